This design comes from an exercise in tuning for small area on the open sky130 flow, not from production work.
Where RTL was checked, it was by simulation tests only, not by an equivalence proof against the original.
Runs are listed by start time; runs that overlapped did not see each other's results, and the first one shown may already differ from the original design.
The series may have gaps, and a smaller design here may also do less where the tests do not look.
Only the layout flow was run in run 6; the RTL was not checked for function there.
The flow treats the clock pin as an ideal source, which a real chip does not have.
Power and IR drop assume default switching activity.

### flow/config.mk
export PLATFORM = sky130hd
export DESIGN_NAME = bmp24_stream_to_rgb565
export DESIGN_NICKNAME = bmp24_stream_to_rgb565
export VERILOG_FILES = /design/flow/design.v
export SDC_FILE = /design/flow/constraint.sdc
export NUM_CORES = 4
export LEC_CHECK = 0
export CAP_MARGIN = 20
export CORE_MARGIN = 2
export CORE_UTILIZATION = 40
export SLEW_MARGIN = 20
### flow/constraint.sdc
create_clock -name core_clock -period 5.0 [get_ports {clock}]
set_input_delay 1.0000 -clock core_clock [delete_from_list [all_inputs] [get_ports {clock}]]
set_output_delay 1.0000 -clock core_clock [all_outputs]
set_load 0.01 [all_outputs]
### flow/design.v
`timescale 1ns / 1ps
package bsr_pkg;
   localparam logic [31:0] HEADER_LEN = 32'd30;
   localparam logic [7:0]  SIG_B      = 8'h42;
   localparam logic [7:0]  SIG_M      = 8'h4D;
   localparam logic [15:0] DEPTH_24   = 16'd24;
   localparam logic [31:0] POS_SIG_M     = 32'd1;
   localparam logic [31:0] POS_OFFSET_B0 = 32'd10;
   localparam logic [31:0] POS_OFFSET_B1 = 32'd11;
   localparam logic [31:0] POS_OFFSET_B2 = 32'd12;
   localparam logic [31:0] POS_OFFSET_B3 = 32'd13;
   localparam logic [31:0] POS_WIDTH_LO  = 32'd18;
   localparam logic [31:0] POS_WIDTH_HI  = 32'd19;
   localparam logic [31:0] POS_HEIGHT_LO = 32'd22;
   localparam logic [31:0] POS_HEIGHT_HI = 32'd23;
   localparam logic [31:0] POS_DEPTH_LO  = 32'd28;
   localparam logic [31:0] POS_DEPTH_HI  = 32'd29;
   localparam logic [15:0] SCREEN_WIDTH_RST  = 16'd320;
   localparam logic [15:0] SCREEN_HEIGHT_RST = 16'd240;
   localparam int COORD_W    = 18;
   localparam int COLOR_W    = 16;
   localparam int RSP_DATA_W = 56;
   typedef enum logic [1:0] {
      CSR_ORIGIN_X      = 2'd0,
      CSR_ORIGIN_Y      = 2'd1,
      CSR_SCREEN_WIDTH  = 2'd2,
      CSR_SCREEN_HEIGHT = 2'd3
   } csr_index_type;
   typedef enum logic [2:0] {
      PH_IDLE   = 3'd0,
      PH_HEADER = 3'd1,
      PH_SKIP   = 3'd2,
      PH_PIXEL  = 3'd3,
      PH_PAD    = 3'd4,
      PH_DONE   = 3'd5
   } phase_type;
   typedef enum logic [2:0] {
      KIND_PIXEL      = 3'd0,
      KIND_BAD_SIG    = 3'd1,
      KIND_BAD_DEPTH  = 3'd2,
      KIND_OFF_SCREEN = 3'd3,
      KIND_BAD_OFFSET = 3'd4
   } kind_type;
   typedef struct packed {
      logic [15:0] origin_x;
      logic [15:0] origin_y;
      logic        off_screen;
   } cfg_type;
   typedef struct packed {
      logic [7:0] data_byte;
      logic       start_of_file;
   } item_type;
   typedef struct packed {
      kind_type           kind;
      logic [COORD_W-1:0] pixel_x;
      logic [COORD_W-1:0] pixel_y;
      logic [COLOR_W-1:0] color;
      logic               last;
   } result_type;
endpackage
`timescale 1ns / 1ps
module bsr_csr (
   input  logic        clock,
   input  logic        reset,
   input  logic        csr_valid,
   output logic        csr_ready,
   input  logic [1:0]  csr_index,
   input  logic [15:0] csr_wdata,
   output bsr_pkg::cfg_type     cfg
);
   logic [15:0] origin_x_ff, origin_x_in;
   logic [15:0] origin_y_ff, origin_y_in;
   logic [15:0] screen_width_ff, screen_width_in;
   logic [15:0] screen_height_ff, screen_height_in;
   assign csr_ready = 1'b1;
   always_comb begin
      origin_x_in      = origin_x_ff;
      origin_y_in      = origin_y_ff;
      screen_width_in  = screen_width_ff;
      screen_height_in = screen_height_ff;
      if (csr_valid) begin
         unique case (csr_index)
            bsr_pkg::CSR_ORIGIN_X:      origin_x_in      = csr_wdata;
            bsr_pkg::CSR_ORIGIN_Y:      origin_y_in      = csr_wdata;
            bsr_pkg::CSR_SCREEN_WIDTH:  screen_width_in  = csr_wdata;
            bsr_pkg::CSR_SCREEN_HEIGHT: screen_height_in = csr_wdata;
            default:           origin_x_in      = origin_x_ff;
         endcase
      end
   end
   always_ff @(posedge clock) begin
      if (reset) begin
         origin_x_ff      <= '0;
         origin_y_ff      <= '0;
         screen_width_ff  <= bsr_pkg::SCREEN_WIDTH_RST;
         screen_height_ff <= bsr_pkg::SCREEN_HEIGHT_RST;
      end else begin
         origin_x_ff      <= origin_x_in;
         origin_y_ff      <= origin_y_in;
         screen_width_ff  <= screen_width_in;
         screen_height_ff <= screen_height_in;
      end
   end
   assign cfg.origin_x   = origin_x_ff;
   assign cfg.origin_y   = origin_y_ff;
   assign cfg.off_screen =
      ($signed({origin_x_ff[15], origin_x_ff}) >= $signed({1'b0, screen_width_ff})) ||
      ($signed({origin_y_ff[15], origin_y_ff}) >= $signed({1'b0, screen_height_ff}));
endmodule
`timescale 1ns / 1ps
module bsr_in_reg (
   input  logic       clock,
   input  logic       reset,
   input  logic       req_tvalid,
   output logic       req_tready,
   input  logic [7:0] req_tdata,
   input  logic       req_tuser,
   input  logic       advance,
   output logic       item_valid,
   output bsr_pkg::item_type   item
);
   logic     valid_ff, valid_in;
   bsr_pkg::item_type item_ff, item_in;
   assign req_tready = !valid_ff || advance;
   always_comb begin
      valid_in = valid_ff;
      item_in  = item_ff;
      if (req_tready) begin
         valid_in = req_tvalid;
         item_in  = {req_tdata, req_tuser};
      end
   end
   always_ff @(posedge clock) begin
      if (reset) begin
         valid_ff <= 1'b0;
      end else begin
         valid_ff <= valid_in;
      end
   end
   always_ff @(posedge clock) begin
      item_ff <= item_in;
   end
   assign item_valid = valid_ff;
   assign item       = item_ff;
endmodule
`timescale 1ns / 1ps
module bsr_parser (
   input  logic       clock,
   input  logic       reset,
   input  logic       advance,
   input  bsr_pkg::item_type   item,
   input  bsr_pkg::cfg_type    cfg,
   output logic       emit,
   output bsr_pkg::result_type result
);
   bsr_pkg::phase_type   phase_ff, phase_in;
   logic [31:0] pos_ff, pos_in;
   logic [31:0] offset_ff, offset_in;
   logic [15:0] width_ff, width_in;
   logic [15:0] height_ff, height_in;
   logic [15:0] depth_ff, depth_in;
   logic [15:0] col_ff, col_in;
   logic [15:0] row_ff, row_in;
   logic [1:0]  bip_ff, bip_in;
   logic [1:0]  pad_ff, pad_in;
   logic [7:0]  blue_ff, blue_in;
   logic [7:0]  green_ff, green_in;
   logic [7:0]         b;
   logic [31:0]        pos_inc;
   logic [15:0]        depth_full;
   logic [16:0]        col_inc;
   logic [16:0]        row_inc;
   logic [1:0]         pad_dec;
   logic [bsr_pkg::COORD_W-1:0] px;
   logic [bsr_pkg::COORD_W-1:0] py;
   logic [bsr_pkg::COLOR_W-1:0] color;
   assign b          = item.data_byte;
   assign pos_inc    = pos_ff + 32'd1;
   assign depth_full = {b, depth_ff[7:0]};
   assign col_inc    = {1'b0, col_ff} + 17'd1;
   assign row_inc    = {1'b0, row_ff} + 17'd1;
   assign pad_dec    = pad_ff - 2'd1;
   assign px    = {{2{cfg.origin_x[15]}}, cfg.origin_x} + {2'b00, col_ff};
   assign py    = {{2{cfg.origin_y[15]}}, cfg.origin_y} + {2'b00, height_ff}
                  - 18'd1 - {2'b00, row_ff};
   assign color = {b[7:3], green_ff[7:2], blue_ff[7:3]};
   always_comb begin
      phase_in  = phase_ff;
      pos_in    = pos_ff;
      offset_in = offset_ff;
      width_in  = width_ff;
      height_in = height_ff;
      depth_in  = depth_ff;
      col_in    = col_ff;
      row_in    = row_ff;
      bip_in    = bip_ff;
      pad_in    = pad_ff;
      blue_in   = blue_ff;
      green_in  = green_ff;
      emit      = 1'b0;
      result    = '0;
      if (item.start_of_file) begin
         pos_in    = '0;
         offset_in = '0;
         width_in  = '0;
         height_in = '0;
         depth_in  = '0;
         col_in    = '0;
         row_in    = '0;
         bip_in    = '0;
         pad_in    = '0;
         blue_in   = '0;
         green_in  = '0;
         phase_in  = bsr_pkg::PH_HEADER;
         if (cfg.off_screen) begin
            phase_in    = bsr_pkg::PH_DONE;
            emit        = 1'b1;
            result.kind = bsr_pkg::KIND_OFF_SCREEN;
         end else begin
            pos_in = 32'd1;
            if (b != bsr_pkg::SIG_B) begin
               phase_in    = bsr_pkg::PH_DONE;
               emit        = 1'b1;
               result.kind = bsr_pkg::KIND_BAD_SIG;
            end
         end
      end else begin
         unique case (phase_ff)
            bsr_pkg::PH_HEADER: begin
               pos_in = pos_inc;
               if (pos_ff == bsr_pkg::POS_SIG_M && b != bsr_pkg::SIG_M) begin
                  phase_in    = bsr_pkg::PH_DONE;
                  emit        = 1'b1;
                  result.kind = bsr_pkg::KIND_BAD_SIG;
               end
               if (pos_ff == bsr_pkg::POS_OFFSET_B0) offset_in[7:0]   = b;
               if (pos_ff == bsr_pkg::POS_OFFSET_B1) offset_in[15:8]  = b;
               if (pos_ff == bsr_pkg::POS_OFFSET_B2) offset_in[23:16] = b;
               if (pos_ff == bsr_pkg::POS_OFFSET_B3) offset_in[31:24] = b;
               if (pos_ff == bsr_pkg::POS_WIDTH_LO)  width_in[7:0]    = b;
               if (pos_ff == bsr_pkg::POS_WIDTH_HI)  width_in[15:8]   = b;
               if (pos_ff == bsr_pkg::POS_HEIGHT_LO) height_in[7:0]   = b;
               if (pos_ff == bsr_pkg::POS_HEIGHT_HI) height_in[15:8]  = b;
               if (pos_ff == bsr_pkg::POS_DEPTH_LO)  depth_in[7:0]    = b;
               if (pos_ff == bsr_pkg::POS_DEPTH_HI) begin
                  depth_in = depth_full;
                  if (depth_full != bsr_pkg::DEPTH_24) begin
                     phase_in    = bsr_pkg::PH_DONE;
                     emit        = 1'b1;
                     result.kind = bsr_pkg::KIND_BAD_DEPTH;
                  end else if (offset_ff < bsr_pkg::HEADER_LEN) begin
                     phase_in    = bsr_pkg::PH_DONE;
                     emit        = 1'b1;
                     result.kind = bsr_pkg::KIND_BAD_OFFSET;
                  end else if (width_ff == '0 || height_ff == '0) begin
                     phase_in = bsr_pkg::PH_DONE;
                  end else if (offset_ff == bsr_pkg::HEADER_LEN) begin
                     phase_in = bsr_pkg::PH_PIXEL;
                  end else begin
                     phase_in = bsr_pkg::PH_SKIP;
                  end
               end
            end
            bsr_pkg::PH_SKIP: begin
               pos_in = pos_inc;
               if (pos_inc == offset_ff) phase_in = bsr_pkg::PH_PIXEL;
            end
            bsr_pkg::PH_PIXEL: begin
               unique case (bip_ff)
                  2'd0: begin
                     blue_in = b;
                     bip_in  = 2'd1;
                  end
                  2'd1: begin
                     green_in = b;
                     bip_in   = 2'd2;
                  end
                  default: begin
                     bip_in         = 2'd0;
                     emit           = 1'b1;
                     result.pixel_x = px;
                     result.pixel_y = py;
                     result.color   = color;
                     col_in         = col_inc[15:0];
                     if (col_inc >= {1'b0, width_ff}) begin
                        col_in = '0;
                        row_in = row_inc[15:0];
                        if (row_inc >= {1'b0, height_ff}) begin
                           result.last = 1'b1;
                           phase_in    = bsr_pkg::PH_DONE;
                        end else begin
                           pad_in = width_ff[1:0];
                           if (width_ff[1:0] != 2'd0) phase_in = bsr_pkg::PH_PAD;
                        end
                     end
                  end
               endcase
            end
            bsr_pkg::PH_PAD: begin
               if (pad_ff != 2'd0) pad_in = pad_dec;
               if (pad_ff <= 2'd1) phase_in = bsr_pkg::PH_PIXEL;
            end
            default: begin
               phase_in = phase_ff;
            end
         endcase
      end
   end
   always_ff @(posedge clock) begin
      if (reset) begin
         phase_ff  <= bsr_pkg::PH_IDLE;
         pos_ff    <= '0;
         offset_ff <= '0;
         width_ff  <= '0;
         height_ff <= '0;
         depth_ff  <= '0;
         col_ff    <= '0;
         row_ff    <= '0;
         bip_ff    <= '0;
         pad_ff    <= '0;
         blue_ff   <= '0;
         green_ff  <= '0;
      end else if (advance) begin
         phase_ff  <= phase_in;
         pos_ff    <= pos_in;
         offset_ff <= offset_in;
         width_ff  <= width_in;
         height_ff <= height_in;
         depth_ff  <= depth_in;
         col_ff    <= col_in;
         row_ff    <= row_in;
         bip_ff    <= bip_in;
         pad_ff    <= pad_in;
         blue_ff   <= blue_in;
         green_ff  <= green_in;
      end
   end
endmodule
`timescale 1ns / 1ps
module bsr_out_reg (
   input  logic                  clock,
   input  logic                  reset,
   input  logic                  advance,
   input  logic                  emit,
   input  bsr_pkg::result_type            result,
   output logic                  out_free,
   output logic                  rsp_tvalid,
   input  logic                  rsp_tready,
   output logic [bsr_pkg::RSP_DATA_W-1:0] rsp_tdata,
   output logic [2:0]            rsp_tuser,
   output logic                  rsp_tlast
);
   logic       valid_ff, valid_in;
   bsr_pkg::result_type result_ff, result_in;
   assign out_free = !valid_ff || rsp_tready;
   always_comb begin
      valid_in  = valid_ff;
      result_in = result_ff;
      if (advance) begin
         valid_in  = emit;
         result_in = result;
      end else if (rsp_tready) begin
         valid_in = 1'b0;
      end
   end
   always_ff @(posedge clock) begin
      if (reset) begin
         valid_ff <= 1'b0;
      end else begin
         valid_ff <= valid_in;
      end
   end
   always_ff @(posedge clock) begin
      result_ff <= result_in;
   end
   assign rsp_tvalid = valid_ff;
   assign rsp_tdata  = {{(bsr_pkg::RSP_DATA_W - 2 * bsr_pkg::COORD_W - bsr_pkg::COLOR_W){1'b0}},
                        result_ff.color, result_ff.pixel_y, result_ff.pixel_x};
   assign rsp_tuser  = result_ff.kind;
   assign rsp_tlast  = result_ff.last;
endmodule
`timescale 1ns / 1ps
module bmp24_stream_to_rgb565 (
   input  logic                  clock,
   input  logic                  reset,
   input  logic                  req_tvalid,
   output logic                  req_tready,
   input  logic [7:0]            req_tdata,    
   input  logic                  req_tuser,    
   output logic                  rsp_tvalid,
   input  logic                  rsp_tready,
   output logic [bsr_pkg::RSP_DATA_W-1:0] rsp_tdata,    
   output logic [2:0]            rsp_tuser,    
   output logic                  rsp_tlast,
   input  logic                  csr_valid,
   output logic                  csr_ready,
   input  logic [1:0]            csr_index,
   input  logic [15:0]           csr_wdata
);
   bsr_pkg::cfg_type    cfg;
   bsr_pkg::item_type   item;
   bsr_pkg::result_type result;
   logic       item_valid;
   logic       out_free;
   logic       advance;
   logic       emit;
   assign advance = item_valid && out_free;
   bsr_csr u_csr (
      .clock     (clock),
      .reset     (reset),
      .csr_valid (csr_valid),
      .csr_ready (csr_ready),
      .csr_index (csr_index),
      .csr_wdata (csr_wdata),
      .cfg       (cfg)
   );
   bsr_in_reg u_in_reg (
      .clock      (clock),
      .reset      (reset),
      .req_tvalid (req_tvalid),
      .req_tready (req_tready),
      .req_tdata  (req_tdata),
      .req_tuser  (req_tuser),
      .advance    (advance),
      .item_valid (item_valid),
      .item       (item)
   );
   bsr_parser u_parser (
      .clock   (clock),
      .reset   (reset),
      .advance (advance),
      .item    (item),
      .cfg     (cfg),
      .emit    (emit),
      .result  (result)
   );
   bsr_out_reg u_out_reg (
      .clock      (clock),
      .reset      (reset),
      .advance    (advance),
      .emit       (emit),
      .result     (result),
      .out_free   (out_free),
      .rsp_tvalid (rsp_tvalid),
      .rsp_tready (rsp_tready),
      .rsp_tdata  (rsp_tdata),
      .rsp_tuser  (rsp_tuser),
      .rsp_tlast  (rsp_tlast)
   );
endmodule
### flow/run.sh
#!/bin/bash
# synth_recipe.tcl (not shown) runs the flow's synth.tcl, then flattens the netlist and writes it again
# the make line also repeats each setting of config.mk as NAME=value (left out here)
make -C /OpenROAD-flow-scripts/flow DESIGN_CONFIG=/design/flow/config.mk WORK_HOME=/design/flow/orfs CLKGATE_MAP_FILE= SYNTH_SCRIPT=/design/flow/synth_recipe.tcl finish
==> summary.txt, run 1 <==
Final Setup Violations - 0
WL met3 - 2.27 mm
num rows - 75
initial core utilization - 40.2%
pre-CTS setup slack - 976 ps
syn avg cell area - 8.32 um^2
Final Hold Vio Count - 0
Final Cycle Share - 81.8%
R2R Setup Slk - 910 ps
post-DP HPWL - 33.3 mm
sequential share of power - 45.1%
NetSw - 1340 uW
Clock Skew - 17.8 ps
Synth Flop Type - dfxtp_1
mapped cell area - 0.0168 mm^2
Fill cells - 4071
core area - 0.0417 mm^2
Die Area - 0.0436 mm^2
H-tree depth - 2
DR WL/cell - 17.8 um
Tmin final - 4090 ps
largest net degree at the start of global routing - 78
nets - 2189
antenna-violating nets left - 0
Max IR drop VDD - 0.219 mV
Residual DRC - 0
Clock Path Buffers - 3
Worst Path Required - 5420 ps
Final Max Slew Viols - 0
Async S/R FF share, synth - 0%
min setup slack post-route - 911 ps
Root Driver - clkbuf_16
Syn-to-layout area delta - 13.7%
Worst-Skew Late Latency - 540 ps
Netlist cell types - 81
Worst Setup Start Kind - flip-flop
Power Internal - 4060 uW
layout cell share with drive strength beyond 1 - 4.96%
setup TNS - 0 ps
#FFs+latches synth - 285
Post-Route M1 WL - 21.5 mm
first-pass GRT wire length - 74.3 mm
IO Port Bufs - 89
crit-path max FO - 14
Yosys warnings - 4
Worst setup EP type - flip-flop
Worst Max-Slew Pin Slew - 1060 ps
worst-case hold slack - 455 ps
CTS sink count - 285
Clk pwr share - 46.2%
TritonCTS clock tree - done
GRT Overall Usage - 21.0%
WS Path Type - flip-flop to flip-flop
CTS Buf Count - 34
status - timing/DRC/antenna clean
clock-pin slew on the worst setup and hold paths - 60 ps
Cells after Synth - 2014
initial antenna violation count - 0
cts hold-fix bufs - 0
switching share of total power - 24.8%
Ports - 95
Max Cap Viol - 0
Worst EP arrival - 4510 ps
Die Y - 209 um
Horiz. Die Dim - 209 um
via count - 14.5k
pwr dens - 283 mW/mm^2
Post-synth EDFFs - 65
Met2 Wirelength - 21.6 mm
FMAX - 245 MHz
relative slew slack - 29.4%
vias per inst - 5.60
# Post-CTS Setup Buffers - 0
DR pass1 iterations - 5
Combinational Power Share - 8.7%
sequential fraction of the synthesis area - 37.9%
initial DRC count - 1087
worst min path class - flip-flop to flip-flop
Leak - 0.00727 uW
post-cts sizing count - 0
vias in the first global route - 13.8k
Total Routed Length - 46.4 mm
DR top layer - met4
# diodes - 0
RSZ-0062 raised after global routing - false
Placer Congestion - 0.893
remaining global-route overflow - 0
==> registers in the layout, indices dropped and copies added (netlist names), 2 cells and up <==
signal,cells
u_out_reg.result_ff,56
u_parser.pos_ff,32
u_parser.green_ff,6
u_csr.screen_height_ff,16
u_parser.col_ff,16
u_parser.pad_ff,2
u_csr.origin_y_ff,16
u_parser.blue_ff,5
u_csr.origin_x_ff,16
u_parser.offset_ff,32
u_parser.height_ff,16
u_parser.width_ff,16
u_parser.phase_ff,3
u_csr.screen_width_ff,16
u_parser.bip_ff,2
u_parser.depth_ff,8
u_parser.row_ff,16
u_in_reg.item_ff,9
==> area by class of cell <==
| cell class | count | area (um^2) | area share [%] |
|---|---|---|---|
| Clock buffer | 43 | 925 | 4.85 |
| Clock inverter | 19 | 200 | 1.05 |
| Inverter | 140 | 526 | 2.76 |
| Multi-Input combinational cell | 1464 | 9350 | 49.1 |
| Sequential cell | 285 | 6360 | 33.4 |
| Tap cell | 539 | 674 | 3.54 |
| Timing Repair Buffer | 107 | 1030 | 5.39 |
==> per-layer routing <==
layer  up-vias  global-route usage (%)
met5         -                       0
met4         0                    6.33
met3        77                    2.84
met2       419                    34.9
met1      6936                    28.5
li1       7117                       -
==> metrics by stage <==
step	cell area [um^2]	power, uW	util (%)	cells
finish	19100	5390	45.7	2597
global route	19100	5580	45.7	2597
CTS	19100	5440	45.7	2597
detailed placement	17900	2950	43.0	2535
global placement	17900	2940	43.0	2535
floorplan	16800	2780	-	2017
==> Yosys cell counts, types with 10 or more instances <==
master,number,area share (%)
o21ai_0,83,2.5
nand3b_1,12,0.54
nand2_1,237,5.3
nand3_1,87,2.6
and3_1,39,1.5
nand2b_1,18,0.67
edfxtp_1,65,12
ha_1,107,8.0
a211oi_1,17,0.76
dfxtp_1,220,26
a22oi_1,13,0.58
a21o_1,25,1.1
xnor2_1,44,2.3
nor2b_1,29,1.1
fa_1,18,2.1
o211ai_1,11,0.49
nor3_1,35,1.0
mux2i_1,34,2.0
a21oi_1,187,5.6
xor2_1,38,2.0
nand4_1,36,1.3
inv_1,140,3.1
and2_1,10,0.37
or4_1,10,0.45
nor2_1,168,3.8
or3_1,19,0.71
clkbuf_1,95,2.1
a31oi_1,17,0.63
buf_2,13,0.39
nor3b_1,13,0.58
o21a_1,12,0.54
nor4_1,38,1.4
buf_4,11,0.49
==> kinds of logic after synthesis <==
family,Yosys count,synth area share [%]
compound gates,431,15.6
fa+ha+maj,125,10.1
simple gates,787,23.5
flops,285,37.9
mux,34,2.03
other cells,2,0.0448
xor+xnor,82,4.28
buf+inv,268,6.49
==> power by group through the flow <==
stage               Combinational, uW  Sequential [uW]  Clock (uW)
floorplan                         304             2480           0
global placement                  460             2480           0
detailed placement                466             2480           0
CTS                               469             2430        2540
global route                      520             2440        2630
finish                            470             2430        2490
==> path summary, 6_finish.rpt <==
path	startpoint	end	depth (start not counted)
setup / recovery	u_parser.col_ff[2]	u_parser.row_ff[8]	16
hold / removal	u_csr.screen_width_ff[5]	u_csr.screen_width_ff[5]	2
setup reg to reg	u_parser.col_ff[2]	u_parser.row_ff[8]	16
hold reg to reg	u_csr.screen_width_ff[5]	u_csr.screen_width_ff[5]	2
==> cell usage in the layout, fill, tap and decap left out, types with 6 or more instances in the layout <==
master	count
xor2_1	38
a21oi_1	187
clkdlybuf4s50_1	88
o211ai_1	11
and3_1	39
mux2i_1	34
or2_2	6
a21o_1	25
buf_4	18
fa_1	18
a211oi_1	17
nand4_1	36
and2_1	10
nand2b_1	18
a32o_1	9
a31oi_1	17
or4_1	10
nor2b_1	28
nor3b_1	13
nand3_1	87
o31ai_1	7
nor2_2	6
nor3_1	35
nor4_1	38
clkinv_1	6
or3_1	19
nand2_1	237
ha_1	107
clkbuf_16	34
a22oi_1	13
o21ai_0	82
nand3b_1	12
and4_1	6
nor2_1	166
o21a_1	12
xnor2_1	44
edfxtp_1	65
dfxtp_1	220
inv_1	140
==> critical path, stage by stage (launching register included) <==
cell,delay [ps]
dfxtp_1,420
nand3_1,210
nor3_1,520
and3_1,240
nand3_1,100
xnor2_1,250
ha_1,280
o21a_1,180
o21ai_0,230
a21oi_1,70
a211o_1,290
a21oi_1,310
nand2b_1,230
a21oi_1,230
buf_4,240
o21ai_0,110
o41ai_1,80
==> run 2: changes to the inputs <==
==> flow/design.v (replaced) <==
`timescale 1ns / 1ps
package bsr_pkg;
   localparam logic [7:0]  SIG_B = 8'h42;
   localparam logic [7:0]  SIG_M = 8'h4D;
   localparam logic [15:0] SCREEN_WIDTH_RST  = 16'd320;
   localparam logic [15:0] SCREEN_HEIGHT_RST = 16'd240;
   localparam logic [2:0] KIND_PIXEL      = 3'd0;
   localparam logic [2:0] KIND_BAD_SIG    = 3'd1;
   localparam logic [2:0] KIND_BAD_DEPTH  = 3'd2;
   localparam logic [2:0] KIND_OFF_SCREEN = 3'd3;
   localparam logic [2:0] KIND_BAD_OFFSET = 3'd4;
   localparam logic [1:0] PH_DONE   = 2'd0;
   localparam logic [1:0] PH_HEADER = 2'd1;
   localparam logic [1:0] PH_SKIP   = 2'd2;
   localparam logic [1:0] PH_PIXEL  = 2'd3;
endpackage
`timescale 1ns / 1ps
module bsr_csr (
   input  logic        clock,
   input  logic        reset,
   input  logic        csr_valid,
   output logic        csr_ready,
   input  logic [1:0]  csr_index,
   input  logic [15:0] csr_wdata,
   output logic [15:0] origin_x,
   output logic [15:0] origin_y,
   output logic        off_screen
);
   logic [15:0] ox_ff, oy_ff, sw_ff, sh_ff;
   assign csr_ready = 1'b1;
   always_ff @(posedge clock) begin
      if (reset) begin
         ox_ff <= '0;
         oy_ff <= '0;
         sw_ff <= bsr_pkg::SCREEN_WIDTH_RST;
         sh_ff <= bsr_pkg::SCREEN_HEIGHT_RST;
      end else if (csr_valid) begin
         case (csr_index)
            2'd0:    ox_ff <= csr_wdata;
            2'd1:    oy_ff <= csr_wdata;
            2'd2:    sw_ff <= csr_wdata;
            default: sh_ff <= csr_wdata;
         endcase
      end
   end
   assign origin_x = ox_ff;
   assign origin_y = oy_ff;
   assign off_screen = (!ox_ff[15] && (ox_ff >= sw_ff)) ||
                       (!oy_ff[15] && (oy_ff >= sh_ff));
endmodule
`timescale 1ns / 1ps
module bsr_parser (
   input  logic        clock,
   input  logic        reset,
   input  logic        req_tvalid,
   output logic        req_tready,
   input  logic [7:0]  req_tdata,
   input  logic        req_tuser,
   output logic        rsp_tvalid,
   input  logic        rsp_tready,
   output logic [55:0] rsp_tdata,
   output logic [2:0]  rsp_tuser,
   output logic        rsp_tlast,
   input  logic [15:0] origin_x,
   input  logic [15:0] origin_y,
   input  logic        off_screen
);
   logic [1:0]  phase_ff, phase_in;
   logic [4:0]  pos_ff, pos_in;
   logic [31:0] cnt_ff, cnt_in;
   logic [15:0] wid_ff, wid_in;
   logic [15:0] col_ff, col_in;
   logic        valid_ff;
   logic        advance, emit;
   logic [7:0]  b;
   logic [16:0] low_inc;
   logic [15:0] high_inc;
   logic        high_cin;
   logic [15:0] height;
   logic        at_30;
   logic        off_lt30;
   logic        row_end;
   logic        is_err;
   logic [17:0] px, py;
   assign b = req_tdata;
   assign req_tready = !valid_ff || rsp_tready;
   assign advance    = req_tvalid && req_tready;
   assign height = {col_ff[10:5], col_ff[15:14], col_ff[4:0], col_ff[13:11]};
   assign low_inc  = {1'b0, cnt_ff[15:0]} + 17'd1;
   assign high_cin = (phase_ff == bsr_pkg::PH_PIXEL) ? pos_ff[4] : low_inc[16];
   assign high_inc = cnt_ff[31:16] + {15'd0, high_cin};
   assign at_30    = (cnt_ff == ~32'd30);
   assign off_lt30 = (&cnt_ff[31:5]) && (cnt_ff[4:1] != 4'd0);
   assign row_end = (low_inc[15:0] == wid_ff);
   always_comb begin
      phase_in = phase_ff;
      pos_in   = pos_ff;
      cnt_in   = cnt_ff;
      wid_in   = wid_ff;
      col_in   = col_ff;
      emit     = 1'b0;
      if (req_tuser) begin
         phase_in = bsr_pkg::PH_HEADER;
         pos_in   = 5'd1;
         if (off_screen) begin
            phase_in = bsr_pkg::PH_DONE;
            emit     = 1'b1;
            pos_in   = {2'b00, bsr_pkg::KIND_OFF_SCREEN};
         end else if (b != bsr_pkg::SIG_B) begin
            phase_in = bsr_pkg::PH_DONE;
            emit     = 1'b1;
            pos_in   = {2'b00, bsr_pkg::KIND_BAD_SIG};
         end
      end else begin
         case (phase_ff)
            bsr_pkg::PH_HEADER: begin
               pos_in = pos_ff + 5'd1;
               case (pos_ff)
                  5'd1: if (b != bsr_pkg::SIG_M) begin
                     phase_in = bsr_pkg::PH_DONE;
                     emit     = 1'b1;
                     pos_in   = {2'b00, bsr_pkg::KIND_BAD_SIG};
                  end
                  5'd10: cnt_in[7:0]   = ~b;
                  5'd11: cnt_in[15:8]  = ~b;
                  5'd12: cnt_in[23:16] = ~b;
                  5'd13: cnt_in[31:24] = ~b;
                  5'd18: wid_in[7:0]   = b;
                  5'd19: wid_in[15:8]  = b;
                  5'd22: begin
                     col_in[4:0]   = b[7:3];
                     col_in[13:11] = b[2:0];
                  end
                  5'd23: begin
                     col_in[10:5]  = b[7:2];
                     col_in[15:14] = b[1:0];
                  end
                  5'd28: if (b != 8'd24) pos_in = 5'd30;
                  5'd29, 5'd30: begin
                     cnt_in = {high_inc, low_inc[15:0]};
                     pos_in = 5'b10000;
                     if (pos_ff[1] || b != 8'd0) begin
                        phase_in = bsr_pkg::PH_DONE;
                        emit     = 1'b1;
                        pos_in   = {2'b00, bsr_pkg::KIND_BAD_DEPTH};
                     end else if (off_lt30) begin
                        phase_in = bsr_pkg::PH_DONE;
                        emit     = 1'b1;
                        pos_in   = {2'b00, bsr_pkg::KIND_BAD_OFFSET};
                     end else if (wid_ff == '0 || height == '0) begin
                        phase_in = bsr_pkg::PH_DONE;
                     end else if (at_30) begin
                        phase_in      = bsr_pkg::PH_PIXEL;
                        cnt_in[31:16] = ~height;
                     end else begin
                        phase_in = bsr_pkg::PH_SKIP;
                     end
                  end
                  default: ;
               endcase
            end
            bsr_pkg::PH_SKIP: begin
               cnt_in = {high_inc, low_inc[15:0]};
               pos_in = 5'b10000;
               if (at_30) begin
                  phase_in      = bsr_pkg::PH_PIXEL;
                  cnt_in[31:16] = ~height;
               end
            end
            bsr_pkg::PH_PIXEL: begin
               if (pos_ff[3:2] != 2'd0) begin
                  pos_in[3:2] = pos_ff[3:2] - 2'd1;
               end else begin
                  case (pos_ff[1:0])
                     2'd0: begin
                        col_in[4:0] = b[7:3];
                        pos_in      = 5'b00001;
                        cnt_in      = {high_inc, pos_ff[4] ? 16'd0 : low_inc[15:0]};
                     end
                     2'd1: begin
                        col_in[10:5] = b[7:2];
                        pos_in       = 5'b00010;
                     end
                     default: begin
                        col_in[15:11] = b[7:3];
                        emit          = 1'b1;
                        pos_in        = 5'b00000;
                        if (row_end) begin
                           if (&cnt_ff[31:16]) begin
                              phase_in = bsr_pkg::PH_DONE;
                           end else begin
                              pos_in = {1'b1, wid_ff[1:0], 2'b00};
                           end
                        end
                     end
                  endcase
               end
            end
            default: ;
         endcase
      end
   end
   always_ff @(posedge clock) begin
      if (reset) begin
         phase_ff <= bsr_pkg::PH_DONE;
         valid_ff <= 1'b0;
      end else begin
         if (advance) begin
            phase_ff <= phase_in;
            valid_ff <= emit;
         end else if (rsp_tready) begin
            valid_ff <= 1'b0;
         end
      end
   end
   always_ff @(posedge clock) begin
      if (advance) begin
         pos_ff <= pos_in;
         cnt_ff <= cnt_in;
         wid_ff <= wid_in;
         col_ff <= col_in;
      end
   end
   assign is_err = (phase_ff == bsr_pkg::PH_DONE) && (pos_ff[2:0] != 3'd0);
   assign px     = {{2{origin_x[15]}}, origin_x} + {2'b00, cnt_ff[15:0]};
   assign py     = {{2{origin_y[15]}}, origin_y} + {2'b00, ~cnt_ff[31:16]};
   assign rsp_tvalid = valid_ff;
   assign rsp_tdata  = is_err ? 56'd0 : {4'd0, col_ff, py, px};
   assign rsp_tuser  = (phase_ff == bsr_pkg::PH_DONE) ? pos_ff[2:0] : 3'd0;
   assign rsp_tlast  = (phase_ff == bsr_pkg::PH_DONE) && (pos_ff[2:0] == 3'd0);
endmodule
`timescale 1ns / 1ps
module bmp24_stream_to_rgb565 (
   input  logic                  clock,
   input  logic                  reset,
   input  logic                  req_tvalid,
   output logic                  req_tready,
   input  logic [7:0]            req_tdata,    
   input  logic                  req_tuser,    
   output logic                  rsp_tvalid,
   input  logic                  rsp_tready,
   output logic [55:0]           rsp_tdata,    
   output logic [2:0]            rsp_tuser,    
   output logic                  rsp_tlast,
   input  logic                  csr_valid,
   output logic                  csr_ready,
   input  logic [1:0]            csr_index,
   input  logic [15:0]           csr_wdata
);
   logic [15:0] origin_x, origin_y;
   logic        off_screen;
   bsr_csr u_csr (
      .clock      (clock),
      .reset      (reset),
      .csr_valid  (csr_valid),
      .csr_ready  (csr_ready),
      .csr_index  (csr_index),
      .csr_wdata  (csr_wdata),
      .origin_x   (origin_x),
      .origin_y   (origin_y),
      .off_screen (off_screen)
   );
   bsr_parser u_parser (
      .clock      (clock),
      .reset      (reset),
      .req_tvalid (req_tvalid),
      .req_tready (req_tready),
      .req_tdata  (req_tdata),
      .req_tuser  (req_tuser),
      .rsp_tvalid (rsp_tvalid),
      .rsp_tready (rsp_tready),
      .rsp_tdata  (rsp_tdata),
      .rsp_tuser  (rsp_tuser),
      .rsp_tlast  (rsp_tlast),
      .origin_x   (origin_x),
      .origin_y   (origin_y),
      .off_screen (off_screen)
   );
endmodule
==> summary.txt, run 2 <==
status - timing/DRC/antenna clean
vias per inst - 5.66
commonest non-fill, non-tap cell in the layout - nand2_1
cell area after layout - 0.0114 mm^2
DP Area - 0.0107 mm^2
# diodes - 0
switching share of total power - 26.1%
Synth area leader - edfxtp_1
Final Hold Vio Count - 0
largest cells by area after synthesis - edfxtp_1 (22%), dfxtp_1 (14%), ha_1 (9.9%)
Netlist cell types - 84
TritonCTS clock tree - done
remaining global-route overflow - 0
Worst Setup Start Kind - flip-flop
Yosys warnings - 2
Horiz. Die Dim - 159 um
final core occ - 48.6%
Clock Skew - 8.49 ps
crit-path max FO - 4
Final Max Slew Viols - 0
Final Cycle Share - 96.6%
initial DRC count - 762
Combinational Power Share - 14.2%
H-tree depth - 4
Root Driver - clkbuf_16
RSZ-0062 raised after global routing - false
#FFs+latches synth - 136
DR pass1 iterations - 5
FMAX - 207 MHz
Clock Path Buffers - 2
Largest register FFs - 32
worst min path class - flip-flop to flip-flop
vias in the first global route - 8086
Leak - 0.00440 uW
Post-synth EDFFs - 69
post-DP HPWL - 22.0 mm
Largest Register - u_parser.cnt_ff
Worst Max-Slew Pin Slew - 1090 ps
initial antenna violation count - 0
Tmin final - 4830 ps
Worst EP arrival - 3830 ps
relative slew slack - 26.7%
first-pass GRT wire length - 46.3 mm
sequential share of power - 41.2%
antenna-violating nets left - 0
Worst-Skew Late Latency - 420 ps
Async S/R FF share, synth - 0%
CTS Buf Count - 17
Die Y - 159 um
pwr dens - 262 mW/mm^2
sequential fraction of the synthesis area - 35.6%
DR WL/cell - 19.3 um
NetSw - 778 uW
Clk pwr share - 44.6%
core area - 0.0235 mm^2
Ports - 95
nets - 1318
Worst setup EP type - output port
Cells after Synth - 1136
area share of the largest cell type after synthesis - 21.6%
Power Internal - 2200 uW
WS Path Type - flip-flop to output port
Synth Flop Type - edfxtp_1
most frequent cells in the layout - nand2_1 (185), a21oi_1 (101), clkdlybuf4s50_1 (87), nor2_1 (80), ha_1 (76)
initial core utilization - 40.8%
cell with the most instances after synthesis - nand2_1
setup TNS - 0 ps
num rows - 56
clock-pin slew on the worst setup and hold paths - 60 ps
via count - 8722
layout cell share with drive strength beyond 1 - 6.47%
worst-case hold slack - 455 ps
largest net degree at the start of global routing - 70
mapped cell area - 0.00958 mm^2
syn avg cell area - 8.43 um^2
Total Routed Length - 29.7 mm
Die Area - 0.0252 mm^2
Worst Path Required - 4000 ps
IO Port Bufs - 89
Post-synth top cells - nand2_1 (185), a21oi_1 (102), nor2_1 (81)
Placer Congestion - 0.899
Max Cap Viol - 0
Residual DRC - 0
CTS sink count - 136
Syn-to-layout area delta - 19.0%
GRT Overall Usage - 23.2%
Final Setup Violations - 0
Max IR drop VDD - 0.191 mV
## run 2: what timing repair did
action,in CTS,in global routing
setup buffers,0,0
gates resized for setup,1,5
endpoints found under the setup margin,1,3
hold buffers,0,0
## run 2: worst paths after layout
kind,cells past startpoint,end,startpoint,slack [ps]
max reg2reg,12,u_parser.cnt_ff[28],u_parser.cnt_ff[0],1560
max,12,rsp_tdata[30],u_parser.cnt_ff[16],170
min,2,u_csr.sw_ff[10],u_csr.sw_ff[10],450
min reg2reg,2,u_csr.sw_ff[10],u_csr.sw_ff[10],450
## run 2: worst max-delay path, stage by stage, from the launching register on
cell and delay, ps:
edfxtp_1 370, inv_1 50, ha_1 200, fa_1 410, a21o_1 180, a21o_1 210
a2111oi_1 390, buf_4 180, nor4_1 40, o221a_2 300, o21a_1 220, nor3_4 260
clkdlybuf4s50_1 590
## run 2: power by group through the flow
stage | Sequential (uW) | Clock, uW | Combinational (uW)
4_1_cts | 1230 | 1330 | 421
2_1_floorplan | 1240 | 0 | 247
5_1_grt | 1230 | 1380 | 463
3_5_place_dp | 1250 | 0 | 417
6_report | 1230 | 1330 | 424
3_3_place_gp | 1250 | 0 | 415
## run 2: cell families (layout without fill, tap and decap cells)
logic type	Yosys count	in the layout	synth area share [%]
and+or+nand+nor	449	449	22.7
muxes	13	13	1.38
DFF	136	136	35.6
xor gates and xnor gates	64	64	6.48
AOI/OAI and AO/OA	265	265	17.8
adders and majority gates	78	78	10.3
other	2	5	0.0784
buffers and inverters	129	211	5.60
## run 2: area by class of cell
cell class              instances  area (um^2)
multi-input cells             874         5670
fillers                      2280        12100
repair buffers                106         1020
clock buffers                  25          551
inverters                      73          274
clock inverters                 7         75.1
flip-flops and latches        136         3410
well taps                     319          399
## run 2: per-layer routing
metal  routed length (um)  GRT usage, %
met1                13900          33.0
met2                13400          36.2
met3                 1630          3.00
met4                  747          7.96
met5                    0             0
## run 2: per-stage QoR
stage / power (uW) / worst slack (ps) / cells
after floorplan: 1490 / 1080 / 1139
after global placement: 1670 / 492 / 1508
after detailed placement: 1670 / 433 / 1508
after CTS: 2980 / 27.2 / 1540
after global routing: 3080 / 3.89 / 1540
final: 2980 / 171 / 1540
==> run 3: changes to the inputs <==
--- a/flow/config.mk
+++ b/flow/config.mk
@@ -10,2 +10,3 @@
 export CORE_UTILIZATION = 40
+export CTS_BUF_LIST = sky130_fd_sc_hd__clkbuf_8
 export SLEW_MARGIN = 20
==> summary.txt, run 3 <==
first-pass GRT wire length - 46.0 mm
cell with the most instances after synthesis - nand2_1
remaining global-route overflow - 0
# diodes - 0
Max IR drop VDD - 0.153 mV
DR pass1 iterations - 7
post-DP HPWL - 22.0 mm
num rows - 56
r2r startpoint - u_parser.cnt_ff[0]
Final Max Slew Viols - 0
Worst setup EP type - output port
status - timing/DRC/antenna clean
Die Y - 159 um
Storage cell area - 0.00341 mm^2
most frequent cells in the layout - nand2_1 (185), a21oi_1 (101), clkdlybuf4s50_1 (85), nor2_1 (80), ha_1 (76)
Largest Register - u_parser.cnt_ff
Residual DRC - 0
Placer Congestion - 0.899
Worst-Skew Late Latency - 460 ps
Clock Path Buffers - 2
Synth area leader - edfxtp_1
syn avg cell area - 8.43 um^2
via count - 8755
Largest register FFs - 32
Leak - 0.00436 uW
Worst Setup Start Kind - flip-flop
R2R Setup Slk - 1550 ps
relative slew slack - 27.7%
largest cells by area after synthesis - edfxtp_1 (22%), dfxtp_1 (14%), ha_1 (9.9%)
GRT Overall Usage - 23.1%
Cells after Synth - 1136
mapped cell area - 0.00958 mm^2
IO Port Bufs - 89
Syn-to-layout area delta - 17.2%
clock-pin slew on the worst setup and hold paths - 90 ps
CTS sink count - 136
antenna-violating nets left - 0
Total Routed Length - 29.6 mm
FMAX - 214 MHz
CTS Buf Count - 17
Yosys warnings - 2
Worst EP arrival - 3680 ps
Worst Max-Slew Pin Slew - 1080 ps
Die Area - 0.0252 mm^2
worst min path class - flip-flop to flip-flop
crit-path max FO - 8
Netlist cell types - 84
largest net degree at the start of global routing - 70
Async S/R FF share, synth - 0%
Worst Path Required - 4000 ps
vias in the first global route - 8045
Max Cap Viol - 0
DR WL/cell - 19.2 um
Ports - 95
area share of the largest cell type after synthesis - 21.6%
hold path startpoint - u_csr.sw_ff[3]
Horiz. Die Dim - 159 um
vias per inst - 5.69
area occupied by multi-input gates - 0.00567 mm^2
Final Hold Vio Count - 0
# Post-CTS Setup Buffers - 0
nets - 1318
Fill cells - 2320
RSZ-0062 raised after global routing - false
H-tree depth - 4
setup TNS - 0 ps
sequential fraction of the synthesis area - 35.6%
initial core utilization - 40.8%
Final Cycle Share - 93.6%
Hold EP - u_csr.sw_ff[3]
#FFs+latches synth - 136
initial DRC count - 750
pwr dens - 240 mW/mm^2
layout cell share with drive strength beyond 1 - 6.39%
final core occ - 47.8%
Synth Flop Type - edfxtp_1
Post-synth EDFFs - 69
RR Endpoint - u_parser.cnt_ff[28]
Root Driver - clkbuf_8
commonest non-fill, non-tap cell in the layout - nand2_1
Tmin final - 4680 ps
initial antenna violation count - 0
worst hold stages - 2
Final Setup Violations - 0
Post-synth top cells - nand2_1 (185), a21oi_1 (102), nor2_1 (81)
WS Path Type - flip-flop to output port
Clock Skew - 14.8 ps
core area - 0.0235 mm^2
cells on worst reg2reg path - 12
TritonCTS clock tree - done
## run 3: logic make-up (layout without fill, tap and decap cells)
logic type / Yosys count / after routing / share of synthesized area, %
and+or+nand+nor: 449 / 449 / 22.7
AOI/OAI and AO/OA: 265 / 265 / 17.8
DFF: 136 / 136 / 35.6
buffers and inverters: 129 / 211 / 5.60
adders and majority gates: 78 / 78 / 10.3
xor gates and xnor gates: 64 / 64 / 6.48
muxes: 13 / 13 / 1.38
other: 2 / 5 / 0.0784
## run 3: metrics by stage
step	worst slack [ps]	instances	power, uW	area, um^2	hold slack, ps
2_1_floorplan	1080	1139	1490	9590	436
3_5_place_dp	433	1508	1670	10700	448
5_1_grt	58.6	1540	2800	11200	473
6_report	318	1540	2700	11200	456
3_3_place_gp	492	1508	1670	10700	442
4_1_cts	34.0	1540	2710	11200	459
## run 3: cell type report
class | instances | share of cell area, %
Clock inverter | 12 | 1.54
Clock buffer | 20 | 2.45
Sequential cell | 136 | 30.4
Inverter | 73 | 2.44
Multi-Input combinational cell | 874 | 50.5
Tap cell | 319 | 3.56
Timing Repair Buffer | 106 | 9.09
## run 3: worst max path at each step
stage                             start             to  depth (start not counted)
finish               u_parser.cnt_ff[0]  rsp_tdata[16]                         11
global route         u_parser.cnt_ff[1]  rsp_tdata[17]                          9
CTS                 u_parser.cnt_ff[16]  rsp_tdata[34]                         12
detailed placement  u_parser.cnt_ff[16]  rsp_tdata[30]                         12
global placement    u_parser.cnt_ff[16]  rsp_tdata[30]                         12
floorplan           u_parser.cnt_ff[16]  rsp_tdata[32]                         10
## run 3: repair_timing
item                                    CTS  global route
endpoints found under the setup margin    2             4
hold buffers                              0             0
hold endpoints to repair                  0             0
pin swaps                                 0             0
gates resized for setup                   2             7
cloned                                    0             0
## run 3: power by group
part           leakage, uW  switching [uW]  total (uW)  internal [uW]
sequential         0.00117            28.8        1230           1200
combinational      0.00296             239         423            183
clock             0.000229             466        1050            583
## run 3: per-layer routing
metal	up-vias	wire (um)	GRT usage, %
met2	270	13400	35.8
met3	45	1460	3.00
met1	4218	14000	32.9
met5	-	0	0
li1	4222	-	-
met4	0	760	8.26
## run 3: worst max-delay path, stage by stage, from the launching register on
cell and delay, ps:
edfxtp_1 520, ha_1 260, inv_1 70, fa_1 190, nor2b_1 70, o31a_1 280, o21ai_1 340, o211ai_1 130
a31o_2 290, a31oi_1 280, mux2i_1 250, clkdlybuf4s50_1 570
==> run 4: changes to the inputs <==
==> flow/flow/run.sh (new file) <==
#!/bin/bash
# The standard layout (standard.sh), with plain buf_1 cells as the
# port buffers; each tool's output is in the ORFS logs under orfs/logs.
export BUFFER_PORTS_ARGS="-buffer_cell sky130_fd_sc_hd__buf_1"
bash standard.sh > standard.log 2>&1
==> flow/standard.sh (new file) <==
#!/bin/bash
# synth_recipe.tcl (not shown) runs the flow's synth.tcl, then flattens the netlist and writes it again
# the make line also repeats each setting of config.mk as NAME=value (left out here)
make -C /OpenROAD-flow-scripts/flow DESIGN_CONFIG=/design/flow/config.mk WORK_HOME=/design/flow/orfs CLKGATE_MAP_FILE= SYNTH_SCRIPT=/design/flow/synth_recipe.tcl "${@:-finish}"
removed: flow/run.sh
==> summary.txt, run 4 <==
post-cts sizing count - 0
Placer Congestion - 0.944
Max IR drop VDD - 0.126 mV
pwr dens - 232 mW/mm^2
Cells after Synth - 1136
DR WL/cell - 19.1 um
initial core utilization - 40.8%
Worst-Skew Late Latency - 460 ps
Worst Max-Slew Pin Slew - 1120 ps
switching share of total power - 30.8%
Combinational Power Share - 15.0%
cts hold-fix bufs - 0
Horiz. Die Dim - 159 um
largest net degree at the start of global routing - 70
syn avg cell area - 8.43 um^2
worst min path class - flip-flop to flip-flop
Die Area - 0.0252 mm^2
Largest register FFs - 32
Die Y - 159 um
Synth Flop Type - edfxtp_1
Syn-to-layout area delta - 9.67%
Async S/R FF share, synth - 0%
post-DP HPWL - 21.6 mm
Total Routed Length - 29.4 mm
Power Internal - 1690 uW
NetSw - 751 uW
status - timing/DRC/antenna clean
Worst Setup Start Kind - flip-flop
Ports - 95
Clock Skew - 12.0 ps
layout cell share with drive strength beyond 1 - 5.84%
largest cells by area after synthesis - edfxtp_1 (22%), dfxtp_1 (14%), ha_1 (9.9%)
Tmin final - 4600 ps
Final Hold Vio Count - 0
core area - 0.0235 mm^2
Final Setup Violations - 0
final core occ - 44.7%
Max Cap Viol - 0
Final Max Slew Viols - 0
clock-pin slew on the worst setup and hold paths - 80 ps
TritonCTS clock tree - done
Synth area leader - edfxtp_1
cell with the most instances after synthesis - nand2_1
DR pass1 iterations - 5
CTS Buf Count - 17
setup TNS - 0 ps
Final Cycle Share - 92.1%
most frequent cells in the layout - nand2_1 (185), a21oi_1 (101), buf_1 (88), nor2_1 (80), ha_1 (76)
mapped cell area - 0.00958 mm^2
initial antenna violation count - 0
sequential share of power - 50.5%
via count - 8698
vias in the first global route - 8003
antenna-violating nets left - 0
RSZ-0062 raised after global routing - false
Netlist cell types - 84
FMAX - 217 MHz
CTS sink count - 136
Root Driver - clkbuf_8
num rows - 56
#FFs+latches synth - 136
area share of the largest cell type after synthesis - 21.6%
Leak - 0.00399 uW
first-pass GRT wire length - 45.8 mm
H-tree depth - 4
vias per inst - 5.67
WS Path Type - flip-flop to output port
sequential fraction of the synthesis area - 35.6%
Clock Path Buffers - 2
# Post-CTS Setup Buffers - 0
Post-synth top cells - nand2_1 (185), a21oi_1 (102), nor2_1 (81)
nets - 1312
Post-synth EDFFs - 69
IO Port Bufs - 89
Worst EP arrival - 3600 ps
remaining global-route overflow - 0
crit-path max FO - 4
Residual DRC - 0
initial DRC count - 789
Yosys warnings - 2
relative slew slack - 25.4%
Clk pwr share - 34.5%
Worst Path Required - 4000 ps
GRT Overall Usage - 23.0%
Worst setup EP type - output port
commonest non-fill, non-tap cell in the layout - nand2_1
Largest Register - u_parser.cnt_ff
-- run 4: cell type report --
cell class	instances	area (um^2)
Antenna cell	1	2.50
Clock buffer	18	248
Clock inverter	14	97.6
Fill cell	2346	13000
Inverter	73	274
Multi-Input combinational cell	874	5650
Sequential cell	136	3410
Tap cell	319	399
Timing Repair Buffer	100	418
-- run 4: routing by layer --
metal  wire [um]  vias up  share of wire (%)  track usage, %
li1            -     4209                  -               -
met1       13500     4172                 46            32.0
met2       13700      290                 47            37.1
met3        1880       27                6.4            3.92
met4         342        0                1.2            5.63
met5           0        -                  0               0
-- run 4: cells by family after synthesis --
group	after synthesis	synth area share (%)
simple gates	449	22.7
compound gates	265	17.8
flops	136	35.6
buf+inv	129	5.60
fa+ha+maj	78	10.3
xor+xnor	64	6.48
mux	13	1.38
other cells	2	0.0784
-- run 4: path summary, 6_finish.rpt --
path | start | to | slack, ps | cells after the start
worst min-delay path | u_csr.sw_ff[9] | u_csr.sw_ff[9] | 460 | 2
worst max register to register | u_parser.cnt_ff[0] | u_parser.cnt_ff[28] | 1550 | 12
worst min register to register | u_csr.sw_ff[9] | u_csr.sw_ff[9] | 460 | 2
worst max-delay path | u_parser.cnt_ff[16] | rsp_tdata[30] | 400 | 12
-- run 4: power by group through the flow --
stage | Clock (uW) | Sequential (uW) | Combinational [uW]
2_1_floorplan | 0 | 1240 | 247
3_3_place_gp | 0 | 1250 | 359
3_5_place_dp | 0 | 1260 | 361
4_1_cts | 851 | 1230 | 363
5_1_grt | 901 | 1230 | 406
6_report | 840 | 1230 | 366
-- run 4: critical path, stage by stage, from the launching register on --
cell and delay, ps:
edfxtp_1 380, inv_1 50, ha_1 200, fa_1 410, a21o_1 170, a21o_1 200
a2111oi_0 410, buf_4 190, nor4_1 40, o221a_2 300, o21a_1 180, nor3_1 400
buf_1 200
-- run 4: stage by stage --
| stage | instances | hold WS (ps) | cell area (um^2) | total power [uW] | setup WS (ps) |
|---|---|---|---|---|---|
| 2_1_floorplan | 1139 | 436 | 9590 | 1490 | 1080 |
| 3_3_place_gp | 1502 | 442 | 10100 | 1610 | 912 |
| 3_5_place_dp | 1502 | 447 | 10100 | 1620 | 858 |
| 4_1_cts | 1534 | 458 | 10500 | 2440 | 355 |
| 5_1_grt | 1534 | 484 | 10500 | 2540 | 138 |
| 6_report | 1535 | 458 | 10500 | 2440 | 397 |
==> run 5: changes to the inputs <==
--- a/flow/design.v
+++ b/flow/design.v
@@ -47,4 +47,11 @@
    assign origin_y = oy_ff;
-   assign off_screen = (!ox_ff[15] && (ox_ff >= sw_ff)) ||
-                       (!oy_ff[15] && (oy_ff >= sh_ff));
+   function automatic logic ge16(input logic [15:0] a, input logic [15:0] b);
+      logic ge;
+      integer i;
+      ge = 1'b1;
+      for (i = 0; i < 16; i++) ge = (a[i] != b[i]) ? a[i] : ge;
+      ge16 = ge;
+   endfunction
+   assign off_screen = (!ox_ff[15] && ge16(ox_ff, sw_ff)) ||
+                       (!oy_ff[15] && ge16(oy_ff, sh_ff));
 endmodule
@@ -85,2 +92,15 @@
    assign b = req_tdata;
+   function automatic logic [17:0] add18(input logic [15:0] a, input logic [15:0] d);
+      logic [17:0] s;
+      logic        c;
+      integer      i;
+      c = 1'b0;
+      for (i = 0; i < 16; i++) begin
+         s[i] = a[i] ^ d[i] ^ c;
+         c    = (a[i] ^ d[i]) ? c : a[i];
+      end
+      s[16] = a[15] ^ c;
+      s[17] = a[15] ^ (a[15] & c);
+      add18 = s;
+   endfunction
    assign req_tready = !valid_ff || rsp_tready;
@@ -224,4 +244,4 @@
    assign is_err = (phase_ff == bsr_pkg::PH_DONE) && (pos_ff[2:0] != 3'd0);
-   assign px     = {{2{origin_x[15]}}, origin_x} + {2'b00, cnt_ff[15:0]};
-   assign py     = {{2{origin_y[15]}}, origin_y} + {2'b00, ~cnt_ff[31:16]};
+   assign px     = add18(origin_x, cnt_ff[15:0]);
+   assign py     = add18(origin_y, ~cnt_ff[31:16]);
    assign rsp_tvalid = valid_ff;
==> summary.txt, run 5 <==
status - timing/DRC/antenna clean
largest cells by area after synthesis - edfxtp_1 (23%), dfxtp_1 (15%), nand2_1 (8.4%)
Worst-Skew Late Latency - 450 ps
adder-cell area share of the yosys netlist - 3.90%
via count - 8239
syn avg cell area - 8.09 um^2
Ports - 95
Final Cycle Share - 97.0%
DR pass1 iterations - 5
Synth Flop Type - edfxtp_1
RR Endpoint - u_parser.cnt_ff[30]
antenna-violating nets left - 0
multiplexer share of the synthesized area - 0.695%
clock-pin slew on the worst setup and hold paths - 80 ps
TritonCTS clock tree - done
Residual DRC - 0
Fill cells - 2218
XOR/XNOR Fraction of Synth Area - 10.2%
Non-Filler Instances - 1470
Worst setup EP type - output port
hold path startpoint - u_csr.sh_ff[12]
Final Hold Vio Count - 0
DR WL/cell - 18.1 um
most frequent cells in the layout - nand2_1 (202), a21oi_1 (91), buf_1 (87), nor2_1 (86), edfxtp_1 (69)
Worst Setup Start Kind - flip-flop
crit-path max FO - 3
Cells after Synth - 1113
cell with the most instances after synthesis - nand2_1
Final Max Slew Viols - 0
Yosys warnings - 2
initial DRC count - 712
Final Setup Violations - 0
initial antenna violation count - 0
Setup crit end - rsp_tdata[16]
num rows - 54
Horiz. Die Dim - 154 um
Leak - 0.00347 uW
sequential fraction of the synthesis area - 37.9%
initial core utilization - 41.0%
Worst EP arrival - 3850 ps
# diodes - 0
commonest non-fill, non-tap cell in the layout - nand2_1
remaining global-route overflow - 0
Simple-Gate Fraction of Synth Area - 26.7%
Netlist cell types - 65
worst-case hold slack - 461 ps
layout cell share with drive strength beyond 1 - 7.31%
Max Cap Viol - 0
nets - 1223
Inst Count DP - 1435
Synth area leader - edfxtp_1
Die Area - 0.0237 mm^2
r2r startpoint - u_parser.cnt_ff[0]
Worst Path Required - 4000 ps
first-pass GRT wire length - 40.8 mm
WS Path Type - flip-flop to output port
vias in the first global route - 7546
Root Driver - clkbuf_8
Post-synth top cells - nand2_1 (202), a21oi_1 (92), nor2_1 (88)
FMAX - 206 MHz
relative slew slack - 29.5%
Post-synth EDFFs - 69
setup TNS - 0 ps
Placer Congestion - 0.891
CTS Buf Count - 17
Max IR drop VDD - 0.138 mV
#FFs+latches synth - 136
core area - 0.0220 mm^2
Worst Max-Slew Pin Slew - 1050 ps
R2R Setup Slk - 1350 ps
Die Y - 154 um
GRT Overall Usage - 22.2%
Total Routed Length - 26.6 mm
cells on worst reg2reg path - 15
IO Port Bufs - 89
H-tree depth - 4
pwr dens - 251 mW/mm^2
post-synthesis compound-gate area fraction - 15.9%
area share of the largest cell type after synthesis - 23.0%
post-DP HPWL - 19.4 mm
CTS sink count - 136
Largest register FFs - 32
Async S/R FF share, synth - 0%
Syn-to-layout area delta - 11.6%
worst min path class - flip-flop to flip-flop
largest net degree at the start of global routing - 38
Clock Skew - 17.4 ps
Clock Path Buffers - 2
Largest Register - u_parser.cnt_ff
vias per inst - 5.60
Tmin final - 4850 ps
crit path launch - u_parser.cnt_ff[0]
largest family of logic cells by synthesized area - simple AND/OR/NAND/NOR gates
total power after layout - 2530 uW
mapped cell area - 0.00901 mm^2
run 5: cell types whose count changed after synthesis, sizes merged, moves of 8 or more:
cell and delta:
inv -34, nand2b +17, xor2 +11, nand2 +17
nor2b +27, a21o -14, maj3 +17, clkbuf +8
nand4 -10, xnor2 +16, o21ai +22, and2 +9
a21oi -10, ha -62
run 5: metrics by stage:
stage	util [%]	worst slack, ps	cell area (um^2)
2_1_floorplan	-	603	9020
3_3_place_gp	43.5	540	9550
3_5_place_dp	43.5	516	9550
4_1_cts	45.4	18.9	9970
5_1_grt	45.8	-12.3	10000
6_report	45.8	152	10000
run 5: cell type report:
| cell class | instances | area, um^2 | area share (%) |
|---|---|---|---|
| Clock buffer | 19 | 262 | 2.60 |
| Clock inverter | 13 | 154 | 1.53 |
| Inverter | 39 | 146 | 1.46 |
| Multi-Input combinational cell | 876 | 5250 | 52.3 |
| Sequential cell | 136 | 3410 | 34.0 |
| Tap cell | 280 | 350 | 3.49 |
| Timing Repair Buffer | 107 | 472 | 4.69 |
run 5: where the power goes:
part	switching, uW	internal [uW]
sequential	37.0	1200
clock	439	515
combinational	215	121
total	691	1840
run 5: critical path, stage by stage, from the launching register on:
cell	delay (ps)
edfxtp_1	390
ha_2	200
maj3_2	320
maj3_2	330
maj3_2	350
o211a_4	260
o21ai_4	160
o21ai_2	100
maj3_2	330
maj3_2	360
a21oi_2	150
ha_1	240
nor2_1	90
clkbuf_2	140
run 5: kinds of logic (layout without fill, tap and decap cells):
| family | Yosys count | count (layout) |
|---|---|---|
| AOI/OAI and AO/OA | 236 | 236 |
| xor gates and xnor gates | 94 | 94 |
| adders and majority gates | 31 | 31 |
| buffers and inverters | 104 | 178 |
| DFF | 136 | 136 |
| muxes | 6 | 6 |
| other | 2 | 5 |
| and+or+nand+nor | 504 | 504 |
run 5: how the worst min path moves through the flow:
stage / end / depth (start not counted)
floorplan: u_csr.sh_ff[15] / 2
global placement: u_csr.sw_ff[3] / 2
detailed placement: u_csr.sh_ff[12] / 2
CTS: u_csr.sh_ff[12] / 2
global route: u_csr.sh_ff[9] / 2
finish: u_csr.sh_ff[12] / 2
run 5: per-layer routing:
| metal | part of all wire (%) | routed length, um | GRT usage, % |
|---|---|---|---|
| met1 | 47 | 12500 | 30.9 |
| met2 | 45 | 12100 | 35.4 |
| met3 | 5.9 | 1570 | 4.06 |
| met4 | 1.5 | 405 | 5.83 |
| met5 | 0 | 0 | 0 |
run 5: timing repair:
item,CTS,global route
hold buffers,0,0
setup endpoints to repair,0,5
resized for setup,0,14
setup buffers,0,3
==> run 6: changes to the inputs <==
--- a/flow/design.v
+++ b/flow/design.v
@@ -84,2 +84,3 @@
    logic [15:0] high_inc;
+   logic [16:0] high_sum;
    logic        high_cin;
@@ -92,2 +93,14 @@
    assign b = req_tdata;
+   function automatic logic [16:0] inc16(input logic [15:0] a, input logic ci);
+      logic [16:0] s;
+      logic        c;
+      integer      i;
+      c = ci;
+      for (i = 0; i < 16; i++) begin
+         s[i] = a[i] ^ c;
+         c    = a[i] & c;
+      end
+      s[16] = c;
+      inc16 = s;
+   endfunction
    function automatic logic [17:0] add18(input logic [15:0] a, input logic [15:0] d);
@@ -108,5 +121,6 @@
    assign height = {col_ff[10:5], col_ff[15:14], col_ff[4:0], col_ff[13:11]};
-   assign low_inc  = {1'b0, cnt_ff[15:0]} + 17'd1;
-   assign high_cin = (phase_ff == bsr_pkg::PH_PIXEL) ? pos_ff[4] : low_inc[16];
-   assign high_inc = cnt_ff[31:16] + {15'd0, high_cin};
+   assign low_inc  = inc16(cnt_ff[15:0], 1'b1);
+   assign high_cin = (phase_ff == bsr_pkg::PH_PIXEL) ? pos_ff[4] : (&cnt_ff[15:0]);
+   assign high_sum = inc16(cnt_ff[31:16], high_cin);
+   assign high_inc = high_sum[15:0];
    assign at_30    = (cnt_ff == ~32'd30);
==> flow/flow/run.sh (replaced) <==
#!/bin/bash
# The standard layout (standard.sh), with plain buf_1 cells as the port
# buffers and no CTS dummy loads; each tool's output is in orfs/logs.
export BUFFER_PORTS_ARGS="-buffer_cell sky130_fd_sc_hd__buf_1"
export CTS_ARGS="-sink_clustering_enable -repair_clock_nets -buf_list sky130_fd_sc_hd__clkbuf_8 -dont_use_dummy_load"
bash standard.sh > standard.log 2>&1
--- a/flow/config.mk
+++ b/flow/config.mk
@@ -9,3 +9,3 @@
 export CORE_MARGIN = 2
-export CORE_UTILIZATION = 40
+export CORE_UTILIZATION = 70
 export CTS_BUF_LIST = sky130_fd_sc_hd__clkbuf_8
==> summary.txt, run 6 <==
Power Internal - 1620 uW
Worst Setup Start Kind - flip-flop
Worst Path Required - 4000 ps
Final Max Slew Viols - 0
Worst Max-Slew Pin Slew - 1000 ps
WS Path Type - flip-flop to output port
crit path buf inv count - 2
syn avg cell area - 8.06 um^2
clock-pin slew on the worst setup and hold paths - 70 ps
Storage cell area - 0.00341 mm^2
vias per inst - 6.29
setup TNS - 0 ps
Residual DRC - 0
Final Setup Violations - 0
NetSw - 620 uW
initial antenna violation count - 0
post-DP HPWL - 18.1 mm
Combinational Power Share - 15.3%
Clock Skew - 20.3 ps
initial DRC count - 913
Tmin final - 4840 ps
cell area after layout - 0.00975 mm^2
Worst-Skew Late Latency - 460 ps
Max Cap Viol - 0
core area - 0.0125 mm^2
GRT Overall Usage - 35.9%
Netlist cell types - 67
Die Area - 0.0137 mm^2
TritonCTS clock tree - done
Final Cycle Share - 96.7%
Async S/R FF share, synth - 0%
cts hold-fix bufs - 0
crit-path leading delay family - adder cells
Crit path largest cell delay - 400 ps
Post-synth EDFFs - 69
Top cell by count, worst path - maj3_2
sequential fraction of the synthesis area - 38.3%
Placer Congestion - 0.959
pwr dens - 230 mW/mm^2
layout cell share with drive strength beyond 1 - 7.05%
Syn-to-layout area delta - 9.34%
Cells after Synth - 1106
Synth area leader - edfxtp_1
Post-synth top cells - nand2_1 (211), a21oi_1 (142), nor2_1 (97)
H-tree depth - 4
# diodes - 0
most frequent cells in the layout - nand2_1 (211), a21oi_1 (142), nor2_1 (96), buf_1 (87), edfxtp_1 (69)
Fill cells - 987
largest cells by area after synthesis - edfxtp_1 (23%), dfxtp_1 (15%), nand2_1 (8.9%)
Max IR drop VDD - 0.234 mV
worst min path class - flip-flop to flip-flop
first-pass GRT wire length - 37.3 mm
Ports - 95
commonest non-fill, non-tap cell in the layout - nand2_1
sequential share of power - 55.0%
crit-path max FO - 5
switching share of total power - 27.6%
Synth Flop Type - edfxtp_1
DP Area - 0.00940 mm^2
Die Y - 117 um
remaining global-route overflow - 0
mapped cell area - 0.00892 mm^2
Clk pwr share - 29.7%
antenna-violating nets left - 0
Total Routed Length - 24.9 mm
CTS Buf Count - 17
FMAX - 207 MHz
nets - 1251
via count - 8491
relative slew slack - 32.9%
slowest cell on the critical path - edfxtp_1
DR pass1 iterations - 5
largest net degree at the start of global routing - 70
Largest register FFs - 32
Yosys warnings - 2
Clock Path Buffers - 2
area share of the largest cell type after synthesis - 23.2%
Root Driver - clkbuf_8
CP Cell Sequence - buf_6 -> ha_2 -> maj3_2 -> maj3_2 -> maj3_2 -> maj3_2 -> maj3_2 -> maj3_2 -> maj3_2 -> xnor2_2 -> nor2_1 -> buf_2
IO Port Bufs - 89
#FFs+latches synth - 136
Horiz. Die Dim - 117 um
initial core utilization - 71.3%
num rows - 41
Largest Register - u_parser.cnt_ff
Leak - 0.00360 uW
DR WL/cell - 18.4 um
Worst EP arrival - 3840 ps
area occupied by multi-input gates - 0.00519 mm^2
status - timing/DRC/antenna clean
CTS sink count - 136
Final Hold Vio Count - 0
cell with the most instances after synthesis - nand2_1
vias in the first global route - 7344
Worst setup EP type - output port
[run 6: tightest hold or removal path, delay by kind of cell (launching register included)]
family	cells	cell delay [ps]
flip-flops	1	310
AO/OA/AOI/OAI	1	50
AND/OR/NAND/NOR	1	50
[run 6: what timing repair did]
| item | in CTS | in global routing |
|---|---|---|
| resized for setup | 0 | 20 |
| endpoints found under the setup margin | 0 | 11 |
| setup buffers | 0 | 3 |
[run 6: routing by layer]
layer | track usage, % | part of all wire (%) | vias to the layer above
met5 | 0 | 0 | -
met4 | 15.4 | 4.2 | 0
met3 | 8.60 | 8.8 | 84
met2 | 58.1 | 46 | 441
met1 | 46.4 | 41 | 3954
li1 | - | - | 4012
[run 6: stage by stage]
| step | worst slack (ps) | cells | hold WS [ps] | total power [uW] | utilization [%] |
|---|---|---|---|---|---|
| finish | 164 | 1350 | 458 | 2240 | 77.9 |
| global route | -18.0 | 1350 | 482 | 2320 | 77.9 |
| global placement | 240 | 1329 | 439 | 1580 | 75.1 |
| detailed placement | 43.6 | 1329 | 448 | 1590 | 75.1 |
| floorplan | 372 | 1109 | 432 | 1470 | - |
| CTS | 19.6 | 1346 | 456 | 2220 | 76.9 |
[run 6: path summary, 6_finish.rpt]
kind / startpoint / endpoint / slack, ps / cells past startpoint
max: u_parser.cnt_ff[0] / rsp_tdata[8] / 160 / 12
min: u_csr.sw_ff[7] / u_csr.sw_ff[7] / 460 / 2
max reg2reg: u_parser.cnt_ff[0] / u_parser.phase_ff[1] / 210 / 23
min reg2reg: u_csr.sw_ff[7] / u_csr.sw_ff[7] / 460 / 2
[run 6: layout make-up]
cell class	count	area share, %
Multi-Input combinational cell	869	53.3
Sequential cell	136	35.0
Timing Repair Buffer	116	5.57
Clock buffer	17	2.40
Tap cell	172	2.21
Inverter	40	1.54
[run 6: kinds of logic after synthesis]
group | synth area share (%)
muxes | 0.449
buffers and inverters | 4.59
adders and majority gates | 7.70
xor gates and xnor gates | 6.78
and+or+nand+nor | 23.6
other | 0.0842
AOI/OAI and AO/OA | 18.6
DFF | 38.3
[run 6: power by group through the flow]
stage,registers [uW],clock network (uW),logic [uW]
global placement,1260,0,325
CTS,1230,660,332
global route,1240,709,377
floorplan,1240,0,229
finish,1230,666,344
detailed placement,1260,0,330
==> run 7: changes to the inputs <==
--- a/flow/design.v
+++ b/flow/design.v
@@ -84,3 +84,2 @@
    logic [15:0] high_inc;
-   logic [16:0] high_sum;
    logic        high_cin;
@@ -93,14 +92,2 @@
    assign b = req_tdata;
-   function automatic logic [16:0] inc16(input logic [15:0] a, input logic ci);
-      logic [16:0] s;
-      logic        c;
-      integer      i;
-      c = ci;
-      for (i = 0; i < 16; i++) begin
-         s[i] = a[i] ^ c;
-         c    = a[i] & c;
-      end
-      s[16] = c;
-      inc16 = s;
-   endfunction
    function automatic logic [17:0] add18(input logic [15:0] a, input logic [15:0] d);
@@ -121,6 +108,5 @@
    assign height = {col_ff[10:5], col_ff[15:14], col_ff[4:0], col_ff[13:11]};
-   assign low_inc  = inc16(cnt_ff[15:0], 1'b1);
-   assign high_cin = (phase_ff == bsr_pkg::PH_PIXEL) ? pos_ff[4] : (&cnt_ff[15:0]);
-   assign high_sum = inc16(cnt_ff[31:16], high_cin);
-   assign high_inc = high_sum[15:0];
+   assign low_inc  = {1'b0, cnt_ff[15:0]} + 17'd1;
+   assign high_cin = (phase_ff == bsr_pkg::PH_PIXEL) ? pos_ff[4] : low_inc[16];
+   assign high_inc = cnt_ff[31:16] + {15'd0, high_cin};
    assign at_30    = (cnt_ff == ~32'd30);
--- a/flow/config.mk
+++ b/flow/config.mk
@@ -9,3 +9,3 @@
 export CORE_MARGIN = 2
-export CORE_UTILIZATION = 70
+export CORE_UTILIZATION = 80
 export CTS_BUF_LIST = sky130_fd_sc_hd__clkbuf_8
==> summary.txt, run 7 <==
Die Y - 110 um
Post-synth EDFFs - 69
FMAX - 204 MHz
Tmin final - 4890 ps
CTS sink count - 136
Hold EP - u_csr.sh_ff[12]
initial antenna violation count - 0
worst min path class - flip-flop to flip-flop
first-pass GRT wire length - 42.8 mm
hold path startpoint - u_csr.sh_ff[12]
WL met3 - 3.89 mm
Residual DRC - 0
R2R Setup Slk - 1080 ps
vias per inst - 7.02
Clock Path Buffers - 2
DR top layer - met4
pwr dens - 232 mW/mm^2
setup TNS - 0 ps
vias in the first global route - 8530
GRT Overall Usage - 47.1%
TritonCTS clock tree - done
area share of the largest cell type after synthesis - 23.0%
H-tree depth - 4
pre-CTS setup slack - 450 ps
Syn-to-layout area delta - 8.20%
commonest non-fill, non-tap cell in the layout - nand2_1
status - timing/DRC/antenna clean
DP Area - 0.00939 mm^2
Max Cap Viol - 0
Ports - 95
Worst-Skew Late Latency - 460 ps
worst-case hold slack - 454 ps
Root Driver - clkbuf_8
Largest register FFs - 32
RR Endpoint - u_parser.cnt_ff[30]
Max IR drop VDD - 0.227 mV
initial DRC count - 1586
core area - 0.0109 mm^2
#FFs+latches synth - 136
most frequent cells in the layout - nand2_1 (202), a21oi_1 (91), nor2_1 (88), buf_1 (87), edfxtp_1 (69)
largest net degree at the start of global routing - 68
Post-Route M1 WL - 9.78 mm
clock-pin slew on the worst setup and hold paths - 60 ps
min setup slack post-route - 105 ps
via count - 9261
Final Hold Vio Count - 0
worst hold stages - 2
mapped cell area - 0.00901 mm^2
Netlist cell types - 65
cell with the most instances after synthesis - nand2_1
Synth Flop Type - edfxtp_1
Horiz. Die Dim - 110 um
nets - 1228
Worst setup EP type - output port
Cells after Synth - 1113
cells on worst reg2reg path - 15
initial core utilization - 82.4%
Leak - 0.00341 uW
sequential fraction of the synthesis area - 37.9%
largest cells by area after synthesis - edfxtp_1 (23%), dfxtp_1 (15%), nand2_1 (8.4%)
r2r startpoint - u_parser.cnt_ff[0]
IO Port Bufs - 89
Total Routed Length - 28.7 mm
post-DP HPWL - 19.2 mm
syn avg cell area - 8.09 um^2
Yosys warnings - 2
WS Path Type - flip-flop to output port
Worst Setup Start Kind - flip-flop
final core occ - 89.1%
layout cell share with drive strength beyond 1 - 6.44%
DR WL/cell - 21.8 um
relative slew slack - 21.0%
Final Max Slew Viols - 0
Die Area - 0.0121 mm^2
# diodes - 0
remaining global-route overflow - 0
CTS Buf Count - 17
Post-synth top cells - nand2_1 (202), a21oi_1 (92), nor2_1 (88)
Largest Register - u_parser.cnt_ff
Met2 Wirelength - 13.0 mm
Placer Congestion - 0.934
DR pass1 iterations - 6
Worst Max-Slew Pin Slew - 1180 ps
Final Setup Violations - 0
Final Cycle Share - 97.9%
crit-path max FO - 3
Worst EP arrival - 3890 ps
Clock Skew - 13.2 ps
num rows - 38
cell area after layout - 0.00974 mm^2
Worst Path Required - 4000 ps
Synth area leader - edfxtp_1
antenna-violating nets left - 0
Async S/R FF share, synth - 0%
run 7: logic make-up after synthesis:
group,share of synthesized area [%]
AOI/OAI and AO/OA,15.9
xor gates and xnor gates,10.2
adders and majority gates,3.90
buffers and inverters,4.60
DFF,37.9
muxes,0.695
other,0.0834
and+or+nand+nor,26.7
run 7: final cells by class:
| type | count | area (um^2) |
|---|---|---|
| clock buffer | 17 | 234 |
| fill | 532 | 1190 |
| inverter | 39 | 146 |
| multi-input combinational | 876 | 5270 |
| sequential | 136 | 3410 |
| tap | 140 | 175 |
| timing repair buffer | 112 | 509 |
run 7: routing by layer:
metal,global-route usage [%],vias up
li1,-,4000
met1,55.9,4205
met2,73.6,815
met3,16.8,241
met4,27.9,0
met5,0,-
run 7: repair_timing:
item                       4_1_cts  5_1_grt
setup endpoints to repair        2        4
gates resized for setup          2       11
pin swaps                        1        5
setup buffers                    0        6
hold buffers                     0        0
hold endpoints to repair         0        0
run 7: critical path, stage by stage, from the launching register on:
cell and delay, ps:
edfxtp_1 400, ha_2 200, maj3_2 320, maj3_2 340
maj3_2 340, o211a_4 260, o21ai_4 190, o21ai_2 100
maj3_2 340, maj3_2 360, a21oi_2 120, ha_1 230
nor2_1 90, buf_2 140
run 7: how the worst max path moves through the flow:
stage	startpoint	end	slack, ps	cells after the start
after floorplan	u_parser.cnt_ff[0]	rsp_tdata[16]	600	12
after global placement	u_parser.cnt_ff[0]	rsp_tdata[16]	570	13
after detailed placement	u_parser.cnt_ff[0]	rsp_tdata[16]	450	13
after CTS	u_parser.cnt_ff[0]	rsp_tdata[16]	2	13
after global routing	u_parser.cnt_ff[16]	rsp_tdata[34]	-50	14
final	u_parser.cnt_ff[0]	rsp_tdata[16]	110	13
run 7: through the flow:
step / instances / total power (uW)
after global routing: 1320 / 2320
final: 1320 / 2260
after floorplan: 1116 / 1470
after global placement: 1297 / 1570
after CTS: 1314 / 2220
after detailed placement: 1297 / 1580
run 7: power by group:
part	internal [uW]	switching (uW)	total (uW)	leakage [uW]
registers	1200	40.0	1240	0.00117
logic	123	229	351	0.00212
clock network	298	367	665	0.000122
total	1620	635	2260	0.00341
==> run 8: changes to the inputs <==
--- a/flow/config.mk
+++ b/flow/config.mk
@@ -9,3 +9,3 @@
 export CORE_MARGIN = 2
-export CORE_UTILIZATION = 80
+export CORE_UTILIZATION = 70
 export CTS_BUF_LIST = sky130_fd_sc_hd__clkbuf_8
==> summary.txt, run 8 <==
status - timing/DRC/antenna clean
crit-path max FO - 2
Synth Flop Type - edfxtp_1
TritonCTS clock tree - done
adder-cell area share of the yosys netlist - 3.90%
DR pass1 iterations - 6
R2R Setup Slk - 1110 ps
largest cells by area after synthesis - edfxtp_1 (23%), dfxtp_1 (15%), nand2_1 (8.4%)
#FFs+latches synth - 136
vias in the first global route - 7782
Final Cycle Share - 97.1%
post-synthesis compound-gate area fraction - 15.9%
cells on worst reg2reg path - 13
clock-pin slew on the worst setup and hold paths - 60 ps
initial DRC count - 934
Final Setup Violations - 0
Syn-to-layout area delta - 7.72%
worst hold stages - 2
Synth area leader - edfxtp_1
vias per inst - 6.22
cell area after layout - 0.00970 mm^2
pwr dens - 230 mW/mm^2
Max IR drop VDD - 0.198 mV
GRT Overall Usage - 36.2%
Leak - 0.00338 uW
Async S/R FF share, synth - 0%
relative slew slack - 25.0%
Worst EP arrival - 3850 ps
Cells after Synth - 1113
cts hold-fix bufs - 0
initial core utilization - 71.7%
Worst Path Required - 4000 ps
first-pass GRT wire length - 39.4 mm
remaining global-route overflow - 0
# diodes - 0
layout cell share with drive strength beyond 1 - 5.71%
Total Routed Length - 24.8 mm
mapped cell area - 0.00901 mm^2
DR WL/cell - 18.4 um
Root Driver - clkbuf_8
largest net degree at the start of global routing - 46
Ports - 95
Residual DRC - 0
Fill cells - 981
Horiz. Die Dim - 117 um
Worst Max-Slew Pin Slew - 1120 ps
IO Port Bufs - 89
Worst-Skew Late Latency - 470 ps
setup TNS - 0 ps
Clock Path Buffers - 2
Worst setup EP type - output port
core area - 0.0126 mm^2
Tmin final - 4850 ps
Post-synth top cells - nand2_1 (202), a21oi_1 (92), nor2_1 (88)
Post-synth EDFFs - 69
Die Area - 0.0138 mm^2
antenna-violating nets left - 0
CTS Buf Count - 17
commonest non-fill, non-tap cell in the layout - nand2_1
Clock Skew - 33.9 ps
worst min path class - flip-flop to flip-flop
Final Hold Vio Count - 0
num rows - 41
Largest Register - u_parser.cnt_ff
CTS sink count - 136
XOR/XNOR Fraction of Synth Area - 10.2%
nets - 1221
Placer Congestion - 0.953
sequential fraction of the synthesis area - 37.9%
Simple-Gate Fraction of Synth Area - 26.7%
DP Area - 0.00939 mm^2
Yosys warnings - 2
min setup slack post-route - 146 ps
Largest register FFs - 32
Worst Setup Start Kind - flip-flop
WS Path Type - flip-flop to output port
FMAX - 206 MHz
multiplexer share of the synthesized area - 0.695%
largest family of logic cells by synthesized area - simple AND/OR/NAND/NOR gates
Die Y - 117 um
post-DP HPWL - 18.3 mm
cell with the most instances after synthesis - nand2_1
H-tree depth - 4
most frequent cells in the layout - nand2_1 (202), a21oi_1 (91), nor2_1 (88), buf_1 (87), edfxtp_1 (69)
Max Cap Viol - 0
Final Max Slew Viols - 0
initial antenna violation count - 0
area share of the largest cell type after synthesis - 23.0%
Netlist cell types - 65
pre-CTS setup slack - 412 ps
syn avg cell area - 8.09 um^2
via count - 8360
run 8: per-stage QoR:
stage | hold slack, ps | std cells | total power (uW) | util [%]
after floorplan | 436 | 1116 | 1470 | -
after global placement | 446 | 1324 | 1580 | 74.7
after detailed placement | 451 | 1324 | 1580 | 74.7
after CTS | 459 | 1343 | 2220 | 76.7
after global routing | 486 | 1345 | 2310 | 77.2
final | 456 | 1345 | 2230 | 77.2
run 8: cells by family (layout without fill, tap and decap cells):
logic type,count (synthesis),after routing
other cells,2,5
fa+ha+maj,31,31
mux,6,6
simple gates,504,504
buf+inv,104,161
compound gates,236,236
flops,136,136
xor+xnor,94,94
run 8: worst paths after layout:
| check | start | endpoint |
|---|---|---|
| setup / recovery | u_parser.cnt_ff[0] | rsp_tdata[16] |
| hold reg to reg | u_csr.sw_ff[3] | u_csr.sw_ff[3] |
| hold / removal | u_csr.sw_ff[3] | u_csr.sw_ff[3] |
| setup reg to reg | u_parser.cnt_ff[1] | u_parser.cnt_ff[30] |
run 8: critical path, stage by stage, from the launching register on:
cell and delay, ps:
edfxtp_1 400, ha_2 210, maj3_2 330, maj3_2 340
maj3_2 330, o211a_1 270, o21ai_4 150, o21ai_2 100
maj3_2 330, maj3_2 370, a21oi_2 130, ha_1 230
nor2_1 90, buf_2 130
run 8: layer usage:
metal / wire (um) / global-route usage [%] / vias to the layer above
met5: 0 / 0 / -
met4: 1220 / 17.0 / 0
met3: 2350 / 7.88 / 90
met2: 11300 / 58.9 / 445
met1: 9950 / 46.2 / 3834
li1: - / - / 3991
run 8: layout make-up:
cell class / count / area (um^2) / area share [%]
Multi-Input combinational cell: 876 / 5240 / 54.0
Sequential cell: 136 / 3410 / 35.2
Tap cell: 172 / 215 / 2.22
Clock buffer: 17 / 234 / 2.41
Timing Repair Buffer: 105 / 457 / 4.71
Inverter: 39 / 146 / 1.51
run 8: power breakdown:
group	switching, uW	internal, uW
sequential	38.3	1200
clock	362	299
combinational	209	121
run 8: timing repair:
action,4_1_cts,5_1_grt
setup buffers,2,2
setup endpoints to repair,1,3
pin swaps,2,5
resized for setup,1,11
==> run 9: changes to the inputs <==
--- a/flow/design.v
+++ b/flow/design.v
@@ -84,2 +84,3 @@
    logic [15:0] high_inc;
+   logic [16:0] high_sum;
    logic        high_cin;
@@ -92,2 +93,9 @@
    assign b = req_tdata;
+   function automatic logic [16:0] inc16(input logic [15:0] a, input logic ci);
+      logic [16:0] s;
+      integer      i;
+      for (i = 0; i < 16; i++) s[i] = a[i] ^ (ci & ((a & ((16'd1 << i) - 16'd1)) == ((16'd1 << i) - 16'd1)));
+      s[16] = ci & (&a);
+      inc16 = s;
+   endfunction
    function automatic logic [17:0] add18(input logic [15:0] a, input logic [15:0] d);
@@ -108,5 +116,6 @@
    assign height = {col_ff[10:5], col_ff[15:14], col_ff[4:0], col_ff[13:11]};
-   assign low_inc  = {1'b0, cnt_ff[15:0]} + 17'd1;
+   assign low_inc  = inc16(cnt_ff[15:0], 1'b1);
    assign high_cin = (phase_ff == bsr_pkg::PH_PIXEL) ? pos_ff[4] : low_inc[16];
-   assign high_inc = cnt_ff[31:16] + {15'd0, high_cin};
+   assign high_sum = inc16(cnt_ff[31:16], high_cin);
+   assign high_inc = high_sum[15:0];
    assign at_30    = (cnt_ff == ~32'd30);
==> flow/flow/run.sh (replaced) <==
#!/bin/bash
# Layout flow: the standard flow (standard.sh) with these changes.
#  - Synthesis runs the standard flow's synthesis script (synth_recipe.tcl) as
#    flow/synth.tcl, except that abc maps the logic with flow/map.abc, an
#    area-recovering mapping under a delay target, in place of the platform's
#    speed script, and adders are left to abc (ADDER_MAP_FILE empty) rather
#    than mapped to the library's half and full adder cells. Registers are
#    mapped before abc and are left as they are.
#  - The port buffers are plain buf_1 cells.
#  - Clock tree synthesis uses clkbuf_8 cells and no dummy loads.
# Every tool writes its full log under orfs/logs; make's output goes to
# flow.log.
set -euo pipefail
F=$PWD/flow
export MY_ABC_SCRIPT=$F/map.abc
export BUFFER_PORTS_ARGS="-buffer_cell sky130_fd_sc_hd__buf_1"
export CTS_ARGS="-sink_clustering_enable -repair_clock_nets -buf_list sky130_fd_sc_hd__clkbuf_8 -dont_use_dummy_load"
sed "s#SYNTH_SCRIPT=[^ ]*#SYNTH_SCRIPT=$F/synth.tcl ADDER_MAP_FILE=#" standard.sh > flow_standard.sh
grep -q "SYNTH_SCRIPT=$F/synth.tcl" flow_standard.sh
bash flow_standard.sh > flow.log 2>&1
==> flow/flow/map.abc (new file) <==
strash
dch
map -D 1500
strash
dch
map -D 1500
topo
stime -c
==> flow/flow/synth.tcl (new file) <==
proc synth {args} { yosys synth -nofsm -noshare {*}$args }
# map with our own abc script instead of the platform's speed script
proc abc {args} {
  set i [lsearch -exact $args -script]
  if { $i >= 0 } { set args [lreplace $args [expr {$i + 1}] [expr {$i + 1}] $::env(MY_ABC_SCRIPT)] }
  yosys abc {*}$args
}
source $::env(SCRIPTS_DIR)/synth.tcl
# left out here: clear keep_hierarchy, flatten, clean up, hide names made inside functions, write 1_2_yosys.v
==> summary.txt, run 9 <==
Worst Max-Slew Pin Slew - 980 ps
largest net degree at the start of global routing - 40
worst-case hold slack - 478 ps
sequential share of power - 57.2%
antenna-violating nets left - 0
syn avg cell area - 7.34 um^2
Syn-to-layout area delta - 9.90%
Clock Skew - 18.8 ps
Non-Filler Instances - 1325
relative slew slack - 34.5%
Total Routed Length - 24.3 mm
Post-synth top cells - nor2_1 (181), clkinv_1 (161), nand2_1 (144)
total power after layout - 2150 uW
mapped cell area - 0.00790 mm^2
pwr dens - 247 mW/mm^2
Power Internal - 1580 uW
Post-synth EDFFs - 69
CTS Buf Count - 17
Final Max Slew Viols - 0
most frequent cells in the layout - nor2_1 (180), clkinv_1 (161), nand2_1 (144), o21ai_0 (115), a21oi_1 (91)
area share of the largest cell type after synthesis - 26.2%
GRT Overall Usage - 41.0%
FMAX - 222 MHz
crit-path leading delay family - compound AO/OA/AOI/OAI gates
core area - 0.0109 mm^2
RSZ-0062 raised after global routing - false
Largest register FFs - 32
clock-pin slew on the worst setup and hold paths - 70 ps
crit path buf inv count - 2
largest cells by area after synthesis - edfxtp_1 (26%), dfxtp_1 (17%), nor2_1 (8.6%)
Synth Flop Type - edfxtp_1
post-DP HPWL - 18.6 mm
Final Cycle Share - 90.0%
DR pass1 iterations - 8
Crit path largest cell delay - 440 ps
vias in the first global route - 7458
IO Port Bufs - 89
worst hold stages - 2
via count - 8440
Die Area - 0.0122 mm^2
vias per inst - 6.37
R2R Setup Slk - 1280 ps
status - timing/DRC/antenna clean
Largest Register - u_parser.cnt_ff
Final Setup Violations - 0
switching share of total power - 26.4%
Worst EP arrival - 3500 ps
layout cell share with drive strength beyond 1 - 3.63%
Leak - 0.00304 uW
Worst Setup Start Kind - flip-flop
Worst setup EP type - output port
Root Driver - clkbuf_8
#FFs+latches synth - 136
Tmin final - 4500 ps
initial DRC count - 1222
initial antenna violation count - 0
commonest non-fill, non-tap cell in the layout - nor2_1
Async S/R FF share, synth - 0%
Clk pwr share - 30.8%
Yosys warnings - 2
Ports - 95
Die Y - 110 um
Placer Congestion - 0.996
Final Hold Vio Count - 0
Horiz. Die Dim - 110 um
# diodes - 0
# Post-CTS Setup Buffers - 0
sequential fraction of the synthesis area - 43.2%
Top cell by count, worst path - nand3_1
Netlist cell types - 39
cell area after layout - 0.00868 mm^2
H-tree depth - 4
cell with the most instances after synthesis - nor2_1
CP Cell Sequence - clkinv_1 -> nand2_1 -> nand3_1 -> nand3_1 -> nand3_1 -> nand3_1 -> nand3_1 -> a31oi_2 -> o211ai_1 -> nand3_1 -> nand3_1 -> a31oi_1 -> o211ai_1 -> a21oi_2 -> nand4_1 -> o21ai_0 -> buf_1
TritonCTS clock tree - done
Crit path depth - 17
Residual DRC - 0
num rows - 38
Synth area leader - edfxtp_1
Worst Path Required - 4000 ps
Cells after Synth - 1076
Worst-Skew Late Latency - 460 ps
nets - 1219
Inst Count DP - 1308
NetSw - 567 uW
Max Cap Viol - 0
Combinational Power Share - 12.0%
DR WL/cell - 18.4 um
worst min path class - flip-flop to flip-flop
DP Area - 0.00843 mm^2
first-pass GRT wire length - 37.2 mm
CTS sink count - 136
initial core utilization - 72.3%
setup TNS - 0 ps
crit-path max FO - 6
cells on worst reg2reg path - 14
WS Path Type - flip-flop to output port
Max IR drop VDD - 0.275 mV
remaining global-route overflow - 0
slowest cell on the critical path - edfxtp_1
Clock Path Buffers - 2
run 9: changes by cell type after synthesis, sizes merged, moves of 39 or more:
cell    delta
o21ai     +61
nor2      +93
clkinv   +161
xnor2     -51
nand2     -58
inv       -39
clkbuf    -52
run 9: path summary, 6_finish.rpt:
kind,from,endpoint
worst max register to register,u_parser.cnt_ff[0],u_parser.cnt_ff[29]
worst min-delay path,u_csr.sh_ff[2],u_csr.sh_ff[2]
worst max-delay path,u_parser.cnt_ff[1],rsp_tdata[16]
worst min register to register,u_csr.sh_ff[2],u_csr.sh_ff[2]
run 9: area by class of cell:
type / count / area (um^2)
clock buffer: 17 / 234
sequential: 136 / 3410
fill: 805 / 2250
multi-input combinational: 777 / 3880
timing repair buffer: 94 / 372
tap: 140 / 175
inverter: 161 / 604
run 9: metrics by stage:
step	setup WS [ps]	utilization [%]
after floorplan	1020	-
after global placement	1020	77.1
after detailed placement	863	77.1
after CTS	354	79.3
after global routing	71.5	79.4
final	501	79.4
run 9: cells by family (layout without fill, tap and decap cells):
family / Yosys count / in the layout / share of synthesized area, %
DFF: 136 / 136 / 43.2
and+or+nand+nor: 458 / 458 / 24.9
buffers and inverters: 166 / 272 / 8.12
other: 2 / 5 / 0.0950
xor gates and xnor gates: 25 / 25 / 2.77
AOI/OAI and AO/OA: 289 / 289 / 20.9
run 9: routing by layer:
layer | up-vias | track usage, % | wire length [um]
met3 | 126 | 11.2 | 2780
met5 | - | 0 | 0
met1 | 3785 | 50.8 | 9140
met4 | 0 | 22.2 | 1410
met2 | 576 | 65.3 | 11000
li1 | 3953 | - | -
run 9: timing repair:
item	4_1_cts	5_1_grt
hold buffers	0	0
gates resized for setup	0	2
endpoints found under the setup margin	0	2
run 9: power by group through the flow:
stage / registers (uW) / clock network, uW / logic [uW]
floorplan: 1240 / 0 / 165
global placement: 1250 / 0 / 241
detailed placement: 1250 / 0 / 246
CTS: 1230 / 654 / 248
global route: 1230 / 697 / 283
finish: 1230 / 661 / 257
run 9: worst register-to-register path, delay by kind of cell (launching register included):
kind / cells / cell delay [ps]
and+or+nand+nor: 11 / 2210
DFF: 1 / 490
xor gates and xnor gates: 1 / 170
AOI/OAI and AO/OA: 2 / 590
==> run 10: changes to the inputs <==
==> flow/flow/map.abc (replaced) <==
strash
dch
map -D 2000
strash
dch
map -D 2000
topo
stime -c
==> summary.txt, run 10 <==
num rows - 38
Synth area leader - edfxtp_1
core area - 0.0108 mm^2
multiplexer share of the synthesized area - 0%
FMAX - 213 MHz
Synth Flop Type - edfxtp_1
largest net degree at the start of global routing - 66
GRT Overall Usage - 40.5%
H-tree depth - 4
# diodes - 0
Final Hold Vio Count - 0
#FFs+latches synth - 136
relative slew slack - 31.4%
WS Path Type - flip-flop to output port
Final Max Slew Viols - 0
cell with the most instances after synthesis - nor2_1
Die Y - 109 um
Async S/R FF share, synth - 0%
Worst EP arrival - 3690 ps
XOR/XNOR Fraction of Synth Area - 2.48%
post-synthesis compound-gate area fraction - 22.1%
Cells after Synth - 1048
Final Setup Violations - 0
Root Driver - clkbuf_8
setup TNS - 0 ps
Ports - 95
Total Routed Length - 23.7 mm
Yosys warnings - 2
CTS Buf Count - 17
Post-synth top cells - nor2_1 (198), clkinv_1 (160), nand2_1 (118)
sequential fraction of the synthesis area - 43.8%
Worst setup EP type - output port
CTS sink count - 136
adder-cell area share of the yosys netlist - 0%
Worst Path Required - 4000 ps
nets - 1197
IO Port Bufs - 89
first-pass GRT wire length - 36.5 mm
cts hold-fix bufs - 0
remaining global-route overflow - 0
Leak - 0.00300 uW
largest cells by area after synthesis - edfxtp_1 (27%), dfxtp_1 (17%), nor2_1 (9.5%)
vias per inst - 6.31
DR WL/cell - 18.2 um
Syn-to-layout area delta - 11.0%
total power after layout - 2150 uW
Tmin final - 4690 ps
vias in the first global route - 7259
commonest non-fill, non-tap cell in the layout - nor2_1
most frequent cells in the layout - nor2_1 (196), clkinv_1 (160), nand2_1 (118), o21ai_0 (110), a21oi_1 (90)
Residual DRC - 0
layout cell share with drive strength beyond 1 - 4.56%
Worst Setup Start Kind - flip-flop
clock-pin slew on the worst setup and hold paths - 90 ps
pwr dens - 249 mW/mm^2
crit-path max FO - 5
via count - 8221
worst min path class - flip-flop to flip-flop
TritonCTS clock tree - done
antenna-violating nets left - 0
Die Area - 0.0120 mm^2
cell area after layout - 0.00864 mm^2
Clk pwr share - 30.9%
Power Internal - 1580 uW
Largest register FFs - 32
min setup slack post-route - 306 ps
Combinational Power Share - 12.2%
mapped cell area - 0.00778 mm^2
largest family of logic cells by synthesized area - simple AND/OR/NAND/NOR gates
Worst-Skew Late Latency - 460 ps
Max Cap Viol - 0
initial core utilization - 71.8%
initial antenna violation count - 0
sequential share of power - 56.9%
Clock Path Buffers - 2
Post-synth EDFFs - 69
Max IR drop VDD - 0.238 mV
pre-CTS setup slack - 685 ps
Netlist cell types - 38
Largest Register - u_parser.cnt_ff
initial DRC count - 1158
syn avg cell area - 7.43 um^2
status - timing/DRC/antenna clean
DR pass1 iterations - 6
switching share of total power - 26.5%
Final Cycle Share - 93.9%
Simple-Gate Fraction of Synth Area - 23.3%
Placer Congestion - 1.00
Clock Skew - 37.0 ps
Horiz. Die Dim - 109 um
DP Area - 0.00833 mm^2
Worst Max-Slew Pin Slew - 1030 ps
post-DP HPWL - 17.4 mm
area share of the largest cell type after synthesis - 26.6%
NetSw - 571 uW
[run 10: kinds of logic after synthesis]
kind of cell    count (synthesis)
compound gates                294
flops                         136
xor+xnor                       22
buf+inv                       165
other cells                     2
simple gates                  429
[run 10: final timing paths]
kind	cells after the start	slack, ps	end	startpoint
worst max-delay path	20	310	rsp_tdata[15]	u_parser.cnt_ff[0]
worst min-delay path	2	490	u_csr.oy_ff[0]	u_csr.oy_ff[0]
worst max register to register	15	950	u_parser.cnt_ff[30]	u_parser.cnt_ff[1]
worst min register to register	2	490	u_csr.oy_ff[0]	u_csr.oy_ff[0]
[run 10: area by class of cell]
type | count | area [um^2]
multi-input cells | 750 | 3810
well taps | 140 | 175
clock buffers | 17 | 234
repair buffers | 100 | 415
flip-flops and latches | 136 | 3410
inverters | 160 | 601
fillers | 830 | 2200
[run 10: timing repair]
action | CTS | global route
endpoints found under the setup margin | 0 | 8
setup buffers | 0 | 3
resized for setup | 0 | 10
[run 10: critical path, cell delays in order, from the launching register on]
cell,delay [ps]
edfxtp_1,410
clkinv_1,90
nor2_1,190
o21ai_0,160
nand4_1,130
nand2_1,90
nor2_1,90
a21oi_1,60
nand2_1,100
o21a_1,150
nand2_1,80
nand3_1,100
nand3_1,110
a21oi_2,200
o211ai_1,140
a31oi_2,220
o221ai_2,160
a31oi_2,290
o21ai_0,110
a21oi_1,150
buf_1,190
[run 10: metrics by stage]
| stage | util [%] | hold slack [ps] | instances |
|---|---|---|---|
| after floorplan | - | 448 | 1051 |
| after global placement | 76.8 | 463 | 1282 |
| after detailed placement | 76.9 | 469 | 1282 |
| after CTS | 79.0 | 477 | 1299 |
| after global routing | 79.7 | 515 | 1303 |
| final | 79.7 | 491 | 1303 |
[run 10: routing by layer]
layer  share of wire (%)  global-route usage, %
met1                  39                   53.3
met2                  44                   62.3
met3                  12                   10.3
met4                 4.9                   20.4
met5                   0                      0
[run 10: power by group through the flow]
| stage | Combinational [uW] | Sequential [uW] | Clock [uW] |
|---|---|---|---|
| 2_1_floorplan | 169 | 1240 | 0 |
| 3_3_place_gp | 242 | 1250 | 0 |
| 3_5_place_dp | 247 | 1250 | 0 |
| 4_1_cts | 250 | 1230 | 654 |
| 5_1_grt | 289 | 1230 | 696 |
| 6_report | 263 | 1230 | 665 |
==> run 11: changes to the inputs <==
--- a/flow/flow/run.sh
+++ b/flow/flow/run.sh
@@ -16,3 +16,3 @@
 export BUFFER_PORTS_ARGS="-buffer_cell sky130_fd_sc_hd__buf_1"
-export CTS_ARGS="-sink_clustering_enable -repair_clock_nets -buf_list sky130_fd_sc_hd__clkbuf_8 -dont_use_dummy_load"
+export CTS_ARGS="-sink_clustering_enable -repair_clock_nets -buf_list \"sky130_fd_sc_hd__clkbuf_4 sky130_fd_sc_hd__clkbuf_8\" -root_buf sky130_fd_sc_hd__clkbuf_8 -dont_use_dummy_load"
 sed "s#SYNTH_SCRIPT=[^ ]*#SYNTH_SCRIPT=$F/synth.tcl ADDER_MAP_FILE=#" standard.sh > flow_standard.sh
--- a/flow/config.mk
+++ b/flow/config.mk
@@ -10,3 +10,3 @@
 export CORE_UTILIZATION = 70
-export CTS_BUF_LIST = sky130_fd_sc_hd__clkbuf_8
+export CTS_BUF_LIST = sky130_fd_sc_hd__clkbuf_4 sky130_fd_sc_hd__clkbuf_8
 export SLEW_MARGIN = 20
==> summary.txt, run 11 <==
num rows - 38
largest net degree at the start of global routing - 66
sequential fraction of the synthesis area - 43.8%
Total Routed Length - 23.7 mm
area share of the largest cell type after synthesis - 26.6%
core area - 0.0108 mm^2
commonest non-fill, non-tap cell in the layout - nor2_1
crit path buf inv count - 2
DR pass1 iterations - 6
FMAX - 213 MHz
post-DP HPWL - 17.4 mm
CTS sink count - 136
initial DRC count - 1158
via count - 8221
WS Path Type - flip-flop to output port
status - timing/DRC/antenna clean
Post-synth EDFFs - 69
layout cell share with drive strength beyond 1 - 4.56%
cts hold-fix bufs - 0
#FFs+latches synth - 136
crit-path max FO - 5
Syn-to-layout area delta - 11.0%
clock-pin slew on the worst setup and hold paths - 90 ps
Residual DRC - 0
Worst EP arrival - 3690 ps
initial antenna violation count - 0
Largest register FFs - 32
vias in the first global route - 7259
Clock Skew - 37.0 ps
Synth Flop Type - edfxtp_1
largest cells by area after synthesis - edfxtp_1 (27%), dfxtp_1 (17%), nor2_1 (9.5%)
Final Cycle Share - 93.9%
nets - 1197
relative slew slack - 31.4%
Max Cap Viol - 0
GRT Overall Usage - 40.5%
Horiz. Die Dim - 109 um
Cells after Synth - 1048
Post-synth top cells - nor2_1 (198), clkinv_1 (160), nand2_1 (118)
Final Max Slew Viols - 0
remaining global-route overflow - 0
Ports - 95
pwr dens - 249 mW/mm^2
Yosys warnings - 2
Netlist cell types - 38
Worst Setup Start Kind - flip-flop
vias per inst - 6.31
DP Area - 0.00833 mm^2
Async S/R FF share, synth - 0%
mapped cell area - 0.00778 mm^2
Largest Register - u_parser.cnt_ff
Root Driver - clkbuf_8
worst min path class - flip-flop to flip-flop
TritonCTS clock tree - done
Final Setup Violations - 0
slowest cell on the critical path - edfxtp_1
Die Y - 109 um
Tmin final - 4690 ps
Worst setup EP type - output port
min setup slack post-route - 306 ps
most frequent cells in the layout - nor2_1 (196), clkinv_1 (160), nand2_1 (118), o21ai_0 (110), a21oi_1 (90)
crit-path leading delay family - compound AO/OA/AOI/OAI gates
IO Port Bufs - 89
Final Hold Vio Count - 0
antenna-violating nets left - 0
Die Area - 0.0120 mm^2
Clock Path Buffers - 2
DR WL/cell - 18.2 um
Max IR drop VDD - 0.238 mV
pre-CTS setup slack - 685 ps
H-tree depth - 4
Crit path largest cell delay - 410 ps
CP Cell Sequence - clkinv_1 -> nor2_1 -> o21ai_0 -> nand4_1 -> nand2_1 -> nor2_1 -> a21oi_1 -> nand2_1 -> o21a_1 -> nand2_1 -> nand3_1 -> nand3_1 -> a21oi_2 -> o211ai_1 -> a31oi_2 -> o221ai_2 -> a31oi_2 -> o21ai_0 -> a21oi_1 -> buf_1
CTS Buf Count - 17
Synth area leader - edfxtp_1
Placer Congestion - 1.00
cell with the most instances after synthesis - nor2_1
Top cell by count, worst path - nand2_1
Worst Max-Slew Pin Slew - 1030 ps
first-pass GRT wire length - 36.5 mm
cell area after layout - 0.00864 mm^2
initial core utilization - 71.8%
# diodes - 0
Leak - 0.00300 uW
setup TNS - 0 ps
syn avg cell area - 7.43 um^2
Worst-Skew Late Latency - 460 ps
Worst Path Required - 4000 ps
run 11: cell counts after synthesis:
Identical to the previous run, type by type.
run 11: timing repair:
action	4_1_cts	5_1_grt
setup buffers	0	3
endpoints found under the setup margin	0	8
resized for setup	0	10
run 11: where the power goes:
| group | internal [uW] | total (uW) | leakage (uW) | switching (uW) |
|---|---|---|---|---|
| Sequential | 1200 | 1230 | 0.00117 | 24.7 |
| Combinational | 83.4 | 263 | 0.00171 | 179 |
| Clock | 298 | 665 | 0.000122 | 367 |
| Total | 1580 | 2150 | 0.00300 | 571 |
run 11: per-stage QoR:
stage	total power, uW	hold slack, ps	util, %	std cells
floorplan	1410	448	-	1051
global placement	1490	463	76.8	1282
detailed placement	1500	469	76.9	1282
CTS	2130	477	79.0	1299
global route	2210	515	79.7	1303
finish	2150	491	79.7	1303
run 11: final cells by class:
class / instances / area, um^2
clock buffers: 17 / 234
well taps: 140 / 175
fillers: 830 / 2200
repair buffers: 100 / 415
multi-input cells: 750 / 3810
inverters: 160 / 601
flip-flops and latches: 136 / 3410
run 11: final timing paths:
kind                    endpoint  slack, ps  cells after the start                from
max reg2reg  u_parser.cnt_ff[30]        950                     15  u_parser.cnt_ff[1]
min               u_csr.oy_ff[0]        490                      2      u_csr.oy_ff[0]
max                rsp_tdata[15]        310                     20  u_parser.cnt_ff[0]
min reg2reg       u_csr.oy_ff[0]        490                      2      u_csr.oy_ff[0]
run 11: cells by family (layout without fill, tap and decap cells):
| family | Yosys count | after routing | share of synthesized area, % |
|---|---|---|---|
| simple gates | 429 | 429 | 23.3 |
| xor+xnor | 22 | 22 | 2.48 |
| buf+inv | 165 | 277 | 8.20 |
| compound gates | 294 | 294 | 22.1 |
| flops | 136 | 136 | 43.8 |
| other cells | 2 | 5 | 0.0965 |
run 11: worst min-delay path, delay by kind of cell (launching register included):
kind                   cells  cell delay (ps)
AO/OA/AOI/OAI              1               60
buffers and inverters      1               80
flip-flops                 1              300
run 11: per-layer routing:
layer | routed length, um | track usage (%) | up-vias
li1 | - | - | 3870
met2 | 10400 | 62.3 | 570
met4 | 1160 | 20.4 | 0
met1 | 9350 | 53.3 | 3685
met5 | 0 | 0 | -
met3 | 2780 | 10.3 | 96
==> run 12: changes to the inputs <==
--- a/flow/flow/run.sh
+++ b/flow/flow/run.sh
@@ -16,3 +16,3 @@
 export BUFFER_PORTS_ARGS="-buffer_cell sky130_fd_sc_hd__buf_1"
-export CTS_ARGS="-sink_clustering_enable -repair_clock_nets -buf_list \"sky130_fd_sc_hd__clkbuf_4 sky130_fd_sc_hd__clkbuf_8\" -root_buf sky130_fd_sc_hd__clkbuf_8 -dont_use_dummy_load"
+export CTS_ARGS="-sink_clustering_enable -repair_clock_nets -buf_list sky130_fd_sc_hd__clkbuf_8 -dont_use_dummy_load"
 sed "s#SYNTH_SCRIPT=[^ ]*#SYNTH_SCRIPT=$F/synth.tcl ADDER_MAP_FILE=#" standard.sh > flow_standard.sh
==> flow/flow/map.abc (replaced) <==
strash
&get -n
&deepsyn -T 60
&put
dch
map -D 2000
strash
dch
map -D 2000
topo
stime -c
--- a/flow/config.mk
+++ b/flow/config.mk
@@ -10,3 +10,3 @@
 export CORE_UTILIZATION = 70
-export CTS_BUF_LIST = sky130_fd_sc_hd__clkbuf_4 sky130_fd_sc_hd__clkbuf_8
+export CTS_BUF_LIST = sky130_fd_sc_hd__clkbuf_8
 export SLEW_MARGIN = 20
==> summary.txt, run 12 <==
Post-synth EDFFs - 69
DR WL/cell - 18.0 um
initial antenna violation count - 0
Tmin final - 4700 ps
nets - 1152
CTS sink count - 136
pre-CTS setup slack - 481 ps
Post-Route M1 WL - 8.79 mm
Syn-to-layout area delta - 11.2%
# diodes - 0
worst hold stages - 2
CP Cell Sequence - inv_2 -> nor2_2 -> nand2_1 -> nand2_1 -> nand2_1 -> a31oi_2 -> o211ai_1 -> nand3_1 -> a21oi_2 -> o21bai_2 -> a21oi_2 -> o21bai_2 -> a21oi_2 -> o21bai_1 -> a21boi_2 -> o21bai_2 -> nand2_1 -> o211ai_1 -> nand2_1 -> buf_1
Die Y - 108 um
Worst EP arrival - 3700 ps
Netlist cell types - 34
Final Max Slew Viols - 0
Clock Path Buffers - 2
Worst Setup Start Kind - flip-flop
vias per inst - 6.32
Max Cap Viol - 0
clock-pin slew on the worst setup and hold paths - 70 ps
Hold EP - u_csr.sh_ff[7]
Synth area leader - edfxtp_1
Crit path largest cell delay - 480 ps
largest cells by area after synthesis - edfxtp_1 (27%), dfxtp_1 (18%), clkinv_1 (10%)
antenna-violating nets left - 0
vias in the first global route - 6878
Max IR drop VDD - 0.314 mV
cells on worst reg2reg path - 17
Residual DRC - 0
Largest Register - u_parser.cnt_ff
commonest non-fill, non-tap cell in the layout - clkinv_1
post-DP HPWL - 17.0 mm
core area - 0.0104 mm^2
sequential fraction of the synthesis area - 45.1%
Async S/R FF share, synth - 0%
Final Hold Vio Count - 0
initial core utilization - 72.7%
#FFs+latches synth - 136
layout cell share with drive strength beyond 1 - 4.65%
cell with the most instances after synthesis - clkinv_1
r2r startpoint - u_parser.cnt_ff[0]
Top cell by count, worst path - nand2_1
Worst setup EP type - output port
DR top layer - met4
Worst Path Required - 4000 ps
area share of the largest cell type after synthesis - 27.4%
IO Port Bufs - 89
Root Driver - clkbuf_8
status - timing/DRC/antenna clean
setup TNS - 0 ps
total power after layout - 2100 uW
Met2 Wirelength - 10.1 mm
min setup slack post-route - 297 ps
Placer Congestion - 0.999
CTS Buf Count - 17
cts hold-fix bufs - 0
Synth Flop Type - edfxtp_1
H-tree depth - 4
Fill cells - 729
Ports - 95
most frequent cells in the layout - clkinv_1 (200), nor2_1 (140), nand2_1 (134), buf_1 (88), edfxtp_1 (69)
DR pass1 iterations - 6
RR Endpoint - u_parser.phase_ff[0]
WS Path Type - flip-flop to output port
Cells after Synth - 1003
num rows - 37
Final Setup Violations - 0
Clock Skew - 14.5 ps
Worst-Skew Late Latency - 460 ps
Total Routed Length - 22.6 mm
TritonCTS clock tree - done
Largest register FFs - 32
Leak - 0.00289 uW
Horiz. Die Dim - 108 um
hold path startpoint - u_csr.sh_ff[7]
syn avg cell area - 7.55 um^2
first-pass GRT wire length - 34.9 mm
pwr dens - 249 mW/mm^2
relative slew slack - 30.7%
R2R Setup Slk - 950 ps
via count - 7921
worst min path class - flip-flop to flip-flop
remaining global-route overflow - 0
Post-synth top cells - clkinv_1 (201), nor2_1 (142), nand2_1 (134)
Yosys warnings - 2
crit-path max FO - 6
Die Area - 0.0117 mm^2
Worst Max-Slew Pin Slew - 1030 ps
final core occ - 80.9%
WL met3 - 2.76 mm
GRT Overall Usage - 39.6%
Final Cycle Share - 94.1%
FMAX - 213 MHz
slowest cell on the critical path - edfxtp_1
initial DRC count - 1185
mapped cell area - 0.00757 mm^2
largest net degree at the start of global routing - 41
[run 12: worst max path at each step]
stage	startpoint	to	slack [ps]
after global placement	u_parser.cnt_ff[0]	rsp_tdata[17]	700
after floorplan	u_parser.cnt_ff[0]	rsp_tdata[17]	1020
after global routing	u_parser.cnt_ff[0]	rsp_tdata[16]	-20
after detailed placement	u_parser.cnt_ff[0]	rsp_tdata[17]	480
after CTS	u_parser.cnt_ff[0]	rsp_tdata[17]	5
final	u_parser.cnt_ff[0]	rsp_tdata[15]	300
[run 12: cell families after synthesis]
group           Yosys count  share of synthesized area [%]
simple gates            394                           22.4
compound gates          246                           19.8
buf+inv                 206                           10.5
flops                   136                           45.1
xor+xnor                 19                           2.20
other cells               2                         0.0992
[run 12: repair_timing]
| item | in CTS | in global routing |
|---|---|---|
| pin swaps | 1 | 1 |
| endpoints found under the setup margin | 3 | 9 |
| setup buffers | 1 | 2 |
| gates cloned | 0 | 0 |
| resized for setup | 1 | 17 |
[run 12: routing by layer]
metal  GRT usage, %  up-vias
met4           20.1        0
met5              0        -
met1           54.2     3574
li1               -     3708
met3           8.20       77
met2           60.0      562
[run 12: through the flow]
stage          cell area, um^2  std cells  hold slack (ps)
5_1_grt                   8420       1254              495
3_3_place_gp              8120       1234              453
3_5_place_dp              8120       1234              458
6_report                  8420       1254              478
4_1_cts                   8370       1252              468
2_1_floorplan             7580       1006              429
[run 12: power breakdown]
part,internal [uW],total [uW],switching [uW]
logic,67.5,219,152
registers,1200,1220,21.3
clock network,298,661,363
total,1560,2100,535
[run 12: cell type report]
type / count / area (um^2) / share of cell area (%)
Timing Repair Buffer: 100 / 418 / 4.96
Sequential cell: 136 / 3410 / 40.5
Inverter: 201 / 754 / 8.96
Clock buffer: 17 / 234 / 2.78
Tap cell: 136 / 170 / 2.02
Multi-Input combinational cell: 664 / 3430 / 40.8
[run 12: worst max-delay path: cells and delay by family, from the launching register on]
family	cells	cell delay, ps
compound gates	11	1740
simple gates	7	730
flops	1	480
buf+inv	2	300
==> run 13: changes to the inputs <==
==> flow/flow/map.abc (replaced) <==
strash
&get -n
&deepsyn -J 200 -T 600
&put
dch
map -D 2000
strash
dch
map -D 2000
topo
stime -c
==> summary.txt, run 13 <==
TritonCTS clock tree - done
Synth area leader - edfxtp_1
Post-synth top cells - clkinv_1 (201), nor2_1 (142), nand2_1 (134)
via count - 7921
Tmin final - 4700 ps
Final Cycle Share - 94.1%
num rows - 37
initial core utilization - 72.7%
area share of the largest cell type after synthesis - 27.4%
Crit path depth - 20
Cells after Synth - 1003
syn avg cell area - 7.55 um^2
H-tree depth - 4
min setup slack post-route - 297 ps
switching share of total power - 25.5%
Combinational Power Share - 10.4%
Post-synth EDFFs - 69
Clk pwr share - 31.5%
DP Area - 0.00812 mm^2
Max IR drop VDD - 0.314 mV
Clock Skew - 14.5 ps
worst-case hold slack - 478 ps
initial antenna violation count - 0
Residual DRC - 0
FMAX - 213 MHz
most frequent cells in the layout - clkinv_1 (200), nor2_1 (140), nand2_1 (134), buf_1 (88), edfxtp_1 (69)
remaining global-route overflow - 0
Leak - 0.00289 uW
Inst Count DP - 1234
Die Y - 108 um
IO Port Bufs - 89
cts hold-fix bufs - 0
crit-path leading delay family - compound AO/OA/AOI/OAI gates
Top cell by count, worst path - nand2_1
Root Driver - clkbuf_8
crit-path max FO - 6
largest cells by area after synthesis - edfxtp_1 (27%), dfxtp_1 (18%), clkinv_1 (10%)
commonest non-fill, non-tap cell in the layout - clkinv_1
Final Max Slew Viols - 0
first-pass GRT wire length - 34.9 mm
Power Internal - 1560 uW
NetSw - 535 uW
Placer Congestion - 0.999
sequential share of power - 58.0%
nets - 1152
relative slew slack - 30.7%
WS Path Type - flip-flop to output port
Final Setup Violations - 0
Netlist cell types - 34
Worst EP arrival - 3700 ps
vias per inst - 6.32
#FFs+latches synth - 136
Worst-Skew Late Latency - 460 ps
CTS sink count - 136
Max Cap Viol - 0
post-DP HPWL - 17.0 mm
cell area after layout - 0.00842 mm^2
cell with the most instances after synthesis - clkinv_1
mapped cell area - 0.00757 mm^2
DR WL/cell - 18.0 um
setup TNS - 0 ps
cells on worst reg2reg path - 17
Largest Register - u_parser.cnt_ff
Die Area - 0.0117 mm^2
crit path buf inv count - 2
Synth Flop Type - edfxtp_1
Crit path largest cell delay - 480 ps
Yosys warnings - 2
Total Routed Length - 22.6 mm
pwr dens - 249 mW/mm^2
DR pass1 iterations - 6
largest net degree at the start of global routing - 41
Largest register FFs - 32
Horiz. Die Dim - 108 um
worst hold stages - 2
R2R Setup Slk - 950 ps
Clock Path Buffers - 2
vias in the first global route - 6878
CP Cell Sequence - inv_2 -> nor2_2 -> nand2_1 -> nand2_1 -> nand2_1 -> a31oi_2 -> o211ai_1 -> nand3_1 -> a21oi_2 -> o21bai_2 -> a21oi_2 -> o21bai_2 -> a21oi_2 -> o21bai_1 -> a21boi_2 -> o21bai_2 -> nand2_1 -> o211ai_1 -> nand2_1 -> buf_1
CTS Buf Count - 17
slowest cell on the critical path - edfxtp_1
pre-CTS setup slack - 481 ps
GRT Overall Usage - 39.6%
antenna-violating nets left - 0
Worst Max-Slew Pin Slew - 1030 ps
layout cell share with drive strength beyond 1 - 4.65%
status - timing/DRC/antenna clean
Worst Setup Start Kind - flip-flop
worst min path class - flip-flop to flip-flop
clock-pin slew on the worst setup and hold paths - 70 ps
Ports - 95
sequential fraction of the synthesis area - 45.1%
initial DRC count - 1185
Worst Path Required - 4000 ps
Async S/R FF share, synth - 0%
Non-Filler Instances - 1254
Final Hold Vio Count - 0
# diodes - 0
core area - 0.0104 mm^2
Worst setup EP type - output port
Syn-to-layout area delta - 11.2%
[run 13: final cells by class]
class                           count  area (um^2)
Clock buffer                       17          234
Fill cell                         729         1990
Inverter                          201          754
Multi-Input combinational cell    664         3430
Sequential cell                   136         3410
Tap cell                          136          170
Timing Repair Buffer              100          418
[run 13: worst paths after layout]
path | from | end
setup / recovery | u_parser.cnt_ff[0] | rsp_tdata[15]
hold / removal | u_csr.sh_ff[7] | u_csr.sh_ff[7]
setup reg to reg | u_parser.cnt_ff[0] | u_parser.phase_ff[0]
hold reg to reg | u_csr.sh_ff[7] | u_csr.sh_ff[7]
[run 13: power groups by stage]
stage	combinational [uW]	clock [uW]	sequential, uW
after floorplan	140	0	1230
after global placement	205	0	1240
after detailed placement	208	0	1240
after CTS	210	662	1220
after global routing	240	708	1220
final	219	661	1220
[run 13: routing by layer]
layer  share of wire (%)  wire (um)  up-vias  global-route usage, %
met1                  39       8790     3574                   54.2
met4                 4.3        968        0                   20.1
met3                  12       2760       77                   8.20
met5                   0          0        -                      0
li1                    -          -     3708                      -
met2                  45      10100      562                   60.0
[run 13: cells by family (layout without fill, tap and decap cells)]
logic type | Yosys count | in the layout | synth area share (%)
buf+inv | 206 | 318 | 10.5
other cells | 2 | 5 | 0.0992
flops | 136 | 136 | 45.1
xor+xnor | 19 | 19 | 2.20
compound gates | 246 | 246 | 19.8
simple gates | 394 | 394 | 22.4
[run 13: repair_timing]
item	CTS	global route
pin swaps	1	1
resized for setup	1	17
setup endpoints to repair	3	9
cloned	0	0
setup buffers	1	2
endpoints found under the hold margin	0	0
[run 13: stage by stage]
| stage | power (uW) | utilization (%) |
|---|---|---|
| 6_report | 2100 | 80.9 |
| 5_1_grt | 2170 | 80.9 |
| 4_1_cts | 2090 | 80.3 |
| 3_5_place_dp | 1450 | 77.9 |
| 3_3_place_gp | 1440 | 77.9 |
| 2_1_floorplan | 1370 | - |
[run 13: worst reg2reg max path: cells and delay by family (launching register included)]
| kind | cells | cell delay [ps] |
|---|---|---|
| xor+xnor | 1 | 140 |
| compound gates | 6 | 1410 |
| buf+inv | 1 | 280 |
| flops | 1 | 450 |
| simple gates | 9 | 1700 |
==> run 14: changes to the inputs <==
--- a/flow/flow/run.sh
+++ b/flow/flow/run.sh
@@ -16,3 +16,3 @@
 export BUFFER_PORTS_ARGS="-buffer_cell sky130_fd_sc_hd__buf_1"
-export CTS_ARGS="-sink_clustering_enable -repair_clock_nets -buf_list sky130_fd_sc_hd__clkbuf_8 -dont_use_dummy_load"
+export CTS_ARGS="-repair_clock_nets -buf_list \"sky130_fd_sc_hd__clkbuf_4 sky130_fd_sc_hd__clkbuf_8\" -root_buf sky130_fd_sc_hd__clkbuf_8 -dont_use_dummy_load"
 sed "s#SYNTH_SCRIPT=[^ ]*#SYNTH_SCRIPT=$F/synth.tcl ADDER_MAP_FILE=#" standard.sh > flow_standard.sh
==> flow/flow/map.abc (replaced) <==
strash
dch
map -D 2000
strash
dch
map -D 2000
topo
stime -c
--- a/flow/config.mk
+++ b/flow/config.mk
@@ -10,3 +10,3 @@
 export CORE_UTILIZATION = 70
-export CTS_BUF_LIST = sky130_fd_sc_hd__clkbuf_8
+export CTS_BUF_LIST = sky130_fd_sc_hd__clkbuf_4 sky130_fd_sc_hd__clkbuf_8
 export SLEW_MARGIN = 20
==> summary.txt, run 14 <==
layout cell share with drive strength beyond 1 - 4.56%
Worst Path Required - 4000 ps
Root Driver - clkbuf_8
remaining global-route overflow - 0
cells on worst reg2reg path - 15
syn avg cell area - 7.43 um^2
CTS Buf Count - 17
largest family of logic cells by synthesized area - simple AND/OR/NAND/NOR gates
IO Port Bufs - 89
DR WL/cell - 18.2 um
TritonCTS clock tree - done
relative slew slack - 31.4%
worst hold stages - 2
Netlist cell types - 38
post-DP HPWL - 17.4 mm
largest net degree at the start of global routing - 66
Residual DRC - 0
post-synthesis compound-gate area fraction - 22.1%
Async S/R FF share, synth - 0%
Synth area leader - edfxtp_1
Worst Max-Slew Pin Slew - 1030 ps
largest cells by area after synthesis - edfxtp_1 (27%), dfxtp_1 (17%), nor2_1 (9.5%)
antenna-violating nets left - 0
Final Max Slew Viols - 0
initial DRC count - 1158
vias per inst - 6.31
CTS sink count - 136
most frequent cells in the layout - nor2_1 (196), clkinv_1 (160), nand2_1 (118), o21ai_0 (110), a21oi_1 (90)
Post-synth top cells - nor2_1 (198), clkinv_1 (160), nand2_1 (118)
Worst Setup Start Kind - flip-flop
Syn-to-layout area delta - 11.0%
r2r startpoint - u_parser.cnt_ff[1]
H-tree depth - 4
clock-pin slew on the worst setup and hold paths - 90 ps
mapped cell area - 0.00778 mm^2
RR Endpoint - u_parser.cnt_ff[30]
adder-cell area share of the yosys netlist - 0%
Horiz. Die Dim - 109 um
Cells after Synth - 1048
vias in the first global route - 7259
Placer Congestion - 1.00
Yosys warnings - 2
Simple-Gate Fraction of Synth Area - 23.3%
Final Setup Violations - 0
Fill cells - 830
nets - 1197
Final Hold Vio Count - 0
Clock Path Buffers - 2
worst min path class - flip-flop to flip-flop
Worst EP arrival - 3690 ps
num rows - 38
Worst-Skew Late Latency - 460 ps
Largest Register - u_parser.cnt_ff
FMAX - 213 MHz
Storage cell area - 0.00341 mm^2
Clock Skew - 37.0 ps
#FFs+latches synth - 136
Tmin final - 4690 ps
status - timing/DRC/antenna clean
Leak - 0.00300 uW
area share of the largest cell type after synthesis - 26.6%
sequential fraction of the synthesis area - 43.8%
Hold EP - u_csr.oy_ff[0]
Max IR drop VDD - 0.238 mV
Ports - 95
DR pass1 iterations - 6
Die Y - 109 um
hold path startpoint - u_csr.oy_ff[0]
R2R Setup Slk - 950 ps
via count - 8221
initial core utilization - 71.8%
multiplexer share of the synthesized area - 0%
Synth Flop Type - edfxtp_1
GRT Overall Usage - 40.5%
Inst Count DP - 1282
core area - 0.0108 mm^2
area occupied by multi-input gates - 0.00381 mm^2
first-pass GRT wire length - 36.5 mm
Post-synth EDFFs - 69
pwr dens - 249 mW/mm^2
initial antenna violation count - 0
Largest register FFs - 32
Total Routed Length - 23.7 mm
commonest non-fill, non-tap cell in the layout - nor2_1
Worst setup EP type - output port
setup TNS - 0 ps
cell with the most instances after synthesis - nor2_1
Non-Filler Instances - 1303
Final Cycle Share - 93.9%
Max Cap Viol - 0
WS Path Type - flip-flop to output port
Die Area - 0.0120 mm^2
crit-path max FO - 5
XOR/XNOR Fraction of Synth Area - 2.48%
# diodes - 0
cts hold-fix bufs - 0
## run 14: kinds of logic after synthesis
group / after synthesis
DFF: 136
xor gates and xnor gates: 22
buffers and inverters: 165
AOI/OAI and AO/OA: 294
and+or+nand+nor: 429
other: 2
## run 14: how the worst max path moves through the flow
| stage | to | from | cells after the start | slack [ps] |
|---|---|---|---|---|
| after floorplan | rsp_tdata[16] | u_parser.phase_ff[1] | 6 | 1000 |
| after global placement | rsp_tdata[34] | u_parser.cnt_ff[16] | 21 | 860 |
| after detailed placement | rsp_tdata[15] | u_parser.cnt_ff[0] | 20 | 690 |
| after CTS | rsp_tdata[15] | u_parser.cnt_ff[0] | 20 | 170 |
| after global routing | rsp_tdata[15] | u_parser.cnt_ff[0] | 20 | -60 |
| final | rsp_tdata[15] | u_parser.cnt_ff[0] | 20 | 310 |
## run 14: cell type report
type                       count  share of cell area [%]
clock buffer                  17                    2.71
inverter                     160                    6.95
multi-input combinational    750                    44.0
sequential                   136                    39.5
tap                          140                    2.03
timing repair buffer         100                    4.81
## run 14: what timing repair did
action	CTS	global route
endpoints found under the hold margin	0	0
gates resized for setup	0	10
setup endpoints to repair	0	8
setup buffers	0	3
## run 14: metal layers
metal | wire length [um] | vias to the layer above | share of wire [%] | track usage (%)
met5 | 0 | - | 0 | 0
met4 | 1160 | 0 | 4.9 | 20.4
met3 | 2780 | 96 | 12 | 10.3
met2 | 10400 | 570 | 44 | 62.3
met1 | 9350 | 3685 | 39 | 53.3
li1 | - | 3870 | - | -
## run 14: where the power goes
group / leakage (uW) / internal [uW] / switching, uW
combinational: 0.00171 / 83.4 / 179
sequential: 0.00117 / 1200 / 24.7
clock: 0.000122 / 298 / 367
## run 14: critical path, cell delays in order, from the launching register on
cell,delay [ps]
edfxtp_1,410
clkinv_1,90
nor2_1,190
o21ai_0,160
nand4_1,130
nand2_1,90
nor2_1,90
a21oi_1,60
nand2_1,100
o21a_1,150
nand2_1,80
nand3_1,100
nand3_1,110
a21oi_2,200
o211ai_1,140
a31oi_2,220
o221ai_2,160
a31oi_2,290
o21ai_0,110
a21oi_1,150
buf_1,190
## run 14: per-stage QoR
| stage | utilization [%] | area [um^2] | setup WS [ps] | total power [uW] | hold slack, ps |
|---|---|---|---|---|---|
| floorplan | - | 7800 | 996 | 1410 | 448 |
| global placement | 76.8 | 8330 | 864 | 1490 | 463 |
| detailed placement | 76.9 | 8330 | 685 | 1500 | 469 |
| CTS | 79.0 | 8570 | 173 | 2130 | 477 |
| global route | 79.7 | 8640 | -62.0 | 2210 | 515 |
| finish | 79.7 | 8640 | 306 | 2150 | 491 |
==> run 15: changes to the inputs <==
--- a/flow/flow/run.sh
+++ b/flow/flow/run.sh
@@ -16,3 +16,3 @@
 export BUFFER_PORTS_ARGS="-buffer_cell sky130_fd_sc_hd__buf_1"
-export CTS_ARGS="-repair_clock_nets -buf_list \"sky130_fd_sc_hd__clkbuf_4 sky130_fd_sc_hd__clkbuf_8\" -root_buf sky130_fd_sc_hd__clkbuf_8 -dont_use_dummy_load"
+export CTS_ARGS="-sink_clustering_enable -repair_clock_nets -buf_list sky130_fd_sc_hd__clkbuf_8 -dont_use_dummy_load"
 sed "s#SYNTH_SCRIPT=[^ ]*#SYNTH_SCRIPT=$F/synth.tcl ADDER_MAP_FILE=#" standard.sh > flow_standard.sh
==> flow/flow/map.abc (replaced) <==
strash
&get -n
&deepsyn -J 200 -T 600
&put
dch
map -D 2000
strash
dch
map -D 2000
topo
stime -c
--- a/flow/config.mk
+++ b/flow/config.mk
@@ -9,4 +9,4 @@
 export CORE_MARGIN = 2
-export CORE_UTILIZATION = 70
-export CTS_BUF_LIST = sky130_fd_sc_hd__clkbuf_4 sky130_fd_sc_hd__clkbuf_8
+export CORE_UTILIZATION = 76
+export CTS_BUF_LIST = sky130_fd_sc_hd__clkbuf_8
 export SLEW_MARGIN = 20
==> summary.txt, run 15 <==
CTS Buf Count - 17
Hold EP - u_csr.sw_ff[15]
area share of the largest cell type after synthesis - 27.4%
Root Driver - clkbuf_8
Clock Path Buffers - 2
largest net degree at the start of global routing - 42
Tmin final - 4800 ps
Total Routed Length - 24.5 mm
cell with the most instances after synthesis - clkinv_1
syn avg cell area - 7.55 um^2
GRT Overall Usage - 44.8%
mapped cell area - 0.00757 mm^2
commonest non-fill, non-tap cell in the layout - clkinv_1
initial core utilization - 77.8%
hold path startpoint - u_csr.sw_ff[15]
Die Y - 104 um
layout cell share with drive strength beyond 1 - 4.91%
core area - 0.00973 mm^2
Worst EP arrival - 3800 ps
Max IR drop VDD - 0.218 mV
worst hold stages - 2
Async S/R FF share, synth - 0%
via count - 8402
Max Cap Viol - 0
Worst Setup Start Kind - flip-flop
Netlist cell types - 34
clock-pin slew on the worst setup and hold paths - 60 ps
Post-synth EDFFs - 69
vias in the first global route - 7607
Syn-to-layout area delta - 11.5%
relative slew slack - 42.4%
Die Area - 0.0108 mm^2
post-DP HPWL - 17.6 mm
pwr dens - 250 mW/mm^2
Synth area leader - edfxtp_1
# diodes - 0
most frequent cells in the layout - clkinv_1 (201), nor2_1 (141), nand2_1 (134), buf_1 (88), edfxtp_1 (69)
Largest Register - u_parser.cnt_ff
RR Endpoint - u_parser.phase_ff[0]
H-tree depth - 4
#FFs+latches synth - 136
num rows - 36
Placer Congestion - 0.992
Fill cells - 559
total power after layout - 2110 uW
Worst-Skew Late Latency - 450 ps
initial DRC count - 1256
crit path launch - u_parser.cnt_ff[0]
DR pass1 iterations - 12
Final Hold Vio Count - 0
Inst Count DP - 1231
Final Cycle Share - 96.0%
Post-synth top cells - clkinv_1 (201), nor2_1 (142), nand2_1 (134)
initial antenna violation count - 0
WS Path Type - flip-flop to output port
nets - 1155
IO Port Bufs - 89
R2R Setup Slk - 850 ps
vias per inst - 6.70
Yosys warnings - 2
TritonCTS clock tree - done
status - timing/DRC/antenna clean
Final Setup Violations - 0
Worst Max-Slew Pin Slew - 855 ps
r2r startpoint - u_parser.cnt_ff[1]
Ports - 95
Residual DRC - 0
FMAX - 208 MHz
Synth Flop Type - edfxtp_1
CTS sink count - 136
Worst Path Required - 4000 ps
Largest register FFs - 32
Cells after Synth - 1003
crit-path max FO - 6
Non-Filler Instances - 1254
Leak - 0.00290 uW
worst min path class - flip-flop to flip-flop
largest cells by area after synthesis - edfxtp_1 (27%), dfxtp_1 (18%), clkinv_1 (10%)
Clock Skew - 17.6 ps
first-pass GRT wire length - 38.1 mm
DR WL/cell - 19.6 um
Horiz. Die Dim - 104 um
Worst setup EP type - output port
antenna-violating nets left - 0
remaining global-route overflow - 0
sequential fraction of the synthesis area - 45.1%
Final Max Slew Viols - 0
cells on worst reg2reg path - 18
==> run 15: cell types whose count changed after synthesis, sizes merged, moves of 6 or more <==
cell	change
a21oi	-31
a31oi	-7
clkinv	+41
nand2	+16
nand4	+10
nor2	-56
o21ai	-48
o22ai	+48
or2	-6
==> run 15: layout make-up <==
cell class              instances  area, um^2  area share (%)
well taps                     133         166            1.97
multi-input cells             664        3440            40.7
repair buffers                103         440            5.21
clock buffers                  17         234            2.77
flip-flops and latches        136        3410            40.4
inverters                     201         754            8.93
==> run 15: repair_timing <==
item	4_1_cts	5_1_grt
hold buffers	0	0
endpoints found under the hold margin	0	0
setup buffers	0	6
endpoints found under the setup margin	4	9
resized for setup	3	14
pin swaps	1	4
==> run 15: kinds of logic after synthesis <==
kind of cell	after synthesis	share of synthesized area [%]
AND/OR/NAND/NOR	394	22.4
AO/OA/AOI/OAI	246	19.8
buffers and inverters	206	10.5
flip-flops	136	45.1
XOR/XNOR	19	2.20
other	2	0.0992
==> run 15: critical path, stage by stage, from the launching register on <==
cell and delay [ps]:
edfxtp_1 450, clkinv_1 140, nor2_1 80, nand2_1 80, nand2_1 90, nand2_1 130
a31oi_2 130, o211ai_1 260, nand3_1 190, a21oi_2 240, o21bai_2 100, a21oi_2 210
o21bai_2 110, a21oi_2 200, o21bai_2 110, a21boi_2 240, o21bai_2 130, nand2_1 90
nand3_1 110, nand2_1 90, buf_1 150
==> run 15: where the power goes <==
part	internal, uW	leakage [uW]	switching (uW)
Combinational	68.1	0.00161	162
Sequential	1200	0.00117	22.4
Clock	298	0.000122	363
Total	1560	0.00290	547
==> run 15: how the worst max path moves through the flow <==
stage / to / depth (start not counted) / slack (ps)
2_1_floorplan: rsp_tdata[17] / 19 / 1020
6_report: rsp_tdata[16] / 20 / 200
5_1_grt: rsp_tdata[33] / 23 / -20
3_3_place_gp: rsp_tdata[33] / 23 / 640
3_5_place_dp: rsp_tdata[17] / 20 / 410
4_1_cts: rsp_tdata[17] / 20 / 70
==> run 15: per-stage QoR <==
step           utilization (%)  setup WS (ps)  setup TNS [ps]  hold WS [ps]  area [um^2]
2_1_floorplan                -           1020               0           429         7580
3_3_place_gp              83.4            643               0           452         8110
3_5_place_dp              83.4            405               0           451         8110
4_1_cts                   85.9           71.4               0           464         8350
5_1_grt                   86.8          -20.4           -34.9           483         8450
6_report                  86.8            200               0           465         8450
==> run 15: per-layer routing <==
| layer | vias to the layer above | global-route usage, % | part of all wire (%) |
|---|---|---|---|
| li1 | 3707 | - | - |
| met1 | 3703 | 57.6 | 35 |
| met2 | 809 | 69.6 | 44 |
| met3 | 183 | 9.94 | 14 |
| met4 | 0 | 26.8 | 6.9 |
| met5 | - | 0 | 0 |
==> run 16: changes to the inputs <==
--- a/flow/flow/run.sh
+++ b/flow/flow/run.sh
@@ -16,3 +16,3 @@
 export BUFFER_PORTS_ARGS="-buffer_cell sky130_fd_sc_hd__buf_1"
-export CTS_ARGS="-sink_clustering_enable -repair_clock_nets -buf_list sky130_fd_sc_hd__clkbuf_8 -dont_use_dummy_load"
+export CTS_ARGS="-repair_clock_nets -buf_list sky130_fd_sc_hd__clkbuf_4 -root_buf sky130_fd_sc_hd__clkbuf_8 -dont_use_dummy_load"
 sed "s#SYNTH_SCRIPT=[^ ]*#SYNTH_SCRIPT=$F/synth.tcl ADDER_MAP_FILE=#" standard.sh > flow_standard.sh
--- a/flow/config.mk
+++ b/flow/config.mk
@@ -10,3 +10,3 @@
 export CORE_UTILIZATION = 76
-export CTS_BUF_LIST = sky130_fd_sc_hd__clkbuf_8
+export CTS_BUF_LIST = sky130_fd_sc_hd__clkbuf_4
 export SLEW_MARGIN = 20
==> summary.txt, run 16 <==
status - timing/DRC/antenna clean
antenna-violating nets left - 0
#FFs+latches synth - 136
Synth area leader - edfxtp_1
GRT Overall Usage - 44.0%
largest cells by area after synthesis - edfxtp_1 (27%), dfxtp_1 (18%), clkinv_1 (10%)
pwr dens - 234 mW/mm^2
most frequent cells in the layout - clkinv_1 (200), nor2_1 (141), nand2_1 (134), buf_1 (88), edfxtp_1 (69)
Largest Register - u_parser.cnt_ff
remaining global-route overflow - 0
crit-path max FO - 5
Leak - 0.00286 uW
Synth Flop Type - edfxtp_1
via count - 8191
syn avg cell area - 7.55 um^2
Non-Filler Instances - 1254
# diodes - 0
worst min path class - flip-flop to flip-flop
Final Max Slew Viols - 0
sequential fraction of the synthesis area - 45.1%
min setup slack post-route - 310 ps
Worst Path Required - 4000 ps
vias in the first global route - 7482
Netlist cell types - 34
largest net degree at the start of global routing - 42
Yosys warnings - 2
mapped cell area - 0.00757 mm^2
cell with the most instances after synthesis - clkinv_1
Total Routed Length - 23.8 mm
Post-synth EDFFs - 69
Syn-to-layout area delta - 10.2%
Power Internal - 1430 uW
Final Hold Vio Count - 0
H-tree depth - 4
CTS sink count - 136
relative slew slack - 39.5%
Clk pwr share - 26.1%
IO Port Bufs - 89
Combinational Power Share - 11.6%
clock-pin slew on the worst setup and hold paths - 100 ps
cts hold-fix bufs - 0
WS Path Type - flip-flop to output port
Async S/R FF share, synth - 0%
Horiz. Die Dim - 104 um
DR WL/cell - 18.9 um
nets - 1155
initial DRC count - 1176
Max IR drop VDD - 0.197 mV
Placer Congestion - 0.992
Ports - 95
Worst Max-Slew Pin Slew - 898 ps
Largest register FFs - 32
Post-synth top cells - clkinv_1 (201), nor2_1 (142), nand2_1 (134)
FMAX - 213 MHz
num rows - 36
post-DP HPWL - 17.6 mm
area share of the largest cell type after synthesis - 27.4%
sequential share of power - 62.4%
Die Y - 104 um
Inst Count DP - 1231
DR pass1 iterations - 7
Final Setup Violations - 0
final core occ - 85.7%
NetSw - 522 uW
pre-CTS setup slack - 405 ps
commonest non-fill, non-tap cell in the layout - clkinv_1
layout cell share with drive strength beyond 1 - 4.91%
Worst Setup Start Kind - flip-flop
Clock Skew - 26.8 ps
CTS Buf Count - 17
DP Area - 0.00811 mm^2
cell area after layout - 0.00834 mm^2
switching share of total power - 26.8%
Final Cycle Share - 93.8%
total power after layout - 1950 uW
Residual DRC - 0
TritonCTS clock tree - done
Max Cap Viol - 0
vias per inst - 6.53
initial antenna violation count - 0
Tmin final - 4690 ps
Cells after Synth - 1003
Clock Path Buffers - 2
first-pass GRT wire length - 37.3 mm
Worst-Skew Late Latency - 440 ps
initial core utilization - 77.8%
Root Driver - clkbuf_8
core area - 0.00973 mm^2
Die Area - 0.0108 mm^2
Worst EP arrival - 3690 ps
Worst setup EP type - output port
-- run 16: cells by family after synthesis --
| group | count (synthesis) | synth area share [%] |
|---|---|---|
| simple gates | 394 | 22.4 |
| compound gates | 246 | 19.8 |
| xor+xnor | 19 | 2.20 |
| buf+inv | 206 | 10.5 |
| flops | 136 | 45.1 |
| other cells | 2 | 0.0992 |
-- run 16: repair_timing --
item	4_1_cts	5_1_grt
gates resized for setup	3	14
endpoints found under the setup margin	4	9
hold endpoints to repair	0	0
pin swaps	1	2
setup buffers	0	6
-- run 16: path summary, 6_finish.rpt --
check	from	slack [ps]	endpoint	depth (start not counted)
setup / recovery	u_parser.cnt_ff[17]	310	rsp_tdata[33]	23
hold / removal	u_csr.sw_ff[0]	470	u_csr.sw_ff[0]	2
setup reg to reg	u_parser.cnt_ff[1]	900	u_parser.phase_ff[0]	17
hold reg to reg	u_csr.sw_ff[0]	470	u_csr.sw_ff[0]	2
-- run 16: stage by stage --
step	TNS, ps	hold WS (ps)
5_1_grt	-40.1	488
3_3_place_gp	0	452
6_report	0	469
2_1_floorplan	0	429
4_1_cts	0	468
3_5_place_dp	0	451
-- run 16: final cells by class --
cell class | instances | area [um^2]
clock buffers | 17 | 134
fillers | 594 | 1390
inverters | 201 | 754
multi-input cells | 664 | 3430
flip-flops and latches | 136 | 3410
well taps | 133 | 166
repair buffers | 103 | 440
-- run 16: power by group through the flow --
stage               logic (uW)  clock network [uW]  registers [uW]
floorplan                  140                   0            1230
global placement           205                   0            1240
detailed placement         211                   0            1240
CTS                        213                 499            1210
global route               244                 544            1220
finish                     225                 509            1220
-- run 16: routing by layer --
metal	vias to the layer above	wire length (um)	global-route usage, %
met3	143	3280	9.88
met2	724	10500	67.8
met1	3615	8500	56.7
li1	3709	-	-
met5	-	0	0
met4	0	1510	27.4
-- run 16: critical path: stages, from the launching register on --
cell and delay (ps):
edfxtp_1 470, nand2_1 110, nand2_1 90, nand2_1 100, o21ai_2 160, nor2_1 70, a21oi_2 140, nor2_1 50
nor2_1 150, nand2_1 90, o21ai_0 110, nand3_1 170, nand3_1 120, nand3_1 120, nand3_1 110, nand3_1 130
nand3_1 110, nand3_1 110, nand3_1 110, nand3_1 140, nand2_1 90, nand2_1 90, o21ai_2 240, clkbuf_2 170
==> run 17: changes to the inputs <==
--- a/flow/flow/run.sh
+++ b/flow/flow/run.sh
@@ -3,5 +3,5 @@
 #  - Synthesis runs the standard flow's synthesis script (synth_recipe.tcl) as
-#    flow/synth.tcl, except that abc maps the logic with flow/map.abc, an
-#    area-recovering mapping under a delay target, in place of the platform's
-#    speed script, and adders are left to abc (ADDER_MAP_FILE empty) rather
+#    flow/synth.tcl, except that abc maps the logic with flow/map.abc (an
+#    AIG resynthesis for size, then area-recovering mapping under a delay
+#    target) in place of the platform's speed script, and adders are left to abc (ADDER_MAP_FILE empty) rather
 #    than mapped to the library's half and full adder cells. Registers are
@@ -9,3 +9,4 @@
 #  - The port buffers are plain buf_1 cells.
-#  - Clock tree synthesis uses clkbuf_8 cells and no dummy loads.
+#  - Clock tree synthesis uses a clkbuf_8 root, clkbuf_4 cells below it and
+#    no dummy loads.
 # Every tool writes its full log under orfs/logs; make's output goes to
==> summary.txt, run 17 <==
status - timing/DRC/antenna clean
Clock Path Buffers - 2
TritonCTS clock tree - done
largest net degree at the start of global routing - 42
Worst Path Required - 4000 ps
initial DRC count - 1176
Largest register FFs - 32
Worst-Skew Late Latency - 440 ps
CTS Buf Count - 17
Post-synth top cells - clkinv_1 (201), nor2_1 (142), nand2_1 (134)
nets - 1155
Residual DRC - 0
FMAX - 213 MHz
sequential fraction of the synthesis area - 45.1%
Netlist cell types - 34
vias in the first global route - 7482
relative slew slack - 39.5%
Cells after Synth - 1003
Placer Congestion - 0.992
final core occ - 85.7%
met1 track demand over resource - 56.7%
Tmin final - 4690 ps
#FFs+latches synth - 136
met3 Use GR - 9.88%
Clock Skew - 26.8 ps
IO Port Bufs - 89
WS Path Type - flip-flop to output port
slowest cell on the critical path - edfxtp_1
DR WL/cell - 18.9 um
Root Driver - clkbuf_8
commonest non-fill, non-tap cell in the layout - clkinv_1
crit path buf inv count - 1
Max Cap Viol - 0
layout cell share with drive strength beyond 1 - 4.91%
first-pass GRT wire length - 37.3 mm
Horiz. Die Dim - 104 um
core area - 0.00973 mm^2
Crit path largest cell delay - 470 ps
crit-path max FO - 5
CP Cell Sequence - nand2_1 -> nand2_1 -> nand2_1 -> o21ai_2 -> nor2_1 -> a21oi_2 -> nor2_1 -> nor2_1 -> nand2_1 -> o21ai_0 -> nand3_1 -> nand3_1 -> nand3_1 -> nand3_1 -> nand3_1 -> nand3_1 -> nand3_1 -> nand3_1 -> nand3_1 -> nand2_1 -> nand2_1 -> o21ai_2 -> clkbuf_2
Die Y - 104 um
Non-Filler Instances - 1254
Final Cycle Share - 93.8%
Max IR drop VDD - 0.197 mV
num rows - 36
Worst Setup Start Kind - flip-flop
worst min path class - flip-flop to flip-flop
Worst Max-Slew Pin Slew - 898 ps
post-DP HPWL - 17.6 mm
area share of the largest cell type after synthesis - 27.4%
antenna-violating nets left - 0
mapped cell area - 0.00757 mm^2
remaining global-route overflow - 0
pwr dens - 234 mW/mm^2
min setup slack post-route - 310 ps
Worst EP arrival - 3690 ps
cell with the most instances after synthesis - clkinv_1
Synth Flop Type - edfxtp_1
Syn-to-layout area delta - 10.2%
Inst Count DP - 1231
Largest Register - u_parser.cnt_ff
Die Area - 0.0108 mm^2
vias per inst - 6.53
initial core utilization - 77.8%
Leak - 0.00286 uW
CTS sink count - 136
Async S/R FF share, synth - 0%
# diodes - 0
H-tree depth - 4
pre-CTS setup slack - 405 ps
worst-case hold slack - 469 ps
initial antenna violation count - 0
Top cell by count, worst path - nand3_1
most frequent cells in the layout - clkinv_1 (200), nor2_1 (141), nand2_1 (134), buf_1 (88), edfxtp_1 (69)
GRT Max-Usage Layer - met2
Total Routed Length - 23.8 mm
Yosys warnings - 2
clock-pin slew on the worst setup and hold paths - 100 ps
Worst setup EP type - output port
Synth area leader - edfxtp_1
Ports - 95
Final Setup Violations - 0
Post-synth EDFFs - 69
Final Max Slew Viols - 0
GR Layer Usage met2 - 67.8%
syn avg cell area - 7.55 um^2
GRT Overall Usage - 44.0%
crit-path leading delay family - simple AND/OR/NAND/NOR gates
Final Hold Vio Count - 0
DR pass1 iterations - 7
largest cells by area after synthesis - edfxtp_1 (27%), dfxtp_1 (18%), clkinv_1 (10%)
via count - 8191
## run 17: cell counts after synthesis
No cell type changed its count.
## run 17: cell type report
| class | instances | area [um^2] |
|---|---|---|
| timing repair buffer | 103 | 440 |
| sequential | 136 | 3410 |
| inverter | 201 | 754 |
| multi-input combinational | 664 | 3430 |
| clock buffer | 17 | 134 |
| fill | 594 | 1390 |
| tap | 133 | 166 |
## run 17: power by group
part | internal [uW] | switching [uW] | total (uW)
sequential | 1190 | 22.1 | 1220
clock | 166 | 342 | 509
combinational | 67.5 | 158 | 225
total | 1430 | 522 | 1950
## run 17: per-stage QoR
step                cell area, um^2  TNS (ps)  power, uW
floorplan                      7580         0       1370
global placement               8110         0       1440
detailed placement             8110         0       1450
CTS                            8250         0       1930
global route                   8340     -40.1       2010
finish                         8340         0       1950
## run 17: kinds of logic (layout without fill, tap and decap cells)
family                 count (synthesis)  count (layout)  synth area share (%)
AND/OR/NAND/NOR                      394             394                  22.4
AO/OA/AOI/OAI                        246             246                  19.8
buffers and inverters                206             321                  10.5
flip-flops                           136             136                  45.1
XOR/XNOR                              19              19                  2.20
other                                  2               5                0.0992
## run 17: metal layers
| metal | up-vias | wire [um] |
|---|---|---|
| met2 | 724 | 10500 |
| met1 | 3615 | 8500 |
| met4 | 0 | 1510 |
| met3 | 143 | 3280 |
| li1 | 3709 | - |
| met5 | - | 0 |
## run 17: what timing repair did
action	4_1_cts	5_1_grt
gates resized for setup	3	14
pin swaps	1	2
hold buffers	0	0
setup endpoints to repair	4	9
setup buffers	0	6
## run 17: tightest hold or removal path, stage by stage, from the launching register on
cell and delay [ps]:
dfxtp_1 310, clkinv_1 50, o22ai_1 60
## run 17: path summary, 6_finish.rpt
path,start,to,slack (ps),cells past startpoint
setup / recovery,u_parser.cnt_ff[17],rsp_tdata[33],310,23
hold / removal,u_csr.sw_ff[0],u_csr.sw_ff[0],470,2
setup reg to reg,u_parser.cnt_ff[1],u_parser.phase_ff[0],900,17
hold reg to reg,u_csr.sw_ff[0],u_csr.sw_ff[0],470,2
==> run 18: changes to the inputs <==
--- a/flow/config.mk
+++ b/flow/config.mk
@@ -11,2 +11,3 @@
 export CTS_BUF_LIST = sky130_fd_sc_hd__clkbuf_4
+export GPL_TIMING_DRIVEN = 0
 export SLEW_MARGIN = 20
==> summary.txt, run 18 <==
antenna-violating nets left - 0
layout cell share with drive strength beyond 1 - 5.29%
syn avg cell area - 7.55 um^2
Max Cap Viol - 0
#FFs+latches synth - 136
Final Setup Violations - 0
sequential share of power - 62.6%
Root Driver - clkbuf_8
clock-pin slew on the worst setup and hold paths - 100 ps
WS Path Type - flip-flop to output port
worst-case hold slack - 465 ps
Worst Max-Slew Pin Slew - 933 ps
Synth Flop Type - edfxtp_1
cts hold-fix bufs - 0
cell with the most instances after synthesis - clkinv_1
initial core utilization - 77.8%
Worst setup EP type - output port
met1 track demand over resource - 53.7%
FMAX - 209 MHz
most frequent cells in the layout - clkinv_1 (199), nor2_1 (141), nand2_1 (134), buf_1 (86), edfxtp_1 (69)
Final Max Slew Viols - 0
Post-synth EDFFs - 69
area share of the largest cell type after synthesis - 27.4%
DP Area - 0.00814 mm^2
H-tree depth - 4
Netlist cell types - 34
Power Internal - 1430 uW
switching share of total power - 26.4%
Fill cells - 613
Synth area leader - edfxtp_1
num rows - 36
Worst-Skew Late Latency - 450 ps
Yosys warnings - 2
Syn-to-layout area delta - 10.4%
DR WL/cell - 17.8 um
NetSw - 513 uW
TritonCTS clock tree - done
Cells after Synth - 1003
largest cells by area after synthesis - edfxtp_1 (27%), dfxtp_1 (18%), clkinv_1 (10%)
Residual DRC - 0
CTS sink count - 136
via count - 7946
post-DP HPWL - 16.7 mm
DR pass1 iterations - 7
Die Area - 0.0108 mm^2
vias in the first global route - 7207
Combinational Power Share - 11.6%
nets - 1150
largest net degree at the start of global routing - 26
IO Port Bufs - 89
met3 Use GR - 9.25%
GRT Overall Usage - 41.3%
Horiz. Die Dim - 104 um
mapped cell area - 0.00757 mm^2
Total Routed Length - 22.2 mm
commonest non-fill, non-tap cell in the layout - clkinv_1
CTS Buf Count - 17
first-pass GRT wire length - 35.0 mm
Final Cycle Share - 95.8%
core area - 0.00973 mm^2
Async S/R FF share, synth - 0%
Clock Skew - 31.4 ps
pwr dens - 233 mW/mm^2
Worst Setup Start Kind - flip-flop
Ports - 95
Leak - 0.00286 uW
Final Hold Vio Count - 0
# diodes - 0
vias per inst - 6.36
Largest Register - u_parser.cnt_ff
remaining global-route overflow - 0
Placer Congestion - 0.952
sequential fraction of the synthesis area - 45.1%
Tmin final - 4790 ps
Worst Path Required - 4000 ps
worst min path class - flip-flop to flip-flop
initial antenna violation count - 0
GRT Max-Usage Layer - met2
crit-path max FO - 5
relative slew slack - 37.1%
Clk pwr share - 25.8%
Post-synth top cells - clkinv_1 (201), nor2_1 (142), nand2_1 (134)
GR Layer Usage met2 - 63.4%
Clock Path Buffers - 2
Max IR drop VDD - 0.250 mV
Die Y - 104 um
initial DRC count - 918
Largest register FFs - 32
Worst EP arrival - 3790 ps
cell area after layout - 0.00836 mm^2
status - timing/DRC/antenna clean
## run 18: cell counts after synthesis
Identical to the previous run, type by type.
## run 18: stage by stage
step	util (%)	cells	total power [uW]	TNS (ps)	worst slack, ps
3_5_place_dp	83.6	1229	1450	0	168
2_1_floorplan	-	1006	1370	0	1020
4_1_cts	85.2	1247	1920	0	29.0
3_3_place_gp	83.1	1228	1440	-7340	-735
5_1_grt	85.9	1249	2000	-124	-57.4
6_report	85.9	1249	1940	0	208
## run 18: logic make-up after synthesis
group	after synthesis	synth area share (%)
xor+xnor	19	2.20
flops	136	45.1
simple gates	394	22.4
compound gates	246	19.8
other cells	2	0.0992
buf+inv	206	10.5
## run 18: power by group through the flow
| stage | clock network [uW] | registers (uW) | logic (uW) |
|---|---|---|---|
| 6_report | 502 | 1220 | 226 |
| 5_1_grt | 535 | 1220 | 245 |
| 4_1_cts | 495 | 1210 | 214 |
| 3_5_place_dp | 0 | 1240 | 212 |
| 3_3_place_gp | 0 | 1240 | 203 |
| 2_1_floorplan | 0 | 1230 | 140 |
## run 18: repair_timing
action	4_1_cts	5_1_grt
pin swaps	0	3
gates cloned	0	0
endpoints found under the setup margin	4	10
setup buffers	1	2
resized for setup	4	20
## run 18: path summary, 6_finish.rpt
kind	cells past startpoint	to	slack, ps	startpoint
setup / recovery	20	rsp_tdata[16]	210	u_parser.cnt_ff[0]
hold / removal	2	u_csr.sw_ff[0]	470	u_csr.sw_ff[0]
setup reg to reg	17	u_parser.phase_ff[0]	1060	u_parser.cnt_ff[0]
hold reg to reg	2	u_csr.sw_ff[0]	470	u_csr.sw_ff[0]
## run 18: layer usage
metal / share of wire (%) / vias to the layer above / wire length (um)
li1: - / 3715 / -
met1: 38 / 3510 / 8360
met2: 44 / 610 / 9810
met3: 12 / 111 / 2660
met4: 6.1 / 0 / 1350
met5: 0 / - / 0
## run 18: critical path, stage by stage (launching register included)
cell and delay [ps]:
edfxtp_1 440, clkinv_2 130, nor2_1 70, nand2_1 80
nand2_1 80, nand2_1 120, a31oi_2 130, o211ai_1 280
nand3_1 180, a21oi_2 220, o21bai_1 140, a21oi_2 240
o21bai_2 110, a21oi_2 220, o21bai_2 110, a21boi_2 210
o21bai_2 130, nand2_1 110, nand3_1 110, nand2_1 100
buf_1 150
## run 18: layout make-up
type                       instances  area (um^2)  share of cell area [%]
buffer                             5         37.5                   0.449
clock buffer                      17          134                    1.60
inverter                         201          756                    9.04
multi-input combinational        664         3470                    41.5
sequential                       136         3410                    40.8
tap                              133          166                    1.99
timing repair buffer              93          388                    4.64
==> run 19: changes to the inputs <==
==> flow/flow/map.abc (replaced) <==
strash
&get -n
&deepsyn -J 200 -T 600
&put
dch
amap
topo
stime -c
--- a/flow/config.mk
+++ b/flow/config.mk
@@ -11,3 +11,2 @@
 export CTS_BUF_LIST = sky130_fd_sc_hd__clkbuf_4
-export GPL_TIMING_DRIVEN = 0
 export SLEW_MARGIN = 20
==> summary.txt, run 19 <==
status - stopped before the end
Stop stage - clock tree synthesis
first error - [ERROR DPL-0038] Utilization greater than 100%, impossible to legalize
Root Driver - clkbuf_8
Post-synth EDFFs - 69
Synth area leader - edfxtp_1
H-tree depth - 4
Post-synth top cells - clkinv_1 (141), nor2_1 (134), o21ai_0 (93)
DP Area - 0.00799 mm^2
Async S/R FF share, synth - 0%
#FFs+latches synth - 136
largest cells by area after synthesis - edfxtp_1 (28%), dfxtp_1 (18%), clkinv_1 (7.2%)
num rows - 35
cell with the most instances after synthesis - clkinv_1
Cells after Synth - 901
Synth Flop Type - edfxtp_1
post-DP HPWL - 16.7 mm
Yosys warnings - 2
post-cts sizing count - 108
sequential fraction of the synthesis area - 46.6%
Ports - 95
Clock Path Buffers - 2
Horiz. Die Dim - 102 um
Netlist cell types - 45
mapped cell area - 0.00733 mm^2
cts hold-fix bufs - 0
initial core utilization - 78.9%
IO Port Bufs - 89
pre-CTS setup slack - -391 ps
Inst Count DP - 1141
CTS Buf Count - 17
CTS sink count - 136
# Post-CTS Setup Buffers - 193
area share of the largest cell type after synthesis - 28.3%
syn avg cell area - 8.13 um^2
Placer Congestion - 1.04
Die Y - 102 um
-- run 19: cell types whose count changed after synthesis, sizes merged, moves of 13 or more --
cell and delta:
a22oi +16, nor3 -13, nand2 -43, a21oi -35, o22ai -13, nand3 -15
o21ai +31, clkinv -60, o21a +28
-- run 19: metrics by stage --
| step | TNS, ps | total power, uW |
|---|---|---|
| 2_1_floorplan | 0 | 1380 |
| 3_3_place_gp | 0 | 1440 |
| 3_5_place_dp | -1560 | 1450 |
-- run 19: cells by family after synthesis --
| logic type | after synthesis | synth area share [%] |
|---|---|---|
| AOI/OAI and AO/OA | 293 | 26.0 |
| xor gates and xnor gates | 2 | 0.239 |
| buffers and inverters | 146 | 7.73 |
| DFF | 136 | 46.6 |
| other | 2 | 0.102 |
| and+or+nand+nor | 322 | 19.3 |
-- run 19: worst max path at each step --
| stage | startpoint | to | slack (ps) | cells past startpoint |
|---|---|---|---|---|
| global placement | u_parser.cnt_ff[17] | rsp_tdata[34] | 100 | 34 |
| floorplan | u_parser.cnt_ff[1] | rsp_tdata[16] | 240 | 33 |
| detailed placement | u_parser.cnt_ff[1] | rsp_tdata[16] | -390 | 34 |
-- run 19: power groups by stage --
stage	combinational (uW)	clock, uW	sequential, uW
detailed placement	215	0	1240
global placement	204	0	1240
floorplan	142	0	1230
==> run 20: changes to the inputs <==
--- a/flow/design.v
+++ b/flow/design.v
@@ -92,2 +92,4 @@
    logic [17:0] px, py;
+   logic [8:0]  px_lo, py_lo, px_hi, py_hi;
+   logic        px_cy_ff, py_cy_ff;
    assign b = req_tdata;
@@ -100,8 +102,8 @@
    endfunction
-   function automatic logic [17:0] add18(input logic [15:0] a, input logic [15:0] d);
-      logic [17:0] s;
-      logic        c;
-      integer      i;
-      c = 1'b0;
-      for (i = 0; i < 16; i++) begin
+   function automatic logic [8:0] add8(input logic [7:0] a, input logic [7:0] d, input logic ci);
+      logic [8:0] s;
+      logic       c;
+      integer     i;
+      c = ci;
+      for (i = 0; i < 8; i++) begin
          s[i] = a[i] ^ d[i] ^ c;
@@ -109,5 +111,4 @@
       end
-      s[16] = a[15] ^ c;
-      s[17] = a[15] ^ (a[15] & c);
-      add18 = s;
+      s[8] = c;
+      add8 = s;
    endfunction
@@ -253,4 +254,14 @@
    assign is_err = (phase_ff == bsr_pkg::PH_DONE) && (pos_ff[2:0] != 3'd0);
-   assign px     = add18(origin_x, cnt_ff[15:0]);
-   assign py     = add18(origin_y, ~cnt_ff[31:16]);
+   assign px_lo = add8(origin_x[7:0], cnt_ff[7:0], 1'b0);
+   assign py_lo = add8(origin_y[7:0], ~cnt_ff[23:16], 1'b0);
+   assign px_hi = add8(origin_x[15:8], cnt_ff[15:8], px_cy_ff);
+   assign py_hi = add8(origin_y[15:8], ~cnt_ff[31:24], py_cy_ff);
+   assign px    = {origin_x[15] ^ (origin_x[15] & px_hi[8]), origin_x[15] ^ px_hi[8],
+                   px_hi[7:0], px_lo[7:0]};
+   assign py    = {origin_y[15] ^ (origin_y[15] & py_hi[8]), origin_y[15] ^ py_hi[8],
+                   py_hi[7:0], py_lo[7:0]};
+   always_ff @(posedge clock) begin
+      px_cy_ff <= px_lo[8];
+      py_cy_ff <= py_lo[8];
+   end
    assign rsp_tvalid = valid_ff;
==> flow/flow/map.abc (replaced) <==
strash
&get -n
&deepsyn -J 200 -T 600
&put
dch
amap -m -Q 0.1
topo
stime -c
--- a/flow/config.mk
+++ b/flow/config.mk
@@ -9,3 +9,3 @@
 export CORE_MARGIN = 2
-export CORE_UTILIZATION = 76
+export CORE_UTILIZATION = 82
 export CTS_BUF_LIST = sky130_fd_sc_hd__clkbuf_4
==> summary.txt, run 20 <==
status - stopped before the end
Stop stage - global placement
first error - [ERROR GPL-0301] Utilization 101.013 % exceeds 100%.
Synth Flop Type - edfxtp_1
area share of the largest cell type after synthesis - 28.0%
#FFs+latches synth - 138
Cells after Synth - 875
sequential fraction of the synthesis area - 46.7%
Ports - 95
Async S/R FF share, synth - 0%
IO Port Bufs - 89
Post-synth EDFFs - 69
initial core utilization - 84.7%
Horiz. Die Dim - 98.9 um
largest cells by area after synthesis - edfxtp_1 (28%), dfxtp_1 (19%), clkinv_1 (8.1%)
Post-synth top cells - clkinv_1 (159), nor2_1 (109), dfxtp_1 (69), edfxtp_1 (69), o22ai_1 (69)
cell with the most instances after synthesis - clkinv_1
num rows - 34
Synth area leader - edfxtp_1
Die Y - 98.9 um
syn avg cell area - 8.45 um^2
Yosys warnings - 2
mapped cell area - 0.00739 mm^2
Netlist cell types - 49
-- run 20: cells by family after synthesis --
kind of cell | after synthesis | share of synthesized area [%]
compound gates | 308 | 28.5
simple gates | 262 | 16.0
buf+inv | 164 | 8.58
flops | 138 | 46.7
other cells | 2 | 0.102
xor+xnor | 1 | 0.119
==> run 21: changes to the inputs <==
--- a/flow/flow/run.sh
+++ b/flow/flow/run.sh
@@ -9,3 +9,3 @@
 #  - The port buffers are plain buf_1 cells.
-#  - Clock tree synthesis uses a clkbuf_8 root, clkbuf_4 cells below it and
+#  - Clock tree synthesis uses clkbuf_8 cells and
 #    no dummy loads.
@@ -17,3 +17,3 @@
 export BUFFER_PORTS_ARGS="-buffer_cell sky130_fd_sc_hd__buf_1"
-export CTS_ARGS="-repair_clock_nets -buf_list sky130_fd_sc_hd__clkbuf_4 -root_buf sky130_fd_sc_hd__clkbuf_8 -dont_use_dummy_load"
+export CTS_ARGS="-sink_clustering_enable -repair_clock_nets -buf_list sky130_fd_sc_hd__clkbuf_8 -dont_use_dummy_load"
 sed "s#SYNTH_SCRIPT=[^ ]*#SYNTH_SCRIPT=$F/synth.tcl ADDER_MAP_FILE=#" standard.sh > flow_standard.sh
--- a/flow/config.mk
+++ b/flow/config.mk
@@ -9,4 +9,4 @@
 export CORE_MARGIN = 2
-export CORE_UTILIZATION = 82
-export CTS_BUF_LIST = sky130_fd_sc_hd__clkbuf_4
+export CORE_UTILIZATION = 76
+export CTS_BUF_LIST = sky130_fd_sc_hd__clkbuf_8
 export SLEW_MARGIN = 20
==> summary.txt, run 21 <==
status - timing/DRC/antenna clean
Worst-Skew Late Latency - 450 ps
TritonCTS clock tree - done
antenna-violating nets left - 0
Total Routed Length - 24.0 mm
IO Port Bufs - 89
Leak - 0.00271 uW
Ports - 95
#FFs+latches synth - 138
Tmin final - 4690 ps
relative slew slack - 37.6%
Placer Congestion - 1.13
initial DRC count - 1105
worst hold stages - 2
initial antenna violation count - 0
Residual DRC - 0
Max Cap Viol - 0
Final Setup Violations - 0
first-pass GRT wire length - 36.9 mm
Syn-to-layout area delta - 11.6%
Clock Skew - 26.1 ps
cells on worst reg2reg path - 25
worst min path class - flip-flop to flip-flop
largest cells by area after synthesis - edfxtp_1 (28%), dfxtp_1 (19%), clkinv_1 (8.1%)
Fill cells - 490
switching share of total power - 26.0%
most frequent cells in the layout - clkinv_1 (159), nor2_1 (106), buf_1 (89)
Combinational Power Share - 10.5%
layout cell share with drive strength beyond 1 - 4.13%
sequential fraction of the synthesis area - 46.7%
Netlist cell types - 49
Max IR drop VDD - 0.201 mV
syn avg cell area - 8.45 um^2
Root Driver - clkbuf_8
NetSw - 556 uW
cts hold-fix bufs - 0
DR WL/cell - 21.4 um
Synth Flop Type - edfxtp_1
commonest non-fill, non-tap cell in the layout - clkinv_1
DP Area - 0.00798 mm^2
Storage cell area - 0.00345 mm^2
Cells after Synth - 875
Final Cycle Share - 93.8%
Worst Max-Slew Pin Slew - 928 ps
clock-pin slew on the worst setup and hold paths - 70 ps
# Post-CTS Setup Buffers - 0
post-cts sizing count - 0
GRT Overall Usage - 46.5%
cell with the most instances after synthesis - clkinv_1
Synth area leader - edfxtp_1
Largest register FFs - 32
Async S/R FF share, synth - 0%
num rows - 35
Worst EP arrival - 4990 ps
total power after layout - 2140 uW
Final Max Slew Viols - 0
# diodes - 0
hold path startpoint - u_csr.sh_ff[15]
remaining global-route overflow - 0
crit-path max FO - 4
core area - 0.00933 mm^2
FMAX - 213 MHz
mapped cell area - 0.00739 mm^2
Horiz. Die Dim - 103 um
RSZ-0062 raised after global routing - true
R2R Setup Slk - 310 ps
Power Internal - 1580 uW
Non-Filler Instances - 1122
setup TNS - 0 ps
area share of the largest cell type after synthesis - 28.0%
CTS Buf Count - 17
nets - 1027
Final Hold Vio Count - 0
pre-CTS setup slack - 126 ps
via count - 8150
Inst Count DP - 1105
DR pass1 iterations - 13
Largest Register - u_parser.cnt_ff
min setup slack post-route - 312 ps
Die Area - 0.0105 mm^2
Post-synth EDFFs - 69
Yosys warnings - 2
Hold EP - u_csr.sh_ff[15]
Post-synth top cells - clkinv_1 (159), nor2_1 (109), dfxtp_1 (69), edfxtp_1 (69), o22ai_1 (69)
r2r startpoint - u_parser.cnt_ff[0]
vias per inst - 7.26
area occupied by multi-input gates - 0.00336 mm^2
Worst Path Required - 5300 ps
Clock Path Buffers - 2
WS Path Type - flip-flop to flip-flop
cell area after layout - 0.00825 mm^2
sequential share of power - 57.6%
largest net degree at the start of global routing - 28
Die Y - 103 um
CTS sink count - 138
Clk pwr share - 31.9%
initial core utilization - 79.2%
Worst Setup Start Kind - flip-flop
H-tree depth - 4
Worst setup EP type - flip-flop
pwr dens - 259 mW/mm^2
RR Endpoint - u_parser.pos_ff[2]
vias in the first global route - 7464
post-DP HPWL - 17.4 mm
-- run 21: logic make-up (layout without fill, tap and decap cells) --
| family | Yosys count | in the layout | share of synthesized area, % |
|---|---|---|---|
| AO/OA/AOI/OAI | 308 | 308 | 28.5 |
| buffers and inverters | 164 | 279 | 8.58 |
| XOR/XNOR | 1 | 1 | 0.119 |
| AND/OR/NAND/NOR | 262 | 262 | 16.0 |
| flip-flops | 138 | 138 | 46.7 |
| other | 2 | 5 | 0.102 |
-- run 21: critical path, stage by stage, from the launching register on --
cell	delay (ps)
edfxtp_1	420
clkinv_1	110
nor2_1	140
clkinv_1	90
nor2_1	140
clkinv_1	120
nor2_2	180
clkinv_1	140
nor2_2	150
clkinv_1	100
nor2_1	160
clkinv_1	90
nor2_1	130
clkinv_1	100
nor2_2	170
nand2_1	130
nor3_2	200
nor2_1	110
nor2_1	100
a21oi_1	40
or4b_1	440
or4_1	470
nor2_1	280
a21oi_1	120
o32a_1	290
nor2_1	100
-- run 21: worst max-delay path by stage --
| stage | depth (start not counted) | start | slack, ps | endpoint |
|---|---|---|---|---|
| after floorplan | 5 | u_parser.pos_ff[0] | 480 | rsp_tdata[0] |
| after global placement | 25 | u_parser.cnt_ff[1] | 500 | u_parser.phase_ff[0] |
| after detailed placement | 25 | u_parser.cnt_ff[1] | 130 | u_parser.phase_ff[0] |
| after CTS | 25 | u_parser.cnt_ff[1] | 100 | u_parser.phase_ff[0] |
| after global routing | 24 | u_parser.cnt_ff[1] | -20 | u_parser.pos_ff[2] |
| final | 25 | u_parser.cnt_ff[0] | 310 | u_parser.pos_ff[2] |
-- run 21: area by class of cell --
class / count / area share (%)
Clock buffer: 17 / 2.84
Inverter: 159 / 7.24
Multi-Input combinational cell: 576 / 40.8
Sequential cell: 138 / 41.9
Tap cell: 129 / 1.96
Timing Repair Buffer: 103 / 5.33
-- run 21: through the flow --
stage               hold WS, ps  util [%]
finish                      475      88.4
CTS                         470      88.1
floorplan                   438         -
global placement            448      85.6
detailed placement          462      85.6
global route                495      88.4
-- run 21: routing by layer --
metal	part of all wire, %	vias up	routed length (um)	track usage, %
li1	-	3479	-	-
met1	33	3634	7910	56.2
met2	43	803	10300	70.9
met3	16	234	3780	15.9
met4	8.0	0	1930	30.3
met5	0	-	0	0
-- run 21: power by group through the flow --
stage	sequential, uW	clock (uW)	combinational, uW
after global placement	1250	0	198
after detailed placement	1250	0	208
after floorplan	1250	0	136
after global routing	1230	708	240
after CTS	1230	662	212
final	1230	681	224
==> run 22: changes to the inputs <==
--- a/flow/flow/run.sh
+++ b/flow/flow/run.sh
@@ -9,4 +9,5 @@
 #  - The port buffers are plain buf_1 cells.
-#  - Clock tree synthesis uses clkbuf_8 cells and
-#    no dummy loads.
+#  - Clock tree synthesis uses a clkbuf_8 root, clkbuf_4 cells below it and
+#    no dummy loads; flow/post_cts.tcl then upsizes to clkbuf_8 each clkbuf_4
+#    whose output slew is high.
 # Every tool writes its full log under orfs/logs; make's output goes to
@@ -17,3 +18,4 @@
 export BUFFER_PORTS_ARGS="-buffer_cell sky130_fd_sc_hd__buf_1"
-export CTS_ARGS="-sink_clustering_enable -repair_clock_nets -buf_list sky130_fd_sc_hd__clkbuf_8 -dont_use_dummy_load"
+export POST_CTS_TCL=$F/post_cts.tcl
+export CTS_ARGS="-repair_clock_nets -buf_list sky130_fd_sc_hd__clkbuf_4 -root_buf sky130_fd_sc_hd__clkbuf_8 -dont_use_dummy_load"
 sed "s#SYNTH_SCRIPT=[^ ]*#SYNTH_SCRIPT=$F/synth.tcl ADDER_MAP_FILE=#" standard.sh > flow_standard.sh
==> flow/flow/post_cts.tcl (new file) <==
estimate_parasitics -placement
set upsized 0
foreach inst [get_cells *] {
  if { [get_property $inst ref_name] != "sky130_fd_sc_hd__clkbuf_4" } { continue }
  set opin [get_pins -of_objects $inst -filter "direction == output"]
  if { [get_property $opin slew_max] > 0.100 } {
    replace_cell $inst sky130_fd_sc_hd__clkbuf_8
    incr upsized
  }
}
puts "post_cts.tcl: upsized $upsized clock buffers"
if { $upsized > 0 } {
  detailed_placement
  check_placement -verbose
}
--- a/flow/config.mk
+++ b/flow/config.mk
@@ -10,3 +10,3 @@
 export CORE_UTILIZATION = 76
-export CTS_BUF_LIST = sky130_fd_sc_hd__clkbuf_8
+export CTS_BUF_LIST = sky130_fd_sc_hd__clkbuf_4
 export SLEW_MARGIN = 20
==> summary.txt, run 22 <==
Clock Skew - 31.0 ps
Largest Register - u_parser.cnt_ff
largest cells by area after synthesis - edfxtp_1 (28%), dfxtp_1 (19%), clkinv_1 (8.1%)
cell with the most instances after synthesis - clkinv_1
Final Cycle Share - 94.9%
sequential fraction of the synthesis area - 46.7%
DR pass1 iterations - 10
initial core utilization - 79.2%
# diodes - 0
hold path startpoint - u_csr.sh_ff[15]
CP Cell Sequence - clkinv_1 -> nor2_1 -> clkinv_1 -> nor2_1 -> clkinv_1 -> nor2_2 -> clkinv_1 -> nor2_2 -> clkinv_1 -> nor2_1 -> clkinv_1 -> nor2_1 -> clkinv_1 -> nor2_2 -> nand2_1 -> nor3_2 -> nand2_1 -> a21oi_1 -> or4b_1 -> or4_1 -> nor2_1 -> o221ai_2 -> a222oi_1 -> nor2_1
core area - 0.00933 mm^2
Syn-to-layout area delta - 10.7%
DR WL/cell - 20.6 um
Residual DRC - 0
Ports - 95
Cells after Synth - 875
vias per inst - 7.05
layout cell share with drive strength beyond 1 - 4.22%
Crit path largest cell delay - 470 ps
Fill cells - 505
Worst Path Required - 5310 ps
worst hold stages - 2
Worst Max-Slew Pin Slew - 841 ps
Inst Count DP - 1105
r2r startpoint - u_parser.cnt_ff[1]
Die Area - 0.0105 mm^2
Worst Setup Start Kind - flip-flop
TritonCTS clock tree - done
first-pass GRT wire length - 35.8 mm
most frequent cells in the layout - clkinv_1 (159), nor2_1 (106), buf_1 (89)
commonest non-fill, non-tap cell in the layout - clkinv_1
setup TNS - 0 ps
Worst-Skew Late Latency - 440 ps
crit path buf inv count - 7
mapped cell area - 0.00739 mm^2
WS Path Type - flip-flop to flip-flop
vias in the first global route - 7376
CTS sink count - 138
Horiz. Die Dim - 103 um
syn avg cell area - 8.45 um^2
Worst EP arrival - 5050 ps
antenna-violating nets left - 0
pwr dens - 247 mW/mm^2
GRT Overall Usage - 44.9%
Final Hold Vio Count - 0
Tmin final - 4750 ps
Total Routed Length - 23.2 mm
Top cell by count, worst path - clkinv_1
clock-pin slew on the worst setup and hold paths - 90 ps
worst min path class - flip-flop to flip-flop
crit-path leading delay family - simple AND/OR/NAND/NOR gates
Largest register FFs - 32
RR Endpoint - u_parser.phase_ff[0]
FMAX - 211 MHz
Worst setup EP type - flip-flop
num rows - 35
area share of the largest cell type after synthesis - 28.0%
Synth area leader - edfxtp_1
Non-Filler Instances - 1124
largest net degree at the start of global routing - 28
relative slew slack - 43.6%
Final Setup Violations - 0
crit-path max FO - 4
Post-synth top cells - clkinv_1 (159), nor2_1 (109), dfxtp_1 (69), edfxtp_1 (69), o22ai_1 (69)
Hold EP - u_csr.sh_ff[15]
R2R Setup Slk - 250 ps
status - timing/DRC/antenna clean
Yosys warnings - 2
nets - 1029
post-DP HPWL - 17.4 mm
Placer Congestion - 1.13
IO Port Bufs - 89
#FFs+latches synth - 138
Async S/R FF share, synth - 0%
Post-synth EDFFs - 69
Max Cap Viol - 0
Synth Flop Type - edfxtp_1
initial antenna violation count - 0
Storage cell area - 0.00345 mm^2
Die Y - 103 um
cells on worst reg2reg path - 24
via count - 7925
Leak - 0.00269 uW
slowest cell on the critical path - or4_1
initial DRC count - 1084
remaining global-route overflow - 0
total power after layout - 2020 uW
Max IR drop VDD - 0.191 mV
Final Max Slew Viols - 0
area occupied by multi-input gates - 0.00335 mm^2
Netlist cell types - 49
## run 22: power by group
part / internal, uW / leakage (uW) / total, uW / switching (uW)
Sequential: 1210 / 0.00118 / 1230 / 19.8
Clock: 209 / 0.0000937 / 575 / 366
Combinational: 70.7 / 0.00141 / 219 / 148
## run 22: metal layers
metal	wire [um]	GRT usage [%]
met1	7860	55.2
met2	10300	69.6
met3	3400	13.4
met4	1620	28.1
met5	0	0
## run 22: layout make-up
| cell class | count | share of cell area, % |
|---|---|---|
| Sequential cell | 138 | 42.2 |
| Multi-Input combinational cell | 576 | 41.0 |
| Inverter | 159 | 7.29 |
| Timing Repair Buffer | 105 | 5.55 |
| Clock buffer | 17 | 2.02 |
| Tap cell | 129 | 1.97 |
## run 22: through the flow
stage | hold slack [ps] | setup WS [ps] | utilization, % | cell area [um^2]
after floorplan | 438 | 478 | - | 7400
after global placement | 448 | 500 | 85.6 | 7980
after detailed placement | 462 | 126 | 85.6 | 7980
after global routing | 500 | -83.0 | 87.8 | 8190
final | 475 | 254 | 87.8 | 8190
## run 22: worst max path at each step
| stage | from | to | slack, ps | cells after the start |
|---|---|---|---|---|
| after global routing | u_parser.cnt_ff[1] | u_parser.phase_ff[0] | -80 | 24 |
| after floorplan | u_parser.pos_ff[0] | rsp_tdata[0] | 480 | 5 |
| after detailed placement | u_parser.cnt_ff[1] | u_parser.phase_ff[0] | 130 | 25 |
| after global placement | u_parser.cnt_ff[1] | u_parser.phase_ff[0] | 500 | 25 |
| final | u_parser.cnt_ff[1] | u_parser.phase_ff[0] | 250 | 24 |
## run 22: logic make-up after synthesis
logic type                share of synthesized area (%)
AOI/OAI and AO/OA                                  28.5
xor gates and xnor gates                          0.119
buffers and inverters                              8.58
DFF                                                46.7
other                                             0.102
and+or+nand+nor                                    16.0
## run 22: worst reg2reg max path, cell delays in order (launching register included)
cell      delay (ps)
edfxtp_1         360
clkinv_1         120
nor2_1           190
clkinv_1         110
nor2_1           190
clkinv_1         150
nor2_2           180
clkinv_1         140
nor2_2           150
clkinv_1         100
nor2_1           150
clkinv_1          90
nor2_1           140
clkinv_1         110
nor2_2           180
nand2_1          130
nor3_2           190
nand2_1          140
a21oi_1          170
or4b_1           460
or4_1            470
nor2_1           150
o221ai_2         150
a222oi_1         350
nor2_1            70
==> run 23: changes to the inputs <==
==> flow/flow/map.abc (replaced) <==
strash
&get -n
&deepsyn -J 200 -T 600
&put
dch
amap
topo
stime -c
==> summary.txt, run 23 <==
via count - 7939
CTS sink count - 138
worst min path class - flip-flop to flip-flop
Async S/R FF share, synth - 0%
DR WL/cell - 21.1 um
Worst Max-Slew Pin Slew - 1040 ps
Storage cell area - 0.00345 mm^2
Max Cap Viol - 0
initial DRC count - 1114
remaining global-route overflow - 0
Residual DRC - 0
WS Path Type - flip-flop to flip-flop
Leak - 0.00258 uW
FMAX - 210 MHz
Worst Path Required - 5170 ps
Clk pwr share - 26.9%
Worst-Skew Late Latency - 430 ps
Largest register FFs - 32
mapped cell area - 0.00733 mm^2
crit path launch - u_parser.cnt_ff[10]
#FFs+latches synth - 138
hold path startpoint - u_csr.sh_ff[0]
Clock Skew - 27.9 ps
Ports - 95
Worst setup EP type - flip-flop
Total Routed Length - 23.9 mm
cell area after layout - 0.00807 mm^2
Horiz. Die Dim - 102 um
initial antenna violation count - 0
pwr dens - 246 mW/mm^2
switching share of total power - 26.4%
status - timing/DRC/antenna clean
area share of the largest cell type after synthesis - 28.3%
Worst Setup Start Kind - flip-flop
cell with the most instances after synthesis - clkinv_1
clock-pin slew on the worst setup and hold paths - 100 ps
Yosys warnings - 2
TritonCTS clock tree - done
Final Setup Violations - 0
post-DP HPWL - 17.5 mm
Worst EP arrival - 4930 ps
relative slew slack - 30.6%
Max IR drop VDD - 0.297 mV
layout cell share with drive strength beyond 1 - 3.58%
Die Area - 0.0104 mm^2
GRT Overall Usage - 46.9%
Tmin final - 4750 ps
crit-path max FO - 5
setup TNS - 0 ps
first-pass GRT wire length - 36.6 mm
DP Area - 0.00786 mm^2
Cells after Synth - 893
DR pass1 iterations - 7
Final Max Slew Viols - 0
vias in the first global route - 7246
Power Internal - 1460 uW
# diodes - 0
nets - 1040
Die Y - 102 um
IO Port Bufs - 89
most frequent cells in the layout - clkinv_1 (166), nor2_1 (120), buf_1 (89), o22ai_1 (77), nand2_1 (71)
Syn-to-layout area delta - 10.1%
r2r startpoint - u_parser.cnt_ff[10]
num rows - 35
sequential fraction of the synthesis area - 47.1%
Netlist cell types - 41
Synth area leader - edfxtp_1
largest cells by area after synthesis - edfxtp_1 (28%), dfxtp_1 (19%), clkinv_1 (8.5%)
Final Hold Vio Count - 0
commonest non-fill, non-tap cell in the layout - clkinv_1
Largest Register - u_parser.cnt_ff
Post-synth EDFFs - 69
Post-synth top cells - clkinv_1 (167), nor2_1 (123), o22ai_1 (77)
NetSw - 524 uW
vias per inst - 6.99
Placer Congestion - 1.11
Final Cycle Share - 95.0%
core area - 0.00928 mm^2
worst-case hold slack - 481 ps
sequential share of power - 62.0%
antenna-violating nets left - 0
Combinational Power Share - 11.1%
initial core utilization - 79.0%
syn avg cell area - 8.21 um^2
largest net degree at the start of global routing - 28
Synth Flop Type - edfxtp_1
Fill cells - 553
area occupied by multi-input gates - 0.00328 mm^2
[run 23: cell count changes after synthesis, sizes merged, moves of 8 or more]
cell	before	now
o22ai	69	77
o21ai	53	66
a32o	18	0
o221ai	11	20
nor2	109	123
and2	11	1
clkinv	159	167
[run 23: cells by family (layout without fill, tap and decap cells)]
group / count (synthesis) / after routing / synth area share, %
AOI/OAI and AO/OA: 311 / 311 / 27.5
buffers and inverters: 172 / 282 / 9.06
DFF: 138 / 138 / 47.1
other: 2 / 5 / 0.102
and+or+nand+nor: 270 / 270 / 16.2
[run 23: critical path, stage by stage (launching register included)]
cell and delay [ps]:
edfxtp_1 420, clkinv_1 160, or4_1 560, or4_1 580
o32ai_1 470, nand2_1 180, or3_1 400, nor3_1 330
nand4b_1 220, or2_0 290, or3_1 430, o311ai_0 340
o211ai_1 130
[run 23: cell type report]
| class | count | share of cell area (%) |
|---|---|---|
| multi-input combinational | 586 | 40.7 |
| timing repair buffer | 98 | 4.98 |
| tap | 129 | 2.00 |
| inverter | 167 | 7.77 |
| sequential | 138 | 42.8 |
| clock buffer | 17 | 1.81 |
[run 23: worst paths after layout]
kind	end	slack, ps	cells after the start
worst max-delay path	u_parser.cnt_ff[31]	250	12
worst min-delay path	u_csr.sh_ff[0]	480	2
worst max register to register	u_parser.cnt_ff[31]	250	12
worst min register to register	u_csr.sh_ff[0]	480	2
[run 23: power groups by stage]
stage	logic [uW]	registers, uW	clock network, uW
after floorplan	136	1250	0
after global placement	197	1250	0
after detailed placement	205	1250	0
after global routing	235	1230	563
final	220	1230	535
[run 23: routing by layer]
metal / global-route usage [%] / vias to the layer above / part of all wire (%)
met5: 0 / - / 0
met4: 31.8 / 0 / 8.3
met3: 15.3 / 201 / 15
li1: - / 3486 / -
met2: 70.9 / 718 / 43
met1: 57.5 / 3534 / 33
[run 23: metrics by stage]
step | utilization [%] | worst slack, ps | std cells | total power (uW)
floorplan | - | 940 | 896 | 1380
global placement | 84.7 | 521 | 1117 | 1450
detailed placement | 84.7 | 33.9 | 1117 | 1460
global route | 86.9 | -4.09 | 1135 | 2030
finish | 86.9 | 248 | 1135 | 1980

==> afterwards: timing with drivers on the ports <==
How much do the figures lean on ideal ports? The routed layouts below were timed once more, with nothing changed but the port constraints.
Step 1 (the two cells are an assumption about what drives the block):
set clk [get_ports {clock}]
set_driving_cell -lib_cell sky130_fd_sc_hd__clkbuf_16 $clk
set_driving_cell -lib_cell sky130_fd_sc_hd__buf_2 [delete_from_list [all_inputs] $clk]
Step 2 moves the port delays by t, midway between the first and last clock arrival at a register: inputs arrive t later, outputs are due t later. That takes back most of the time a late clock gives input paths.
a / b / c = ideal / step 1 / step 2; a / b = the first two.
| run | t, ns | slack for setup (ns) | worst setup path after step 2 | latest minus earliest clock arrival (ns) |
|---|---|---|---|---|
| run 1 | 0.582 | 0.911 / 0.911 / 0.911 | register to register | 0.018 / 0.018 |
| run 2 | 0.463 | 0.171 / 0.126 / 0.589 | register to output | 0.012 / 0.012 |
| run 3 | 0.489 | 0.318 / 0.277 / 0.766 | register to output | 0.016 / 0.016 |
| run 4 | 0.501 | 0.397 / 0.354 / 0.855 | register to output | 0.014 / 0.014 |
| run 5 | 0.486 | 0.152 / 0.109 / 0.596 | register to output | 0.018 / 0.017 |
| run 6 | 0.486 | 0.164 / 0.124 / 0.210 | register to register | 0.023 / 0.023 |
| run 7 | 0.497 | 0.105 / 0.069 / 0.566 | register to output | 0.018 / 0.018 |
| run 8 | 0.487 | 0.146 / 0.107 / 0.594 | register to output | 0.039 / 0.040 |
| run 9 | 0.486 | 0.501 / 0.466 / 0.952 | register to output | 0.025 / 0.024 |
| run 10 | 0.483 | 0.306 / 0.269 / 0.751 | register to output | 0.037 / 0.037 |
| run 11 | 0.483 | 0.306 / 0.269 / 0.751 | register to output | 0.037 / 0.037 |
| run 12 | 0.491 | 0.297 / 0.261 / 0.753 | register to output | 0.016 / 0.017 |
| run 13 | 0.491 | 0.297 / 0.261 / 0.753 | register to output | 0.016 / 0.017 |
| run 14 | 0.483 | 0.306 / 0.269 / 0.751 | register to output | 0.037 / 0.037 |
| run 15 | 0.479 | 0.200 / 0.166 / 0.645 | register to output | 0.019 / 0.019 |
| run 16 | 0.458 | 0.310 / 0.276 / 0.733 | register to output | 0.027 / 0.027 |
| run 17 | 0.458 | 0.310 / 0.276 / 0.733 | register to output | 0.027 / 0.027 |
| run 18 | 0.470 | 0.208 / 0.169 / 0.638 | register to output | 0.047 / 0.047 |
| run 21 | 0.474 | 0.312 / 0.312 / 0.312 | register to register | 0.027 / 0.027 |
| run 22 | 0.460 | 0.254 / 0.254 / 0.254 | register to register | 0.031 / 0.031 |
| run 23 | 0.448 | 0.248 / 0.248 / 0.248 | register to register | 0.028 / 0.028 |
After both steps every run listed still meets setup and hold.
